Context: an optimization exercise on an open-source flow, tuned for small area, a short achievable clock period and few clock cycles per item. The choices shown serve that exercise and are no tape-out recipe. Function was checked by simulation only, so behaviour that the tests miss may differ from the original. The runs stand in the order in which they began. Some may have run side by side, so a run need not build on the results above it, and the first need not be the original design. The series may have gaps, and a smaller design here may also do less where the tests do not look. Power figures rest on the tool's default switching activity, not on a simulated workload.

$ cat flow/design.v
package ttf_pkg;
    localparam int OUT_FRAC_BITS = 14;
    localparam int MAG_W         = 51;                   
    localparam int NRM_W         = 30;                   
    localparam int REM_W         = NRM_W + OUT_FRAC_BITS + 3;
    localparam int Q_W           = 16;
    typedef struct packed {
        logic [23:0]        vertex_id;
        logic signed [31:0] pos_x;
        logic signed [31:0] pos_y;
        logic signed [31:0] pos_z;
        logic signed [15:0] tex_u;
        logic signed [15:0] tex_v;
    } t_in;
    typedef struct packed {
        logic [23:0]        out_vertex_id;
        logic signed [15:0] tangent_x;
        logic signed [15:0] tangent_y;
        logic signed [15:0] tangent_z;
        logic signed [15:0] bitangent_x;
        logic signed [15:0] bitangent_y;
        logic signed [15:0] bitangent_z;
        logic               degenerate;
        logic               last_of_triangle;
    } t_out;
    typedef enum logic [4:0] {
        ST_IDLE, ST_DIFF, ST_MUL, ST_ACC, ST_CHECK, ST_DETZERO, ST_ABS, ST_SHIFT,
        ST_SQ, ST_SQACC, ST_SQRT, ST_DIVINIT, ST_DIV, ST_DIVEND, ST_VZERO, ST_NEXTV,
        ST_EMIT
    } t_state;
    typedef enum logic [3:0] {
        OP_NONE, OP_LOAD, OP_DIFF, OP_MUL, OP_ACC, OP_DETZERO, OP_ABS, OP_SHIFT,
        OP_SQ, OP_SQACC, OP_SQRT, OP_DIVINIT, OP_DIV, OP_DIVEND, OP_VZERO
    } t_op;
    typedef struct packed {
        t_op        op;
        logic [3:0] j;        
        logic [1:0] k;        
        logic       n;        
        logic [4:0] step;     
        logic [1:0] corner;   
    } t_cmd;
    typedef struct packed {
        logic det_zero;
        logic need_shift;
        logic all_zero;
        logic root_zero;
    } t_sts;
endpackage
module ttf_ctrl (
    input  logic i_clk,
    input  logic i_rst_n,
    input  logic i_in_valid,
    input  logic i_out_stall,
    input  ttf_pkg::t_sts i_sts,
    output logic o_in_stall,
    output logic o_out_valid,
    output ttf_pkg::t_cmd o_cmd
);
    ttf_pkg::t_state     r_state, n_state;
    logic [4:0] r_cnt, n_cnt;
    logic [3:0] r_j, n_j;
    logic [1:0] r_k, n_k;
    logic       r_n, n_n;
    logic [1:0] r_corner, n_corner;
    always_ff @(posedge i_clk) begin
        if (!i_rst_n) begin
            r_state  <= ttf_pkg::ST_IDLE;
            r_cnt    <= '0;
            r_j      <= '0;
            r_k      <= '0;
            r_n      <= 1'b0;
            r_corner <= '0;
        end else begin
            r_state  <= n_state;
            r_cnt    <= n_cnt;
            r_j      <= n_j;
            r_k      <= n_k;
            r_n      <= n_n;
            r_corner <= n_corner;
        end
    end
    always_comb begin
        n_state  = r_state;
        n_cnt    = r_cnt;
        n_j      = r_j;
        n_k      = r_k;
        n_n      = r_n;
        n_corner = r_corner;
        case (r_state)
            ttf_pkg::ST_IDLE: begin
                if (i_in_valid) begin
                    if (r_corner == 2'd2) begin
                        n_state = ttf_pkg::ST_DIFF;
                    end else begin
                        n_corner = r_corner + 2'd1;
                    end
                end
            end
            ttf_pkg::ST_DIFF: begin
                n_j     = '0;
                n_state = ttf_pkg::ST_MUL;
            end
            ttf_pkg::ST_MUL: n_state = ttf_pkg::ST_ACC;
            ttf_pkg::ST_ACC: begin
                if (r_j == 4'd13) begin
                    n_state = ttf_pkg::ST_CHECK;
                end else begin
                    n_j     = r_j + 4'd1;
                    n_state = ttf_pkg::ST_MUL;
                end
            end
            ttf_pkg::ST_CHECK: begin
                n_n = 1'b0;
                n_k = '0;
                n_state = i_sts.det_zero ? ttf_pkg::ST_DETZERO : ttf_pkg::ST_ABS;
            end
            ttf_pkg::ST_DETZERO: begin
                n_k     = '0;
                n_state = ttf_pkg::ST_EMIT;
            end
            ttf_pkg::ST_ABS: n_state = ttf_pkg::ST_SHIFT;
            ttf_pkg::ST_SHIFT: begin
                if (!i_sts.need_shift) begin
                    n_k     = '0;
                    n_state = i_sts.all_zero ? ttf_pkg::ST_VZERO : ttf_pkg::ST_SQ;
                end
            end
            ttf_pkg::ST_SQ: n_state = ttf_pkg::ST_SQACC;
            ttf_pkg::ST_SQACC: begin
                if (r_k == 2'd2) begin
                    n_cnt   = 5'd31;
                    n_state = ttf_pkg::ST_SQRT;
                end else begin
                    n_k     = r_k + 2'd1;
                    n_state = ttf_pkg::ST_SQ;
                end
            end
            ttf_pkg::ST_SQRT: begin
                if (r_cnt == 5'd0) begin
                    n_k     = '0;
                    n_state = ttf_pkg::ST_DIVINIT;
                end else begin
                    n_cnt = r_cnt - 5'd1;
                end
            end
            ttf_pkg::ST_DIVINIT: begin
                if (i_sts.root_zero) begin
                    n_state = ttf_pkg::ST_VZERO;
                end else begin
                    n_cnt   = 5'd15;
                    n_state = ttf_pkg::ST_DIV;
                end
            end
            ttf_pkg::ST_DIV: begin
                if (r_cnt == 5'd0) begin
                    n_state = ttf_pkg::ST_DIVEND;
                end else begin
                    n_cnt = r_cnt - 5'd1;
                end
            end
            ttf_pkg::ST_DIVEND: begin
                if (r_k == 2'd2) begin
                    n_state = ttf_pkg::ST_NEXTV;
                end else begin
                    n_k     = r_k + 2'd1;
                    n_state = ttf_pkg::ST_DIVINIT;
                end
            end
            ttf_pkg::ST_VZERO: n_state = ttf_pkg::ST_NEXTV;
            ttf_pkg::ST_NEXTV: begin
                n_k = '0;
                if (!r_n) begin
                    n_n     = 1'b1;
                    n_state = ttf_pkg::ST_ABS;
                end else begin
                    n_state = ttf_pkg::ST_EMIT;
                end
            end
            ttf_pkg::ST_EMIT: begin
                if (!i_out_stall) begin
                    if (r_k == 2'd2) begin
                        n_corner = '0;
                        n_state  = ttf_pkg::ST_IDLE;
                    end else begin
                        n_k = r_k + 2'd1;
                    end
                end
            end
            default: n_state = ttf_pkg::ST_IDLE;
        endcase
    end
    always_comb begin
        o_in_stall    = (r_state != ttf_pkg::ST_IDLE);
        o_out_valid   = (r_state == ttf_pkg::ST_EMIT);
        o_cmd.j       = r_j;
        o_cmd.k       = r_k;
        o_cmd.n       = r_n;
        o_cmd.step    = r_cnt;
        o_cmd.corner  = r_corner;
        case (r_state)
            ttf_pkg::ST_IDLE:    o_cmd.op = i_in_valid ? ttf_pkg::OP_LOAD : ttf_pkg::OP_NONE;
            ttf_pkg::ST_DIFF:    o_cmd.op = ttf_pkg::OP_DIFF;
            ttf_pkg::ST_MUL:     o_cmd.op = ttf_pkg::OP_MUL;
            ttf_pkg::ST_ACC:     o_cmd.op = ttf_pkg::OP_ACC;
            ttf_pkg::ST_DETZERO: o_cmd.op = ttf_pkg::OP_DETZERO;
            ttf_pkg::ST_ABS:     o_cmd.op = ttf_pkg::OP_ABS;
            ttf_pkg::ST_SHIFT:   o_cmd.op = i_sts.need_shift ? ttf_pkg::OP_SHIFT : ttf_pkg::OP_NONE;
            ttf_pkg::ST_SQ:      o_cmd.op = ttf_pkg::OP_SQ;
            ttf_pkg::ST_SQACC:   o_cmd.op = ttf_pkg::OP_SQACC;
            ttf_pkg::ST_SQRT:    o_cmd.op = ttf_pkg::OP_SQRT;
            ttf_pkg::ST_DIVINIT: o_cmd.op = ttf_pkg::OP_DIVINIT;
            ttf_pkg::ST_DIV:     o_cmd.op = ttf_pkg::OP_DIV;
            ttf_pkg::ST_DIVEND:  o_cmd.op = ttf_pkg::OP_DIVEND;
            ttf_pkg::ST_VZERO:   o_cmd.op = ttf_pkg::OP_VZERO;
            default:    o_cmd.op = ttf_pkg::OP_NONE;
        endcase
    end
endmodule
module ttf_dp (
    input  logic i_clk,
    input  ttf_pkg::t_cmd i_cmd,
    input  ttf_pkg::t_in  i_data,
    output ttf_pkg::t_sts o_sts,
    output ttf_pkg::t_out o_data
);
    logic signed [31:0]     r_pos [2][3];
    logic signed [15:0]     r_uv  [2][2];
    logic [23:0]            r_id  [2];
    logic signed [31:0]     r_p2  [3];
    logic signed [15:0]     r_uv2 [2];
    logic [23:0]            r_id2;
    logic signed [32:0]     r_e1 [3];
    logic signed [32:0]     r_e2 [3];
    logic signed [16:0]     r_du1, r_dv1, r_du2, r_dv2;
    logic signed [49:0]     r_prod;
    logic signed [49:0]     r_acc;
    logic signed [ttf_pkg::MAG_W-1:0] r_det;
    logic signed [ttf_pkg::MAG_W-1:0] r_vec [6];
    logic [ttf_pkg::MAG_W-1:0]       r_mag [3];
    logic                   r_neg [3];
    logic [2*ttf_pkg::NRM_W-1:0]     r_sq;
    logic [63:0]            r_sum;
    logic [63:0]            r_root;
    logic [ttf_pkg::REM_W-1:0]       r_rem;
    logic [ttf_pkg::Q_W-1:0]         r_quo;
    logic signed [15:0]     r_q [2][3];
    logic                   r_degen;
    logic signed [16:0]     mul_a;
    logic signed [32:0]     mul_b;
    logic [2:0]             pair;
    logic [1:0]             comp;
    logic signed [ttf_pkg::MAG_W-1:0] acc_diff;
    logic [2:0]             vec_base;
    logic [63:0]            sq_bit;
    logic [63:0]            sq_trial;
    logic [ttf_pkg::REM_W-1:0]       div_trial;
    logic [ttf_pkg::Q_W-1:0]         quo_sat;
    always_comb begin
        pair = i_cmd.j[3:1];
        comp = 2'd0;
        mul_a = r_du1;
        mul_b = 33'(r_dv2);
        if (pair == 3'd0) begin
            mul_a = i_cmd.j[0] ? r_du2 : r_du1;
            mul_b = i_cmd.j[0] ? 33'(r_dv1) : 33'(r_dv2);
        end else if (pair <= 3'd3) begin
            comp  = 2'(pair - 3'd1);
            mul_a = i_cmd.j[0] ? r_dv1 : r_dv2;
            mul_b = i_cmd.j[0] ? r_e2[comp] : r_e1[comp];
        end else begin
            comp  = 2'(pair - 3'd4);
            mul_a = i_cmd.j[0] ? r_du2 : r_du1;
            mul_b = i_cmd.j[0] ? r_e1[comp] : r_e2[comp];
        end
    end
    assign acc_diff  = ttf_pkg::MAG_W'(r_acc) - ttf_pkg::MAG_W'(r_prod);
    assign vec_base  = i_cmd.n ? 3'd3 : 3'd0;
    assign sq_bit    = 64'd1 << {i_cmd.step, 1'b0};
    assign sq_trial  = r_root + sq_bit;
    assign div_trial = ttf_pkg::REM_W'(r_root[31:0]) << i_cmd.step[3:0];
    assign quo_sat   = (r_quo > ttf_pkg::Q_W'(32767)) ? ttf_pkg::Q_W'(32767) : r_quo;
    always_ff @(posedge i_clk) begin
        case (i_cmd.op)
            ttf_pkg::OP_LOAD: begin
                if (i_cmd.corner == 2'd2) begin
                    r_p2[0] <= i_data.pos_x;
                    r_p2[1] <= i_data.pos_y;
                    r_p2[2] <= i_data.pos_z;
                    r_uv2[0] <= i_data.tex_u;
                    r_uv2[1] <= i_data.tex_v;
                    r_id2    <= i_data.vertex_id;
                end else begin
                    r_pos[i_cmd.corner[0]][0] <= i_data.pos_x;
                    r_pos[i_cmd.corner[0]][1] <= i_data.pos_y;
                    r_pos[i_cmd.corner[0]][2] <= i_data.pos_z;
                    r_uv[i_cmd.corner[0]][0]  <= i_data.tex_u;
                    r_uv[i_cmd.corner[0]][1]  <= i_data.tex_v;
                    r_id[i_cmd.corner[0]]     <= i_data.vertex_id;
                end
            end
            ttf_pkg::OP_DIFF: begin
                for (int c = 0; c < 3; c++) begin
                    r_e1[c] <= 33'(r_pos[1][c]) - 33'(r_pos[0][c]);
                    r_e2[c] <= 33'(r_p2[c]) - 33'(r_pos[0][c]);
                end
                r_du1   <= 17'(r_uv[1][0]) - 17'(r_uv[0][0]);
                r_dv1   <= 17'(r_uv[1][1]) - 17'(r_uv[0][1]);
                r_du2   <= 17'(r_uv2[0]) - 17'(r_uv[0][0]);
                r_dv2   <= 17'(r_uv2[1]) - 17'(r_uv[0][1]);
                r_degen <= 1'b0;
            end
            ttf_pkg::OP_MUL: r_prod <= 50'(mul_a * mul_b);
            ttf_pkg::OP_ACC: begin
                if (!i_cmd.j[0]) begin
                    r_acc <= r_prod;
                end else if (pair == 3'd0) begin
                    r_det <= acc_diff;
                end else begin
                    r_vec[pair - 3'd1] <= acc_diff;
                end
            end
            ttf_pkg::OP_DETZERO: begin
                for (int c = 0; c < 3; c++) begin
                    r_q[0][c] <= '0;
                    r_q[1][c] <= '0;
                end
                r_degen <= 1'b1;
            end
            ttf_pkg::OP_ABS: begin
                for (int c = 0; c < 3; c++) begin
                    r_neg[c] <= r_vec[vec_base + 3'(c)][ttf_pkg::MAG_W-1] ^ r_det[ttf_pkg::MAG_W-1];
                    r_mag[c] <= r_vec[vec_base + 3'(c)][ttf_pkg::MAG_W-1]
                              ? ttf_pkg::MAG_W'(-r_vec[vec_base + 3'(c)])
                              : ttf_pkg::MAG_W'(r_vec[vec_base + 3'(c)]);
                end
                r_sum  <= '0;
                r_root <= '0;
            end
            ttf_pkg::OP_SHIFT: begin
                for (int c = 0; c < 3; c++) r_mag[c] <= r_mag[c] >> 1;
            end
            ttf_pkg::OP_SQ: r_sq <= r_mag[i_cmd.k][ttf_pkg::NRM_W-1:0] * r_mag[i_cmd.k][ttf_pkg::NRM_W-1:0];
            ttf_pkg::OP_SQACC: r_sum <= r_sum + 64'(r_sq);
            ttf_pkg::OP_SQRT: begin
                if (r_sum >= sq_trial) begin
                    r_sum  <= r_sum - sq_trial;
                    r_root <= (r_root >> 1) + sq_bit;
                end else begin
                    r_root <= r_root >> 1;
                end
            end
            ttf_pkg::OP_DIVINIT: begin
                r_rem <= (ttf_pkg::REM_W'(r_mag[i_cmd.k][ttf_pkg::NRM_W-1:0]) << ttf_pkg::OUT_FRAC_BITS)
                       + ttf_pkg::REM_W'(r_root[31:1]);
                r_quo <= '0;
            end
            ttf_pkg::OP_DIV: begin
                if (r_rem >= div_trial) begin
                    r_rem <= r_rem - div_trial;
                    r_quo[i_cmd.step[3:0]] <= 1'b1;
                end
            end
            ttf_pkg::OP_DIVEND: begin
                r_q[i_cmd.n][i_cmd.k] <= r_neg[i_cmd.k] ? 16'(-quo_sat) : 16'(quo_sat);
            end
            ttf_pkg::OP_VZERO: begin
                for (int c = 0; c < 3; c++) r_q[i_cmd.n][c] <= '0;
                r_degen <= 1'b1;
            end
            default: ;
        endcase
    end
    always_comb begin
        o_sts.det_zero   = (r_det == '0);
        o_sts.need_shift = (|r_mag[0][ttf_pkg::MAG_W-1:ttf_pkg::NRM_W]) | (|r_mag[1][ttf_pkg::MAG_W-1:ttf_pkg::NRM_W])
                         | (|r_mag[2][ttf_pkg::MAG_W-1:ttf_pkg::NRM_W]);
        o_sts.all_zero   = (r_mag[0] == '0) && (r_mag[1] == '0) && (r_mag[2] == '0);
        o_sts.root_zero  = (r_root == '0);
    end
    always_comb begin
        case (i_cmd.k)
            2'd0:    o_data.out_vertex_id = r_id[0];
            2'd1:    o_data.out_vertex_id = r_id[1];
            default: o_data.out_vertex_id = r_id2;
        endcase
        o_data.tangent_x        = r_q[0][0];
        o_data.tangent_y        = r_q[0][1];
        o_data.tangent_z        = r_q[0][2];
        o_data.bitangent_x      = r_q[1][0];
        o_data.bitangent_y      = r_q[1][1];
        o_data.bitangent_z      = r_q[1][2];
        o_data.degenerate       = r_degen;
        o_data.last_of_triangle = (i_cmd.k == 2'd2);
    end
endmodule
module triangle_tangent_frame_top (
    input  logic               i_clk,
    input  logic               i_rst_n,
    input  logic               i_in_valid,
    output logic               o_in_stall,
    input  logic [23:0]        i_vertex_id,
    input  logic signed [31:0] i_pos_x,
    input  logic signed [31:0] i_pos_y,
    input  logic signed [31:0] i_pos_z,
    input  logic signed [15:0] i_tex_u,
    input  logic signed [15:0] i_tex_v,
    output logic               o_out_valid,
    input  logic               i_out_stall,
    output logic [23:0]        o_out_vertex_id,
    output logic signed [15:0] o_tangent_x,
    output logic signed [15:0] o_tangent_y,
    output logic signed [15:0] o_tangent_z,
    output logic signed [15:0] o_bitangent_x,
    output logic signed [15:0] o_bitangent_y,
    output logic signed [15:0] o_bitangent_z,
    output logic               o_degenerate,
    output logic               o_last_of_triangle
);
    ttf_pkg::t_cmd cmd;
    ttf_pkg::t_sts sts;
    ttf_pkg::t_in  in_data;
    ttf_pkg::t_out out_data;
    assign in_data.vertex_id = i_vertex_id;
    assign in_data.pos_x     = i_pos_x;
    assign in_data.pos_y     = i_pos_y;
    assign in_data.pos_z     = i_pos_z;
    assign in_data.tex_u     = i_tex_u;
    assign in_data.tex_v     = i_tex_v;
    assign o_out_vertex_id    = out_data.out_vertex_id;
    assign o_tangent_x        = out_data.tangent_x;
    assign o_tangent_y        = out_data.tangent_y;
    assign o_tangent_z        = out_data.tangent_z;
    assign o_bitangent_x      = out_data.bitangent_x;
    assign o_bitangent_y      = out_data.bitangent_y;
    assign o_bitangent_z      = out_data.bitangent_z;
    assign o_degenerate       = out_data.degenerate;
    assign o_last_of_triangle = out_data.last_of_triangle;
    ttf_ctrl u_ctrl (
        .i_clk       (i_clk),
        .i_rst_n     (i_rst_n),
        .i_in_valid  (i_in_valid),
        .i_out_stall (i_out_stall),
        .i_sts       (sts),
        .o_in_stall  (o_in_stall),
        .o_out_valid (o_out_valid),
        .o_cmd       (cmd)
    );
    ttf_dp u_dp (
        .i_clk  (i_clk),
        .i_cmd  (cmd),
        .i_data (in_data),
        .o_sts  (sts),
        .o_data (out_data)
    );
endmodule
$ cat flow/run.sh
#!/bin/bash
# synth_recipe.tcl (not shown) runs the flow's synth.tcl, then flattens the netlist and writes it again
# the make line also repeats each setting of config.mk as NAME=value (left out here)
make -C /OpenROAD-flow-scripts/flow DESIGN_CONFIG=/design/flow/config.mk WORK_HOME=/design/flow/orfs CLKGATE_MAP_FILE= SYNTH_SCRIPT=/design/flow/synth_recipe.tcl finish
$ cat flow/config.mk
export PLATFORM = sky130hd
export DESIGN_NAME = triangle_tangent_frame_top
export DESIGN_NICKNAME = triangle_tangent_frame_top
export VERILOG_FILES = /design/flow/design.v
export SDC_FILE = /design/flow/constraint.sdc
export NUM_CORES = 4
export LEC_CHECK = 0
export CAP_MARGIN = 20
export CORE_MARGIN = 2
export CORE_UTILIZATION = 40
export SLEW_MARGIN = 20
$ cat flow/constraint.sdc
create_clock -name core_clock -period 10.0 [get_ports {i_clk}]
set_input_delay 2.0000 -clock core_clock [delete_from_list [all_inputs] [get_ports {i_clk}]]
set_output_delay 2.0000 -clock core_clock [all_outputs]
set_load 0.01 [all_outputs]
==> results of run 1 <==
[synthesized netlist by cell type (163+ instances only)]
cell type                  instances  share of area, %
sky130_fd_sc_hd__a21o_1          330               1.7
sky130_fd_sc_hd__a21oi_1         703               2.5
sky130_fd_sc_hd__a22oi_1         184              0.97
sky130_fd_sc_hd__nand3_1         195              0.69
sky130_fd_sc_hd__clkbuf_1        436               1.1
sky130_fd_sc_hd__edfxtp_1       1602                34
sky130_fd_sc_hd__fa_1           1246                18
sky130_fd_sc_hd__nor3_1          212              0.74
sky130_fd_sc_hd__nand2b_1        163              0.72
sky130_fd_sc_hd__mux2i_1         200               1.4
sky130_fd_sc_hd__nand2_1        1606               4.2
sky130_fd_sc_hd__xor2_1          331               2.0
sky130_fd_sc_hd__xnor2_1         468               2.9
sky130_fd_sc_hd__inv_1          1908               5.0
sky130_fd_sc_hd__o21ai_0         698               2.5
sky130_fd_sc_hd__nor2_1         1315               3.5
sky130_fd_sc_hd__ha_1            953               8.4
[repair_timing]
action,in CTS,in global routing
setup endpoints to repair,0,11
gates resized for setup,0,24
setup buffers,0,5
[worst paths after layout]
path / start / to / slack [ns] / depth (start not counted)
setup / recovery: u_ctrl.r_k[0]$_SDFFE_PN0P_ / u_dp.r_sq[59]$_DFFE_PN_ / 0.50 / 35
hold / removal: u_dp.r_prod[33]$_DFFE_PN_ / u_dp.r_acc[33]$_DFFE_PP_ / 0.41 / 0
setup reg to reg: u_ctrl.r_k[0]$_SDFFE_PN0P_ / u_dp.r_sq[59]$_DFFE_PN_ / 0.50 / 35
hold reg to reg: u_dp.r_prod[33]$_DFFE_PN_ / u_dp.r_acc[33]$_DFFE_PP_ / 0.41 / 0
[per-layer routing]
layer  up-vias  global-route usage [%]  routed length (um)
met5         -                       0                  32
met4         6                    7.28               14900
met3       652                    3.60               31300
met2      3651                    36.9              193000
met1     52159                    32.1              186000
li1      49637                       -                   -
[final cells by class]
type	instances	area share [%]
flip-flops and latches	1701	31.5
clock buffers	237	3.32
diodes	18	0.0283
inverters	1922	4.56
repair buffers	635	3.54
well taps	4751	3.74
clock inverters	115	0.808
multi-input cells	10249	52.5
[report_power, final]
part	internal, mW	switching [mW]	total, mW
sequential	8.39	0.0578	8.45
combinational	3.67	5.00	8.67
clock	4.29	3.16	7.45
total	16.4	8.22	24.6
[metrics by stage]
step / setup WS, ns / instances / utilization [%] / hold slack, ns / total power [mW]
2_1_floorplan: 0.233 / 14423 / - / 0.426 / 14.9
3_3_place_gp: 0.356 / 19251 / 42.8 / 0.429 / 17.1
3_5_place_dp: 0.240 / 19251 / 42.8 / 0.434 / 17.2
4_1_cts: 0.222 / 19603 / 44.7 / 0.411 / 24.8
5_1_grt: 0.00614 / 19626 / 44.7 / 0.407 / 26.2
6_report: 0.499 / 19628 / 44.7 / 0.406 / 24.6
[cell families (layout without fill, tap and decap cells)]
| group | Yosys count | in the layout | synth area share [%] |
|---|---|---|---|
| other | 0 | 18 | 0 |
| AO/OA/AOI/OAI | 2857 | 2857 | 12.6 |
| multiplexers | 263 | 263 | 2.07 |
| flip-flops | 1701 | 1701 | 35.2 |
| XOR/XNOR | 799 | 799 | 4.91 |
| AND/OR/NAND/NOR | 4131 | 4131 | 12.8 |
| buffers and inverters | 2473 | 2909 | 6.60 |
| adder cells (fa/ha/maj) | 2199 | 2199 | 25.9 |
[registers in the layout (all words and copies together) (netlist names), 16 cells and up]
name and count:
u_dp.r_acc 50, u_dp.r_det 51, u_dp.r_du1 17, u_dp.r_du2 17
u_dp.r_dv1 17, u_dp.r_dv2 17, u_dp.r_e1 99, u_dp.r_e2 99
u_dp.r_id 48, u_dp.r_id2 24, u_dp.r_mag 153, u_dp.r_p2 96
u_dp.r_pos 192, u_dp.r_prod 50, u_dp.r_q 96, u_dp.r_quo 16
u_dp.r_rem 47, u_dp.r_root 64, u_dp.r_sq 59, u_dp.r_sum 64
u_dp.r_uv 64, u_dp.r_uv2 32, u_dp.r_vec 306
[layout by cell type, fill, tap and decap left out, drive strengths merged, types with 44 or more instances in the layout]
cell type / netlist / routed
a21boi: 44 / 44
dfxtp: 99 / 99
o22ai: 74 / 74
a21o: 330 / 330
a211oi: 140 / 140
nor4: 89 / 89
a31oi: 140 / 140
clkbuf: 437 / 237
nand2: 1607 / 1607
or3: 56 / 56
xnor2: 468 / 468
xor2: 331 / 331
ha: 953 / 953
nand3: 196 / 196
nand4: 98 / 98
o21ai: 768 / 768
fa: 1246 / 1246
o31ai: 50 / 50
inv: 1910 / 1918
mux2i: 200 / 200
a21oi: 706 / 706
nor2b: 140 / 140
nand2b: 163 / 163
nor3: 214 / 214
buf: 114 / 356
and3: 63 / 63
a22oi: 184 / 184
nor2: 1318 / 1318
clkinv: 12 / 86
and2: 68 / 68
o21bai: 88 / 88
or2: 48 / 48
edfxtp: 1602 / 1602
clkdlybuf4s50: 0 / 279
o21a: 98 / 98
==> flow_metrics.tcl, run 1 <==
set metrics [dict create \
    vias_per_cell 5.41 \
    setup.worst_path.class "register to register" \
    timing.hold.worst.class "register to register" \
    number_of_distinct_library_cell_variants_in_the_gate_level_netlist_after_synthesis 108 \
    syn-mean-instance-area_um2 9.88 \
    design.portCount 280 \
    cts.sink_count 1701 \
    largest_net_degree_at_the_start_of_global_routing 154 \
    multi_input_area_mm2 0.0834 \
    cp.required_ns 10.64 \
    synth_sequential_area_ratio_pct 35.2 \
    critical-path-max-stage-delay_ns 0.56 \
    vias_in_the_first_global_route 104144 \
    finalCritPeriodShare_pct 95.0 \
    count_of_final_setup_violators 0 \
    drtIter0Drc 9221 \
    yosys_warnings 8 \
    cts_tree "built" \
    area_delta_synth_final_pct 11.5 \
    route.detailed.wl_per_inst_um 21.7 \
    synthesis.nets 16778 \
    rows 219 \
    nFillCells 33913 \
    seq_area_mm2 0.0501 \
    die-area_mm2 0.361 \
    startpoint_class "register" \
    wl_um 425000 \
    grt_antenna_before_repair 34 \
    cpMaxStageDelayCell "sky130_fd_sc_hd__fa_1" \
    grt-ovfl-total 0 \
    vdd.ir_drop.worst_v 0.000224 \
    fp.dieH_um 601 \
    p_leak_nw 66.2 \
    synth_seq_cells 1701 \
    worst_slew_pin_slew_ns 1.22 \
    final_clock_skew_ns 0.0716 \
    root_buffer "sky130_fd_sc_hd__clkbuf_16" \
    rsz0062_at_grt "false" \
    clock.fmax_mhz 105 \
    path_common_cell "sky130_fd_sc_hd__fa_1" \
    gpl.final_weighted_congestion 0.945 \
    post_synth_instance_area_mm2 0.142 \
    power.density_mw_per_mm2 155 \
    result_of_the_run "finished clean" \
    max_cap_violations 0 \
    clock_path_buffers 4 \
    global_route.usage.total_pct 23.1 \
    cts-buffers-inserted 200 \
    buffer_ports.inserted 279 \
    postSynth.asyncResetShare_pct 0 \
    dp_hpwl_um 334000 \
    cts_hold_buffers 0 \
    routed-via-count 106105 \
    num-nets-final 17064 \
    finalMaxSlewViolations 0 \
    synth_enable_flop_cells 1602 \
    floorplan.initialDensity_pct 40.1 \
    critical_path_peak_fanout 11 \
    core_area_mm2 0.355 \
    timing.critical_path.to_type "register" \
    clock_tree.htree_level_count 4 \
    slew_headroom_pct 18.0 \
    cp.arrival_ns 10.14 \
    share_of_layout_cells_above_drive_strength_1_pct 6.07 \
    detail-route-antenna-nets 0 \
    min_cycle_time_layout_ns 9.50 \
    global_route_wire_length_before_repair_um 642000 \
    most_used_dff_post_synth "sky130_fd_sc_hd__edfxtp_1" \
    drc_errors 0 \
    critical_path_buf_inv_count 10 \
    category_of_cells_accounting_for_the_largest_share_of_critical_path_delay "adder cells" \
    postSynthCellCount 14423 \
    clk_transition_reported_paths_ns 0.06 \
    number_of_optimization_iterations_in_the_first_detailed_route_pass 8 \
    chip_width_um 601 \
    hold_violations 0 \
    fin_setup_tns_ns 0 \
    place_area_mm2 0.152 \
    fin_area_mm2 0.159 \
    insertion_delay_ns 0.94 \
]
Testbench counts, summed over its fixed seeds: cycles 68,300, items 320.
==> inputs of run 2 (changes only) <==
==> flow/design.v (replaced) <==
package ttf_pkg;
    localparam int MAG_W = 49;    
    localparam int NRM_W = 30;    
endpackage
module ttf_sqrt2 (
    input  logic [31:0] i_rem,
    input  logic [31:0] i_root,
    input  logic [3:0]  i_bits,
    output logic [31:0] o_rem,
    output logic [31:0] o_root
);
    always_comb begin
        logic [34:0] rem2, trial, d;
        logic [31:0] rm, rt;
        rm = i_rem;
        rt = i_root;
        for (int i = 0; i < 2; i++) begin
            rem2  = {1'b0, rm, i_bits[3-2*i -: 2]};
            trial = {1'b0, rt, 2'b01};
            d     = rem2 - trial;
            if (!d[34]) begin
                rm = d[31:0];
                rt = {rt[30:0], 1'b1};
            end else begin
                rm = rem2[31:0];
                rt = {rt[30:0], 1'b0};
            end
        end
        o_rem  = rm;
        o_root = rt;
    end
endmodule
module ttf_div2 (
    input  logic [31:0] i_rem,
    input  logic [30:0] i_div,
    output logic [31:0] o_rem,
    output logic [1:0]  o_q
);
    always_comb begin
        logic [32:0] r2, d;
        logic [31:0] rm;
        rm = i_rem;
        for (int i = 0; i < 2; i++) begin
            r2 = {rm, 1'b0};
            d  = r2 - {2'b0, i_div};
            if (!d[32]) begin
                rm = d[31:0];
                o_q[1-i] = 1'b1;
            end else begin
                rm = r2[31:0];
                o_q[1-i] = 1'b0;
            end
        end
        o_rem = rm;
    end
endmodule
module triangle_tangent_frame_top (
    input  logic               i_clk,
    input  logic               i_rst_n,
    input  logic               i_in_valid,
    output logic               o_in_stall,
    input  logic [23:0]        i_vertex_id,
    input  logic signed [31:0] i_pos_x,
    input  logic signed [31:0] i_pos_y,
    input  logic signed [31:0] i_pos_z,
    input  logic signed [15:0] i_tex_u,
    input  logic signed [15:0] i_tex_v,
    output logic               o_out_valid,
    input  logic               i_out_stall,
    output logic [23:0]        o_out_vertex_id,
    output logic signed [15:0] o_tangent_x,
    output logic signed [15:0] o_tangent_y,
    output logic signed [15:0] o_tangent_z,
    output logic signed [15:0] o_bitangent_x,
    output logic signed [15:0] o_bitangent_y,
    output logic signed [15:0] o_bitangent_z,
    output logic               o_degenerate,
    output logic               o_last_of_triangle
);
    localparam int MW = ttf_pkg::MAG_W;
    localparam int NW = ttf_pkg::NRM_W;
    logic [3:0] r_t;           
    logic [3:0] r_v;           
    logic [1:0] r_idx [4];     
    logic [1:0] r_sc;          
    logic [1:0] r_cc;          
    logic [1:0] r_wi;          
    logic       r_full;        
    logic [2:0] r_cnt;         
    logic en, e_free, acc_ok, accept, acc2, start, deliver, last_dlv;
    assign o_out_valid = r_v[3] && (r_t <= 4'd2);
    assign en          = !(o_out_valid && i_out_stall);
    assign e_free      = !r_full && !(r_v[0] && r_t < 4'd14);
    assign acc_ok      = (r_cc == 2'd0) ? (r_cnt != 3'd4) : e_free;
    assign o_in_stall  = !acc_ok;
    assign accept      = i_in_valid && acc_ok;
    assign acc2        = accept && (r_cc == 2'd2);
    assign start       = en && (r_t == 4'd15) && (r_full || acc2);
    assign deliver     = o_out_valid && !i_out_stall;
    assign last_dlv    = deliver && (r_t == 4'd2);
    always_ff @(posedge i_clk) begin
        if (!i_rst_n) begin
            r_t    <= 4'd15;
            r_v    <= '0;
            r_sc   <= '0;
            r_cc   <= '0;
            r_wi   <= '0;
            r_full <= 1'b0;
            r_cnt  <= '0;
        end else begin
            if (accept) r_cc <= (r_cc == 2'd2) ? 2'd0 : r_cc + 2'd1;
            if (acc2) r_wi <= r_wi + 2'd1;
            if (start) r_full <= 1'b0;
            else if (acc2) r_full <= 1'b1;
            r_cnt <= r_cnt + 3'((accept && r_cc == 2'd0) ? 1 : 0) - 3'(last_dlv ? 1 : 0);
            if (en) begin
                if (r_t == 4'd15) begin
                    r_v  <= {r_v[2:0], start};
                    r_sc <= r_sc + (start ? 2'd1 : 2'd0);
                    r_t  <= ({r_v[2:0], start} != 4'd0) ? 4'd0 : 4'd15;
                end else begin
                    r_t <= r_t + 4'd1;
                end
            end
        end
    end
    always_ff @(posedge i_clk) begin
        if (en && r_t == 4'd15) begin
            r_idx[0] <= r_sc;
            r_idx[1] <= r_idx[0];
            r_idx[2] <= r_idx[1];
            r_idx[3] <= r_idx[2];
        end
    end
    logic a0, a1, a2, a3;
    assign a0 = r_v[0];
    assign a1 = r_v[1];
    assign a2 = r_v[2];
    assign a3 = r_v[3];
    logic signed [31:0] r_p0 [3];
    logic signed [15:0] r_u0, r_v0;
    logic signed [32:0] r_e1 [3];
    logic signed [32:0] r_e2 [3];
    logic signed [16:0] r_du1, r_dv1, r_du2, r_dv2;
    logic [23:0]        r_id [4][3];
    always_ff @(posedge i_clk) begin
        if (accept) begin
            r_id[r_wi][r_cc] <= i_vertex_id;
            case (r_cc)
                2'd0: begin
                    r_p0[0] <= i_pos_x;
                    r_p0[1] <= i_pos_y;
                    r_p0[2] <= i_pos_z;
                    r_u0    <= i_tex_u;
                    r_v0    <= i_tex_v;
                end
                2'd1: begin
                    r_e1[0] <= 33'(i_pos_x) - 33'(r_p0[0]);
                    r_e1[1] <= 33'(i_pos_y) - 33'(r_p0[1]);
                    r_e1[2] <= 33'(i_pos_z) - 33'(r_p0[2]);
                    r_du1   <= 17'(i_tex_u) - 17'(r_u0);
                    r_dv1   <= 17'(i_tex_v) - 17'(r_v0);
                end
                default: begin
                    r_e2[0] <= 33'(i_pos_x) - 33'(r_p0[0]);
                    r_e2[1] <= 33'(i_pos_y) - 33'(r_p0[1]);
                    r_e2[2] <= 33'(i_pos_z) - 33'(r_p0[2]);
                    r_du2   <= 17'(i_tex_u) - 17'(r_u0);
                    r_dv2   <= 17'(i_tex_v) - 17'(r_v0);
                end
            endcase
        end
    end
    logic signed [16:0] r_opa;
    logic signed [32:0] r_opx;
    logic signed [49:0] r_prod, r_acc;
    logic signed [16:0] mux_a;
    logic signed [32:0] mux_x;
    always_comb begin
        mux_a = r_du1;
        mux_x = 33'(r_dv2);
        case (r_t)
            4'd0:  begin mux_a = r_du1; mux_x = 33'(r_dv2); end
            4'd1:  begin mux_a = r_du2; mux_x = 33'(r_dv1); end
            4'd2:  begin mux_a = r_dv2; mux_x = r_e1[0]; end
            4'd3:  begin mux_a = r_dv1; mux_x = r_e2[0]; end
            4'd4:  begin mux_a = r_dv2; mux_x = r_e1[1]; end
            4'd5:  begin mux_a = r_dv1; mux_x = r_e2[1]; end
            4'd6:  begin mux_a = r_dv2; mux_x = r_e1[2]; end
            4'd7:  begin mux_a = r_dv1; mux_x = r_e2[2]; end
            4'd8:  begin mux_a = r_du1; mux_x = r_e2[0]; end
            4'd9:  begin mux_a = r_du2; mux_x = r_e1[0]; end
            4'd10: begin mux_a = r_du1; mux_x = r_e2[1]; end
            4'd11: begin mux_a = r_du2; mux_x = r_e1[1]; end
            4'd12: begin mux_a = r_du1; mux_x = r_e2[2]; end
            default: begin mux_a = r_du2; mux_x = r_e1[2]; end
        endcase
    end
    logic signed [50:0] res;
    logic [MW-1:0]      res_mag;
    assign res     = 51'(r_acc) - 51'(r_prod);
    assign res_mag = res[50] ? MW'(-res) : MW'(res);
    logic [MW-1:0] r_mt [3];
    logic [MW-1:0] r_mb [3];
    logic [2:0]    r_st_tmp, r_sb_tmp;
    logic          r_dneg [4];
    logic          r_dzero [4];
    always_ff @(posedge i_clk) begin
        if (en) begin
            if (a0 && r_t <= 4'd13) begin
                r_opa <= mux_a;
                r_opx <= mux_x;
            end
            r_prod <= r_opa * r_opx;
            if (a0 && r_t >= 4'd2) begin
                if (!r_t[0]) begin
                    r_acc <= r_prod;
                end else begin
                    case (r_t)
                        4'd3: begin
                            r_dneg[r_idx[0]]  <= res[50];
                            r_dzero[r_idx[0]] <= (res == '0);
                        end
                        4'd5:  begin r_mt[0] <= res_mag; r_st_tmp[0] <= res[50]; end
                        4'd7:  begin r_mt[1] <= res_mag; r_st_tmp[1] <= res[50]; end
                        4'd9:  begin r_mt[2] <= res_mag; r_st_tmp[2] <= res[50]; end
                        4'd11: begin r_mb[0] <= res_mag; r_sb_tmp[0] <= res[50]; end
                        4'd13: begin r_mb[1] <= res_mag; r_sb_tmp[1] <= res[50]; end
                        default: begin r_mb[2] <= res_mag; r_sb_tmp[2] <= res[50]; end
                    endcase
                end
            end
        end
    end
    logic          nrm_b;
    logic [MW-1:0] nm [3];
    logic [MW-1:0] nor_all;
    logic [4:0]    nsh;
    logic [NW-1:0] nn [3];
    assign nrm_b = !(a0 && r_t == 4'd10);
    always_comb begin
        for (int k = 0; k < 3; k++) nm[k] = nrm_b ? r_mb[k] : r_mt[k];
        nor_all = nm[0] | nm[1] | nm[2];
        nsh = '0;
        for (int i = NW; i < MW; i++) if (nor_all[i]) nsh = 5'(i - NW + 1);
        for (int k = 0; k < 3; k++) nn[k] = NW'(nm[k] >> nsh);
    end
    logic [NW-1:0] r_nt [2][3];
    logic [NW-1:0] r_nb [2][3];
    logic [2:0]    r_st [2];
    logic [2:0]    r_sb [2];
    logic          r_zt [2];
    logic          r_zb [2];
    always_ff @(posedge i_clk) begin
        if (en) begin
            if (a0 && r_t == 4'd10) begin
                for (int k = 0; k < 3; k++) r_nt[r_idx[0][0]][k] <= nn[k];
                r_st[r_idx[0][0]] <= r_st_tmp;
                r_zt[r_idx[0][0]] <= (nor_all == '0);
            end
            if (a1 && r_t == 4'd0) begin
                for (int k = 0; k < 3; k++) r_nb[r_idx[1][0]][k] <= nn[k];
                r_sb[r_idx[1][0]] <= r_sb_tmp;
                r_zb[r_idx[1][0]] <= (nor_all == '0);
            end
        end
    end
    logic [NW-1:0]   r_sqop;
    logic [2*NW-1:0] r_sq;
    logic [2*NW+1:0] r_s;
    logic [2*NW-1:0] sq_full;
    always_comb begin
        sq_full = '0;
        for (int i = 0; i < NW; i++) begin
            logic [2*NW-1:0] row;
            row = '0;
            row[2*i] = r_sqop[i];
            for (int j = i + 1; j < NW; j++) row[i+j+1] = r_sqop[i] & r_sqop[j];
            sq_full = sq_full + row;
        end
    end
    always_ff @(posedge i_clk) begin
        if (en) begin
            if (a0 && r_t >= 4'd11 && r_t <= 4'd13) r_sqop <= r_nt[r_idx[0][0]][r_t - 4'd11];
            else if (a1 && r_t >= 4'd1 && r_t <= 4'd3) r_sqop <= r_nb[r_idx[1][0]][r_t - 4'd1];
            r_sq <= sq_full;
            if ((a0 && r_t == 4'd13) || (a1 && r_t == 4'd3)) r_s <= (2*NW+2)'(r_sq);
            else r_s <= r_s + (2*NW+2)'(r_sq);
        end
    end
    logic [31:0] r_remt, r_roott, r_remb, r_rootb;
    logic [63:0] r_radt, r_radb;
    logic [30:0] r_lt, r_lb;
    logic        firstt, firstb, lastt, lastb;
    logic [31:0] it_rem, it_root, ib_rem, ib_root, ot_rem, ot_root, ob_rem, ob_root;
    logic [63:0] it_rad, ib_rad;
    assign firstt = (r_t == 4'd0);
    assign lastt  = a1 && (r_t == 4'd15);
    assign firstb = a1 && (r_t == 4'd6);
    assign lastb  = a2 && (r_t == 4'd5);
    assign it_rem  = firstt ? 32'd0 : r_remt;
    assign it_root = firstt ? 32'd0 : r_roott;
    assign it_rad  = firstt ? 64'(r_s) : r_radt;
    assign ib_rem  = firstb ? 32'd0 : r_remb;
    assign ib_root = firstb ? 32'd0 : r_rootb;
    assign ib_rad  = firstb ? 64'(r_s) : r_radb;
    ttf_sqrt2 u_sqt (.i_rem(it_rem), .i_root(it_root), .i_bits(it_rad[63:60]),
                     .o_rem(ot_rem), .o_root(ot_root));
    ttf_sqrt2 u_sqb (.i_rem(ib_rem), .i_root(ib_root), .i_bits(ib_rad[63:60]),
                     .o_rem(ob_rem), .o_root(ob_root));
    always_ff @(posedge i_clk) begin
        if (en) begin
            r_remt  <= ot_rem;
            r_roott <= ot_root;
            r_radt  <= {it_rad[59:0], 4'd0};
            r_remb  <= ob_rem;
            r_rootb <= ob_root;
            r_radb  <= {ib_rad[59:0], 4'd0};
            if (lastt) r_lt <= ot_root[30:0];
            if (lastb) r_lb <= ob_root[30:0];
        end
    end
    logic        dfirst, dlast, dsel_b;
    logic [31:0] r_drem [3];
    logic [15:0] r_dq [3];
    logic [31:0] di_rem [3];
    logic [31:0] do_rem [3];
    logic [1:0]  do_q [3];
    logic [30:0] dlen;
    logic        par2;
    assign par2   = r_idx[2][0];
    assign dsel_b = r_t[3];
    assign dfirst = (r_t[2:0] == 3'd0);
    assign dlast  = a2 && (r_t[2:0] == 3'd7);
    assign dlen   = dsel_b ? r_lb : r_lt;
    for (genvar k = 0; k < 3; k++) begin : g_div
        assign di_rem[k] = dfirst ? 32'(dsel_b ? r_nb[par2][k] : r_nt[par2][k]) : r_drem[k];
        ttf_div2 u_div (.i_rem(di_rem[k]), .i_div(dlen), .o_rem(do_rem[k]), .o_q(do_q[k]));
        always_ff @(posedge i_clk) begin
            if (en) begin
                r_drem[k] <= do_rem[k];
                r_dq[k]   <= {r_dq[k][13:0], do_q[k]};
            end
        end
    end
    logic signed [15:0] r_ot [3];
    logic signed [15:0] r_ob [3];
    logic               r_odeg, r_degt;
    logic [15:0]        qf [3];
    logic [15:0]        qv [3];
    logic               zsel, dz, dn;
    logic [2:0]         ssel;
    assign dz   = r_dzero[r_idx[2]];
    assign dn   = r_dneg[r_idx[2]];
    assign zsel = dz | (dsel_b ? r_zb[par2] : r_zt[par2]);
    assign ssel = dsel_b ? r_sb[par2] : r_st[par2];
    always_comb begin
        for (int k = 0; k < 3; k++) begin
            logic [15:0] q16;
            q16   = {r_dq[k][13:0], do_q[k]};
            qf[k] = 16'((16'(q16[15:1]) + 16'd1) >> 1);
            qv[k] = zsel ? 16'd0 : ((ssel[k] ^ dn) ? -qf[k] : qf[k]);
        end
    end
    always_ff @(posedge i_clk) begin
        if (en && dlast) begin
            if (!dsel_b) begin
                for (int k = 0; k < 3; k++) r_ot[k] <= qv[k];
                r_degt <= zsel;
            end else begin
                for (int k = 0; k < 3; k++) r_ob[k] <= qv[k];
                r_odeg <= r_degt | zsel;
            end
        end
    end
    assign o_out_vertex_id    = r_id[r_idx[3]][r_t[1:0]];
    assign o_tangent_x        = r_ot[0];
    assign o_tangent_y        = r_ot[1];
    assign o_tangent_z        = r_ot[2];
    assign o_bitangent_x      = r_ob[0];
    assign o_bitangent_y      = r_ob[1];
    assign o_bitangent_z      = r_ob[2];
    assign o_degenerate       = r_odeg;
    assign o_last_of_triangle = (r_t[1:0] == 2'd2);
endmodule
==> flow_metrics.tcl, run 2 <==
set metrics [dict create \
    synth_seq_cells 2241 \
    slew_headroom_pct 10.3 \
    final_clock_skew_ns 0.135 \
    startpoint_class "register" \
    die-area_mm2 0.413 \
    global_route.usage.total_pct 22.8 \
    synthMostInstantiatedCell "sky130_fd_sc_hd__edfxtp_1" \
    buffer_ports.inserted 279 \
    share_of_layout_cells_above_drive_strength_1_pct 7.87 \
    vias_per_cell 5.63 \
    post_synth_instance_area_mm2 0.163 \
    floorplan.initialDensity_pct 40.2 \
    critical_path_peak_fanout 34 \
    clock_tree.htree_level_count 4 \
    area_delta_synth_final_pct 11.5 \
    vias_in_the_first_global_route 119428 \
    post-synth-top-area-cell "sky130_fd_sc_hd__edfxtp_1" \
    netlist_top_cells_area "sky130_fd_sc_hd__edfxtp_1 41%, sky130_fd_sc_hd__fa_1 11%, sky130_fd_sc_hd__ha_1 6.9%" \
    worst_slew_pin_slew_ns 1.33 \
    clock_path_buffers 4 \
    syn-mean-instance-area_um2 10.6 \
    cpMaxStageDelayCell "sky130_fd_sc_hd__a21oi_1" \
    max_cap_violations 0 \
    setup.worst_path.class "register to register" \
    dp_hpwl_um 356000 \
    postSynthCellCount 15470 \
    rows 234 \
    rsz0062_at_grt "false" \
    reg2reg_from "r_t[1]$_SDFFE_PN1N_" \
    finalCritPeriodShare_pct 94.2 \
    finalMaxSlewViolations 0 \
    synth_enable_flop_cells 2221 \
    critical_path_buf_inv_count 4 \
    wl_um 481000 \
    result_of_the_run "finished clean" \
    timing.hold.worst.class "register to register" \
    drc_errors 0 \
    critical-path-max-stage-delay_ns 0.49 \
    holdPathStages 0 \
    global_route_wire_length_before_repair_um 731000 \
    routed-via-count 119644 \
    route.detailed.wl_per_inst_um 22.6 \
    drtIter0Drc 10492 \
    category_of_cells_accounting_for_the_largest_share_of_critical_path_delay "compound AO/OA/AOI/OAI gates" \
    largest_reg_flops 288 \
    worst_r2r_path_depth 32 \
    cp.arrival_ns 10.12 \
    worst_r2r_endpoint "r_drem[2][6]$_DFFE_PN_" \
    hold_violations 0 \
    post-cts-setup-buffers 0 \
    clock.fmax_mhz 106 \
    insertion_delay_ns 1.05 \
    grt-ovfl-total 0 \
    design.portCount 280 \
    chip_width_um 643 \
    synth_top_area_share_pct 40.8 \
    layout_commonest_cell "sky130_fd_sc_hd__edfxtp_1" \
    core_area_mm2 0.406 \
    place_area_mm2 0.173 \
    fp.dieH_um 643 \
    worstHoldStart "r_prod[40]$_DFFE_PN_" \
    cts_tree "built" \
    hold_path_end "r_acc[40]$_DFFE_PP_" \
    most_used_dff_post_synth "sky130_fd_sc_hd__edfxtp_1" \
    post_synth_most_frequent_cells "2221 x sky130_fd_sc_hd__edfxtp_1, 2078 x sky130_fd_sc_hd__nand2_1, 1386 x sky130_fd_sc_hd__inv_1, 918 x sky130_fd_sc_hd__nor2_1, 902 x sky130_fd_sc_hd__fa_1" \
    number_of_optimization_iterations_in_the_first_detailed_route_pass 9 \
    postSynth.asyncResetShare_pct 0 \
    cts-buffers-inserted 245 \
    fin_setup_tns_ns 0 \
    cp.required_ns 10.70 \
    grt_antenna_before_repair 14 \
    clk_transition_reported_paths_ns 0.07 \
    yosys_warnings 35 \
    num-nets-final 17555 \
    count_of_final_setup_violators 0 \
    r2r_slack_ns 0.58 \
    largest_net_degree_at_the_start_of_global_routing 134 \
    min_cycle_time_layout_ns 9.42 \
    number_of_distinct_library_cell_variants_in_the_gate_level_netlist_after_synthesis 111 \
    synthesis.nets 17423 \
    cts.sink_count 2241 \
    synth_sequential_area_ratio_pct 41.1 \
    fin_area_mm2 0.182 \
    largest_reg_by_ff_count "r_id" \
    detail-route-antenna-nets 0 \
    commonest_cells_after_routing_fill_and_taps_aside "2221 x sky130_fd_sc_hd__edfxtp_1, 2075 x sky130_fd_sc_hd__nand2_1, 1383 x sky130_fd_sc_hd__inv_1" \
    root_buffer "sky130_fd_sc_hd__clkbuf_16" \
    gpl.final_weighted_congestion 0.977 \
    timing.critical_path.to_type "register" \
]
==> run 2: kinds of logic (layout without fill, tap and decap cells) <==
logic type                 after synthesis  in the layout  synth area share, %
buffers and inverters                 2113           2455                 4.95
DFF                                   2241           2241                 41.1
adders and majority gates             1797           1797                 17.9
and+or+nand+nor                       4590           4590                 12.8
other                                    0             18                    0
muxes                                  865            865                 6.86
xor gates and xnor gates               674            674                 3.62
AOI/OAI and AO/OA                     3190           3190                 12.7
==> run 2: stage by stage <==
stage	instances	utilization [%]	setup slack [ns]	hold slack (ns)
2_1_floorplan	15470	-	0.652	0.421
3_3_place_gp	20780	42.6	0.673	0.431
3_5_place_dp	20783	42.7	0.617	0.435
4_1_cts	21240	44.8	0.462	0.379
5_1_grt	21254	44.8	0.0227	0.404
6_report	21258	44.8	0.579	0.382
==> run 2: worst max path at each step <==
stage	startpoint	end	slack (ns)	cells past startpoint
5_1_grt	r_t[1]$_SDFFE_PN1N_	r_drem[2][8]$_DFFE_PN_	0.02	32
3_3_place_gp	r_t[1]$_SDFFE_PN1N_	r_drem[1][6]$_DFFE_PN_	0.67	31
4_1_cts	r_t[1]$_SDFFE_PN1N_	r_drem[1][8]$_DFFE_PN_	0.46	31
6_report	r_t[1]$_SDFFE_PN1N_	r_drem[2][6]$_DFFE_PN_	0.58	32
2_1_floorplan	r_t[3]$_SDFFE_PN1N_	r_drem[2][11]$_DFFE_PN_	0.65	36
3_5_place_dp	r_t[0]$_SDFFE_PN1N_	r_drem[1][4]$_DFFE_PN_	0.62	31
==> run 2: area by class of cell <==
type,count,area (um^2)
Fill cell,38201,224000
Multi-Input combinational cell,11116,88800
Sequential cell,2241,67100
Tap cell,5428,6790
Clock buffer,275,6250
Timing Repair Buffer,600,5430
Inverter,1398,5270
Clock inverter,182,2430
Antenna cell,18,45.0
==> run 2: layer usage <==
layer | global-route usage (%) | part of all wire [%] | up-vias
li1 | - | - | 55386
met1 | 29.8 | 42 | 59352
met2 | 38.3 | 48 | 3999
met3 | 2.63 | 5.8 | 907
met4 | 9.36 | 4.5 | 0
met5 | 0 | 0 | -
==> run 2: what timing repair did <==
item                       CTS  global route
gates resized for setup      0             4
hold buffers                 0             0
setup endpoints to repair    0            27
Testbench counts for the RTL of run 2, summed over its fixed seeds: cycles 5,424, items 320.
Power of run 2 is not shown: the default activity estimate is doubtful for this run.
==> inputs of run 3 (changes only) <==
--- a/flow/config.mk
+++ b/flow/config.mk
@@ -5,7 +5,9 @@
 export SDC_FILE = /design/flow/constraint.sdc
 export NUM_CORES = 4
 export LEC_CHECK = 0
+export ABC_CLOCK_PERIOD_IN_PS = 5000
 export CAP_MARGIN = 20
 export CORE_MARGIN = 2
 export CORE_UTILIZATION = 40
+export SETUP_SLACK_MARGIN = 3.5
 export SLEW_MARGIN = 20
==> flow_metrics.tcl, run 3 <==
set metrics [dict create \
    result_of_the_run "finished clean" \
    grt-ovfl-total 0 \
    postSynthCellCount 15470 \
    synth_seq_cells 2241 \
    number_of_optimization_iterations_in_the_first_detailed_route_pass 9 \
    area_delta_synth_final_pct 19.4 \
    largest_reg_by_ff_count "r_id" \
    final_clock_skew_ns 0.0867 \
    cts-buffers-inserted 268 \
    synthesis.nets 17423 \
    cp.arrival_ns 8.28 \
    synth_sequential_area_ratio_pct 41.1 \
    synthMostInstantiatedCell "sky130_fd_sc_hd__edfxtp_1" \
    reg2reg_from "r_t[0]$_SDFFE_PN1N_" \
    num-nets-final 18202 \
    instances_no_fill 21896 \
    worst_r2r_path_depth 37 \
    floorplan.initialDensity_pct 40.2 \
    hold_violations 0 \
    r2r_slack_ns 2.39 \
    post_synth_instance_area_mm2 0.163 \
    critical_path_peak_fanout 6 \
    dp_hpwl_um 356000 \
    cpMaxStageDelayCell "sky130_fd_sc_hd__a311o_2" \
    clock.fmax_mhz 131 \
    route.detailed.wl_per_inst_um 23.7 \
    vias_in_the_first_global_route 122966 \
    cp.required_ns 10.67 \
    place_inst 20786 \
    fin_setup_tns_ns 0 \
    global_route_wire_length_before_repair_um 768000 \
    root_buffer "sky130_fd_sc_hd__clkbuf_16" \
    critical-path-max-stage-delay_ns 0.41 \
    startpoint_class "register" \
    wl_um 519000 \
    nFillCells 36861 \
    cts_tree "built" \
    worstHoldStart "r_prod[1]$_DFFE_PN_" \
    clock_tree.htree_level_count 5 \
    buffer_ports.inserted 279 \
    postSynth.asyncResetShare_pct 0 \
    cts.sink_count 2241 \
    routed-via-count 124602 \
    share_of_layout_cells_above_drive_strength_1_pct 15.8 \
    global_route.usage.total_pct 24.1 \
    setup.worst_path.class "register to register" \
    path_common_cell "sky130_fd_sc_hd__buf_12" \
    slew_headroom_pct 15.6 \
    timing.hold.worst.class "register to register" \
    final.hold.worst_slack_ns 0.436 \
    commonest_cells_after_routing_fill_and_taps_aside "2221 x sky130_fd_sc_hd__edfxtp_1, 2006 x sky130_fd_sc_hd__nand2_1, 1346 x sky130_fd_sc_hd__inv_1" \
    core_area_mm2 0.406 \
    timing.critical_path.to_type "register" \
    insertion_delay_ns 0.93 \
    finalMaxSlewViolations 0 \
    min_cycle_time_layout_ns 7.61 \
    largest_reg_flops 288 \
    largest_net_degree_at_the_start_of_global_routing 170 \
    cts_hold_buffers 0 \
    syn-mean-instance-area_um2 10.6 \
    synth_enable_flop_cells 2221 \
    vias_per_cell 5.69 \
    termination_of_the_worst_setup_path "r_drem[2][27]$_DFFE_PN_" \
    die-area_mm2 0.413 \
    most_used_dff_post_synth "sky130_fd_sc_hd__edfxtp_1" \
    max_cap_violations 0 \
    worst_r2r_endpoint "r_drem[2][27]$_DFFE_PN_" \
    drtIter0Drc 12183 \
    rsz0062_at_grt "true" \
    clk_transition_reported_paths_ns 0.06 \
    worst_slew_pin_slew_ns 1.26 \
    fp.dieH_um 643 \
    post_synth_most_frequent_cells "2221 x sky130_fd_sc_hd__edfxtp_1, 2078 x sky130_fd_sc_hd__nand2_1, 1386 x sky130_fd_sc_hd__inv_1, 918 x sky130_fd_sc_hd__nor2_1, 902 x sky130_fd_sc_hd__fa_1" \
    number_of_distinct_library_cell_variants_in_the_gate_level_netlist_after_synthesis 111 \
    chip_width_um 643 \
    clock_path_buffers 4 \
    grt_antenna_before_repair 12 \
    finalCritPeriodShare_pct 76.1 \
    layout_commonest_cell "sky130_fd_sc_hd__edfxtp_1" \
    count_of_final_setup_violators 0 \
    rows 234 \
    drc_errors 0 \
    critical_path.startpoint "r_t[0]$_SDFFE_PN1N_" \
    detail-route-antenna-nets 0 \
    gpl.final_weighted_congestion 0.959 \
    yosys_warnings 35 \
    post-synth-top-area-cell "sky130_fd_sc_hd__edfxtp_1" \
    design.portCount 280 \
    netlist_top_cells_area "sky130_fd_sc_hd__edfxtp_1 41%, sky130_fd_sc_hd__fa_1 11%, sky130_fd_sc_hd__ha_1 6.9%" \
    synth_top_area_share_pct 40.8 \
]
## run 3: cell type report
| type | instances | area, um^2 | share of cell area [%] |
|---|---|---|---|
| clock buffers | 301 | 6870 | 3.53 |
| inverters | 1398 | 5380 | 2.76 |
| flip-flops and latches | 2241 | 67100 | 34.4 |
| repair inverters | 2 | 13.8 | 0.00706 |
| clock inverters | 179 | 2070 | 1.06 |
| diodes | 9 | 22.5 | 0.0116 |
| multi-input cells | 11124 | 93800 | 48.1 |
| repair buffers | 1214 | 12900 | 6.61 |
| well taps | 5428 | 6790 | 3.48 |
## run 3: per-layer routing
layer | routed length (um) | up-vias | global-route usage [%]
met5 | 16 | - | 0
met4 | 32000 | 4 | 12.0
met3 | 33400 | 1167 | 3.00
met2 | 240000 | 4787 | 39.3
met1 | 214000 | 61945 | 31.6
li1 | - | 56699 | -
## run 3: worst min path at each step
| stage | endpoint | slack (ns) | cells after the start |
|---|---|---|---|
| floorplan | r_sb[0][0]$_DFFE_PP_ | 0.42 | 0 |
| global placement | r_sb[0][2]$_DFFE_PP_ | 0.42 | 0 |
| detailed placement | r_acc[16]$_DFFE_PP_ | 0.43 | 0 |
| CTS | r_acc[1]$_DFFE_PP_ | 0.43 | 0 |
| global route | r_acc[41]$_DFFE_PP_ | 0.44 | 0 |
| finish | r_acc[1]$_DFFE_PP_ | 0.44 | 0 |
## run 3: kinds of logic (layout without fill, tap and decap cells)
| kind of cell | after synthesis | in the layout | share of synthesized area (%) |
|---|---|---|---|
| compound gates | 3190 | 3192 | 12.7 |
| xor+xnor | 674 | 674 | 3.62 |
| fa+ha+maj | 1797 | 1797 | 17.9 |
| buf+inv | 2113 | 3094 | 4.95 |
| flops | 2241 | 2241 | 41.1 |
| mux | 865 | 865 | 6.86 |
| other cells | 0 | 9 | 0 |
| simple gates | 4590 | 4596 | 12.8 |
## run 3: per-stage QoR
step | cell area [um^2] | worst slack, ns | utilization, %
2_1_floorplan | 164000 | 1.82 | -
3_5_place_dp | 174000 | 0.632 | 42.7
3_3_place_gp | 174000 | 0.693 | 42.7
4_1_cts | 190000 | 2.51 | 46.8
5_1_grt | 195000 | 2.23 | 48.0
6_report | 195000 | 2.39 | 48.0
## run 3: what timing repair did
item,CTS,global route
pin swaps,230,316
cloned,48,23
resized for setup,710,680
setup endpoints to repair,701,600
setup buffers,367,183
## run 3: critical path: cells and delay by family, from the launching register on
| family | cells | cell delay [ns] |
|---|---|---|
| compound gates | 15 | 2.94 |
| simple gates | 9 | 1.66 |
| buf+inv | 8 | 1.07 |
| fa+ha+maj | 3 | 0.77 |
| flops | 1 | 0.35 |
| mux | 1 | 0.29 |
| xor+xnor | 1 | 0.21 |
Power of run 3 is not shown: the default activity estimate is doubtful for this run.
==> inputs of run 4 (changes only) <==
==> flow/design.v (replaced) <==
package ttf_pkg;
    localparam int MAG_W = 49;    
    localparam int NRM_W = 30;    
endpackage
module ttf_sqrt2 (
    input  logic [31:0] i_rem,
    input  logic [31:0] i_root,
    input  logic [3:0]  i_bits,
    output logic [31:0] o_rem,
    output logic [31:0] o_root
);
    always_comb begin
        logic [34:0] rem2, trial, d;
        logic [31:0] rm, rt;
        rm = i_rem;
        rt = i_root;
        for (int i = 0; i < 2; i++) begin
            rem2  = {1'b0, rm, i_bits[3-2*i -: 2]};
            trial = {1'b0, rt, 2'b01};
            d     = rem2 - trial;
            if (!d[34]) begin
                rm = d[31:0];
                rt = {rt[30:0], 1'b1};
            end else begin
                rm = rem2[31:0];
                rt = {rt[30:0], 1'b0};
            end
        end
        o_rem  = rm;
        o_root = rt;
    end
endmodule
module ttf_div2 (
    input  logic [31:0] i_rem,
    input  logic [30:0] i_div,
    output logic [31:0] o_rem,
    output logic [1:0]  o_q
);
    always_comb begin
        logic [32:0] r2, d;
        logic [31:0] rm;
        rm = i_rem;
        for (int i = 0; i < 2; i++) begin
            r2 = {rm, 1'b0};
            d  = r2 - {2'b0, i_div};
            if (!d[32]) begin
                rm = d[31:0];
                o_q[1-i] = 1'b1;
            end else begin
                rm = r2[31:0];
                o_q[1-i] = 1'b0;
            end
        end
        o_rem = rm;
    end
endmodule
module triangle_tangent_frame_top (
    input  logic               i_clk,
    input  logic               i_rst_n,
    input  logic               i_in_valid,
    output logic               o_in_stall,
    input  logic [23:0]        i_vertex_id,
    input  logic signed [31:0] i_pos_x,
    input  logic signed [31:0] i_pos_y,
    input  logic signed [31:0] i_pos_z,
    input  logic signed [15:0] i_tex_u,
    input  logic signed [15:0] i_tex_v,
    output logic               o_out_valid,
    input  logic               i_out_stall,
    output logic [23:0]        o_out_vertex_id,
    output logic signed [15:0] o_tangent_x,
    output logic signed [15:0] o_tangent_y,
    output logic signed [15:0] o_tangent_z,
    output logic signed [15:0] o_bitangent_x,
    output logic signed [15:0] o_bitangent_y,
    output logic signed [15:0] o_bitangent_z,
    output logic               o_degenerate,
    output logic               o_last_of_triangle
);
    localparam int MW = ttf_pkg::MAG_W;
    localparam int NW = ttf_pkg::NRM_W;
    logic [2:0] r_t;           
    logic [5:0] r_v;           
    logic       r_par [6];     
    logic       r_sc;          
    logic [1:0] r_cc;          
    logic       r_full;        
    logic       shift;         
    logic en, e1_free, e2_free, acc_ok, accept, acc2, start, deliver, last_dlv;
    assign o_out_valid = r_v[5] && (r_t >= 3'd2) && (r_t <= 3'd4);
    assign en          = !(o_out_valid && i_out_stall);
    assign e1_free     = !r_full;
    assign e2_free     = !r_full && !(r_v[0] && r_t != 3'd7);
    assign acc_ok      = (r_cc == 2'd0) ? !r_full :
                         (r_cc == 2'd1) ? e1_free : e2_free;
    assign o_in_stall  = !acc_ok;
    assign accept      = i_in_valid && acc_ok;
    assign acc2        = accept && (r_cc == 2'd2);
    assign start       = en && (r_t == 3'd7) && (r_full || acc2);
    assign deliver     = o_out_valid && !i_out_stall;
    assign last_dlv    = deliver && (r_t == 3'd4);
    assign shift       = en && (r_t == 3'd7);
    always_ff @(posedge i_clk) begin
        if (!i_rst_n) begin
            r_t    <= 3'd7;
            r_v    <= '0;
            r_sc   <= '0;
            r_cc   <= '0;
            r_full <= 1'b0;
        end else begin
            if (accept) r_cc <= (r_cc == 2'd2) ? 2'd0 : r_cc + 2'd1;
            if (start) r_full <= 1'b0;
            else if (acc2) r_full <= 1'b1;
            if (en) begin
                if (r_t == 3'd7) begin
                    r_v  <= {r_v[4:0], start};
                    r_sc <= r_sc ^ start;
                    r_t  <= ({r_v[4:0], start} != 6'd0) ? 3'd0 : 3'd7;
                end else begin
                    r_t <= r_t + 3'd1;
                end
            end
        end
    end
    logic [23:0] r_idin [3];
    logic [23:0] r_ida [6][3];
    always_ff @(posedge i_clk) begin
        if (shift) begin
            r_par[0] <= r_sc;
            for (int a = 1; a < 6; a++) r_par[a] <= r_par[a-1];
            r_ida[0][0] <= r_idin[0];
            r_ida[0][1] <= r_idin[1];
            r_ida[0][2] <= acc2 ? i_vertex_id : r_idin[2];
            for (int r = 0; r < 3; r++) begin
                for (int a = 1; a < 6; a++) r_ida[a][r] <= r_ida[a-1][r];
            end
        end
    end
    logic signed [31:0] r_p0 [3];
    logic signed [15:0] r_u0, r_v0;
    logic signed [32:0] r_e1 [3];
    logic signed [32:0] r_e2 [3];
    logic signed [16:0] r_du1, r_dv1, r_du2, r_dv2;
    logic signed [32:0] r_ce1 [3];
    logic signed [16:0] r_cdu1, r_cdv1;
    always_ff @(posedge i_clk) begin
        if (accept) begin
            r_idin[r_cc] <= i_vertex_id;
            case (r_cc)
                2'd0: begin
                    r_p0[0] <= i_pos_x;
                    r_p0[1] <= i_pos_y;
                    r_p0[2] <= i_pos_z;
                    r_u0    <= i_tex_u;
                    r_v0    <= i_tex_v;
                end
                2'd1: begin
                    r_e1[0] <= 33'(i_pos_x) - 33'(r_p0[0]);
                    r_e1[1] <= 33'(i_pos_y) - 33'(r_p0[1]);
                    r_e1[2] <= 33'(i_pos_z) - 33'(r_p0[2]);
                    r_du1   <= 17'(i_tex_u) - 17'(r_u0);
                    r_dv1   <= 17'(i_tex_v) - 17'(r_v0);
                end
                default: begin
                    r_e2[0] <= 33'(i_pos_x) - 33'(r_p0[0]);
                    r_e2[1] <= 33'(i_pos_y) - 33'(r_p0[1]);
                    r_e2[2] <= 33'(i_pos_z) - 33'(r_p0[2]);
                    r_du2   <= 17'(i_tex_u) - 17'(r_u0);
                    r_dv2   <= 17'(i_tex_v) - 17'(r_v0);
                end
            endcase
        end
        if (start) begin
            for (int c = 0; c < 3; c++) r_ce1[c] <= r_e1[c];
            r_cdu1 <= r_du1;
            r_cdv1 <= r_dv1;
        end
    end
    logic signed [16:0] r_opa1, r_opa2;
    logic signed [32:0] r_opx1, r_opx2;
    logic signed [49:0] r_prod1, r_prod2, r_acc1, r_acc2;
    logic signed [16:0] mux_a1, mux_a2;
    logic signed [32:0] mux_x1, mux_x2;
    always_comb begin
        logic [1:0] k;
        k = 2'((r_t - 3'd1) >> 1);
        if (r_t == 3'd0) begin
            mux_a1 = r_cdu1;  mux_x1 = 33'(r_dv2);
            mux_a2 = r_du2;   mux_x2 = 33'(r_cdv1);
        end else if (r_t[0]) begin
            mux_a1 = r_dv2;   mux_x1 = r_ce1[k];
            mux_a2 = r_cdu1;  mux_x2 = r_e2[k];
        end else begin
            mux_a1 = r_cdv1;  mux_x1 = r_e2[k];
            mux_a2 = r_du2;   mux_x2 = r_ce1[k];
        end
    end
    logic signed [50:0] res1, res2;
    logic [MW-1:0]      mag1, mag2;
    assign res1 = 51'(r_acc1) - 51'(r_prod1);
    assign res2 = 51'(r_acc2) - 51'(r_prod2);
    assign mag1 = res1[50] ? MW'(-res1) : MW'(res1);
    assign mag2 = res2[50] ? MW'(-res2) : MW'(res2);
    logic signed [50:0] resd;
    assign resd = 51'(r_prod1) - 51'(r_prod2);
    logic [MW-1:0] r_mt [3];
    logic [MW-1:0] r_mb [3];
    logic [2:0]    r_st_tmp, r_sb_tmp;
    logic [5:0]    r_dneg, r_dzero;
    always_ff @(posedge i_clk) begin
        if (en) begin
            if (r_v[0] && r_t <= 3'd6) begin
                r_opa1 <= mux_a1;
                r_opx1 <= mux_x1;
                r_opa2 <= mux_a2;
                r_opx2 <= mux_x2;
            end
            r_prod1 <= r_opa1 * r_opx1;
            r_prod2 <= r_opa2 * r_opx2;
            r_acc1  <= r_prod1;
            r_acc2  <= r_prod2;
            if (r_v[0] && r_t == 3'd2) begin
                r_dneg[0]  <= resd[50];
                r_dzero[0] <= (resd == '0);
            end
            if (r_t == 3'd7) begin
                r_dneg[5:1]  <= r_dneg[4:0];
                r_dzero[5:1] <= r_dzero[4:0];
            end
            if (r_v[0] && r_t == 3'd4) begin
                r_mt[0] <= mag1; r_st_tmp[0] <= res1[50];
                r_mb[0] <= mag2; r_sb_tmp[0] <= res2[50];
            end
            if (r_v[0] && r_t == 3'd6) begin
                r_mt[1] <= mag1; r_st_tmp[1] <= res1[50];
                r_mb[1] <= mag2; r_sb_tmp[1] <= res2[50];
            end
            if (r_v[1] && r_t == 3'd0) begin
                r_mt[2] <= mag1; r_st_tmp[2] <= res1[50];
                r_mb[2] <= mag2; r_sb_tmp[2] <= res2[50];
            end
        end
    end
    logic          nrm_b;
    logic [MW-1:0] nm [3];
    logic [MW-1:0] nor_all;
    logic [4:0]    nsh;
    logic [NW-1:0] nn [3];
    assign nrm_b = (r_t == 3'd2);
    always_comb begin
        for (int k = 0; k < 3; k++) nm[k] = nrm_b ? r_mb[k] : r_mt[k];
        nor_all = nm[0] | nm[1] | nm[2];
        nsh = '0;
        for (int i = NW; i < MW; i++) if (nor_all[i]) nsh = 5'(i - NW + 1);
        for (int k = 0; k < 3; k++) nn[k] = NW'(nm[k] >> nsh);
    end
    logic [NW-1:0] r_nt [1:3][3];
    logic [NW-1:0] r_nb [1:4][3];
    logic [2:0]    r_st [1:4];
    logic [2:0]    r_sb [1:5];
    logic [1:4]    r_zt;
    logic [1:5]    r_zb;
    always_ff @(posedge i_clk) begin
        if (en) begin
            if (r_v[1] && r_t == 3'd1) begin
                for (int k = 0; k < 3; k++) r_nt[1][k] <= nn[k];
                r_st[1] <= r_st_tmp;
                r_zt[1] <= (nor_all == '0);
            end
            if (r_v[1] && r_t == 3'd2) begin
                for (int k = 0; k < 3; k++) r_nb[1][k] <= nn[k];
                r_sb[1] <= r_sb_tmp;
                r_zb[1] <= (nor_all == '0);
            end
            if (r_t == 3'd7) begin
                for (int k = 0; k < 3; k++) begin
                    for (int a = 2; a <= 3; a++) r_nt[a][k] <= r_nt[a-1][k];
                    for (int a = 2; a <= 4; a++) r_nb[a][k] <= r_nb[a-1][k];
                end
                for (int a = 2; a <= 4; a++) begin
                    r_st[a] <= r_st[a-1];
                    r_zt[a] <= r_zt[a-1];
                end
                for (int a = 2; a <= 5; a++) begin
                    r_sb[a] <= r_sb[a-1];
                    r_zb[a] <= r_zb[a-1];
                end
            end
        end
    end
    logic [NW-1:0]   r_sqop;
    logic [2*NW-1:0] r_sq;
    logic [2*NW+1:0] r_s;
    logic [2*NW-1:0] sq_full;
    always_comb begin
        sq_full = '0;
        for (int i = 0; i < NW; i++) begin
            logic [2*NW-1:0] row;
            row = '0;
            row[2*i] = r_sqop[i];
            for (int j = i + 1; j < NW; j++) row[i+j+1] = r_sqop[i] & r_sqop[j];
            sq_full = sq_full + row;
        end
    end
    always_ff @(posedge i_clk) begin
        if (en) begin
            case (r_t)
                3'd2: r_sqop <= r_nt[1][0];
                3'd3: r_sqop <= r_nt[1][1];
                3'd4: r_sqop <= r_nt[1][2];
                3'd5: r_sqop <= r_nb[1][0];
                3'd6: r_sqop <= r_nb[1][1];
                3'd7: r_sqop <= r_nb[1][2];
                default: ;
            endcase
            r_sq <= sq_full;
            if (r_t == 3'd4 || r_t == 3'd7) r_s <= (2*NW+2)'(r_sq);
            else r_s <= r_s + (2*NW+2)'(r_sq);
        end
    end
    logic [31:0] r_rem [4];
    logic [31:0] r_root [4];
    logic [63:0] r_rad [4];
    logic [31:0] o_rem [4];
    logic [31:0] o_root [4];
    logic [63:0] s_fin;
    logic        ld [4];
    logic [30:0] r_lt, r_lb;
    assign s_fin = 64'(r_s + (2*NW+2)'(r_sq));
    assign ld[0] = r_v[1] && r_t == 3'd6 && !r_par[1];
    assign ld[1] = r_v[1] && r_t == 3'd6 &&  r_par[1];
    assign ld[2] = r_v[2] && r_t == 3'd1 && !r_par[2];
    assign ld[3] = r_v[2] && r_t == 3'd1 &&  r_par[2];
    for (genvar u = 0; u < 4; u++) begin : g_sqrt
        ttf_sqrt2 u_sq (.i_rem(r_rem[u]), .i_root(r_root[u]), .i_bits(r_rad[u][63:60]),
                        .o_rem(o_rem[u]), .o_root(o_root[u]));
        always_ff @(posedge i_clk) begin
            if (en) begin
                r_rem[u]  <= ld[u] ? 32'd0 : o_rem[u];
                r_root[u] <= ld[u] ? 32'd0 : o_root[u];
                r_rad[u]  <= ld[u] ? s_fin : {r_rad[u][59:0], 4'd0};
            end
        end
    end
    always_ff @(posedge i_clk) begin
        if (en) begin
            if (r_v[3] && r_t == 3'd6) r_lt <= r_par[3] ? o_root[1][30:0] : o_root[0][30:0];
            if (r_v[4] && r_t == 3'd1) r_lb <= r_par[4] ? o_root[3][30:0] : o_root[2][30:0];
        end
    end
    logic [31:0] r_drt [3];
    logic [31:0] r_drb [3];
    logic [15:0] r_dqt [3];
    logic [15:0] r_dqb [3];
    logic [31:0] dot_rem [3];
    logic [31:0] dob_rem [3];
    logic [1:0]  dot_q [3];
    logic [1:0]  dob_q [3];
    logic        dldt, dldb;
    assign dldt = (r_t == 3'd6);
    assign dldb = (r_t == 3'd1);
    for (genvar k = 0; k < 3; k++) begin : g_div
        ttf_div2 u_dt (.i_rem(r_drt[k]), .i_div(r_lt), .o_rem(dot_rem[k]), .o_q(dot_q[k]));
        ttf_div2 u_db (.i_rem(r_drb[k]), .i_div(r_lb), .o_rem(dob_rem[k]), .o_q(dob_q[k]));
        always_ff @(posedge i_clk) begin
            if (en) begin
                r_drt[k] <= dldt ? 32'(r_nt[3][k]) : dot_rem[k];
                r_drb[k] <= dldb ? 32'(r_nb[4][k]) : dob_rem[k];
                r_dqt[k] <= {r_dqt[k][13:0], dot_q[k]};
                r_dqb[k] <= {r_dqb[k][13:0], dob_q[k]};
            end
        end
    end
    logic signed [15:0] r_ot [3];
    logic signed [15:0] r_ob [3];
    logic               r_odeg, r_degt;
    logic [15:0]        qvt [3];
    logic [15:0]        qvb [3];
    logic               zt, zb, dnt, dnb;
    assign dnt = r_dneg[4];
    assign dnb = r_dneg[5];
    assign zt  = r_dzero[4] | r_zt[4];
    assign zb  = r_dzero[5] | r_zb[5];
    always_comb begin
        for (int k = 0; k < 3; k++) begin
            logic [15:0] q16, qf;
            q16    = {r_dqt[k][13:0], dot_q[k]};
            qf     = 16'((16'(q16[15:1]) + 16'd1) >> 1);
            qvt[k] = zt ? 16'd0 : ((r_st[4][k] ^ dnt) ? -qf : qf);
            q16    = {r_dqb[k][13:0], dob_q[k]};
            qf     = 16'((16'(q16[15:1]) + 16'd1) >> 1);
            qvb[k] = zb ? 16'd0 : ((r_sb[5][k] ^ dnb) ? -qf : qf);
        end
    end
    always_ff @(posedge i_clk) begin
        if (en) begin
            if (r_v[4] && r_t == 3'd6) begin
                for (int k = 0; k < 3; k++) r_ot[k] <= qvt[k];
                r_degt <= zt;
            end
            if (r_v[5] && r_t == 3'd1) begin
                for (int k = 0; k < 3; k++) r_ob[k] <= qvb[k];
                r_odeg <= r_degt | zb;
            end
        end
    end
    logic [1:0] fr;
    assign fr = 2'(r_t - 3'd2);
    assign o_out_vertex_id    = r_ida[5][fr];
    assign o_tangent_x        = r_ot[0];
    assign o_tangent_y        = r_ot[1];
    assign o_tangent_z        = r_ot[2];
    assign o_bitangent_x      = r_ob[0];
    assign o_bitangent_y      = r_ob[1];
    assign o_bitangent_z      = r_ob[2];
    assign o_degenerate       = r_odeg;
    assign o_last_of_triangle = (r_t == 3'd4);
endmodule
==> flow_metrics.tcl, run 4 <==
set metrics [dict create \
    worst_r2r_path_depth 25 \
    clock_path_buffers 4 \
    yosys_warnings 61 \
    worstHoldStart "r_e1[0][5]$_DFFE_PP_" \
    die-area_mm2 0.606 \
    synthesis.nets 25874 \
    drc_errors 0 \
    commonest_cells_after_routing_fill_and_taps_aside "3438 x sky130_fd_sc_hd__edfxtp_1, 2565 x sky130_fd_sc_hd__nand2_1, 2047 x sky130_fd_sc_hd__inv_1" \
    synthMostInstantiatedCell "sky130_fd_sc_hd__edfxtp_1" \
    nFillCells 54642 \
    cp.required_ns 10.84 \
    post-synth-top-area-cell "sky130_fd_sc_hd__edfxtp_1" \
    clock.fmax_mhz 141 \
    layout_commonest_cell "sky130_fd_sc_hd__edfxtp_1" \
    synth_seq_cells 3451 \
    grt_antenna_before_repair 40 \
    buffer_ports.inserted 279 \
    fp.dieH_um 779 \
    fin_setup_tns_ns 0 \
    largest_reg_flops 408 \
    reg2reg_from "r_sqop[0]$_DFFE_PP_" \
    min_cycle_time_layout_ns 7.07 \
    postSynthCellCount 22857 \
    number_of_optimization_iterations_in_the_first_detailed_route_pass 6 \
    timing.hold.worst.class "register to register" \
    netlist_top_cells_area "sky130_fd_sc_hd__edfxtp_1 43%, sky130_fd_sc_hd__fa_1 12%, sky130_fd_sc_hd__ha_1 7.4%" \
    gpl.final_weighted_congestion 1.00 \
    share_of_layout_cells_above_drive_strength_1_pct 12.8 \
    global_route.usage.total_pct 22.6 \
    core_area_mm2 0.598 \
    syn-mean-instance-area_um2 10.5 \
    max_cap_violations 0 \
    slew_headroom_pct 12.6 \
    global_route_wire_length_before_repair_um 1060000 \
    result_of_the_run "finished clean" \
    clk_transition_reported_paths_ns 0.07 \
    synth_enable_flop_cells 3438 \
    cts-buffers-inserted 386 \
    hold_path_end "r_ce1[0][5]$_DFFE_PP_" \
    dp_hpwl_um 505000 \
    area_delta_synth_final_pct 17.0 \
    num-nets-final 26771 \
    clock_tree.htree_level_count 5 \
    routed-via-count 175975 \
    final_clock_skew_ns 0.119 \
    rsz0062_at_grt "true" \
    finalMaxSlewViolations 0 \
    wl_um 714000 \
    synth_top_area_share_pct 43.0 \
    count_of_final_setup_violators 0 \
    r2r_slack_ns 2.93 \
    detail-route-antenna-nets 0 \
    post_synth_most_frequent_cells "3438 x sky130_fd_sc_hd__edfxtp_1, 2631 x sky130_fd_sc_hd__nand2_1, 2125 x sky130_fd_sc_hd__inv_1, 1779 x sky130_fd_sc_hd__nor2_1, 1452 x sky130_fd_sc_hd__a21oi_1" \
    timing.critical_path.to_type "register" \
    critical_path_peak_fanout 12 \
    grt-ovfl-total 0 \
    largest_net_degree_at_the_start_of_global_routing 175 \
    cts_tree "built" \
    cts.sink_count 3451 \
    hold_violations 0 \
    worst_r2r_endpoint "r_sq[58]$_DFFE_PN_" \
    insertion_delay_ns 1.05 \
    rows 284 \
    startpoint_class "register" \
    largest_reg_by_ff_count "r_ida" \
    vias_in_the_first_global_route 172839 \
    setup.worst_path.class "register to register" \
    drtIter0Drc 14210 \
    worst_slew_pin_slew_ns 1.31 \
    most_used_dff_post_synth "sky130_fd_sc_hd__edfxtp_1" \
    vias_per_cell 5.47 \
    cp.arrival_ns 7.91 \
    holdPathStages 0 \
    design.portCount 280 \
    floorplan.initialDensity_pct 40.1 \
    post_synth_instance_area_mm2 0.240 \
    number_of_distinct_library_cell_variants_in_the_gate_level_netlist_after_synthesis 116 \
    root_buffer "sky130_fd_sc_hd__clkbuf_16" \
    finalCritPeriodShare_pct 70.7 \
    route.detailed.wl_per_inst_um 22.2 \
    postSynth.asyncResetShare_pct 0 \
    synth_sequential_area_ratio_pct 43.1 \
    chip_width_um 779 \
]
## run 4: changes by cell type in the layout (fill, tap and decap cells not counted), moves of 509 or more
cell / previous run / this run
sky130_fd_sc_hd__edfxtp_1: 2221 / 3438
sky130_fd_sc_hd__nor2_1: 840 / 1719
sky130_fd_sc_hd__inv_1: 1346 / 2047
sky130_fd_sc_hd__a21oi_1: 746 / 1305
sky130_fd_sc_hd__nand2_1: 2006 / 2565
sky130_fd_sc_hd__o21ai_0: 598 / 1138
sky130_fd_sc_hd__fa_1: 867 / 1382
sky130_fd_sc_hd__ha_1: 770 / 1279
## run 4: repair_timing
action	in CTS	in global routing
pin swaps	344	424
cloned	44	31
endpoints found under the setup margin	585	534
setup buffers	558	255
hold buffers	0	0
gates resized for setup	835	739
## run 4: per-stage QoR
step	util (%)	instances	cell area, um^2	setup slack [ns]	hold WS [ns]
finish	47.0	32191	281000	2.93	0.366
global route	47.0	32177	281000	2.73	0.367
CTS	45.9	31790	275000	2.99	0.351
detailed placement	42.2	30484	252000	1.68	0.405
global placement	42.1	30481	252000	1.73	0.400
floorplan	-	22857	240000	-6.90	0.400
## run 4: cells by family (layout without fill, tap and decap cells)
| group | after synthesis | after routing | share of synthesized area, % |
|---|---|---|---|
| multiplexers | 541 | 541 | 2.51 |
| flip-flops | 3451 | 3451 | 43.1 |
| other | 0 | 113 | 0 |
| buffers and inverters | 3073 | 4275 | 4.85 |
| adder cells (fa/ha/maj) | 2861 | 2861 | 19.4 |
| AND/OR/NAND/NOR | 6838 | 6846 | 13.0 |
| XOR/XNOR | 1195 | 1195 | 4.38 |
| AO/OA/AOI/OAI | 4898 | 4901 | 12.8 |
## run 4: how the worst max path moves through the flow
| stage | from | to | slack, ns | depth (start not counted) |
|---|---|---|---|---|
| 2_1_floorplan | i_out_stall | register | -6.90 | 3 |
| 3_3_place_gp | r_lt[0]$_DFFE_PP_ | r_drt[1][1]$_DFFE_PN_ | 1.73 | 28 |
| 3_5_place_dp | r_lt[0]$_DFFE_PP_ | r_drt[1][1]$_DFFE_PN_ | 1.68 | 28 |
| 4_1_cts | r_sqop[21]$_DFFE_PP_ | r_sq[58]$_DFFE_PN_ | 2.99 | 28 |
| 5_1_grt | r_opa1[5]$_DFFE_PP_ | r_prod1[47]$_DFFE_PN_ | 2.73 | 29 |
| 6_report | r_sqop[0]$_DFFE_PP_ | r_sq[58]$_DFFE_PN_ | 2.93 | 25 |
## run 4: cell type report
class                           count  area, um^2  share of cell area [%]
Clock inverter                    253        3200                    1.14
Tap cell                         8008       10000                    3.57
Multi-Input combinational cell  16344      131000                    46.6
Sequential cell                  3451      104000                    36.8
Timing Repair Buffer             1429       14800                    5.26
Antenna cell                      113         283                   0.101
Inverter                         2141        8250                    2.94
Clock buffer                      451        9900                    3.53
Timing Repair inverter              1        7.51                 0.00267
## run 4: layer usage
metal	GRT usage, %	up-vias	wire length [um]
met5	0	-	86
met4	10.2	12	38700
met3	3.36	1341	46500
met2	37.2	5713	332000
met1	29.4	86748	297000
li1	-	82161	-
## run 4: critical path, stage by stage, from the launching register on
cell and delay, ns:
sky130_fd_sc_hd__edfxtp_1 0.41, sky130_fd_sc_hd__buf_12 0.16, sky130_fd_sc_hd__buf_12 0.14, sky130_fd_sc_hd__and2_1 0.16
sky130_fd_sc_hd__fa_1 0.51, sky130_fd_sc_hd__fa_1 0.45, sky130_fd_sc_hd__fa_1 0.54, sky130_fd_sc_hd__fa_1 0.44
sky130_fd_sc_hd__fa_1 0.55, sky130_fd_sc_hd__ha_4 0.22, sky130_fd_sc_hd__ha_4 0.24, sky130_fd_sc_hd__a211oi_2 0.27
sky130_fd_sc_hd__nand2_2 0.09, sky130_fd_sc_hd__or4_1 0.41, sky130_fd_sc_hd__nor3_2 0.21, sky130_fd_sc_hd__o21ai_2 0.13
sky130_fd_sc_hd__a21oi_4 0.21, sky130_fd_sc_hd__o21ai_4 0.09, sky130_fd_sc_hd__a41oi_4 0.27, sky130_fd_sc_hd__o31ai_4 0.09
sky130_fd_sc_hd__and3_4 0.18, sky130_fd_sc_hd__o211a_1 0.20, sky130_fd_sc_hd__o21a_1 0.21, sky130_fd_sc_hd__o21ai_2 0.13
sky130_fd_sc_hd__or4b_4 0.47, sky130_fd_sc_hd__o311ai_2 0.09
Testbench counts for the RTL of run 4, summed over its fixed seeds: cycles 2,880, items 320.
Power of run 4 is not shown: default switching activity piles up to over one toggle a cycle in this logic, so the estimate is an artifact.
==> inputs of run 5 (changes only) <==
==> flow/design.v (replaced) <==
package ttf_pkg;
    localparam int MAG_W = 49;    
    localparam int NRM_W = 30;    
endpackage
module ttf_sqrt4 (
    input  logic [32:0] i_rem,
    input  logic [31:0] i_root,
    input  logic [33:0] i_root3,
    input  logic [3:0]  i_bits,
    output logic [32:0] o_rem,
    output logic [31:0] o_root,
    output logic [33:0] o_root3
);
    logic [37:0] x, t1, t2, t3;
    logic [33:0] r3p1, r3p2;
    logic [1:0]  d;
    assign r3p1 = i_root3 + 34'd1;
    assign r3p2 = i_root3 + 34'd2;
    assign x    = {1'b0, i_rem, i_bits};
    assign t1   = x - {3'b0, i_root, 3'b001};
    assign t2   = x - {2'b0, i_root, 4'b0100};
    assign t3   = x - {1'b0, r3p1, 3'b001};
    always_comb begin
        if (!t3[37]) begin
            d     = 2'd3;
            o_rem = t3[32:0];
        end else if (!t2[37]) begin
            d     = 2'd2;
            o_rem = t2[32:0];
        end else if (!t1[37]) begin
            d     = 2'd1;
            o_rem = t1[32:0];
        end else begin
            d     = 2'd0;
            o_rem = x[32:0];
        end
        o_root = {i_root[29:0], d};
        case (d)
            2'd0:    o_root3 = {i_root3[31:0], 2'd0};
            2'd1:    o_root3 = {i_root3[31:0], 2'd3};
            2'd2:    o_root3 = {r3p1[31:0], 2'd2};
            default: o_root3 = {r3p2[31:0], 2'd1};
        endcase
    end
endmodule
module ttf_div4 (
    input  logic [31:0] i_rem,
    input  logic [30:0] i_div,
    input  logic [32:0] i_div3,
    output logic [31:0] o_rem,
    output logic [1:0]  o_q
);
    logic [34:0] x, t1, t2, t3;
    assign x  = {1'b0, i_rem, 2'b00};
    assign t1 = x - {4'b0, i_div};
    assign t2 = x - {3'b0, i_div, 1'b0};
    assign t3 = x - {2'b0, i_div3};
    always_comb begin
        if (!t3[34]) begin
            o_q   = 2'd3;
            o_rem = t3[31:0];
        end else if (!t2[34]) begin
            o_q   = 2'd2;
            o_rem = t2[31:0];
        end else if (!t1[34]) begin
            o_q   = 2'd1;
            o_rem = t1[31:0];
        end else begin
            o_q   = 2'd0;
            o_rem = x[31:0];
        end
    end
endmodule
module triangle_tangent_frame_top (
    input  logic               i_clk,
    input  logic               i_rst_n,
    input  logic               i_in_valid,
    output logic               o_in_stall,
    input  logic [23:0]        i_vertex_id,
    input  logic signed [31:0] i_pos_x,
    input  logic signed [31:0] i_pos_y,
    input  logic signed [31:0] i_pos_z,
    input  logic signed [15:0] i_tex_u,
    input  logic signed [15:0] i_tex_v,
    output logic               o_out_valid,
    input  logic               i_out_stall,
    output logic [23:0]        o_out_vertex_id,
    output logic signed [15:0] o_tangent_x,
    output logic signed [15:0] o_tangent_y,
    output logic signed [15:0] o_tangent_z,
    output logic signed [15:0] o_bitangent_x,
    output logic signed [15:0] o_bitangent_y,
    output logic signed [15:0] o_bitangent_z,
    output logic               o_degenerate,
    output logic               o_last_of_triangle
);
    localparam int MW = ttf_pkg::MAG_W;
    localparam int NW = ttf_pkg::NRM_W;
    logic [2:0] r_t;           
    logic [5:0] r_v;           
    logic       r_par [6];     
    logic       r_sc;          
    logic [1:0] r_cc;          
    logic       r_full;        
    logic en, shift, e1_free, e2_free, acc_ok, accept, acc2, start;
    assign o_out_valid = r_v[5] && (r_t >= 3'd4) && (r_t <= 3'd6);
    assign en          = !(o_out_valid && i_out_stall);
    assign shift       = en && (r_t == 3'd7);
    assign e1_free     = !r_full;
    assign e2_free     = !r_full && !(r_v[0] && r_t != 3'd7);
    assign acc_ok      = (r_cc == 2'd0) ? !r_full :
                         (r_cc == 2'd1) ? e1_free : e2_free;
    assign o_in_stall  = !acc_ok;
    assign accept      = i_in_valid && acc_ok;
    assign acc2        = accept && (r_cc == 2'd2);
    assign start       = shift && (r_full || acc2);
    always_ff @(posedge i_clk) begin
        if (!i_rst_n) begin
            r_t    <= 3'd7;
            r_v    <= '0;
            r_sc   <= 1'b0;
            r_cc   <= '0;
            r_full <= 1'b0;
        end else begin
            if (accept) r_cc <= (r_cc == 2'd2) ? 2'd0 : r_cc + 2'd1;
            if (start) r_full <= 1'b0;
            else if (acc2) r_full <= 1'b1;
            if (en) begin
                if (r_t == 3'd7) begin
                    r_v  <= {r_v[4:0], start};
                    r_sc <= r_sc ^ start;
                    r_t  <= ({r_v[4:0], start} != 6'd0) ? 3'd0 : 3'd7;
                end else begin
                    r_t <= r_t + 3'd1;
                end
            end
        end
    end
    logic signed [31:0] r_p0 [3];
    logic signed [15:0] r_u0, r_v0;
    logic signed [32:0] r_e1 [3];
    logic signed [32:0] r_e2 [3];
    logic signed [16:0] r_du1, r_dv1, r_du2, r_dv2;
    logic signed [32:0] r_ce1 [3];
    logic signed [16:0] r_cdu1, r_cdv1;
    logic [23:0]        r_idin [3];
    logic [23:0]        r_ida [6][3];
    always_ff @(posedge i_clk) begin
        if (accept) begin
            r_idin[r_cc] <= i_vertex_id;
            case (r_cc)
                2'd0: begin
                    r_p0[0] <= i_pos_x;
                    r_p0[1] <= i_pos_y;
                    r_p0[2] <= i_pos_z;
                    r_u0    <= i_tex_u;
                    r_v0    <= i_tex_v;
                end
                2'd1: begin
                    r_e1[0] <= 33'(i_pos_x) - 33'(r_p0[0]);
                    r_e1[1] <= 33'(i_pos_y) - 33'(r_p0[1]);
                    r_e1[2] <= 33'(i_pos_z) - 33'(r_p0[2]);
                    r_du1   <= 17'(i_tex_u) - 17'(r_u0);
                    r_dv1   <= 17'(i_tex_v) - 17'(r_v0);
                end
                default: begin
                    r_e2[0] <= 33'(i_pos_x) - 33'(r_p0[0]);
                    r_e2[1] <= 33'(i_pos_y) - 33'(r_p0[1]);
                    r_e2[2] <= 33'(i_pos_z) - 33'(r_p0[2]);
                    r_du2   <= 17'(i_tex_u) - 17'(r_u0);
                    r_dv2   <= 17'(i_tex_v) - 17'(r_v0);
                end
            endcase
        end
        if (start) begin
            for (int c = 0; c < 3; c++) r_ce1[c] <= r_e1[c];
            r_cdu1 <= r_du1;
            r_cdv1 <= r_dv1;
        end
    end
    always_ff @(posedge i_clk) begin
        if (shift) begin
            r_par[0]    <= r_sc;
            r_ida[0][0] <= r_idin[0];
            r_ida[0][1] <= r_idin[1];
            r_ida[0][2] <= acc2 ? i_vertex_id : r_idin[2];
            for (int a = 1; a < 6; a++) begin
                r_par[a] <= r_par[a-1];
                for (int r = 0; r < 3; r++) r_ida[a][r] <= r_ida[a-1][r];
            end
        end
    end
    logic signed [16:0] r_opa [2];
    logic signed [32:0] r_opx [2];
    logic signed [39:0] r_pp0 [2];
    logic signed [39:0] r_pp1 [2];
    logic signed [37:0] r_pp2 [2];
    logic signed [49:0] r_prod [2];
    logic signed [49:0] r_acc [2];
    logic signed [16:0] mux_a [2];
    logic signed [32:0] mux_x [2];
    always_comb begin
        logic [1:0] k;
        k = 2'((r_t - 3'd1) >> 1);
        if (r_t == 3'd0) begin
            mux_a[0] = r_cdu1;  mux_x[0] = 33'(r_dv2);
            mux_a[1] = r_du2;   mux_x[1] = 33'(r_cdv1);
        end else if (r_t[0]) begin
            mux_a[0] = r_dv2;   mux_x[0] = r_ce1[k];
            mux_a[1] = r_cdu1;  mux_x[1] = r_e2[k];
        end else begin
            mux_a[0] = r_cdv1;  mux_x[0] = r_e2[k];
            mux_a[1] = r_du2;   mux_x[1] = r_ce1[k];
        end
    end
    logic signed [50:0] res [2];
    logic [MW-1:0]      mag [2];
    logic signed [50:0] resd;
    for (genvar m = 0; m < 2; m++) begin : g_mul
        logic signed [6:0] a_lo, a_mid;
        logic signed [4:0] a_hi;
        assign a_lo  = {1'b0, r_opa[m][5:0]};
        assign a_mid = {1'b0, r_opa[m][11:6]};
        assign a_hi  = r_opa[m][16:12];
        assign res[m] = 51'(r_acc[m]) - 51'(r_prod[m]);
        assign mag[m] = res[m][50] ? MW'(51'(r_prod[m]) - 51'(r_acc[m])) : MW'(res[m]);
        always_ff @(posedge i_clk) begin
            if (en) begin
                if (r_v[0] && r_t <= 3'd6) begin
                    r_opa[m] <= mux_a[m];
                    r_opx[m] <= mux_x[m];
                end
                r_pp0[m]  <= a_lo * r_opx[m];
                r_pp1[m]  <= a_mid * r_opx[m];
                r_pp2[m]  <= a_hi * r_opx[m];
                r_prod[m] <= 50'(r_pp0[m]) + (50'(r_pp1[m]) <<< 6) + (50'(r_pp2[m]) <<< 12);
                r_acc[m]  <= r_prod[m];
            end
        end
    end
    assign resd = 51'(r_prod[0]) - 51'(r_prod[1]);
    logic [MW-1:0] r_mt [3];
    logic [MW-1:0] r_mb [3];
    logic [2:0]    r_st_tmp, r_sb_tmp;
    logic [5:0]    r_dneg, r_dzero;
    always_ff @(posedge i_clk) begin
        if (en) begin
            if (r_v[0] && r_t == 3'd3) begin
                r_dneg[0]  <= resd[50];
                r_dzero[0] <= (resd == '0);
            end
            if (r_t == 3'd7) begin
                r_dneg[5:1]  <= r_dneg[4:0];
                r_dzero[5:1] <= r_dzero[4:0];
            end
            if (r_v[0] && r_t == 3'd5) begin
                r_mt[0] <= mag[0]; r_st_tmp[0] <= res[0][50];
                r_mb[0] <= mag[1]; r_sb_tmp[0] <= res[1][50];
            end
            if (r_v[0] && r_t == 3'd7) begin
                r_mt[1] <= mag[0]; r_st_tmp[1] <= res[0][50];
                r_mb[1] <= mag[1]; r_sb_tmp[1] <= res[1][50];
            end
            if (r_v[1] && r_t == 3'd1) begin
                r_mt[2] <= mag[0]; r_st_tmp[2] <= res[0][50];
                r_mb[2] <= mag[1]; r_sb_tmp[2] <= res[1][50];
            end
        end
    end
    logic          nrm_b;
    logic [MW-1:0] nm [3];
    logic [MW-1:0] nor_all;
    logic [4:0]    nsh;
    logic [NW-1:0] nn [3];
    assign nrm_b = r_t[0];
    always_comb begin
        for (int k = 0; k < 3; k++) nm[k] = nrm_b ? r_mb[k] : r_mt[k];
        nor_all = nm[0] | nm[1] | nm[2];
        nsh = '0;
        for (int i = NW; i < MW; i++) if (nor_all[i]) nsh = 5'(i - NW + 1);
        for (int k = 0; k < 3; k++) nn[k] = NW'(nm[k] >> nsh);
    end
    logic [NW-1:0] r_nt [1:3][3];
    logic [NW-1:0] r_nb [1:4][3];
    logic [2:0]    r_st [1:5];
    logic [2:0]    r_sb [1:5];
    logic [1:5]    r_zt;
    logic [1:5]    r_zb;
    always_ff @(posedge i_clk) begin
        if (en) begin
            if (r_v[1] && r_t == 3'd2) begin
                for (int k = 0; k < 3; k++) r_nt[1][k] <= nn[k];
                r_st[1] <= r_st_tmp;
                r_zt[1] <= (nor_all == '0);
            end
            if (r_v[1] && r_t == 3'd3) begin
                for (int k = 0; k < 3; k++) r_nb[1][k] <= nn[k];
                r_sb[1] <= r_sb_tmp;
                r_zb[1] <= (nor_all == '0);
            end
            if (r_t == 3'd7) begin
                for (int k = 0; k < 3; k++) begin
                    for (int a = 2; a <= 3; a++) r_nt[a][k] <= r_nt[a-1][k];
                    for (int a = 2; a <= 4; a++) r_nb[a][k] <= r_nb[a-1][k];
                end
                for (int a = 2; a <= 5; a++) begin
                    r_st[a] <= r_st[a-1];
                    r_zt[a] <= r_zt[a-1];
                    r_sb[a] <= r_sb[a-1];
                    r_zb[a] <= r_zb[a-1];
                end
            end
        end
    end
    logic [NW-1:0]   r_sqop;
    logic [19:0]     r_q00, r_q11, r_q22, r_q01, r_q02, r_q12;
    logic [2*NW+1:0] r_s;
    logic [2*NW+1:0] sq_sum, s_new;
    assign sq_sum = (2*NW+2)'({r_q22, r_q11, r_q00})
                  + ((2*NW+2)'({r_q12, r_q01}) << 11)
                  + ((2*NW+2)'(r_q02) << 21);
    assign s_new  = ((r_t == 3'd5) || (r_t == 3'd0)) ? sq_sum : r_s + sq_sum;
    always_ff @(posedge i_clk) begin
        if (en) begin
            case (r_t)
                3'd3: r_sqop <= r_nt[1][0];
                3'd4: r_sqop <= r_nt[1][1];
                3'd5: r_sqop <= r_nt[1][2];
                3'd6: r_sqop <= r_nb[1][0];
                3'd7: r_sqop <= r_nb[1][1];
                default: r_sqop <= r_nb[2][2];
            endcase
            r_q00 <= r_sqop[9:0] * r_sqop[9:0];
            r_q11 <= r_sqop[19:10] * r_sqop[19:10];
            r_q22 <= r_sqop[29:20] * r_sqop[29:20];
            r_q01 <= r_sqop[9:0] * r_sqop[19:10];
            r_q02 <= r_sqop[9:0] * r_sqop[29:20];
            r_q12 <= r_sqop[19:10] * r_sqop[29:20];
            r_s   <= s_new;
        end
    end
    logic [32:0] r_rem [4];
    logic [31:0] r_root [4];
    logic [33:0] r_root3 [4];
    logic [63:0] r_rad [4];
    logic [32:0] o_rem [4];
    logic [31:0] o_root [4];
    logic [33:0] o_root3 [4];
    logic        ld [4];
    logic [30:0] r_lt, r_lb;
    logic [32:0] r_lt3, r_lb3;
    assign ld[0] = r_v[1] && r_t == 3'd7 && !r_par[1];
    assign ld[1] = r_v[1] && r_t == 3'd7 &&  r_par[1];
    assign ld[2] = r_v[2] && r_t == 3'd2 && !r_par[2];
    assign ld[3] = r_v[2] && r_t == 3'd2 &&  r_par[2];
    for (genvar u = 0; u < 4; u++) begin : g_sqrt
        ttf_sqrt4 u_sq (.i_rem(r_rem[u]), .i_root(r_root[u]), .i_root3(r_root3[u]),
                        .i_bits(r_rad[u][63:60]),
                        .o_rem(o_rem[u]), .o_root(o_root[u]), .o_root3(o_root3[u]));
        always_ff @(posedge i_clk) begin
            if (en) begin
                r_rem[u]   <= ld[u] ? 33'd0 : o_rem[u];
                r_root[u]  <= ld[u] ? 32'd0 : o_root[u];
                r_root3[u] <= ld[u] ? 34'd0 : o_root3[u];
                r_rad[u]   <= ld[u] ? 64'(s_new) : {r_rad[u][59:0], 4'd0};
            end
        end
    end
    always_ff @(posedge i_clk) begin
        if (en) begin
            if (r_v[3] && r_t == 3'd7) begin
                r_lt  <= r_par[3] ? o_root[1][30:0] : o_root[0][30:0];
                r_lt3 <= r_par[3] ? o_root3[1][32:0] : o_root3[0][32:0];
            end
            if (r_v[4] && r_t == 3'd2) begin
                r_lb  <= r_par[4] ? o_root[3][30:0] : o_root[2][30:0];
                r_lb3 <= r_par[4] ? o_root3[3][32:0] : o_root3[2][32:0];
            end
        end
    end
    logic [31:0] r_drt [3];
    logic [31:0] r_drb [3];
    logic [15:0] r_dqt [3];
    logic [15:0] r_dqb [3];
    logic [31:0] dot_rem [3];
    logic [31:0] dob_rem [3];
    logic [1:0]  dot_q [3];
    logic [1:0]  dob_q [3];
    logic        dldt, dldb;
    assign dldt = (r_t == 3'd7);
    assign dldb = (r_t == 3'd2);
    for (genvar k = 0; k < 3; k++) begin : g_div
        ttf_div4 u_dt (.i_rem(r_drt[k]), .i_div(r_lt), .i_div3(r_lt3),
                       .o_rem(dot_rem[k]), .o_q(dot_q[k]));
        ttf_div4 u_db (.i_rem(r_drb[k]), .i_div(r_lb), .i_div3(r_lb3),
                       .o_rem(dob_rem[k]), .o_q(dob_q[k]));
        always_ff @(posedge i_clk) begin
            if (en) begin
                r_drt[k] <= dldt ? 32'(r_nt[3][k]) : dot_rem[k];
                r_drb[k] <= dldb ? 32'(r_nb[4][k]) : dob_rem[k];
                r_dqt[k] <= {r_dqt[k][13:0], dot_q[k]};
                r_dqb[k] <= {r_dqb[k][13:0], dob_q[k]};
            end
        end
    end
    logic signed [15:0] r_ot [3];
    logic signed [15:0] r_ob [3];
    logic               r_odeg;
    logic               fmt_b, zsel, dn;
    logic [2:0]         ssel;
    logic [15:0]        qv [3];
    assign fmt_b = r_t[0];
    assign dn    = r_dneg[5];
    assign zsel  = r_dzero[5] | (fmt_b ? r_zb[5] : r_zt[5]);
    assign ssel  = fmt_b ? r_sb[5] : r_st[5];
    always_comb begin
        for (int k = 0; k < 3; k++) begin
            logic [15:0] q16, qf;
            q16   = fmt_b ? r_dqb[k] : r_dqt[k];
            qf    = 16'((16'(q16[15:1]) + 16'd1) >> 1);
            qv[k] = zsel ? 16'd0 : ((ssel[k] ^ dn) ? -qf : qf);
        end
    end
    always_ff @(posedge i_clk) begin
        if (en) begin
            if (r_v[5] && r_t == 3'd0) begin
                for (int k = 0; k < 3; k++) r_ot[k] <= qv[k];
            end
            if (r_v[5] && r_t == 3'd3) begin
                for (int k = 0; k < 3; k++) r_ob[k] <= qv[k];
                r_odeg <= r_dzero[5] | r_zt[5] | r_zb[5];
            end
        end
    end
    logic [1:0] fr;
    assign fr = 2'(r_t - 3'd4);
    assign o_out_vertex_id    = r_ida[5][fr];
    assign o_tangent_x        = r_ot[0];
    assign o_tangent_y        = r_ot[1];
    assign o_tangent_z        = r_ot[2];
    assign o_bitangent_x      = r_ob[0];
    assign o_bitangent_y      = r_ob[1];
    assign o_bitangent_z      = r_ob[2];
    assign o_degenerate       = r_odeg;
    assign o_last_of_triangle = (r_t == 3'd6);
endmodule
--- a/flow/config.mk
+++ b/flow/config.mk
@@ -5,9 +5,9 @@
 export SDC_FILE = /design/flow/constraint.sdc
 export NUM_CORES = 4
 export LEC_CHECK = 0
-export ABC_CLOCK_PERIOD_IN_PS = 5000
+export ABC_CLOCK_PERIOD_IN_PS = 4500
 export CAP_MARGIN = 20
 export CORE_MARGIN = 2
 export CORE_UTILIZATION = 40
-export SETUP_SLACK_MARGIN = 3.5
+export SETUP_SLACK_MARGIN = 5
 export SLEW_MARGIN = 20
==> flow_metrics.tcl, run 5 <==
set metrics [dict create \
    result_of_the_run "finished clean" \
    cp.arrival_ns 7.04 \
    chip_width_um 852 \
    clock_tree.htree_level_count 5 \
    seq_area_mm2 0.119 \
    max_cap_violations 0 \
    min_cycle_time_layout_ns 6.25 \
    area_delta_synth_final_pct 18.6 \
    nFillCells 65259 \
    path_common_cell "sky130_fd_sc_hd__a21o_1" \
    most_used_dff_post_synth "sky130_fd_sc_hd__edfxtp_1" \
    clock_path_buffers 4 \
    finalMaxSlewViolations 0 \
    drc_errors 0 \
    global_route_wire_length_before_repair_um 1360000 \
    netlist_top_cells_area "sky130_fd_sc_hd__edfxtp_1 41%, sky130_fd_sc_hd__ha_1 10%, sky130_fd_sc_hd__fa_1 8.2%" \
    worst_slew_pin_slew_ns 1.11 \
    syn-mean-instance-area_um2 10.3 \
    critical_path_peak_fanout 5 \
    cpMaxStageDelayCell "sky130_fd_sc_hd__edfxtp_1" \
    drtIter0Drc 17751 \
    critical-path-max-stage-delay_ns 0.42 \
    instances_no_fill 39053 \
    final_clock_skew_ns 0.152 \
    synth_enable_flop_cells 3951 \
    wl_um 920000 \
    post_synth_most_frequent_cells "3951 x sky130_fd_sc_hd__edfxtp_1, 2675 x sky130_fd_sc_hd__nand2_1, 2347 x sky130_fd_sc_hd__ha_1, 2173 x sky130_fd_sc_hd__inv_1, 2154 x sky130_fd_sc_hd__a21oi_1" \
    largest_reg_by_ff_count "r_ida" \
    root_buffer "sky130_fd_sc_hd__clkbuf_16" \
    share_of_layout_cells_above_drive_strength_1_pct 15.0 \
    timing.critical_path.to_type "register" \
    number_of_distinct_library_cell_variants_in_the_gate_level_netlist_after_synthesis 119 \
    post-synth-top-area-cell "sky130_fd_sc_hd__edfxtp_1" \
    vias_per_cell 5.65 \
    vias_in_the_first_global_route 217042 \
    cp.required_ns 10.79 \
    largest_reg_flops 408 \
    buffer_ports.inserted 279 \
    postSynthCellCount 27832 \
    holdPathStages 0 \
    post_synth_instance_area_mm2 0.287 \
    commonest_cells_after_routing_fill_and_taps_aside "3951 x sky130_fd_sc_hd__edfxtp_1, 2554 x sky130_fd_sc_hd__nand2_1, 2180 x sky130_fd_sc_hd__ha_1" \
    place_inst 36865 \
    fin_setup_tns_ns 0 \
    insertion_delay_ns 1.15 \
    routed-via-count 220523 \
    hold_violations 0 \
    synth_seq_cells 3964 \
    clk_transition_reported_paths_ns 0.06 \
    cts_tree "built" \
    synthesis.nets 31513 \
    worst_r2r_path_depth 28 \
    rows 311 \
    yosys_warnings 84 \
    global_route.usage.total_pct 24.2 \
    num-nets-final 32762 \
    synthMostInstantiatedCell "sky130_fd_sc_hd__edfxtp_1" \
    die-area_mm2 0.725 \
    design.portCount 280 \
    cts.sink_count 3964 \
    cts_hold_buffers 0 \
    floorplan.initialDensity_pct 40.1 \
    route.detailed.wl_per_inst_um 23.6 \
    synth_top_area_share_pct 41.3 \
    startpoint_class "register" \
    count_of_final_setup_violators 0 \
    multi_input_area_mm2 0.167 \
    slew_headroom_pct 25.3 \
    place_area_mm2 0.301 \
    grt_antenna_before_repair 70 \
    setup.worst_path.class "register to register" \
    cts-buffers-inserted 442 \
    fin_area_mm2 0.341 \
    number_of_optimization_iterations_in_the_first_detailed_route_pass 9 \
    clock.fmax_mhz 160 \
    synth_sequential_area_ratio_pct 41.4 \
    core_area_mm2 0.717 \
    largest_net_degree_at_the_start_of_global_routing 194 \
    finalCritPeriodShare_pct 62.5 \
    timing.hold.worst.class "register to register" \
    postSynth.asyncResetShare_pct 0 \
    grt-ovfl-total 0 \
    gpl.final_weighted_congestion 0.954 \
    rsz0062_at_grt "true" \
    fp.dieH_um 852 \
    layout_commonest_cell "sky130_fd_sc_hd__edfxtp_1" \
    dp_hpwl_um 664000 \
    detail-route-antenna-nets 0 \
]
-- run 5: per-stage QoR --
| stage | utilization, % | hold WS, ns | worst slack (ns) |
|---|---|---|---|
| CTS | 46.5 | 0.301 | 3.79 |
| floorplan | - | 0.400 | -7.74 |
| finish | 47.6 | 0.325 | 3.75 |
| global route | 47.6 | 0.330 | 3.46 |
| detailed placement | 42.0 | 0.405 | 1.80 |
| global placement | 41.9 | 0.400 | 1.77 |
-- run 5: final timing paths --
kind | slack, ns | to | start
max | 3.75 | r_rad[1][54]$_DFFE_PN_ | r_q00[12]$_DFFE_PN_
min | 0.33 | r_prod[1][0]$_DFFE_PN_ | r_pp0[1][0]$_DFFE_PN_
max reg2reg | 3.75 | r_rad[1][54]$_DFFE_PN_ | r_q00[12]$_DFFE_PN_
min reg2reg | 0.33 | r_prod[1][0]$_DFFE_PN_ | r_pp0[1][0]$_DFFE_PN_
-- run 5: cell families (layout without fill, tap and decap cells) --
logic type      after synthesis  count (layout)  synth area share, %
fa+ha+maj                  3525            3525                 18.4
xor+xnor                   1679            1679                 5.12
buf+inv                    3235            4855                 4.32
compound gates             7086            7092                 15.7
simple gates               7715            7717                 12.6
other cells                   0              47                    0
flops                      3964            3964                 41.4
mux                         628             628                 2.53
-- run 5: what timing repair did --
action,in CTS,in global routing
gates resized for setup,2075,1093
setup buffers,920,335
endpoints found under the setup margin,1815,1105
pin swaps,773,692
cloned,46,17
-- run 5: area by class of cell --
type | count | share of cell area, %
well taps | 9546 | 3.50
diodes | 47 | 0.0345
repair inverters | 2 | 0.00514
clock inverters | 314 | 1.09
inverters | 2180 | 2.45
flip-flops and latches | 3964 | 34.9
clock buffers | 509 | 3.33
multi-input cells | 20641 | 49.1
repair buffers | 1850 | 5.60
-- run 5: layer usage --
layer / GRT usage (%) / wire length (um) / vias up / share of wire (%)
met3: 2.78 / 52500 / 1641 / 5.7
met2: 40.7 / 432000 / 6717 / 47
met4: 9.87 / 47100 / 14 / 5.1
li1: - / - / 102815 / -
met5: 0 / 84 / - / 0.0091
met1: 31.9 / 388000 / 109336 / 42
-- run 5: critical path: cells and delay by family, from the launching register on --
family / cells / cell delay [ns]
fa+ha+maj: 4 / 1.08
simple gates: 5 / 0.76
buf+inv: 1 / 0.17
compound gates: 15 / 2.93
xor+xnor: 2 / 0.30
flops: 1 / 0.42
mux: 1 / 0.23
Testbench counts for the RTL of run 5, summed over its fixed seeds: cycles 2,896, items 320.
Power of run 5 is left out for the same reason.
==> inputs of run 6 (changes only) <==
--- a/flow/design.v
+++ b/flow/design.v
@@ -192,9 +192,8 @@
     end
     logic signed [16:0] r_opa [2];
     logic signed [32:0] r_opx [2];
-    logic signed [39:0] r_pp0 [2];
-    logic signed [39:0] r_pp1 [2];
-    logic signed [37:0] r_pp2 [2];
+    logic signed [42:0] r_pp0 [2];
+    logic signed [40:0] r_pp1 [2];
     logic signed [49:0] r_prod [2];
     logic signed [49:0] r_acc [2];
     logic signed [16:0] mux_a [2];
@@ -217,11 +216,10 @@
     logic [MW-1:0]      mag [2];
     logic signed [50:0] resd;
     for (genvar m = 0; m < 2; m++) begin : g_mul
-        logic signed [6:0] a_lo, a_mid;
-        logic signed [4:0] a_hi;
-        assign a_lo  = {1'b0, r_opa[m][5:0]};
-        assign a_mid = {1'b0, r_opa[m][11:6]};
-        assign a_hi  = r_opa[m][16:12];
+        logic signed [9:0] a_lo;
+        logic signed [7:0] a_hi;
+        assign a_lo = {1'b0, r_opa[m][8:0]};
+        assign a_hi = r_opa[m][16:9];
         assign res[m] = 51'(r_acc[m]) - 51'(r_prod[m]);
         assign mag[m] = res[m][50] ? MW'(51'(r_prod[m]) - 51'(r_acc[m])) : MW'(res[m]);
         always_ff @(posedge i_clk) begin
@@ -231,9 +229,8 @@
                     r_opx[m] <= mux_x[m];
                 end
                 r_pp0[m]  <= a_lo * r_opx[m];
-                r_pp1[m]  <= a_mid * r_opx[m];
-                r_pp2[m]  <= a_hi * r_opx[m];
-                r_prod[m] <= 50'(r_pp0[m]) + (50'(r_pp1[m]) <<< 6) + (50'(r_pp2[m]) <<< 12);
+                r_pp1[m]  <= a_hi * r_opx[m];
+                r_prod[m] <= 50'(r_pp0[m]) + (50'(r_pp1[m]) <<< 9);
                 r_acc[m]  <= r_prod[m];
             end
         end
@@ -312,14 +309,26 @@
             end
         end
     end
+    localparam int SQ_SPLIT = 10;
     logic [NW-1:0]   r_sqop;
-    logic [19:0]     r_q00, r_q11, r_q22, r_q01, r_q02, r_q12;
+    logic [2*NW-1:0] r_sqa, r_sqb;
+    logic [2*NW-1:0] sqa, sqb;
     logic [2*NW+1:0] r_s;
-    logic [2*NW+1:0] sq_sum, s_new;
-    assign sq_sum = (2*NW+2)'({r_q22, r_q11, r_q00})
-                  + ((2*NW+2)'({r_q12, r_q01}) << 11)
-                  + ((2*NW+2)'(r_q02) << 21);
-    assign s_new  = ((r_t == 3'd5) || (r_t == 3'd0)) ? sq_sum : r_s + sq_sum;
+    logic [2*NW+1:0] s_new, s_base;
+    always_comb begin
+        sqa = '0;
+        sqb = '0;
+        for (int i = 0; i < NW; i++) begin
+            logic [2*NW-1:0] row;
+            row = '0;
+            row[2*i] = r_sqop[i];
+            for (int j = i + 1; j < NW; j++) row[i+j+1] = r_sqop[i] & r_sqop[j];
+            if (i < SQ_SPLIT) sqa = sqa + row;
+            else sqb = sqb + row;
+        end
+    end
+    assign s_base = ((r_t == 3'd5) || (r_t == 3'd0)) ? '0 : r_s;
+    assign s_new  = s_base + (2*NW+2)'(r_sqa) + (2*NW+2)'(r_sqb);
     always_ff @(posedge i_clk) begin
         if (en) begin
             case (r_t)
@@ -330,12 +339,8 @@
                 3'd7: r_sqop <= r_nb[1][1];
                 default: r_sqop <= r_nb[2][2];
             endcase
-            r_q00 <= r_sqop[9:0] * r_sqop[9:0];
-            r_q11 <= r_sqop[19:10] * r_sqop[19:10];
-            r_q22 <= r_sqop[29:20] * r_sqop[29:20];
-            r_q01 <= r_sqop[9:0] * r_sqop[19:10];
-            r_q02 <= r_sqop[9:0] * r_sqop[29:20];
-            r_q12 <= r_sqop[19:10] * r_sqop[29:20];
+            r_sqa <= sqa;
+            r_sqb <= sqb;
             r_s   <= s_new;
         end
     end
--- a/flow/config.mk
+++ b/flow/config.mk
@@ -5,7 +5,7 @@
 export SDC_FILE = /design/flow/constraint.sdc
 export NUM_CORES = 4
 export LEC_CHECK = 0
-export ABC_CLOCK_PERIOD_IN_PS = 4500
+export ABC_CLOCK_PERIOD_IN_PS = 5000
 export CAP_MARGIN = 20
 export CORE_MARGIN = 2
 export CORE_UTILIZATION = 40
==> flow_metrics.tcl, run 6 <==
set metrics [dict create \
    layout_commonest_cell "sky130_fd_sc_hd__edfxtp_1" \
    max_cap_violations 0 \
    clock.fmax_mhz 157 \
    critical_path.startpoint "r_opa[1][4]$_DFFE_PP_" \
    wl_um 895000 \
    rows 306 \
    fp.dieH_um 838 \
    result_of_the_run "finished clean" \
    synth_sequential_area_ratio_pct 41.6 \
    global_route_wire_length_before_repair_um 1310000 \
    dp_hpwl_um 641000 \
    clk_transition_reported_paths_ns 0.07 \
    termination_of_the_worst_setup_path "r_pp0[1][41]$_DFFE_PN_" \
    drc_errors 0 \
    syn-mean-instance-area_um2 10.3 \
    vias_in_the_first_global_route 208222 \
    postSynth.asyncResetShare_pct 0 \
    cts_tree "built" \
    synth_seq_cells 3858 \
    critical_path_peak_fanout 7 \
    routed-via-count 211563 \
    detail-route-antenna-nets 0 \
    gpl.final_weighted_congestion 0.943 \
    post_synth_instance_area_mm2 0.278 \
    netlist_top_cells_area "sky130_fd_sc_hd__edfxtp_1 41%, sky130_fd_sc_hd__ha_1 9.3%, sky130_fd_sc_hd__fa_1 9.0%" \
    place_inst 35673 \
    timing.critical_path.to_type "register" \
    area_delta_synth_final_pct 18.1 \
    fin_setup_tns_ns 0 \
    groute.layer.met1.usage_pct 31.2 \
    r2r_slack_ns 3.61 \
    drtIter0Drc 18145 \
    commonest_cells_after_routing_fill_and_taps_aside "3845 x sky130_fd_sc_hd__edfxtp_1, 2378 x sky130_fd_sc_hd__nand2_1, 2358 x sky130_fd_sc_hd__inv_1" \
    cts.sink_count 3858 \
    number_of_distinct_library_cell_variants_in_the_gate_level_netlist_after_synthesis 110 \
    nFillCells 63187 \
    postSynthCellCount 26916 \
    chip_width_um 838 \
    num-nets-final 31516 \
    setup.worst_path.class "register to register" \
    global_route.usage.total_pct 24.3 \
    worst_slew_pin_slew_ns 1.25 \
    met2_track_usage_gr_pct 40.3 \
    timing.hold.worst.class "register to register" \
    post_synth_most_frequent_cells "3845 x sky130_fd_sc_hd__edfxtp_1, 2471 x sky130_fd_sc_hd__nand2_1, 2438 x sky130_fd_sc_hd__inv_1, 2080 x sky130_fd_sc_hd__ha_1, 1836 x sky130_fd_sc_hd__a21oi_1" \
    synthesis.nets 30400 \
    floorplan.initialDensity_pct 40.1 \
    cp.arrival_ns 7.19 \
    route.detailed.wl_per_inst_um 23.8 \
    busiest_layer "met2" \
    rsz0062_at_grt "true" \
    post-synth-top-area-cell "sky130_fd_sc_hd__edfxtp_1" \
    finish.utilization_pct 47.4 \
    met3_demand_to_capacity_share_in_global_routing_pct 2.64 \
    clock_tree.htree_level_count 5 \
    grt-ovfl-total 0 \
    final_clock_skew_ns 0.114 \
    reg2reg_from "r_opa[1][4]$_DFFE_PP_" \
    slew_headroom_pct 15.3 \
    min_cycle_time_layout_ns 6.39 \
    worst_r2r_endpoint "r_pp0[1][41]$_DFFE_PN_" \
    clock_path_buffers 4 \
    die-area_mm2 0.703 \
    hold_violations 0 \
    number_of_optimization_iterations_in_the_first_detailed_route_pass 9 \
    most_used_dff_post_synth "sky130_fd_sc_hd__edfxtp_1" \
    finalCritPeriodShare_pct 63.9 \
    cts-buffers-inserted 432 \
    synth_enable_flop_cells 3845 \
    core_area_mm2 0.694 \
    startpoint_class "register" \
    worst_r2r_path_depth 22 \
    instances_no_fill 37638 \
    largest_reg_flops 408 \
    insertion_delay_ns 1.12 \
    largest_net_degree_at_the_start_of_global_routing 178 \
    design.portCount 280 \
    root_buffer "sky130_fd_sc_hd__clkbuf_16" \
    largest_reg_by_ff_count "r_ida" \
    yosys_warnings 82 \
    synth_top_area_share_pct 41.5 \
    finalMaxSlewViolations 0 \
    share_of_layout_cells_above_drive_strength_1_pct 14.4 \
    grt_antenna_before_repair 43 \
    buffer_ports.inserted 279 \
    cp.required_ns 10.80 \
    vias_per_cell 5.62 \
    synthMostInstantiatedCell "sky130_fd_sc_hd__edfxtp_1" \
    count_of_final_setup_violators 0 \
]
==> run 6: cell types whose count changed after synthesis, moves of 106 or more <==
cell                       before   now
sky130_fd_sc_hd__a21oi_1     2154  1836
sky130_fd_sc_hd__ha_1        2347  2080
sky130_fd_sc_hd__inv_1       2173  2438
sky130_fd_sc_hd__and2_1       881  1126
sky130_fd_sc_hd__nor2_1      1878  1668
sky130_fd_sc_hd__nand2_1     2675  2471
sky130_fd_sc_hd__mux2i_1      377   570
sky130_fd_sc_hd__a21o_1       851   715
sky130_fd_sc_hd__xnor2_1     1078   969
sky130_fd_sc_hd__edfxtp_1    3951  3845
==> run 6: how the worst min path moves through the flow <==
stage | endpoint | slack [ns] | depth (start not counted) | start
3_3_place_gp | r_ida[12][9]$_DFFE_PP_ | 0.40 | 0 | r_ida[9][9]$_DFFE_PP_
4_1_cts | r_nb[7][2]$_DFFE_PP_ | 0.39 | 0 | r_nb[4][2]$_DFFE_PP_
2_1_floorplan | register | 0.40 | 0 | r_idin[2][0]$_DFFE_PP_
3_5_place_dp | register | 0.40 | 0 | r_idin[2][16]$_DFFE_PP_
6_report | r_nb[7][2]$_DFFE_PP_ | 0.39 | 0 | r_nb[4][2]$_DFFE_PP_
5_1_grt | r_nb[7][2]$_DFFE_PP_ | 0.40 | 0 | r_nb[4][2]$_DFFE_PP_
==> run 6: area by class of cell <==
| class | count | area (um^2) | share of cell area [%] |
|---|---|---|---|
| diodes | 15 | 37.5 | 0.0114 |
| clock inverters | 277 | 3350 | 1.02 |
| clock buffers | 508 | 11100 | 3.39 |
| repair buffers | 1705 | 17900 | 5.43 |
| inverters | 2442 | 9280 | 2.82 |
| multi-input cells | 19593 | 160000 | 48.6 |
| flip-flops and latches | 3858 | 116000 | 35.2 |
| well taps | 9240 | 11600 | 3.52 |
==> run 6: critical path, cell delays in order (launching register included) <==
cell and delay [ns]:
sky130_fd_sc_hd__edfxtp_1 0.49, sky130_fd_sc_hd__buf_12 0.18, sky130_fd_sc_hd__buf_16 0.13, sky130_fd_sc_hd__and2_4 0.15, sky130_fd_sc_hd__fa_1 0.49, sky130_fd_sc_hd__fa_1 0.44
sky130_fd_sc_hd__fa_1 0.55, sky130_fd_sc_hd__fa_1 0.44, sky130_fd_sc_hd__fa_1 0.55, sky130_fd_sc_hd__ha_4 0.22, sky130_fd_sc_hd__and2_4 0.14, sky130_fd_sc_hd__a221o_1 0.37
sky130_fd_sc_hd__a21oi_2 0.21, sky130_fd_sc_hd__o21ai_2 0.08, sky130_fd_sc_hd__o2111ai_2 0.25, sky130_fd_sc_hd__nand3b_1 0.25, sky130_fd_sc_hd__a21boi_2 0.28, sky130_fd_sc_hd__o311ai_2 0.13
sky130_fd_sc_hd__a31o_2 0.22, sky130_fd_sc_hd__a21o_1 0.17, sky130_fd_sc_hd__a21oi_2 0.12, sky130_fd_sc_hd__o21bai_1 0.08, sky130_fd_sc_hd__xor2_1 0.14
==> run 6: layer usage <==
| layer | up-vias | share of wire, % |
|---|---|---|
| li1 | 98359 | - |
| met1 | 104474 | 41 |
| met2 | 6804 | 47 |
| met3 | 1904 | 5.4 |
| met4 | 22 | 6.6 |
| met5 | - | 0.017 |
==> run 6: repair_timing <==
action	4_1_cts	5_1_grt
endpoints found under the setup margin	2593	1262
pin swaps	688	643
hold buffers	0	0
gates resized for setup	1866	1090
setup buffers	763	327
endpoints found under the hold margin	0	0
cloned	54	21
==> run 6: stage by stage <==
stage                     area [um^2]  worst slack [ns]  hold WS, ns
after detailed placement       292000              2.28        0.405
after CTS                      321000              3.64        0.385
after global routing           329000              3.42        0.402
after floorplan                278000             -7.99        0.400
final                          329000              3.61        0.389
after global placement         291000              2.18        0.400
==> run 6: kinds of logic (layout without fill, tap and decap cells) <==
group                      after synthesis  count (layout)  share of synthesized area [%]
AOI/OAI and AO/OA                     6535            6540                           14.9
xor gates and xnor gates              1502            1502                           4.72
adders and majority gates             3328            3328                           18.3
buffers and inverters                 3484            4932                           4.77
DFF                                   3858            3858                           41.6
muxes                                  775             775                           2.94
other                                    0              15                              0
and+or+nand+nor                       7434            7448                           12.7
Testbench counts for the RTL of run 6, summed over its fixed seeds: cycles 2,896, items 320.
Power of run 6 is left out for the same reason.
==> inputs of run 7 (changes only) <==
==> flow/design.v: back to that of run 4 <==
--- a/flow/config.mk
+++ b/flow/config.mk
@@ -8,6 +8,7 @@
 export ABC_CLOCK_PERIOD_IN_PS = 5000
 export CAP_MARGIN = 20
 export CORE_MARGIN = 2
-export CORE_UTILIZATION = 40
-export SETUP_SLACK_MARGIN = 5
+export CORE_UTILIZATION = 50
+export SETUP_SLACK_MARGIN = 3.5
 export SLEW_MARGIN = 20
+export TNS_END_PERCENT = 5
==> flow_metrics.tcl, run 7 <==
set metrics [dict create \
    result_of_the_run "finished clean" \
    finalCritPeriodShare_pct 72.3 \
    vias_per_cell 5.75 \
    largest_reg_flops 408 \
    buffer_ports.inserted 279 \
    synthesis.nets 25874 \
    routed-via-count 173488 \
    largest_net_degree_at_the_start_of_global_routing 171 \
    worst_slew_pin_slew_ns 1.43 \
    global_route_wire_length_before_repair_um 1050000 \
    timing.critical_path.to_type "register" \
    die-area_mm2 0.486 \
    final_clock_skew_ns 0.0785 \
    worstPathCellList "inv_2 > ha_2 > buf_6 > nor2b_4 > buf_12 > nor4_1 > a21oi_1 > o21ai_0 > a21oi_1 > o22ai_1 > a21o_2 > buf_4 > and3_1 > a311oi_1 > mux2i_1 > nor2_1 > nor2_1 > nor2_1 > a311oi_1 > a21oi_1" \
    fp.dieH_um 697 \
    drc_errors 0 \
    timing.hold.worst.class "register to register" \
    multi_input_area_mm2 0.128 \
    setup.worst_path.class "register to register" \
    number_of_distinct_library_cell_variants_in_the_gate_level_netlist_after_synthesis 116 \
    core_area_mm2 0.478 \
    layout_commonest_cell "sky130_fd_sc_hd__edfxtp_1" \
    most_used_dff_post_synth "sky130_fd_sc_hd__edfxtp_1" \
    drtIter0Drc 15726 \
    min_cycle_time_layout_ns 7.23 \
    detail-route-antenna-nets 0 \
    floorplan.initialDensity_pct 50.2 \
    synthMostInstantiatedCell "sky130_fd_sc_hd__edfxtp_1" \
    route.detailed.wl_per_inst_um 23.4 \
    synth_seq_cells 3451 \
    max_cap_violations 0 \
    r2r_slack_ns 2.77 \
    holdPathStages 0 \
    insertion_delay_ns 1.03 \
    cp.required_ns 10.65 \
    post_synth_most_frequent_cells "3438 x sky130_fd_sc_hd__edfxtp_1, 2631 x sky130_fd_sc_hd__nand2_1, 2125 x sky130_fd_sc_hd__inv_1, 1779 x sky130_fd_sc_hd__nor2_1, 1452 x sky130_fd_sc_hd__a21oi_1" \
    finalMaxSlewViolations 0 \
    num-nets-final 26315 \
    vias_in_the_first_global_route 169778 \
    cpMaxStageDelayCell "sky130_fd_sc_hd__a311oi_1" \
    largest_reg_by_ff_count "r_ida" \
    yosys_warnings 61 \
    clock_tree.htree_level_count 5 \
    postSynthCellCount 22857 \
    root_buffer "sky130_fd_sc_hd__clkbuf_16" \
    critical-path-max-stage-delay_ns 1.03 \
    cts.sink_count 3451 \
    design.portCount 280 \
    area_delta_synth_final_pct 12.5 \
    critical_path_peak_fanout 62 \
    syn-mean-instance-area_um2 10.5 \
    synth_enable_flop_cells 3438 \
    wl_um 707000 \
    grt-ovfl-total 0 \
    dp_hpwl_um 521000 \
    post_synth_instance_area_mm2 0.240 \
    startpoint_class "register" \
    postSynth.asyncResetShare_pct 0 \
    slew_headroom_pct 3.84 \
    worst_r2r_path_depth 20 \
    nFillCells 41130 \
    place_inst 28913 \
    clock_path_buffers 4 \
    synth_sequential_area_ratio_pct 43.1 \
    rsz0062_at_grt "true" \
    number_of_optimization_iterations_in_the_first_detailed_route_pass 10 \
    cts_tree "built" \
    post-synth-top-area-cell "sky130_fd_sc_hd__edfxtp_1" \
    share_of_layout_cells_above_drive_strength_1_pct 8.60 \
    count_of_final_setup_violators 0 \
    synth_top_area_share_pct 43.0 \
    cp.arrival_ns 7.88 \
    global_route.usage.total_pct 28.5 \
    hold_violations 0 \
    clock.fmax_mhz 138 \
    commonest_cells_after_routing_fill_and_taps_aside "3438 x sky130_fd_sc_hd__edfxtp_1, 2617 x sky130_fd_sc_hd__nand2_1, 2100 x sky130_fd_sc_hd__inv_1" \
    netlist_top_cells_area "sky130_fd_sc_hd__edfxtp_1 43%, sky130_fd_sc_hd__fa_1 12%, sky130_fd_sc_hd__ha_1 7.4%" \
    grt_antenna_before_repair 81 \
    cts-buffers-inserted 381 \
    seq_area_mm2 0.104 \
    clk_transition_reported_paths_ns 0.06 \
    gpl.final_weighted_congestion 0.988 \
    rows 254 \
    instances_no_fill 30154 \
    chip_width_um 697 \
    fin_setup_tns_ns 0 \
]
==> run 7: cell types whose count changed in the layout (fill, tap and decap cells not counted), moves of 197 or more <==
cell and delta:
sky130_fd_sc_hd__ha_1 -575, sky130_fd_sc_hd__edfxtp_1 -407, sky130_fd_sc_hd__buf_4 -372, sky130_fd_sc_hd__and2_1 -366, sky130_fd_sc_hd__buf_6 -276, sky130_fd_sc_hd__inv_1 -258
sky130_fd_sc_hd__nand2_1 +239, sky130_fd_sc_hd__mux2i_1 -214, sky130_fd_sc_hd__fa_1 +211, sky130_fd_sc_hd__nor2_1 +201, sky130_fd_sc_hd__a21o_1 -197
==> run 7: layout make-up <==
class | instances | area share (%)
Antenna cell | 148 | 0.137
Inverter | 2141 | 3.01
Tap cell | 6400 | 2.97
Timing Repair Buffer | 984 | 3.69
Multi-Input combinational cell | 16339 | 47.2
Clock inverter | 244 | 0.944
Clock buffer | 447 | 3.67
Sequential cell | 3451 | 38.3
==> run 7: worst max-delay path, delay by kind of cell, from the launching register on <==
| kind | cells | cell delay, ns |
|---|---|---|
| adder cells (fa/ha/maj) | 1 | 0.39 |
| buffers and inverters | 4 | 1.59 |
| AO/OA/AOI/OAI | 8 | 2.91 |
| multiplexers | 1 | 0.34 |
| flip-flops | 1 | 0.34 |
| AND/OR/NAND/NOR | 6 | 1.17 |
==> run 7: routing by layer <==
layer	GRT usage (%)	share of wire, %
met3	3.69	6.0
met2	47.0	47
met4	16.2	6.8
met1	36.4	40
met5	0	0.020
==> run 7: timing repair <==
action	CTS	global route
hold buffers	0	0
gates resized for setup	397	171
pin swaps	158	79
setup buffers	322	48
setup endpoints to repair	595	629
cloned	21	11
==> run 7: kinds of logic (layout without fill, tap and decap cells) <==
kind of cell    Yosys count  count (layout)  synth area share [%]
flops                  3451            3451                  43.1
fa+ha+maj              2861            2861                  19.4
buf+inv                3073            3816                  4.85
compound gates         4898            4901                  12.8
mux                     541             541                  2.51
simple gates           6838            6839                  13.0
other cells               0             148                     0
xor+xnor               1195            1197                  4.38
==> run 7: path summary, 6_finish.rpt <==
check | from | endpoint
setup / recovery | r_t[0]$_SDFFE_PN1N_ | r_nt[0][22]$_DFFE_PP_
hold reg to reg | r_e1[1][3]$_DFFE_PP_ | r_ce1[1][3]$_DFFE_PP_
hold / removal | r_e1[1][3]$_DFFE_PP_ | r_ce1[1][3]$_DFFE_PP_
setup reg to reg | r_t[0]$_SDFFE_PN1N_ | r_nt[0][22]$_DFFE_PP_
==> run 7: stage by stage <==
stage / utilization (%) / instance area, um^2 / setup slack [ns] / hold slack (ns)
after detailed placement: 52.3 / 250000 / 1.39 / 0.405
after global placement: 52.3 / 250000 / 1.44 / 0.400
after floorplan: - / 240000 / -6.90 / 0.400
after CTS: 56.1 / 268000 / 2.99 / 0.353
after global routing: 56.4 / 270000 / 2.58 / 0.368
final: 56.4 / 270000 / 2.77 / 0.366
Testbench counts for the RTL of run 7, summed over its fixed seeds: cycles 2,880, items 320.
Power of run 7 is left out for the same reason.
==> inputs of run 8 (changes only) <==
--- a/flow/design.v
+++ b/flow/design.v
@@ -89,7 +89,7 @@
     logic en, e1_free, e2_free, acc_ok, accept, acc2, start, deliver, last_dlv;
     assign o_out_valid = r_v[5] && (r_t >= 3'd2) && (r_t <= 3'd4);
     assign en          = !(o_out_valid && i_out_stall);
-    assign e1_free     = !r_full;
+    assign e1_free     = !r_full && !(r_v[0] && r_t < 3'd6);
     assign e2_free     = !r_full && !(r_v[0] && r_t != 3'd7);
     assign acc_ok      = (r_cc == 2'd0) ? !r_full :
                          (r_cc == 2'd1) ? e1_free : e2_free;
@@ -141,8 +141,6 @@
     logic signed [32:0] r_e1 [3];
     logic signed [32:0] r_e2 [3];
     logic signed [16:0] r_du1, r_dv1, r_du2, r_dv2;
-    logic signed [32:0] r_ce1 [3];
-    logic signed [16:0] r_cdu1, r_cdv1;
     always_ff @(posedge i_clk) begin
         if (accept) begin
             r_idin[r_cc] <= i_vertex_id;
@@ -170,11 +168,6 @@
                 end
             endcase
         end
-        if (start) begin
-            for (int c = 0; c < 3; c++) r_ce1[c] <= r_e1[c];
-            r_cdu1 <= r_du1;
-            r_cdv1 <= r_dv1;
-        end
     end
     logic signed [16:0] r_opa1, r_opa2;
     logic signed [32:0] r_opx1, r_opx2;
@@ -185,14 +178,14 @@
         logic [1:0] k;
         k = 2'((r_t - 3'd1) >> 1);
         if (r_t == 3'd0) begin
-            mux_a1 = r_cdu1;  mux_x1 = 33'(r_dv2);
-            mux_a2 = r_du2;   mux_x2 = 33'(r_cdv1);
+            mux_a1 = r_du1;   mux_x1 = 33'(r_dv2);
+            mux_a2 = r_du2;   mux_x2 = 33'(r_dv1);
         end else if (r_t[0]) begin
-            mux_a1 = r_dv2;   mux_x1 = r_ce1[k];
-            mux_a2 = r_cdu1;  mux_x2 = r_e2[k];
+            mux_a1 = r_dv2;   mux_x1 = r_e1[k];
+            mux_a2 = r_du2;   mux_x2 = r_e1[k];
         end else begin
-            mux_a1 = r_cdv1;  mux_x1 = r_e2[k];
-            mux_a2 = r_du2;   mux_x2 = r_ce1[k];
+            mux_a1 = r_dv1;   mux_x1 = r_e2[k];
+            mux_a2 = r_du1;   mux_x2 = r_e2[k];
         end
     end
     logic signed [50:0] res1, res2;
@@ -229,15 +222,15 @@
             end
             if (r_v[0] && r_t == 3'd4) begin
                 r_mt[0] <= mag1; r_st_tmp[0] <= res1[50];
-                r_mb[0] <= mag2; r_sb_tmp[0] <= res2[50];
+                r_mb[0] <= mag2; r_sb_tmp[0] <= !res2[50];
             end
             if (r_v[0] && r_t == 3'd6) begin
                 r_mt[1] <= mag1; r_st_tmp[1] <= res1[50];
-                r_mb[1] <= mag2; r_sb_tmp[1] <= res2[50];
+                r_mb[1] <= mag2; r_sb_tmp[1] <= !res2[50];
             end
             if (r_v[1] && r_t == 3'd0) begin
                 r_mt[2] <= mag1; r_st_tmp[2] <= res1[50];
-                r_mb[2] <= mag2; r_sb_tmp[2] <= res2[50];
+                r_mb[2] <= mag2; r_sb_tmp[2] <= !res2[50];
             end
         end
     end
--- a/flow/config.mk
+++ b/flow/config.mk
@@ -11,4 +11,3 @@
 export CORE_UTILIZATION = 50
 export SETUP_SLACK_MARGIN = 3.5
 export SLEW_MARGIN = 20
-export TNS_END_PERCENT = 5
==> flow_metrics.tcl, run 8 <==
set metrics [dict create \
    fp.dieH_um 686 \
    buffer_ports.inserted 279 \
    hold_violations 0 \
    synthesis.nets 24824 \
    synth_top_area_share_pct 42.6 \
    synthMostInstantiatedCell "sky130_fd_sc_hd__edfxtp_1" \
    vias_in_the_first_global_route 166594 \
    finish.utilization_pct 58.4 \
    root_buffer "sky130_fd_sc_hd__clkbuf_16" \
    result_of_the_run "finished clean" \
    cts_tree "built" \
    dp_hpwl_um 491000 \
    clock.fmax_mhz 142 \
    synth_sequential_area_ratio_pct 42.7 \
    gpl.final_weighted_congestion 1.01 \
    commonest_cells_after_routing_fill_and_taps_aside "3305 x sky130_fd_sc_hd__edfxtp_1, 2617 x sky130_fd_sc_hd__nand2_1, 2083 x sky130_fd_sc_hd__inv_1" \
    finalCritPeriodShare_pct 70.4 \
    insertion_delay_ns 1.02 \
    postSynth.asyncResetShare_pct 0 \
    number_of_distinct_library_cell_variants_in_the_gate_level_netlist_after_synthesis 105 \
    synth_enable_flop_cells 3305 \
    path_common_cell "sky130_fd_sc_hd__fa_1" \
    post_synth_most_frequent_cells "3305 x sky130_fd_sc_hd__edfxtp_1, 2724 x sky130_fd_sc_hd__nand2_1, 2156 x sky130_fd_sc_hd__inv_1, 1478 x sky130_fd_sc_hd__nor2_1, 1438 x sky130_fd_sc_hd__fa_1" \
    layout_commonest_cell "sky130_fd_sc_hd__edfxtp_1" \
    rows 250 \
    cpMaxStageDelayCell "sky130_fd_sc_hd__fa_1" \
    timing.critical_path.to_type "register" \
    detail-route-antenna-nets 0 \
    vias_per_cell 5.81 \
    grt-ovfl-total 0 \
    worst_slew_pin_slew_ns 1.25 \
    drc_errors 0 \
    post-synth-top-area-cell "sky130_fd_sc_hd__edfxtp_1" \
    critical-path-max-stage-delay_ns 0.54 \
    route.detailed.wl_per_inst_um 23.4 \
    final_clock_skew_ns 0.110 \
    count_of_final_setup_violators 0 \
    number_of_optimization_iterations_in_the_first_detailed_route_pass 6 \
    synth_seq_cells 3318 \
    place_area_mm2 0.243 \
    chip_width_um 686 \
    setup.worst_path.class "register to register" \
    most_used_dff_post_synth "sky130_fd_sc_hd__edfxtp_1" \
    area_delta_synth_final_pct 16.2 \
    floorplan.initialDensity_pct 50.2 \
    largest_reg_by_ff_count "r_ida" \
    timing.hold.worst.class "register to register" \
    cts_hold_buffers 0 \
    yosys_warnings 59 \
    num-nets-final 25729 \
    clock_path_buffers 4 \
    clk_transition_reported_paths_ns 0.06 \
    critical_path_peak_fanout 17 \
    cp.required_ns 10.71 \
    global_route.usage.total_pct 28.2 \
    cts-buffers-inserted 369 \
    cts.sink_count 3318 \
    wl_um 683000 \
    max_cap_violations 0 \
    largest_net_degree_at_the_start_of_global_routing 181 \
    syn-mean-instance-area_um2 10.7 \
    clock_tree.htree_level_count 5 \
    routed-via-count 169777 \
    post_synth_instance_area_mm2 0.233 \
    fin_area_mm2 0.271 \
    global_route_wire_length_before_repair_um 1020000 \
    netlist_top_cells_area "sky130_fd_sc_hd__edfxtp_1 43%, sky130_fd_sc_hd__fa_1 12%, sky130_fd_sc_hd__ha_1 7.6%" \
    finalMaxSlewViolations 0 \
    postSynthCellCount 21807 \
    die-area_mm2 0.471 \
    rsz0062_at_grt "true" \
    grt_antenna_before_repair 38 \
    drtIter0Drc 15124 \
    cp.arrival_ns 7.75 \
    largest_reg_flops 408 \
    design.portCount 280 \
    slew_headroom_pct 14.6 \
    share_of_layout_cells_above_drive_strength_1_pct 12.9 \
    core_area_mm2 0.464 \
    min_cycle_time_layout_ns 7.04 \
    startpoint_class "register" \
]
run 8: changes by cell type after synthesis, moves of 77 or more:
cell | previous run | this run
sky130_fd_sc_hd__edfxtp_1 | 3438 | 3305
sky130_fd_sc_hd__nor3_1 | 407 | 203
sky130_fd_sc_hd__a21oi_1 | 1452 | 1139
sky130_fd_sc_hd__mux4_2 | 30 | 144
sky130_fd_sc_hd__nor2_1 | 1779 | 1478
sky130_fd_sc_hd__mux2i_1 | 321 | 244
sky130_fd_sc_hd__nand2_1 | 2631 | 2724
run 8: area by class of cell:
class,count,area (um^2)
timing repair buffer,1355,14200
antenna,39,97.6
sequential,3318,99500
clock buffer,445,9590
inverter,2173,8360
timing repair inverter,7,81.3
multi-input combinational,15488,128000
tap,6174,7720
fill,38874,193000
clock inverter,233,2770
run 8: what timing repair did:
action / CTS / global route
resized for setup: 870 / 756
setup buffers: 555 / 179
pin swaps: 331 / 387
setup endpoints to repair: 603 / 454
cloned: 32 / 27
run 8: metrics by stage:
step | hold WS (ns) | std cells | TNS, ns | worst slack [ns]
6_report | 0.366 | 29232 | 0 | 2.96
5_1_grt | 0.374 | 29208 | 0 | 2.73
4_1_cts | 0.365 | 28984 | 0 | 3.03
3_5_place_dp | 0.405 | 27719 | 0 | 1.13
3_3_place_gp | 0.400 | 27716 | 0 | 1.29
2_1_floorplan | 0.400 | 21807 | -7828.31 | -6.93
run 8: per-layer routing:
layer	vias to the layer above	global-route usage (%)	share of wire (%)
li1	78537	-	-
met1	84043	37.4	41
met2	5873	46.0	47
met3	1306	4.38	7.1
met4	18	12.3	5.0
met5	-	0	0.016
run 8: kinds of logic after synthesis:
| family | Yosys count | synth area share (%) |
|---|---|---|
| and+or+nand+nor | 6351 | 12.4 |
| AOI/OAI and AO/OA | 4566 | 12.5 |
| DFF | 3318 | 42.7 |
| buffers and inverters | 3014 | 4.88 |
| adders and majority gates | 2861 | 20.0 |
| xor gates and xnor gates | 1194 | 4.50 |
| muxes | 503 | 3.00 |
run 8: critical path, delay by kind of cell (launching register included):
family	cells	cell delay, ns
flip-flops	1	0.42
buffers and inverters	7	0.76
AO/OA/AOI/OAI	10	1.81
adder cells (fa/ha/maj)	7	3.36
AND/OR/NAND/NOR	2	0.28
XOR/XNOR	1	0.14
run 8: final timing paths:
| check | start | end | slack [ns] | depth (start not counted) |
|---|---|---|---|---|
| min reg2reg | r_nb[5][11]$_DFFE_PP_ | r_nb[8][11]$_DFFE_PP_ | 0.37 | 0 |
| min | r_nb[5][11]$_DFFE_PP_ | r_nb[8][11]$_DFFE_PP_ | 0.37 | 0 |
| max | r_opa1[6]$_DFFE_PP_ | r_prod1[46]$_DFFE_PN_ | 2.96 | 27 |
| max reg2reg | r_opa1[6]$_DFFE_PP_ | r_prod1[46]$_DFFE_PN_ | 2.96 | 27 |
Testbench counts for the RTL of run 8, summed over its fixed seeds: cycles 2,880, items 320.
Power of run 8 is left out for the same reason.
==> inputs of run 9 (changes only) <==
--- a/flow/config.mk
+++ b/flow/config.mk
@@ -9,5 +9,6 @@
 export CAP_MARGIN = 20
 export CORE_MARGIN = 2
 export CORE_UTILIZATION = 50
+export CTS_BUF_LIST = sky130_fd_sc_hd__clkbuf_8
 export SETUP_SLACK_MARGIN = 3.5
 export SLEW_MARGIN = 20
==> flow_metrics.tcl, run 9 <==
set metrics [dict create \
    result_of_the_run "finished clean" \
    path_common_cell "sky130_fd_sc_hd__buf_12" \
    worst_r2r_path_depth 32 \
    chip_width_um 686 \
    share_of_layout_cells_above_drive_strength_1_pct 13.3 \
    global_route_wire_length_before_repair_um 1020000 \
    synth_sequential_area_ratio_pct 42.7 \
    cp.required_ns 10.90 \
    grt-ovfl-total 0 \
    cts-buffers-inserted 587 \
    clk_transition_reported_paths_ns 0.06 \
    r2r_slack_ns 2.99 \
    critical-path-max-stage-delay_ns 0.59 \
    synthXorXnorAreaFrac_pct 4.50 \
    hold_violations 0 \
    route.detailed.wl_per_inst_um 23.1 \
    cpMaxStageDelayCell "sky130_fd_sc_hd__or4b_4" \
    num-nets-final 25925 \
    fin_area_mm2 0.269 \
    holdPathStages 0 \
    slew_headroom_pct 14.0 \
    cts_tree "built" \
    design.portCount 280 \
    postSynthCellCount 21807 \
    largest_reg_by_ff_count "r_ida" \
    place_area_mm2 0.243 \
    startpoint_class "register" \
    dp_hpwl_um 491000 \
    cp.arrival_ns 7.91 \
    synth-adder-area-share_pct 20.0 \
    netlist_top_cells_area "sky130_fd_sc_hd__edfxtp_1 43%, sky130_fd_sc_hd__fa_1 12%, sky130_fd_sc_hd__ha_1 7.6%" \
    placement.setup.worst_slack_ns 1.13 \
    synthMostInstantiatedCell "sky130_fd_sc_hd__edfxtp_1" \
    worst_slack_ns 2.99 \
    root_buffer "sky130_fd_sc_hd__clkbuf_8" \
    core_area_mm2 0.464 \
    timing.hold.worst.class "register to register" \
    clock.fmax_mhz 143 \
    count_of_final_setup_violators 0 \
    synth_seq_cells 3318 \
    cts_hold_buffers 0 \
    multi_input_area_mm2 0.128 \
    clock_tree.htree_level_count 6 \
    main_combinational_cell_family_by_area_after_synthesis "adder cells" \
    synth_enable_flop_cells 3305 \
    finalCritPeriodShare_pct 70.1 \
    gpl.final_weighted_congestion 1.01 \
    synth_top_area_share_pct 42.6 \
    layout_commonest_cell "sky130_fd_sc_hd__edfxtp_1" \
    largest_reg_flops 408 \
    worst_r2r_endpoint "r_drb[2][7]$_DFFE_PN_" \
    rows 250 \
    number_of_distinct_library_cell_variants_in_the_gate_level_netlist_after_synthesis 105 \
    vias_in_the_first_global_route 168035 \
    post_synth_instance_area_mm2 0.233 \
    number_of_optimization_iterations_in_the_first_detailed_route_pass 9 \
    buffer_ports.inserted 279 \
    critical_path_peak_fanout 6 \
    seq_area_mm2 0.0995 \
    wl_um 682000 \
    cts.sink_count 3318 \
    setup.worst_path.class "register to register" \
    syn-mean-instance-area_um2 10.7 \
    max_cap_violations 0 \
    final_clock_skew_ns 0.0908 \
    min_cycle_time_layout_ns 7.01 \
    post-synth-top-area-cell "sky130_fd_sc_hd__edfxtp_1" \
    floorplan.initialDensity_pct 50.2 \
    yosys_warnings 59 \
    reg2reg_from "r_lb[1]$_DFFE_PP_" \
    global_route.usage.total_pct 28.1 \
    grt_antenna_before_repair 41 \
    critical_path.startpoint "r_lb[1]$_DFFE_PP_" \
    most_used_dff_post_synth "sky130_fd_sc_hd__edfxtp_1" \
    clock_path_buffers 4 \
    commonest_cells_after_routing_fill_and_taps_aside "3305 x sky130_fd_sc_hd__edfxtp_1, 2615 x sky130_fd_sc_hd__nand2_1, 2263 x sky130_fd_sc_hd__inv_1" \
    vias_per_cell 5.76 \
    worst_slew_pin_slew_ns 1.28 \
    drc_errors 0 \
    detail-route-antenna-nets 0 \
    post_synth_most_frequent_cells "3305 x sky130_fd_sc_hd__edfxtp_1, 2724 x sky130_fd_sc_hd__nand2_1, 2156 x sky130_fd_sc_hd__inv_1, 1478 x sky130_fd_sc_hd__nor2_1, 1438 x sky130_fd_sc_hd__fa_1" \
    postSynth.asyncResetShare_pct 0 \
    die-area_mm2 0.471 \
    timing.critical_path.to_type "register" \
    rsz0062_at_grt "true" \
    fp.dieH_um 686 \
    drtIter0Drc 14918 \
    synth.area.mux_share_pct 3.00 \
    routed-via-count 170304 \
    termination_of_the_worst_setup_path "r_drb[2][7]$_DFFE_PN_" \
    synth-simple-area-share_pct 12.4 \
    nFillCells 39337 \
    finalMaxSlewViolations 0 \
    largest_net_degree_at_the_start_of_global_routing 181 \
    synth_compound_area_share_pct 12.5 \
    synthesis.nets 24824 \
    finish.utilization_pct 58.0 \
    area_delta_synth_final_pct 15.4 \
    insertion_delay_ns 1.25 \
]
## run 9: worst max-delay path, delay by kind of cell, from the launching register on
kind | cells | cell delay (ns)
XOR/XNOR | 1 | 0.17
AND/OR/NAND/NOR | 3 | 0.70
multiplexers | 1 | 0.32
buffers and inverters | 9 | 1.29
AO/OA/AOI/OAI | 16 | 3.32
adder cells (fa/ha/maj) | 2 | 0.49
flip-flops | 1 | 0.42
## run 9: worst min-delay path by stage
| stage | start | end | slack, ns |
|---|---|---|---|
| after floorplan | r_idin[2][0]$_DFFE_PP_ | register | 0.40 |
| after global placement | r_nt[4][27]$_DFFE_PP_ | r_nt[7][27]$_DFFE_PP_ | 0.40 |
| after detailed placement | r_idin[2][0]$_DFFE_PP_ | register | 0.40 |
| after CTS | r_nt[4][24]$_DFFE_PP_ | r_nt[7][24]$_DFFE_PP_ | 0.38 |
| after global routing | r_nt[4][24]$_DFFE_PP_ | r_nt[7][24]$_DFFE_PP_ | 0.40 |
| final | r_st[3][2]$_DFFE_PP_ | r_st[4][2]$_DFFE_PP_ | 0.39 |
## run 9: logic make-up (layout without fill, tap and decap cells)
kind of cell,count (synthesis),in the layout
multiplexers,503,503
buffers and inverters,3014,4563
AO/OA/AOI/OAI,4566,4566
other,0,39
adder cells (fa/ha/maj),2861,2861
AND/OR/NAND/NOR,6351,6360
flip-flops,3318,3318
XOR/XNOR,1194,1196
## run 9: layout make-up
class / count / area share [%]
Multi-Input combinational cell: 15486 / 47.6
Sequential cell: 3318 / 37.0
Timing Repair Buffer: 1334 / 5.17
Inverter: 2173 / 3.10
Clock buffer: 598 / 3.06
Tap cell: 6174 / 2.88
Clock inverter: 450 / 1.12
Antenna cell: 39 / 0.0363
Timing Repair inverter: 8 / 0.0354
## run 9: per-stage QoR
step	hold slack, ns	TNS [ns]	cells
final	0.393	0	29580
after global routing	0.395	0	29558
after CTS	0.383	0	29322
after detailed placement	0.405	0	27719
after global placement	0.400	0	27716
after floorplan	0.400	-7828.31	21807
## run 9: what timing repair did
action	in CTS	in global routing
pin swaps	307	392
setup buffers	527	189
setup endpoints to repair	623	428
resized for setup	769	762
cloned	28	28
endpoints found under the hold margin	0	0
## run 9: metal layers
metal  global-route usage [%]  routed length [um]  part of all wire (%)  vias up
met3                     4.93               49200                   7.2     1344
met1                     37.0              282000                    41    83932
met2                     45.7              316000                    46     5988
met4                     12.7               35200                   5.2       30
met5                        0                 180                 0.026        -
li1                         -                   -                     -    79010
Power of run 9 is left out for the same reason.
==> inputs of run 10 (changes only) <==
--- a/flow/design.v
+++ b/flow/design.v
@@ -87,7 +87,7 @@
     logic       r_full;        
     logic       shift;         
     logic en, e1_free, e2_free, acc_ok, accept, acc2, start, deliver, last_dlv;
-    assign o_out_valid = r_v[5] && (r_t >= 3'd2) && (r_t <= 3'd4);
+    assign o_out_valid = r_v[5] && (r_t[2] && r_t != 3'd6);
     assign en          = !(o_out_valid && i_out_stall);
     assign e1_free     = !r_full && !(r_v[0] && r_t < 3'd6);
     assign e2_free     = !r_full && !(r_v[0] && r_t != 3'd7);
@@ -171,6 +171,8 @@
     end
     logic signed [16:0] r_opa1, r_opa2;
     logic signed [32:0] r_opx1, r_opx2;
+    logic signed [42:0] r_pl1, r_pl2;
+    logic signed [40:0] r_ph1, r_ph2;
     logic signed [49:0] r_prod1, r_prod2, r_acc1, r_acc2;
     logic signed [16:0] mux_a1, mux_a2;
     logic signed [32:0] mux_x1, mux_x2;
@@ -188,6 +190,12 @@
             mux_a2 = r_du1;   mux_x2 = r_e2[k];
         end
     end
+    logic signed [9:0]  al1, al2;
+    logic signed [7:0]  ah1, ah2;
+    assign al1 = {1'b0, r_opa1[8:0]};
+    assign ah1 = r_opa1[16:9];
+    assign al2 = {1'b0, r_opa2[8:0]};
+    assign ah2 = r_opa2[16:9];
     logic signed [50:0] res1, res2;
     logic [MW-1:0]      mag1, mag2;
     assign res1 = 51'(r_acc1) - 51'(r_prod1);
@@ -208,11 +216,15 @@
                 r_opa2 <= mux_a2;
                 r_opx2 <= mux_x2;
             end
-            r_prod1 <= r_opa1 * r_opx1;
-            r_prod2 <= r_opa2 * r_opx2;
+            r_pl1   <= al1 * r_opx1;
+            r_ph1   <= ah1 * r_opx1;
+            r_pl2   <= al2 * r_opx2;
+            r_ph2   <= ah2 * r_opx2;
+            r_prod1 <= 50'(r_pl1) + (50'(r_ph1) <<< 9);
+            r_prod2 <= 50'(r_pl2) + (50'(r_ph2) <<< 9);
             r_acc1  <= r_prod1;
             r_acc2  <= r_prod2;
-            if (r_v[0] && r_t == 3'd2) begin
+            if (r_v[0] && r_t == 3'd3) begin
                 r_dneg[0]  <= resd[50];
                 r_dzero[0] <= (resd == '0);
             end
@@ -220,15 +232,15 @@
                 r_dneg[5:1]  <= r_dneg[4:0];
                 r_dzero[5:1] <= r_dzero[4:0];
             end
-            if (r_v[0] && r_t == 3'd4) begin
+            if (r_v[0] && r_t == 3'd5) begin
                 r_mt[0] <= mag1; r_st_tmp[0] <= res1[50];
                 r_mb[0] <= mag2; r_sb_tmp[0] <= !res2[50];
             end
-            if (r_v[0] && r_t == 3'd6) begin
+            if (r_v[0] && r_t == 3'd7) begin
                 r_mt[1] <= mag1; r_st_tmp[1] <= res1[50];
                 r_mb[1] <= mag2; r_sb_tmp[1] <= !res2[50];
             end
-            if (r_v[1] && r_t == 3'd0) begin
+            if (r_v[1] && r_t == 3'd1) begin
                 r_mt[2] <= mag1; r_st_tmp[2] <= res1[50];
                 r_mb[2] <= mag2; r_sb_tmp[2] <= !res2[50];
             end
@@ -239,7 +251,7 @@
     logic [MW-1:0] nor_all;
     logic [4:0]    nsh;
     logic [NW-1:0] nn [3];
-    assign nrm_b = (r_t == 3'd2);
+    assign nrm_b = (r_t == 3'd3);
     always_comb begin
         for (int k = 0; k < 3; k++) nm[k] = nrm_b ? r_mb[k] : r_mt[k];
         nor_all = nm[0] | nm[1] | nm[2];
@@ -249,18 +261,18 @@
     end
     logic [NW-1:0] r_nt [1:3][3];
     logic [NW-1:0] r_nb [1:4][3];
-    logic [2:0]    r_st [1:4];
+    logic [2:0]    r_st [1:5];
     logic [2:0]    r_sb [1:5];
-    logic [1:4]    r_zt;
+    logic [1:5]    r_zt;
     logic [1:5]    r_zb;
     always_ff @(posedge i_clk) begin
         if (en) begin
-            if (r_v[1] && r_t == 3'd1) begin
+            if (r_v[1] && r_t == 3'd2) begin
                 for (int k = 0; k < 3; k++) r_nt[1][k] <= nn[k];
                 r_st[1] <= r_st_tmp;
                 r_zt[1] <= (nor_all == '0);
             end
-            if (r_v[1] && r_t == 3'd2) begin
+            if (r_v[1] && r_t == 3'd3) begin
                 for (int k = 0; k < 3; k++) r_nb[1][k] <= nn[k];
                 r_sb[1] <= r_sb_tmp;
                 r_zb[1] <= (nor_all == '0);
@@ -270,7 +282,7 @@
                     for (int a = 2; a <= 3; a++) r_nt[a][k] <= r_nt[a-1][k];
                     for (int a = 2; a <= 4; a++) r_nb[a][k] <= r_nb[a-1][k];
                 end
-                for (int a = 2; a <= 4; a++) begin
+                for (int a = 2; a <= 5; a++) begin
                     r_st[a] <= r_st[a-1];
                     r_zt[a] <= r_zt[a-1];
                 end
@@ -281,34 +293,39 @@
             end
         end
     end
+    localparam int SQ_SPLIT = 10;
     logic [NW-1:0]   r_sqop;
-    logic [2*NW-1:0] r_sq;
+    logic [2*NW-1:0] r_sqa, r_sqb;
+    logic [2*NW-1:0] sqa, sqb;
     logic [2*NW+1:0] r_s;
-    logic [2*NW-1:0] sq_full;
+    logic [2*NW+1:0] s_new, s_base;
     always_comb begin
-        sq_full = '0;
+        sqa = '0;
+        sqb = '0;
         for (int i = 0; i < NW; i++) begin
             logic [2*NW-1:0] row;
             row = '0;
             row[2*i] = r_sqop[i];
             for (int j = i + 1; j < NW; j++) row[i+j+1] = r_sqop[i] & r_sqop[j];
-            sq_full = sq_full + row;
+            if (i < SQ_SPLIT) sqa = sqa + row;
+            else sqb = sqb + row;
         end
     end
+    assign s_base = ((r_t == 3'd5) || (r_t == 3'd0)) ? '0 : r_s;
+    assign s_new  = s_base + (2*NW+2)'(r_sqa) + (2*NW+2)'(r_sqb);
     always_ff @(posedge i_clk) begin
         if (en) begin
             case (r_t)
-                3'd2: r_sqop <= r_nt[1][0];
-                3'd3: r_sqop <= r_nt[1][1];
-                3'd4: r_sqop <= r_nt[1][2];
-                3'd5: r_sqop <= r_nb[1][0];
-                3'd6: r_sqop <= r_nb[1][1];
-                3'd7: r_sqop <= r_nb[1][2];
-                default: ;
+                3'd3: r_sqop <= r_nt[1][0];
+                3'd4: r_sqop <= r_nt[1][1];
+                3'd5: r_sqop <= r_nt[1][2];
+                3'd6: r_sqop <= r_nb[1][0];
+                3'd7: r_sqop <= r_nb[1][1];
+                default: r_sqop <= r_nb[2][2];
             endcase
-            r_sq <= sq_full;
-            if (r_t == 3'd4 || r_t == 3'd7) r_s <= (2*NW+2)'(r_sq);
-            else r_s <= r_s + (2*NW+2)'(r_sq);
+            r_sqa <= sqa;
+            r_sqb <= sqb;
+            r_s   <= s_new;
         end
     end
     logic [31:0] r_rem [4];
@@ -316,14 +333,12 @@
     logic [63:0] r_rad [4];
     logic [31:0] o_rem [4];
     logic [31:0] o_root [4];
-    logic [63:0] s_fin;
     logic        ld [4];
     logic [30:0] r_lt, r_lb;
-    assign s_fin = 64'(r_s + (2*NW+2)'(r_sq));
-    assign ld[0] = r_v[1] && r_t == 3'd6 && !r_par[1];
-    assign ld[1] = r_v[1] && r_t == 3'd6 &&  r_par[1];
-    assign ld[2] = r_v[2] && r_t == 3'd1 && !r_par[2];
-    assign ld[3] = r_v[2] && r_t == 3'd1 &&  r_par[2];
+    assign ld[0] = r_v[1] && r_t == 3'd7 && !r_par[1];
+    assign ld[1] = r_v[1] && r_t == 3'd7 &&  r_par[1];
+    assign ld[2] = r_v[2] && r_t == 3'd2 && !r_par[2];
+    assign ld[3] = r_v[2] && r_t == 3'd2 &&  r_par[2];
     for (genvar u = 0; u < 4; u++) begin : g_sqrt
         ttf_sqrt2 u_sq (.i_rem(r_rem[u]), .i_root(r_root[u]), .i_bits(r_rad[u][63:60]),
                         .o_rem(o_rem[u]), .o_root(o_root[u]));
@@ -331,14 +346,14 @@
             if (en) begin
                 r_rem[u]  <= ld[u] ? 32'd0 : o_rem[u];
                 r_root[u] <= ld[u] ? 32'd0 : o_root[u];
-                r_rad[u]  <= ld[u] ? s_fin : {r_rad[u][59:0], 4'd0};
+                r_rad[u]  <= ld[u] ? 64'(s_new) : {r_rad[u][59:0], 4'd0};
             end
         end
     end
     always_ff @(posedge i_clk) begin
         if (en) begin
-            if (r_v[3] && r_t == 3'd6) r_lt <= r_par[3] ? o_root[1][30:0] : o_root[0][30:0];
-            if (r_v[4] && r_t == 3'd1) r_lb <= r_par[4] ? o_root[3][30:0] : o_root[2][30:0];
+            if (r_v[3] && r_t == 3'd7) r_lt <= r_par[3] ? o_root[1][30:0] : o_root[0][30:0];
+            if (r_v[4] && r_t == 3'd2) r_lb <= r_par[4] ? o_root[3][30:0] : o_root[2][30:0];
         end
     end
     logic [31:0] r_drt [3];
@@ -350,8 +365,8 @@
     logic [1:0]  dot_q [3];
     logic [1:0]  dob_q [3];
     logic        dldt, dldb;
-    assign dldt = (r_t == 3'd6);
-    assign dldb = (r_t == 3'd1);
+    assign dldt = (r_t == 3'd7);
+    assign dldb = (r_t == 3'd2);
     for (genvar k = 0; k < 3; k++) begin : g_div
         ttf_div2 u_dt (.i_rem(r_drt[k]), .i_div(r_lt), .o_rem(dot_rem[k]), .o_q(dot_q[k]));
         ttf_div2 u_db (.i_rem(r_drb[k]), .i_div(r_lb), .o_rem(dob_rem[k]), .o_q(dob_q[k]));
@@ -366,39 +381,35 @@
     end
     logic signed [15:0] r_ot [3];
     logic signed [15:0] r_ob [3];
-    logic               r_odeg, r_degt;
+    logic               r_odeg;
     logic [15:0]        qvt [3];
     logic [15:0]        qvb [3];
-    logic               zt, zb, dnt, dnb;
-    assign dnt = r_dneg[4];
-    assign dnb = r_dneg[5];
-    assign zt  = r_dzero[4] | r_zt[4];
-    assign zb  = r_dzero[5] | r_zb[5];
+    logic               zt, zb, dn;
+    assign dn = r_dneg[5];
+    assign zt = r_dzero[5] | r_zt[5];
+    assign zb = r_dzero[5] | r_zb[5];
     always_comb begin
         for (int k = 0; k < 3; k++) begin
-            logic [15:0] q16, qf;
-            q16    = {r_dqt[k][13:0], dot_q[k]};
-            qf     = 16'((16'(q16[15:1]) + 16'd1) >> 1);
-            qvt[k] = zt ? 16'd0 : ((r_st[4][k] ^ dnt) ? -qf : qf);
-            q16    = {r_dqb[k][13:0], dob_q[k]};
-            qf     = 16'((16'(q16[15:1]) + 16'd1) >> 1);
-            qvb[k] = zb ? 16'd0 : ((r_sb[5][k] ^ dnb) ? -qf : qf);
+            logic [15:0] qf;
+            qf     = 16'((16'(r_dqt[k][15:1]) + 16'd1) >> 1);
+            qvt[k] = zt ? 16'd0 : ((r_st[5][k] ^ dn) ? -qf : qf);
+            qf     = 16'((16'(r_dqb[k][15:1]) + 16'd1) >> 1);
+            qvb[k] = zb ? 16'd0 : ((r_sb[5][k] ^ dn) ? -qf : qf);
         end
     end
     always_ff @(posedge i_clk) begin
         if (en) begin
-            if (r_v[4] && r_t == 3'd6) begin
+            if (r_v[5] && r_t == 3'd0) begin
                 for (int k = 0; k < 3; k++) r_ot[k] <= qvt[k];
-                r_degt <= zt;
             end
-            if (r_v[5] && r_t == 3'd1) begin
+            if (r_v[5] && r_t == 3'd3) begin
                 for (int k = 0; k < 3; k++) r_ob[k] <= qvb[k];
-                r_odeg <= r_degt | zb;
+                r_odeg <= zt | zb;
             end
         end
     end
     logic [1:0] fr;
-    assign fr = 2'(r_t - 3'd2);
+    assign fr = r_t[1:0] == 2'd3 ? 2'd2 : r_t[1:0];
     assign o_out_vertex_id    = r_ida[5][fr];
     assign o_tangent_x        = r_ot[0];
     assign o_tangent_y        = r_ot[1];
@@ -407,5 +418,5 @@
     assign o_bitangent_y      = r_ob[1];
     assign o_bitangent_z      = r_ob[2];
     assign o_degenerate       = r_odeg;
-    assign o_last_of_triangle = (r_t == 3'd4);
+    assign o_last_of_triangle = (r_t == 3'd7);
 endmodule
==> flow/config.mk (replaced) <==
export PLATFORM = sky130hd
export DESIGN_NAME = triangle_tangent_frame_top
export DESIGN_NICKNAME = triangle_tangent_frame_top
export VERILOG_FILES = /design/flow/design.v
export SDC_FILE = /design/flow/constraint.sdc
export NUM_CORES = 4
export LEC_CHECK = 0
export ABC_CLOCK_PERIOD_IN_PS = 4500
export CAP_MARGIN = 20
export CORE_MARGIN = 2
export CORE_UTILIZATION = 50
export SETUP_SLACK_MARGIN = 4
export SLEW_MARGIN = 20
==> flow_metrics.tcl, run 10 <==
set metrics [dict create \
    grt_antenna_before_repair 21 \
    number_of_distinct_library_cell_variants_in_the_gate_level_netlist_after_synthesis 106 \
    startpoint_class "register" \
    seq_area_mm2 0.106 \
    worst_r2r_path_depth 30 \
    main_combinational_cell_family_by_area_after_synthesis "adder cells" \
    reg2reg_from "r_lt[1]$_DFFE_PP_" \
    detail-route-antenna-nets 0 \
    final_clock_skew_ns 0.105 \
    critical_path_peak_fanout 7 \
    min_cycle_time_layout_ns 6.88 \
    global_route_wire_length_before_repair_um 1040000 \
    most_used_dff_post_synth "sky130_fd_sc_hd__edfxtp_1" \
    cp.arrival_ns 7.62 \
    die-area_mm2 0.490 \
    fp.dieH_um 700 \
    cpMaxStageDelayCell "sky130_fd_sc_hd__fa_2" \
    result_of_the_run "finished clean" \
    vias_in_the_first_global_route 171412 \
    vias_per_cell 5.73 \
    yosys_warnings 59 \
    clk_transition_reported_paths_ns 0.07 \
    timing.hold.worst.class "register to register" \
    synthXorXnorAreaFrac_pct 4.74 \
    synth-adder-area-share_pct 18.8 \
    placement.setup.worst_slack_ns 1.11 \
    insertion_delay_ns 1.04 \
    core_area_mm2 0.482 \
    grt-ovfl-total 0 \
    postSynth.asyncResetShare_pct 0 \
    cts.sink_count 3521 \
    cts_hold_buffers 0 \
    synthesis.nets 25753 \
    synthMostInstantiatedCell "sky130_fd_sc_hd__edfxtp_1" \
    syn-mean-instance-area_um2 10.7 \
    cts-buffers-inserted 390 \
    synth_sequential_area_ratio_pct 43.6 \
    drc_errors 0 \
    synth_enable_flop_cells 3508 \
    share_of_layout_cells_above_drive_strength_1_pct 13.8 \
    critical-path-max-stage-delay_ns 0.44 \
    fin_setup_tns_ns 0 \
    drtIter0Drc 14277 \
    hold_violations 0 \
    area_delta_synth_final_pct 16.9 \
    design.portCount 280 \
    hold_path_end "r_nt[8][29]$_DFFE_PP_" \
    post_synth_most_frequent_cells "3508 x sky130_fd_sc_hd__edfxtp_1, 2258 x sky130_fd_sc_hd__nand2_1, 2179 x sky130_fd_sc_hd__inv_1, 1649 x sky130_fd_sc_hd__ha_1, 1577 x sky130_fd_sc_hd__nor2_1" \
    num-nets-final 26788 \
    post_synth_instance_area_mm2 0.242 \
    gpl.final_weighted_congestion 0.942 \
    worst_slack_ns 3.12 \
    rsz0062_at_grt "true" \
    dp_hpwl_um 494000 \
    nFillCells 40389 \
    synth_top_area_share_pct 43.5 \
    largest_net_degree_at_the_start_of_global_routing 197 \
    max_cap_violations 0 \
    global_route.usage.total_pct 27.7 \
    commonest_cells_after_routing_fill_and_taps_aside "3508 x sky130_fd_sc_hd__edfxtp_1, 2160 x sky130_fd_sc_hd__nand2_1, 2072 x sky130_fd_sc_hd__inv_1" \
    finalCritPeriodShare_pct 68.8 \
    routed-via-count 174720 \
    layout_commonest_cell "sky130_fd_sc_hd__edfxtp_1" \
    timing.critical_path.to_type "register" \
    worst_r2r_endpoint "r_drt[1][19]$_DFFE_PN_" \
    wl_um 700000 \
    buffer_ports.inserted 279 \
    root_buffer "sky130_fd_sc_hd__clkbuf_16" \
    route.detailed.wl_per_inst_um 23.0 \
    multi_input_area_mm2 0.133 \
    largest_reg_by_ff_count "r_ida" \
    worst_slew_pin_slew_ns 1.34 \
    synth.area.mux_share_pct 2.52 \
    clock_path_buffers 4 \
    largest_reg_flops 408 \
    synth_seq_cells 3521 \
    clock_tree.htree_level_count 5 \
    number_of_optimization_iterations_in_the_first_detailed_route_pass 8 \
    post-synth-top-area-cell "sky130_fd_sc_hd__edfxtp_1" \
    cp.required_ns 10.73 \
    r2r_slack_ns 3.12 \
    holdPathStages 0 \
    slew_headroom_pct 10.8 \
    setup.worst_path.class "register to register" \
    clock.fmax_mhz 145 \
    chip_width_um 700 \
    synth_compound_area_share_pct 12.9 \
    synth-simple-area-share_pct 12.7 \
    floorplan.initialDensity_pct 50.2 \
    netlist_top_cells_area "sky130_fd_sc_hd__edfxtp_1 43%, sky130_fd_sc_hd__fa_1 10%, sky130_fd_sc_hd__ha_1 8.5%" \
    count_of_final_setup_violators 0 \
    worstHoldStart "r_nt[5][29]$_DFFE_PP_" \
    rows 255 \
    finalMaxSlewViolations 0 \
    cts_tree "built" \
    postSynthCellCount 22702 \
]
run 10: cell count changes in the layout (fill, tap and decap cells not counted), moves of 182 or more:
cell                        before   now
sky130_fd_sc_hd__inv_1        2263  2072
sky130_fd_sc_hd__nand2_1      2615  2160
sky130_fd_sc_hd__clkbuf_8      598     1
sky130_fd_sc_hd__a21oi_1      1028  1258
sky130_fd_sc_hd__and2_1        696  1048
sky130_fd_sc_hd__edfxtp_1     3305  3508
sky130_fd_sc_hd__ha_1         1292  1474
sky130_fd_sc_hd__clkbuf_16      18   408
run 10: logic make-up after synthesis:
kind of cell / count (synthesis)
compound gates: 4928
xor+xnor: 1310
fa+ha+maj: 2895
buf+inv: 3024
flops: 3521
mux: 492
simple gates: 6532
run 10: area by class of cell:
class	count	area share, %
Clock buffer	468	3.55
Multi-Input combinational cell	16174	47.1
Clock inverter	247	0.951
Antenna cell	13	0.0115
Tap cell	6425	2.84
Sequential cell	3521	37.3
Timing Repair Buffer	1457	5.26
Timing Repair inverter	7	0.0318
Inverter	2186	2.99
run 10: metal layers:
metal	global-route usage, %	wire (um)	part of all wire, %
met5	0	113	0.016
met4	14.3	42300	6.0
met3	2.91	37000	5.3
met2	46.3	333000	48
met1	35.7	288000	41
run 10: worst max path at each step:
| stage | from | endpoint | slack, ns | cells after the start |
|---|---|---|---|---|
| after floorplan | i_out_stall | r_v[4]$_SDFFE_PN0P_ | -7.54 | 5 |
| after global placement | r_lt[0]$_DFFE_PP_ | r_drt[1][25]$_DFFE_PN_ | 1.20 | 29 |
| after detailed placement | r_lb[0]$_DFFE_PP_ | r_drb[2][6]$_DFFE_PN_ | 1.11 | 30 |
| after CTS | r_lt[1]$_DFFE_PP_ | r_drt[1][17]$_DFFE_PN_ | 3.24 | 34 |
| after global routing | r_lt[1]$_DFFE_PP_ | r_drt[1][19]$_DFFE_PN_ | 2.87 | 33 |
| final | r_lt[1]$_DFFE_PP_ | r_drt[1][19]$_DFFE_PN_ | 3.12 | 30 |
run 10: what timing repair did:
action / in CTS / in global routing
setup buffers: 574 / 295
setup endpoints to repair: 919 / 698
pin swaps: 472 / 466
cloned: 53 / 28
gates resized for setup: 1173 / 876
run 10: worst max-delay path, delay by kind of cell, from the launching register on:
| kind | cells | cell delay [ns] |
|---|---|---|
| AO/OA/AOI/OAI | 19 | 4.36 |
| buffers and inverters | 5 | 0.75 |
| adder cells (fa/ha/maj) | 2 | 0.70 |
| flip-flops | 1 | 0.41 |
| AND/OR/NAND/NOR | 3 | 0.20 |
| XOR/XNOR | 1 | 0.18 |
run 10: through the flow:
stage	hold slack (ns)	instances	cell area [um^2]	util (%)
after floorplan	0.400	22702	242000	-
after global placement	0.400	28819	252000	52.3
after detailed placement	0.405	28819	252000	52.3
after CTS	0.356	30161	276000	57.3
after global routing	0.375	30487	283000	58.7
final	0.381	30498	283000	58.7
Testbench counts for the RTL of run 10, summed over its fixed seeds: cycles 2,904, items 320.
Power of run 10 is left out for the same reason.
==> inputs of run 11 (changes only) <==
==> flow/design.v: back to that of run 8 <==
--- a/flow/config.mk
+++ b/flow/config.mk
@@ -5,9 +5,9 @@
 export SDC_FILE = /design/flow/constraint.sdc
 export NUM_CORES = 4
 export LEC_CHECK = 0
-export ABC_CLOCK_PERIOD_IN_PS = 4500
+export ABC_CLOCK_PERIOD_IN_PS = 5000
 export CAP_MARGIN = 20
 export CORE_MARGIN = 2
-export CORE_UTILIZATION = 50
-export SETUP_SLACK_MARGIN = 4
+export CORE_UTILIZATION = 65
+export SETUP_SLACK_MARGIN = 3.5
 export SLEW_MARGIN = 20
==> flow_metrics.tcl, run 11 <==
set metrics [dict create \
    result_of_the_run "finished clean" \
    fp.dieH_um 603 \
    global_route.usage.total_pct 36.3 \
    holdPathStages 0 \
    layout_commonest_cell "sky130_fd_sc_hd__edfxtp_1" \
    vias_per_cell 6.26 \
    synth_compound_area_share_pct 12.5 \
    synth-simple-area-share_pct 12.4 \
    gpl.final_weighted_congestion 1.02 \
    final_clock_skew_ns 0.0812 \
    buffer_ports.inserted 279 \
    largest_reg_flops 408 \
    worstHoldStart "r_nb[7][18]$_DFFE_PP_" \
    share_of_layout_cells_above_drive_strength_1_pct 13.2 \
    drtIter0Drc 18845 \
    cp.arrival_ns 7.93 \
    floorplan.initialDensity_pct 65.4 \
    global_route_wire_length_before_repair_um 1010000 \
    cpMaxStageDelayCell "sky130_fd_sc_hd__or4b_4" \
    insertion_delay_ns 1.01 \
    postSynthCellCount 21807 \
    count_of_final_setup_violators 0 \
    main_combinational_cell_family_by_area_after_synthesis "adder cells" \
    clock_path_buffers 4 \
    r2r_slack_ns 2.92 \
    syn-mean-instance-area_um2 10.7 \
    postSynth.asyncResetShare_pct 0 \
    detail-route-antenna-nets 0 \
    timing.hold.worst.class "register to register" \
    clock_tree.htree_level_count 5 \
    synthMostInstantiatedCell "sky130_fd_sc_hd__edfxtp_1" \
    synthXorXnorAreaFrac_pct 4.50 \
    nFillCells 23949 \
    rsz0062_at_grt "true" \
    number_of_distinct_library_cell_variants_in_the_gate_level_netlist_after_synthesis 105 \
    reg2reg_from "r_lb[1]$_DFFE_PP_" \
    cts_tree "built" \
    num-nets-final 25807 \
    dp_hpwl_um 472000 \
    synthesis.nets 24824 \
    fin_setup_tns_ns 0 \
    synth_seq_cells 3318 \
    cts-buffers-inserted 352 \
    worst_slack_ns 2.92 \
    commonest_cells_after_routing_fill_and_taps_aside "3305 x sky130_fd_sc_hd__edfxtp_1, 2613 x sky130_fd_sc_hd__nand2_1, 2080 x sky130_fd_sc_hd__inv_1" \
    chip_width_um 603 \
    hold_violations 0 \
    timing.critical_path.to_type "register" \
    worst_r2r_endpoint "r_drb[2][31]$_SDFFCE_PP0N_" \
    core_area_mm2 0.356 \
    area_delta_synth_final_pct 15.3 \
    synth_enable_flop_cells 3305 \
    hold_path_end "r_nb[10][18]$_DFFE_PP_" \
    grt-ovfl-total 0 \
    worst_slew_pin_slew_ns 1.35 \
    cts.sink_count 3318 \
    synth-adder-area-share_pct 20.0 \
    critical-path-max-stage-delay_ns 0.59 \
    post-synth-top-area-cell "sky130_fd_sc_hd__edfxtp_1" \
    drc_errors 0 \
    path_common_cell "sky130_fd_sc_hd__buf_6" \
    finalCritPeriodShare_pct 70.8 \
    rows 219 \
    routed-via-count 174459 \
    worst_r2r_path_depth 30 \
    post_synth_most_frequent_cells "3305 x sky130_fd_sc_hd__edfxtp_1, 2724 x sky130_fd_sc_hd__nand2_1, 2156 x sky130_fd_sc_hd__inv_1, 1478 x sky130_fd_sc_hd__nor2_1, 1438 x sky130_fd_sc_hd__fa_1" \
    synth_sequential_area_ratio_pct 42.7 \
    startpoint_class "register" \
    most_used_dff_post_synth "sky130_fd_sc_hd__edfxtp_1" \
    critical_path.startpoint "r_lb[1]$_DFFE_PP_" \
    yosys_warnings 59 \
    wl_um 678000 \
    grt_antenna_before_repair 44 \
    root_buffer "sky130_fd_sc_hd__clkbuf_16" \
    die-area_mm2 0.363 \
    max_cap_violations 0 \
    cp.required_ns 10.85 \
    clock.fmax_mhz 141 \
    vias_in_the_first_global_route 170301 \
    setup.worst_path.class "register to register" \
    post_synth_instance_area_mm2 0.233 \
    netlist_top_cells_area "sky130_fd_sc_hd__edfxtp_1 43%, sky130_fd_sc_hd__fa_1 12%, sky130_fd_sc_hd__ha_1 7.6%" \
    synth_top_area_share_pct 42.6 \
    synth.area.mux_share_pct 3.00 \
    largest_reg_by_ff_count "r_ida" \
    route.detailed.wl_per_inst_um 24.3 \
    critical_path_peak_fanout 5 \
    finalMaxSlewViolations 0 \
    clk_transition_reported_paths_ns 0.06 \
    design.portCount 280 \
    slew_headroom_pct 10.1 \
    placement.setup.worst_slack_ns 1.33 \
    number_of_optimization_iterations_in_the_first_detailed_route_pass 10 \
    final.hold.worst_slack_ns 0.363 \
    largest_net_degree_at_the_start_of_global_routing 197 \
    min_cycle_time_layout_ns 7.08 \
]
## run 11: layout make-up
class / count / area (um^2) / area share (%)
Sequential cell: 3318 / 99500 / 37.1
Clock buffer: 417 / 9070 / 3.38
Antenna cell: 46 / 115 / 0.0429
Inverter: 2173 / 8360 / 3.11
Clock inverter: 221 / 2550 / 0.951
Tap cell: 4751 / 5940 / 2.21
Timing Repair Buffer: 1448 / 14700 / 5.46
Multi-Input combinational cell: 15489 / 128000 / 47.8
Timing Repair inverter: 8 / 76.3 / 0.0284
## run 11: cell families (layout without fill, tap and decap cells)
group	after synthesis	count (layout)
AO/OA/AOI/OAI	4566	4566
XOR/XNOR	1194	1194
adder cells (fa/ha/maj)	2861	2861
buffers and inverters	3014	4267
flip-flops	3318	3318
multiplexers	503	503
other	0	46
AND/OR/NAND/NOR	6351	6365
## run 11: worst max-delay path by stage
| stage | endpoint | slack, ns |
|---|---|---|
| 3_3_place_gp | r_sq[58]$_DFFE_PN_ | 1.53 |
| 6_report | r_drb[2][31]$_SDFFCE_PP0N_ | 2.92 |
| 3_5_place_dp | r_sq[58]$_DFFE_PN_ | 1.33 |
| 2_1_floorplan | r_t[0]$_SDFFE_PN1N_ | -6.93 |
| 5_1_grt | r_sq[56]$_DFFE_PN_ | 2.74 |
| 4_1_cts | r_sq[57]$_DFFE_PN_ | 3.11 |
## run 11: per-stage QoR
stage / instances / utilization (%) / area [um^2]
finish: 27871 / 75.4 / 269000
floorplan: 21807 / - / 233000
CTS: 27558 / 73.8 / 263000
global placement: 26241 / 67.6 / 241000
detailed placement: 26245 / 67.6 / 241000
global route: 27855 / 75.4 / 268000
## run 11: worst max-delay path, delay by kind of cell (launching register included)
| family | cells | cell delay, ns |
|---|---|---|
| adders and majority gates | 2 | 0.44 |
| AOI/OAI and AO/OA | 17 | 3.73 |
| muxes | 1 | 0.32 |
| DFF | 1 | 0.43 |
| buffers and inverters | 7 | 0.80 |
| and+or+nand+nor | 3 | 1.20 |
## run 11: what timing repair did
action	CTS	global route
setup buffers	635	234
hold buffers	0	0
cloned	40	31
pin swaps	374	503
endpoints found under the setup margin	468	534
gates resized for setup	799	816
## run 11: per-layer routing
layer  up-vias  GRT usage [%]  wire, um
met2      8581           58.0    312000
met1     85136           46.6    256000
met4        30           21.6     48600
met5         -              0       211
met3      2060           6.40     60700
li1      78652              -         -
Testbench counts for the RTL of run 11, summed over its fixed seeds: cycles 2,880, items 320.
Power of run 11 is left out for the same reason.
==> inputs of run 12 (changes only) <==
--- a/flow/config.mk
+++ b/flow/config.mk
@@ -8,6 +8,7 @@
 export ABC_CLOCK_PERIOD_IN_PS = 5000
 export CAP_MARGIN = 20
 export CORE_MARGIN = 2
-export CORE_UTILIZATION = 65
+export CORE_UTILIZATION = 50
+export CTS_BUF_LIST = sky130_fd_sc_hd__clkbuf_4 sky130_fd_sc_hd__clkbuf_8
 export SETUP_SLACK_MARGIN = 3.5
 export SLEW_MARGIN = 20
==> flow_metrics.tcl, run 12 <==
set metrics [dict create \
    worst_slack_ns 3.01 \
    placement.setup.worst_slack_ns 1.13 \
    path_common_cell "sky130_fd_sc_hd__fa_1" \
    detail-route-antenna-nets 0 \
    grt_antenna_before_repair 41 \
    chip_width_um 686 \
    final_clock_skew_ns 0.103 \
    cts_tree "built" \
    clk_transition_reported_paths_ns 0.07 \
    timing.critical_path.to_type "register" \
    fp.dieH_um 686 \
    cp.required_ns 10.99 \
    met1_wire_length_um 283000 \
    buffer_ports.inserted 279 \
    detailed_routed_wire_length_on_met3_um 48400 \
    grt-ovfl-total 0 \
    global_route.usage.total_pct 28.2 \
    r2r_slack_ns 3.01 \
    setup.worst_path.class "register to register" \
    post-synth-top-area-cell "sky130_fd_sc_hd__edfxtp_1" \
    route.detailed.wl_per_inst_um 23.1 \
    hold_path_end "r_st[4][2]$_DFFE_PP_" \
    critical-path-max-stage-delay_ns 0.55 \
    clock_path_buffers 4 \
    drtIter0Drc 14759 \
    postSynthCellCount 21807 \
    critical_path_peak_fanout 7 \
    synthMostInstantiatedCell "sky130_fd_sc_hd__edfxtp_1" \
    min_cycle_time_layout_ns 6.99 \
    commonest_cells_after_routing_fill_and_taps_aside "3305 x sky130_fd_sc_hd__edfxtp_1, 2623 x sky130_fd_sc_hd__nand2_1, 2080 x sky130_fd_sc_hd__inv_1" \
    vias_in_the_first_global_route 168668 \
    post_synth_most_frequent_cells "3305 x sky130_fd_sc_hd__edfxtp_1, 2724 x sky130_fd_sc_hd__nand2_1, 2156 x sky130_fd_sc_hd__inv_1, 1478 x sky130_fd_sc_hd__nor2_1, 1438 x sky130_fd_sc_hd__fa_1" \
    cts.sink_count 3318 \
    highest_routing_layer_actually_used "met5" \
    synth_seq_cells 3318 \
    worstHoldStart "r_st[3][2]$_DFFE_PP_" \
    cts_hold_buffers 0 \
    routed-via-count 170554 \
    die-area_mm2 0.471 \
    cts-buffers-inserted 587 \
    synth_sequential_area_ratio_pct 42.7 \
    count_of_final_setup_violators 0 \
    synthesis.nets 24824 \
    design.portCount 280 \
    worst_r2r_path_depth 26 \
    number_of_optimization_iterations_in_the_first_detailed_route_pass 9 \
    startpoint_class "register" \
    largest_reg_flops 408 \
    clock_tree.htree_level_count 6 \
    num-nets-final 25939 \
    synth_top_area_share_pct 42.6 \
    reg2reg_from "r_sqop[4]$_DFFE_PP_" \
    slew_headroom_pct 9.27 \
    area_delta_synth_final_pct 15.9 \
    final.hold.worst_slack_ns 0.393 \
    fin_setup_tns_ns 0 \
    finalCritPeriodShare_pct 69.9 \
    rows 250 \
    cpMaxStageDelayCell "sky130_fd_sc_hd__fa_1" \
    dp_hpwl_um 491000 \
    post_synth_instance_area_mm2 0.233 \
    timing.hold.worst.class "register to register" \
    largest_net_degree_at_the_start_of_global_routing 181 \
    finalMaxSlewViolations 0 \
    drc_errors 0 \
    holdPathStages 0 \
    yosys_warnings 59 \
    cp.arrival_ns 7.98 \
    root_buffer "sky130_fd_sc_hd__clkbuf_8" \
    share_of_layout_cells_above_drive_strength_1_pct 14.3 \
    met2WireLength_um 315000 \
    clock.fmax_mhz 143 \
    core_area_mm2 0.464 \
    netlist_top_cells_area "sky130_fd_sc_hd__edfxtp_1 43%, sky130_fd_sc_hd__fa_1 12%, sky130_fd_sc_hd__ha_1 7.6%" \
    largest_reg_by_ff_count "r_ida" \
    layout_commonest_cell "sky130_fd_sc_hd__edfxtp_1" \
    number_of_distinct_library_cell_variants_in_the_gate_level_netlist_after_synthesis 105 \
    place_inst 27719 \
    result_of_the_run "finished clean" \
    floorplan.initialDensity_pct 50.2 \
    rsz0062_at_grt "true" \
    syn-mean-instance-area_um2 10.7 \
    global_route_wire_length_before_repair_um 1020000 \
    synth_enable_flop_cells 3305 \
    hold_violations 0 \
    gpl.final_weighted_congestion 1.01 \
    instances_no_fill 29595 \
    most_used_dff_post_synth "sky130_fd_sc_hd__edfxtp_1" \
    max_cap_violations 0 \
    postSynth.asyncResetShare_pct 0 \
    worst_r2r_endpoint "r_sq[58]$_DFFE_PN_" \
    insertion_delay_ns 1.24 \
    wl_um 683000 \
    worst_slew_pin_slew_ns 1.34 \
    vias_per_cell 5.76 \
]
==> run 12: critical path, delay by kind of cell (launching register included) <==
kind	cells	cell delay [ns]
compound gates	12	2.50
xor+xnor	1	0.07
fa+ha+maj	7	3.01
simple gates	2	0.23
flops	1	0.37
buf+inv	4	0.52
==> run 12: cell type report <==
cell class,instances,area (um^2)
clock inverters,278,2360
diodes,40,100
inverters,2173,8330
repair buffers,1348,14100
multi-input cells,15486,128000
flip-flops and latches,3318,99500
repair inverters,8,98.8
clock buffers,770,9520
fillers,39133,194000
well taps,6174,7720
==> run 12: worst max-delay path by stage <==
stage | start | endpoint
2_1_floorplan | i_out_stall | r_t[0]$_SDFFE_PN1N_
3_3_place_gp | r_lt[0]$_DFFE_PP_ | r_drt[0][18]$_DFFE_PN_
3_5_place_dp | r_lt[0]$_DFFE_PP_ | r_drt[0][18]$_DFFE_PN_
4_1_cts | r_opx1[5]$_DFFE_PP_ | r_prod1[46]$_DFFE_PN_
5_1_grt | r_opa1[16]$_DFFE_PP_ | r_prod1[48]$_DFFE_PN_
6_report | r_sqop[4]$_DFFE_PP_ | r_sq[58]$_DFFE_PN_
==> run 12: kinds of logic after synthesis <==
logic type	Yosys count	synth area share, %
AND/OR/NAND/NOR	6351	12.4
AO/OA/AOI/OAI	4566	12.5
flip-flops	3318	42.7
buffers and inverters	3014	4.88
adder cells (fa/ha/maj)	2861	20.0
XOR/XNOR	1194	4.50
multiplexers	503	3.00
==> run 12: routing by layer <==
| metal | vias to the layer above | global-route usage [%] |
|---|---|---|
| li1 | 79071 | - |
| met1 | 84116 | 37.2 |
| met2 | 5983 | 45.6 |
| met3 | 1364 | 4.85 |
| met4 | 20 | 13.2 |
| met5 | - | 0 |
==> run 12: repair_timing <==
item,4_1_cts,5_1_grt
setup buffers,560,171
gates cloned,39,16
resized for setup,937,685
setup endpoints to repair,622,429
pin swaps,371,365
==> run 12: metrics by stage <==
| stage | util, % | cell area [um^2] |
|---|---|---|
| final | 58.2 | 270000 |
| after global routing | 58.2 | 270000 |
| after CTS | 57.2 | 265000 |
| after detailed placement | 52.5 | 243000 |
| after global placement | 52.4 | 243000 |
| after floorplan | - | 233000 |
Power of run 12 is left out for the same reason.
==> inputs of run 13 (changes only) <==
--- a/flow/design.v
+++ b/flow/design.v
@@ -86,8 +86,8 @@
     logic [1:0] r_cc;          
     logic       r_full;        
     logic       shift;         
-    logic en, e1_free, e2_free, acc_ok, accept, acc2, start, deliver, last_dlv;
-    assign o_out_valid = r_v[5] && (r_t >= 3'd2) && (r_t <= 3'd4);
+    logic en, e1_free, e2_free, acc_ok, accept, acc2, start;
+    assign o_out_valid = r_v[5] && (r_t >= 3'd1) && (r_t <= 3'd3);
     assign en          = !(o_out_valid && i_out_stall);
     assign e1_free     = !r_full && !(r_v[0] && r_t < 3'd6);
     assign e2_free     = !r_full && !(r_v[0] && r_t != 3'd7);
@@ -97,8 +97,6 @@
     assign accept      = i_in_valid && acc_ok;
     assign acc2        = accept && (r_cc == 2'd2);
     assign start       = en && (r_t == 3'd7) && (r_full || acc2);
-    assign deliver     = o_out_valid && !i_out_stall;
-    assign last_dlv    = deliver && (r_t == 3'd4);
     assign shift       = en && (r_t == 3'd7);
     always_ff @(posedge i_clk) begin
         if (!i_rst_n) begin
@@ -171,31 +169,30 @@
     end
     logic signed [16:0] r_opa1, r_opa2;
     logic signed [32:0] r_opx1, r_opx2;
-    logic signed [49:0] r_prod1, r_prod2, r_acc1, r_acc2;
+    logic signed [49:0] r_prod1, r_prod2;
+    logic signed [32:0] r_ce12;
     logic signed [16:0] mux_a1, mux_a2;
     logic signed [32:0] mux_x1, mux_x2;
     always_comb begin
         logic [1:0] k;
-        k = 2'((r_t - 3'd1) >> 1);
+        logic signed [32:0] e1k;
+        k   = 2'((r_t - 3'd1) >> 1);
+        e1k = (r_t == 3'd6) ? r_ce12 : r_e1[k];
         if (r_t == 3'd0) begin
             mux_a1 = r_du1;   mux_x1 = 33'(r_dv2);
             mux_a2 = r_du2;   mux_x2 = 33'(r_dv1);
         end else if (r_t[0]) begin
-            mux_a1 = r_dv2;   mux_x1 = r_e1[k];
-            mux_a2 = r_du2;   mux_x2 = r_e1[k];
+            mux_a1 = r_dv2;   mux_x1 = e1k;
+            mux_a2 = r_dv1;   mux_x2 = r_e2[k];
         end else begin
-            mux_a1 = r_dv1;   mux_x1 = r_e2[k];
-            mux_a2 = r_du1;   mux_x2 = r_e2[k];
+            mux_a1 = r_du1;   mux_x1 = r_e2[k];
+            mux_a2 = r_du2;   mux_x2 = e1k;
         end
     end
-    logic signed [50:0] res1, res2;
-    logic [MW-1:0]      mag1, mag2;
-    assign res1 = 51'(r_acc1) - 51'(r_prod1);
-    assign res2 = 51'(r_acc2) - 51'(r_prod2);
-    assign mag1 = res1[50] ? MW'(-res1) : MW'(res1);
-    assign mag2 = res2[50] ? MW'(-res2) : MW'(res2);
-    logic signed [50:0] resd;
-    assign resd = 51'(r_prod1) - 51'(r_prod2);
+    logic signed [50:0] res;
+    logic [MW-1:0]      mag;
+    assign res = 51'(r_prod1) - 51'(r_prod2);
+    assign mag = res[50] ? MW'(-res) : MW'(res);
     logic [MW-1:0] r_mt [3];
     logic [MW-1:0] r_mb [3];
     logic [2:0]    r_st_tmp, r_sb_tmp;
@@ -208,30 +205,23 @@
                 r_opa2 <= mux_a2;
                 r_opx2 <= mux_x2;
             end
+            if (r_v[0] && r_t == 3'd5) r_ce12 <= r_e1[2];
             r_prod1 <= r_opa1 * r_opx1;
             r_prod2 <= r_opa2 * r_opx2;
-            r_acc1  <= r_prod1;
-            r_acc2  <= r_prod2;
             if (r_v[0] && r_t == 3'd2) begin
-                r_dneg[0]  <= resd[50];
-                r_dzero[0] <= (resd == '0);
+                r_dneg[0]  <= res[50];
+                r_dzero[0] <= (res == '0);
             end
             if (r_t == 3'd7) begin
                 r_dneg[5:1]  <= r_dneg[4:0];
                 r_dzero[5:1] <= r_dzero[4:0];
             end
-            if (r_v[0] && r_t == 3'd4) begin
-                r_mt[0] <= mag1; r_st_tmp[0] <= res1[50];
-                r_mb[0] <= mag2; r_sb_tmp[0] <= !res2[50];
-            end
-            if (r_v[0] && r_t == 3'd6) begin
-                r_mt[1] <= mag1; r_st_tmp[1] <= res1[50];
-                r_mb[1] <= mag2; r_sb_tmp[1] <= !res2[50];
-            end
-            if (r_v[1] && r_t == 3'd0) begin
-                r_mt[2] <= mag1; r_st_tmp[2] <= res1[50];
-                r_mb[2] <= mag2; r_sb_tmp[2] <= !res2[50];
-            end
+            if (r_v[0] && r_t == 3'd3) begin r_mt[0] <= mag; r_st_tmp[0] <= res[50]; end
+            if (r_v[0] && r_t == 3'd4) begin r_mb[0] <= mag; r_sb_tmp[0] <= res[50]; end
+            if (r_v[0] && r_t == 3'd5) begin r_mt[1] <= mag; r_st_tmp[1] <= res[50]; end
+            if (r_v[0] && r_t == 3'd6) begin r_mb[1] <= mag; r_sb_tmp[1] <= res[50]; end
+            if (r_v[0] && r_t == 3'd7) begin r_mt[2] <= mag; r_st_tmp[2] <= res[50]; end
+            if (r_v[1] && r_t == 3'd0) begin r_mb[2] <= mag; r_sb_tmp[2] <= res[50]; end
         end
     end
     logic          nrm_b;
@@ -239,7 +229,7 @@
     logic [MW-1:0] nor_all;
     logic [4:0]    nsh;
     logic [NW-1:0] nn [3];
-    assign nrm_b = (r_t == 3'd2);
+    assign nrm_b = (r_t == 3'd1);
     always_comb begin
         for (int k = 0; k < 3; k++) nm[k] = nrm_b ? r_mb[k] : r_mt[k];
         nor_all = nm[0] | nm[1] | nm[2];
@@ -255,12 +245,12 @@
     logic [1:5]    r_zb;
     always_ff @(posedge i_clk) begin
         if (en) begin
-            if (r_v[1] && r_t == 3'd1) begin
+            if (r_v[1] && r_t == 3'd0) begin
                 for (int k = 0; k < 3; k++) r_nt[1][k] <= nn[k];
                 r_st[1] <= r_st_tmp;
                 r_zt[1] <= (nor_all == '0);
             end
-            if (r_v[1] && r_t == 3'd2) begin
+            if (r_v[1] && r_t == 3'd1) begin
                 for (int k = 0; k < 3; k++) r_nb[1][k] <= nn[k];
                 r_sb[1] <= r_sb_tmp;
                 r_zb[1] <= (nor_all == '0);
@@ -298,16 +288,16 @@
     always_ff @(posedge i_clk) begin
         if (en) begin
             case (r_t)
-                3'd2: r_sqop <= r_nt[1][0];
-                3'd3: r_sqop <= r_nt[1][1];
-                3'd4: r_sqop <= r_nt[1][2];
-                3'd5: r_sqop <= r_nb[1][0];
-                3'd6: r_sqop <= r_nb[1][1];
-                3'd7: r_sqop <= r_nb[1][2];
+                3'd1: r_sqop <= r_nt[1][0];
+                3'd2: r_sqop <= r_nt[1][1];
+                3'd3: r_sqop <= r_nt[1][2];
+                3'd4: r_sqop <= r_nb[1][0];
+                3'd5: r_sqop <= r_nb[1][1];
+                3'd6: r_sqop <= r_nb[1][2];
                 default: ;
             endcase
             r_sq <= sq_full;
-            if (r_t == 3'd4 || r_t == 3'd7) r_s <= (2*NW+2)'(r_sq);
+            if (r_t == 3'd3 || r_t == 3'd6) r_s <= (2*NW+2)'(r_sq);
             else r_s <= r_s + (2*NW+2)'(r_sq);
         end
     end
@@ -320,10 +310,10 @@
     logic        ld [4];
     logic [30:0] r_lt, r_lb;
     assign s_fin = 64'(r_s + (2*NW+2)'(r_sq));
-    assign ld[0] = r_v[1] && r_t == 3'd6 && !r_par[1];
-    assign ld[1] = r_v[1] && r_t == 3'd6 &&  r_par[1];
-    assign ld[2] = r_v[2] && r_t == 3'd1 && !r_par[2];
-    assign ld[3] = r_v[2] && r_t == 3'd1 &&  r_par[2];
+    assign ld[0] = r_v[1] && r_t == 3'd5 && !r_par[1];
+    assign ld[1] = r_v[1] && r_t == 3'd5 &&  r_par[1];
+    assign ld[2] = r_v[2] && r_t == 3'd0 && !r_par[2];
+    assign ld[3] = r_v[2] && r_t == 3'd0 &&  r_par[2];
     for (genvar u = 0; u < 4; u++) begin : g_sqrt
         ttf_sqrt2 u_sq (.i_rem(r_rem[u]), .i_root(r_root[u]), .i_bits(r_rad[u][63:60]),
                         .o_rem(o_rem[u]), .o_root(o_root[u]));
@@ -337,8 +327,8 @@
     end
     always_ff @(posedge i_clk) begin
         if (en) begin
-            if (r_v[3] && r_t == 3'd6) r_lt <= r_par[3] ? o_root[1][30:0] : o_root[0][30:0];
-            if (r_v[4] && r_t == 3'd1) r_lb <= r_par[4] ? o_root[3][30:0] : o_root[2][30:0];
+            if (r_v[3] && r_t == 3'd5) r_lt <= r_par[3] ? o_root[1][30:0] : o_root[0][30:0];
+            if (r_v[4] && r_t == 3'd0) r_lb <= r_par[4] ? o_root[3][30:0] : o_root[2][30:0];
         end
     end
     logic [31:0] r_drt [3];
@@ -350,8 +340,8 @@
     logic [1:0]  dot_q [3];
     logic [1:0]  dob_q [3];
     logic        dldt, dldb;
-    assign dldt = (r_t == 3'd6);
-    assign dldb = (r_t == 3'd1);
+    assign dldt = (r_t == 3'd5);
+    assign dldb = (r_t == 3'd0);
     for (genvar k = 0; k < 3; k++) begin : g_div
         ttf_div2 u_dt (.i_rem(r_drt[k]), .i_div(r_lt), .o_rem(dot_rem[k]), .o_q(dot_q[k]));
         ttf_div2 u_db (.i_rem(r_drb[k]), .i_div(r_lb), .o_rem(dob_rem[k]), .o_q(dob_q[k]));
@@ -387,18 +377,18 @@
     end
     always_ff @(posedge i_clk) begin
         if (en) begin
-            if (r_v[4] && r_t == 3'd6) begin
+            if (r_v[4] && r_t == 3'd5) begin
                 for (int k = 0; k < 3; k++) r_ot[k] <= qvt[k];
                 r_degt <= zt;
             end
-            if (r_v[5] && r_t == 3'd1) begin
+            if (r_v[5] && r_t == 3'd0) begin
                 for (int k = 0; k < 3; k++) r_ob[k] <= qvb[k];
                 r_odeg <= r_degt | zb;
             end
         end
     end
     logic [1:0] fr;
-    assign fr = 2'(r_t - 3'd2);
+    assign fr = 2'(r_t - 3'd1);
     assign o_out_vertex_id    = r_ida[5][fr];
     assign o_tangent_x        = r_ot[0];
     assign o_tangent_y        = r_ot[1];
@@ -407,5 +397,5 @@
     assign o_bitangent_y      = r_ob[1];
     assign o_bitangent_z      = r_ob[2];
     assign o_degenerate       = r_odeg;
-    assign o_last_of_triangle = (r_t == 3'd4);
+    assign o_last_of_triangle = (r_t == 3'd3);
 endmodule
--- a/flow/config.mk
+++ b/flow/config.mk
@@ -9,6 +9,6 @@
 export CAP_MARGIN = 20
 export CORE_MARGIN = 2
 export CORE_UTILIZATION = 50
-export CTS_BUF_LIST = sky130_fd_sc_hd__clkbuf_4 sky130_fd_sc_hd__clkbuf_8
+export CTS_BUF_LIST = sky130_fd_sc_hd__clkbuf_8
 export SETUP_SLACK_MARGIN = 3.5
 export SLEW_MARGIN = 20
==> flow_metrics.tcl, run 13 <==
set metrics [dict create \
    hold_violations 0 \
    cp.arrival_ns 8.39 \
    seq_area_mm2 0.0975 \
    syn-mean-instance-area_um2 10.6 \
    post_synth_instance_area_mm2 0.228 \
    root_buffer "sky130_fd_sc_hd__clkbuf_8" \
    synth_enable_flop_cells 3238 \
    synthesis.nets 24461 \
    grt_antenna_before_repair 31 \
    cts-buffers-inserted 575 \
    global_route.usage.total_pct 29.2 \
    place_area_mm2 0.237 \
    floorplan.initialDensity_pct 50.2 \
    multi_input_area_mm2 0.124 \
    route.detailed.wl_per_inst_um 23.8 \
    count_of_final_setup_violators 0 \
    clock.fmax_mhz 135 \
    critical_path_peak_fanout 6 \
    cts_hold_buffers 0 \
    slew_headroom_pct 14.8 \
    path_common_cell "sky130_fd_sc_hd__buf_6" \
    clk_transition_reported_paths_ns 0.07 \
    worst_slew_pin_slew_ns 1.27 \
    met2_track_usage_gr_pct 47.5 \
    synth_top_area_share_pct 42.7 \
    drtIter0Drc 14949 \
    buffer_ports.inserted 279 \
    rsz0062_at_grt "true" \
    core_area_mm2 0.453 \
    netlist_top_cells_area "sky130_fd_sc_hd__edfxtp_1 43%, sky130_fd_sc_hd__fa_1 13%, sky130_fd_sc_hd__ha_1 7.3%" \
    number_of_distinct_library_cell_variants_in_the_gate_level_netlist_after_synthesis 116 \
    area_delta_synth_final_pct 15.7 \
    routed-via-count 168769 \
    busiest_layer "met2" \
    yosys_warnings 59 \
    cts.sink_count 3251 \
    chip_width_um 679 \
    final_clock_skew_ns 0.0805 \
    largest_reg_by_ff_count "r_ida" \
    result_of_the_run "finished clean" \
    insertion_delay_ns 1.24 \
    number_of_optimization_iterations_in_the_first_detailed_route_pass 6 \
    grt-ovfl-total 0 \
    met3_demand_to_capacity_share_in_global_routing_pct 4.65 \
    detail-route-antenna-nets 0 \
    num-nets-final 25619 \
    max_cap_violations 0 \
    rows 247 \
    most_used_dff_post_synth "sky130_fd_sc_hd__edfxtp_1" \
    timing.critical_path.to_type "register" \
    cp.required_ns 10.96 \
    die-area_mm2 0.461 \
    startpoint_class "register" \
    clock_path_buffers 4 \
    post_synth_most_frequent_cells "3238 x sky130_fd_sc_hd__edfxtp_1, 2706 x sky130_fd_sc_hd__nand2_1, 2101 x sky130_fd_sc_hd__inv_1, 1499 x sky130_fd_sc_hd__nor2_1, 1436 x sky130_fd_sc_hd__fa_1" \
    share_of_layout_cells_above_drive_strength_1_pct 14.1 \
    setup.worst_path.class "register to register" \
    nFillCells 38502 \
    commonest_cells_after_routing_fill_and_taps_aside "3238 x sky130_fd_sc_hd__edfxtp_1, 2571 x sky130_fd_sc_hd__nand2_1, 2202 x sky130_fd_sc_hd__inv_1" \
    largest_reg_flops 408 \
    fin_area_mm2 0.263 \
    postSynthCellCount 21547 \
    timing.hold.worst.class "register to register" \
    cpMaxStageDelayCell "sky130_fd_sc_hd__edfxtp_1" \
    synthMostInstantiatedCell "sky130_fd_sc_hd__edfxtp_1" \
    vias_per_cell 5.79 \
    dp_hpwl_um 491000 \
    layout_commonest_cell "sky130_fd_sc_hd__edfxtp_1" \
    finalMaxSlewViolations 0 \
    drc_errors 0 \
    fp.dieH_um 679 \
    largest_net_degree_at_the_start_of_global_routing 206 \
    cts_tree "built" \
    design.portCount 280 \
    wl_um 693000 \
    critical-path-max-stage-delay_ns 0.44 \
    clock_tree.htree_level_count 6 \
    finalCritPeriodShare_pct 74.3 \
    synth_sequential_area_ratio_pct 42.8 \
    vias_in_the_first_global_route 167387 \
    groute.layer.met1.usage_pct 37.0 \
    synth_seq_cells 3251 \
    global_route_wire_length_before_repair_um 1030000 \
    min_cycle_time_layout_ns 7.43 \
    gpl.final_weighted_congestion 0.969 \
    post-synth-top-area-cell "sky130_fd_sc_hd__edfxtp_1" \
    postSynth.asyncResetShare_pct 0 \
]
[run 13: timing repair]
action | CTS | global route
setup buffers | 651 | 207
gates resized for setup | 915 | 645
setup endpoints to repair | 449 | 443
gates cloned | 41 | 22
pin swaps | 398 | 387
[run 13: path summary, 6_finish.rpt]
| check | start | endpoint | slack (ns) | cells after the start |
|---|---|---|---|---|
| setup reg to reg | r_lt[0]$_DFFE_PP_ | r_drt[0][1]$_DFFE_PN_ | 2.57 | 39 |
| hold reg to reg | r_idin[1][10]$_DFFE_PP_ | r_ida[1][10]$_DFFE_PP_ | 0.38 | 0 |
| hold / removal | r_idin[1][10]$_DFFE_PP_ | r_ida[1][10]$_DFFE_PP_ | 0.38 | 0 |
| setup / recovery | r_lt[0]$_DFFE_PP_ | r_drt[0][1]$_DFFE_PN_ | 2.57 | 39 |
[run 13: kinds of logic (layout without fill, tap and decap cells)]
logic type      after synthesis  count (layout)  share of synthesized area [%]
compound gates             4541            4545                           12.6
simple gates               6423            6429                           12.9
other cells                   0              22                              0
flops                      3251            3251                           42.8
mux                         508             508                           2.66
buf+inv                    3009            4592                           5.04
xor+xnor                   1057            1057                           4.07
fa+ha+maj                  2758            2758                           19.9
[run 13: critical path, delay by kind of cell (launching register included)]
kind,cells,cell delay [ns]
fa+ha+maj,2,0.66
buf+inv,15,1.98
xor+xnor,1,0.12
flops,1,0.44
compound gates,13,2.42
simple gates,8,1.50
[run 13: stage by stage]
| stage | std cells | setup slack [ns] | hold slack (ns) | util, % | TNS [ns] |
|---|---|---|---|---|---|
| floorplan | 21547 | -6.96 | 0.400 | - | -7831.53 |
| global placement | 27180 | 1.25 | 0.400 | 52.3 | 0 |
| detailed placement | 27181 | 1.14 | 0.405 | 52.3 | 0 |
| CTS | 28885 | 2.70 | 0.389 | 57.0 | 0 |
| global route | 29117 | 2.28 | 0.390 | 58.1 | 0 |
| finish | 29138 | 2.57 | 0.378 | 58.1 | 0 |
[run 13: final cells by class]
| type | count | area share (%) |
|---|---|---|
| Multi-Input combinational cell | 15297 | 47.2 |
| Clock buffer | 588 | 3.07 |
| Antenna cell | 22 | 0.0209 |
| Timing Repair inverter | 7 | 0.0247 |
| Inverter | 2112 | 3.12 |
| Sequential cell | 3251 | 37.0 |
| Clock inverter | 424 | 1.07 |
| Tap cell | 5976 | 2.84 |
| Timing Repair Buffer | 1461 | 5.61 |
[run 13: per-layer routing]
layer  wire, um  vias to the layer above
met2     322000                     6202
met1     276000                    82907
met4      46800                       18
met3      47100                     1646
met5        114                        -
li1           -                    77996
Testbench counts for the RTL of run 13, summed over its fixed seeds: cycles 2,872, items 320.
Power of run 13 is left out for the same reason.
==> inputs of run 14 (changes only) <==
--- a/flow/design.v
+++ b/flow/design.v
@@ -193,10 +193,11 @@
     logic [MW-1:0]      mag;
     assign res = 51'(r_prod1) - 51'(r_prod2);
     assign mag = res[50] ? MW'(-res) : MW'(res);
-    logic [MW-1:0] r_mt [3];
-    logic [MW-1:0] r_mb [3];
-    logic [2:0]    r_st_tmp, r_sb_tmp;
+    logic [MW-1:0] r_m [5];
+    logic [4:0]    r_sg;
+    logic          m_shift;
     logic [5:0]    r_dneg, r_dzero;
+    assign m_shift = (r_v[0] && r_t >= 3'd3) || (r_v[1] && r_t == 3'd0);
     always_ff @(posedge i_clk) begin
         if (en) begin
             if (r_v[0] && r_t <= 3'd6) begin
@@ -216,22 +217,22 @@
                 r_dneg[5:1]  <= r_dneg[4:0];
                 r_dzero[5:1] <= r_dzero[4:0];
             end
-            if (r_v[0] && r_t == 3'd3) begin r_mt[0] <= mag; r_st_tmp[0] <= res[50]; end
-            if (r_v[0] && r_t == 3'd4) begin r_mb[0] <= mag; r_sb_tmp[0] <= res[50]; end
-            if (r_v[0] && r_t == 3'd5) begin r_mt[1] <= mag; r_st_tmp[1] <= res[50]; end
-            if (r_v[0] && r_t == 3'd6) begin r_mb[1] <= mag; r_sb_tmp[1] <= res[50]; end
-            if (r_v[0] && r_t == 3'd7) begin r_mt[2] <= mag; r_st_tmp[2] <= res[50]; end
-            if (r_v[1] && r_t == 3'd0) begin r_mb[2] <= mag; r_sb_tmp[2] <= res[50]; end
+            if (m_shift) begin
+                r_m[0]  <= mag;
+                r_sg[0] <= res[50];
+                for (int i = 1; i < 5; i++) begin
+                    r_m[i]  <= r_m[i-1];
+                    r_sg[i] <= r_sg[i-1];
+                end
+            end
         end
     end
-    logic          nrm_b;
     logic [MW-1:0] nm [3];
     logic [MW-1:0] nor_all;
     logic [4:0]    nsh;
     logic [NW-1:0] nn [3];
-    assign nrm_b = (r_t == 3'd1);
     always_comb begin
-        for (int k = 0; k < 3; k++) nm[k] = nrm_b ? r_mb[k] : r_mt[k];
+        for (int k = 0; k < 3; k++) nm[k] = r_m[4 - 2*k];
         nor_all = nm[0] | nm[1] | nm[2];
         nsh = '0;
         for (int i = NW; i < MW; i++) if (nor_all[i]) nsh = 5'(i - NW + 1);
@@ -247,12 +248,12 @@
         if (en) begin
             if (r_v[1] && r_t == 3'd0) begin
                 for (int k = 0; k < 3; k++) r_nt[1][k] <= nn[k];
-                r_st[1] <= r_st_tmp;
+                r_st[1] <= {r_sg[0], r_sg[2], r_sg[4]};
                 r_zt[1] <= (nor_all == '0);
             end
             if (r_v[1] && r_t == 3'd1) begin
                 for (int k = 0; k < 3; k++) r_nb[1][k] <= nn[k];
-                r_sb[1] <= r_sb_tmp;
+                r_sb[1] <= {r_sg[0], r_sg[2], r_sg[4]};
                 r_zb[1] <= (nor_all == '0);
             end
             if (r_t == 3'd7) begin
==> flow_metrics.tcl, run 14 <==
set metrics [dict create \
    result_of_the_run "finished clean" \
    synthesis.nets 24100 \
    route.detailed.wl_per_inst_um 22.6 \
    largest_net_degree_at_the_start_of_global_routing 209 \
    buffer_ports.inserted 279 \
    seq_area_mm2 0.0960 \
    hold_violations 0 \
    final_clock_skew_ns 0.0953 \
    root_buffer "sky130_fd_sc_hd__clkbuf_8" \
    finalMaxSlewViolations 0 \
    synth_sequential_area_ratio_pct 42.8 \
    floorplan.initialDensity_pct 50.3 \
    drtIter0Drc 13122 \
    critical-path-max-stage-delay_ns 0.51 \
    nFillCells 38081 \
    number_of_optimization_iterations_in_the_first_detailed_route_pass 10 \
    grt-ovfl-total 0 \
    post_synth_instance_area_mm2 0.224 \
    cp.required_ns 10.88 \
    critical_path_peak_fanout 7 \
    postSynthCellCount 21186 \
    critical_path_buf_inv_count 6 \
    timing.critical_path.to_type "register" \
    multi_input_area_mm2 0.123 \
    yosys_warnings 57 \
    core_area_mm2 0.446 \
    clock_path_buffers 4 \
    setup.worst_path.class "register to register" \
    area_delta_synth_final_pct 15.7 \
    layout_commonest_cell "sky130_fd_sc_hd__edfxtp_1" \
    routed-via-count 163750 \
    wl_um 647000 \
    min_cycle_time_layout_ns 6.79 \
    vias_per_cell 5.72 \
    clk_transition_reported_paths_ns 0.06 \
    drc_errors 0 \
    number_of_distinct_library_cell_variants_in_the_gate_level_netlist_after_synthesis 117 \
    postSynth.asyncResetShare_pct 0 \
    cts_tree "built" \
    num-nets-final 25155 \
    post-synth-top-area-cell "sky130_fd_sc_hd__edfxtp_1" \
    category_of_cells_accounting_for_the_largest_share_of_critical_path_delay "compound AO/OA/AOI/OAI gates" \
    netlist_top_cells_area "sky130_fd_sc_hd__edfxtp_1 43%, sky130_fd_sc_hd__fa_1 13%, sky130_fd_sc_hd__ha_1 7.4%" \
    vias_in_the_first_global_route 161728 \
    synthMostInstantiatedCell "sky130_fd_sc_hd__edfxtp_1" \
    rsz0062_at_grt "true" \
    post_synth_most_frequent_cells "3188 x sky130_fd_sc_hd__edfxtp_1, 2579 x sky130_fd_sc_hd__nand2_1, 2072 x sky130_fd_sc_hd__inv_1, 1436 x sky130_fd_sc_hd__fa_1, 1418 x sky130_fd_sc_hd__nor2_1" \
    cts.sink_count 3201 \
    cts-buffers-inserted 565 \
    startpoint_class "register" \
    syn-mean-instance-area_um2 10.6 \
    gpl.final_weighted_congestion 0.929 \
    synth_top_area_share_pct 42.7 \
    chip_width_um 673 \
    max_cap_violations 0 \
    global_route_wire_length_before_repair_um 971000 \
    design.portCount 280 \
    synth_seq_cells 3201 \
    cp.arrival_ns 7.67 \
    largest_reg_by_ff_count "r_ida" \
    reg2reg_from "r_lb[17]$_DFFE_PP_" \
    rows 245 \
    detail-route-antenna-nets 0 \
    timing.hold.worst.class "register to register" \
    path_common_cell "sky130_fd_sc_hd__a21o_1" \
    worst_slew_pin_slew_ns 1.35 \
    count_of_final_setup_violators 0 \
    worstHoldStart "r_m[3][13]$_DFFE_PP_" \
    fin_area_mm2 0.259 \
    largest_reg_flops 408 \
    fp.dieH_um 673 \
    slew_headroom_pct 9.29 \
    global_route.usage.total_pct 27.8 \
    finalCritPeriodShare_pct 67.9 \
    critical_path.startpoint "r_lb[17]$_DFFE_PP_" \
    dp_hpwl_um 453000 \
    clock_tree.htree_level_count 6 \
    die-area_mm2 0.453 \
    grt_antenna_before_repair 29 \
    clock.fmax_mhz 147 \
    commonest_cells_after_routing_fill_and_taps_aside "3188 x sky130_fd_sc_hd__edfxtp_1, 2487 x sky130_fd_sc_hd__nand2_1, 2134 x sky130_fd_sc_hd__inv_1" \
    place_area_mm2 0.233 \
    most_used_dff_post_synth "sky130_fd_sc_hd__edfxtp_1" \
    insertion_delay_ns 1.25 \
    cts_hold_buffers 0 \
    synth_enable_flop_cells 3188 \
    cpMaxStageDelayCell "sky130_fd_sc_hd__or4_4" \
    share_of_layout_cells_above_drive_strength_1_pct 13.4 \
]
-- run 14: cell count changes in the layout (fill, tap and decap cells not counted), moves of 38 or more --
cell and change:
sky130_fd_sc_hd__a21o_1 +95, sky130_fd_sc_hd__a21oi_1 +69, sky130_fd_sc_hd__buf_4 -101, sky130_fd_sc_hd__edfxtp_1 -50, sky130_fd_sc_hd__inv_1 -68, sky130_fd_sc_hd__mux2i_1 +69, sky130_fd_sc_hd__mux4_2 -49, sky130_fd_sc_hd__nand2_1 -84
sky130_fd_sc_hd__nand4_1 +38, sky130_fd_sc_hd__nor2_1 -78, sky130_fd_sc_hd__o21ai_0 +63, sky130_fd_sc_hd__o22ai_1 -117, sky130_fd_sc_hd__or3_1 -55, sky130_fd_sc_hd__xor2_1 +43
-- run 14: worst reg2reg max path: cells and delay by family, from the launching register on --
| kind | cells | cell delay, ns |
|---|---|---|
| adder cells (fa/ha/maj) | 2 | 0.46 |
| AO/OA/AOI/OAI | 13 | 3.31 |
| multiplexers | 2 | 0.48 |
| flip-flops | 1 | 0.36 |
| buffers and inverters | 6 | 0.83 |
| XOR/XNOR | 1 | 0.29 |
| AND/OR/NAND/NOR | 3 | 0.78 |
-- run 14: routing by layer --
metal  wire length [um]  global-route usage, %
met1             266000                   36.1
met2             306000                   46.4
met3              40100                   4.04
met4              34600                   12.7
met5                 98                      0
-- run 14: path summary, 6_finish.rpt --
path | end | slack [ns] | cells past startpoint
min reg2reg | r_m[4][13]$_DFFE_PP_ | 0.38 | 0
max | r_drb[0][30]$_SDFFCE_PP0N_ | 3.21 | 27
max reg2reg | r_drb[0][30]$_SDFFCE_PP0N_ | 3.21 | 27
min | r_m[4][13]$_DFFE_PP_ | 0.38 | 0
-- run 14: through the flow --
step	TNS (ns)	worst slack (ns)	utilization (%)	cells	hold WS, ns
6_report	0	3.21	58.2	28647	0.381
5_1_grt	0	3.00	58.2	28637	0.379
4_1_cts	0	3.32	56.9	28320	0.369
3_5_place_dp	0	1.34	52.3	26771	0.405
3_3_place_gp	0	1.41	52.3	26770	0.400
2_1_floorplan	-8974.46	-7.08	-	21186	0.400
-- run 14: repair_timing --
| item | CTS | global route |
|---|---|---|
| gates resized for setup | 825 | 719 |
| setup endpoints to repair | 417 | 382 |
| gates cloned | 47 | 21 |
| setup buffers | 493 | 269 |
| pin swaps | 331 | 425 |
-- run 14: layout make-up --
| class | instances | area share [%] |
|---|---|---|
| repair inverters | 9 | 0.0391 |
| inverters | 2091 | 3.16 |
| clock buffers | 572 | 3.04 |
| flip-flops and latches | 3201 | 37.0 |
| multi-input cells | 15037 | 47.3 |
| well taps | 5928 | 2.86 |
| repair buffers | 1336 | 5.36 |
| diodes | 36 | 0.0347 |
| clock inverters | 437 | 1.18 |
-- run 14: cell families after synthesis --
logic type / after synthesis / synth area share (%)
AO/OA/AOI/OAI: 4528 / 12.7
AND/OR/NAND/NOR: 6159 / 12.6
multiplexers: 515 / 2.46
flip-flops: 3201 / 42.8
buffers and inverters: 2962 / 5.02
adder cells (fa/ha/maj): 2758 / 20.2
XOR/XNOR: 1063 / 4.19
Testbench counts for the RTL of run 14, summed over its fixed seeds: cycles 2,872, items 320.
Power of run 14 is left out for the same reason.
==> inputs of run 15 (changes only) <==
--- a/flow/config.mk
+++ b/flow/config.mk
@@ -10,5 +10,5 @@
 export CORE_MARGIN = 2
 export CORE_UTILIZATION = 50
 export CTS_BUF_LIST = sky130_fd_sc_hd__clkbuf_8
-export SETUP_SLACK_MARGIN = 3.5
+export SETUP_SLACK_MARGIN = 4.5
 export SLEW_MARGIN = 20
==> flow_metrics.tcl, run 15 <==
set metrics [dict create \
    post_synth_most_frequent_cells "3188 x sky130_fd_sc_hd__edfxtp_1, 2579 x sky130_fd_sc_hd__nand2_1, 2072 x sky130_fd_sc_hd__inv_1, 1436 x sky130_fd_sc_hd__fa_1, 1418 x sky130_fd_sc_hd__nor2_1" \
    finalMaxSlewViolations 0 \
    postSynth.asyncResetShare_pct 0 \
    path_common_cell "sky130_fd_sc_hd__fa_1" \
    vias_in_the_first_global_route 164007 \
    most_used_dff_post_synth "sky130_fd_sc_hd__edfxtp_1" \
    synth_top_area_share_pct 42.7 \
    synth_sequential_area_ratio_pct 42.8 \
    min_cycle_time_layout_ns 6.75 \
    cpMaxStageDelayCell "sky130_fd_sc_hd__fa_1" \
    floorplan.initialDensity_pct 50.3 \
    reg2reg_from "r_opa1[16]$_DFFE_PP_" \
    cts-buffers-inserted 568 \
    result_of_the_run "finished clean" \
    cp.arrival_ns 7.69 \
    syn-mean-instance-area_um2 10.6 \
    core_area_mm2 0.446 \
    critical_path_peak_fanout 7 \
    gpl.final_weighted_congestion 0.948 \
    max_cap_violations 0 \
    area_delta_synth_final_pct 19.1 \
    worst_slack_ns 3.25 \
    slew_headroom_pct 8.56 \
    largest_net_degree_at_the_start_of_global_routing 190 \
    postSynthCellCount 21186 \
    layout_commonest_cell "sky130_fd_sc_hd__edfxtp_1" \
    worst_slew_pin_slew_ns 1.36 \
    num-nets-final 25492 \
    final_clock_skew_ns 0.115 \
    share_of_layout_cells_above_drive_strength_1_pct 17.0 \
    grt-ovfl-total 0 \
    root_buffer "sky130_fd_sc_hd__clkbuf_8" \
    fp.dieH_um 673 \
    critical-path-max-stage-delay_ns 0.54 \
    wl_um 661000 \
    design.portCount 280 \
    post_synth_instance_area_mm2 0.224 \
    synthesis.nets 24100 \
    timing.critical_path.to_type "register" \
    yosys_warnings 57 \
    clock.fmax_mhz 148 \
    routed-via-count 165523 \
    nFillCells 36923 \
    synth_seq_cells 3201 \
    route.detailed.wl_per_inst_um 22.8 \
    cp.required_ns 10.93 \
    vias_per_cell 5.71 \
    setup.worst_path.class "register to register" \
    synth_enable_flop_cells 3188 \
    count_of_final_setup_violators 0 \
    detail-route-antenna-nets 0 \
    global_route.usage.total_pct 28.3 \
    rows 245 \
    number_of_distinct_library_cell_variants_in_the_gate_level_netlist_after_synthesis 117 \
    rsz0062_at_grt "true" \
    timing.hold.worst.class "register to register" \
    clock_path_buffers 4 \
    hold_violations 0 \
    insertion_delay_ns 1.23 \
    startpoint_class "register" \
    global_route_wire_length_before_repair_um 986000 \
    netlist_top_cells_area "sky130_fd_sc_hd__edfxtp_1 43%, sky130_fd_sc_hd__fa_1 13%, sky130_fd_sc_hd__ha_1 7.4%" \
    drtIter0Drc 13787 \
    cts_hold_buffers 0 \
    cts_tree "built" \
    worstHoldStart "r_m[3][38]$_DFFE_PP_" \
    clk_transition_reported_paths_ns 0.06 \
    largest_reg_by_ff_count "r_ida" \
    critical_path.startpoint "r_opa1[16]$_DFFE_PP_" \
    commonest_cells_after_routing_fill_and_taps_aside "3188 x sky130_fd_sc_hd__edfxtp_1, 2427 x sky130_fd_sc_hd__nand2_1, 2114 x sky130_fd_sc_hd__inv_1" \
    chip_width_um 673 \
    cts.sink_count 3201 \
    finalCritPeriodShare_pct 67.5 \
    grt_antenna_before_repair 29 \
    post-synth-top-area-cell "sky130_fd_sc_hd__edfxtp_1" \
    clock_tree.htree_level_count 6 \
    die-area_mm2 0.453 \
    dp_hpwl_um 455000 \
    drc_errors 0 \
    synthMostInstantiatedCell "sky130_fd_sc_hd__edfxtp_1" \
    buffer_ports.inserted 279 \
    placement.setup.worst_slack_ns 1.40 \
    largest_reg_flops 408 \
    number_of_optimization_iterations_in_the_first_detailed_route_pass 8 \
]
-- run 15: path summary, 6_finish.rpt --
path	endpoint	slack, ns	cells after the start
worst max-delay path	r_prod1[49]$_DFFE_PN_	3.25	25
worst min-delay path	r_m[4][38]$_DFFE_PP_	0.35	0
worst max register to register	r_prod1[49]$_DFFE_PN_	3.25	25
worst min register to register	r_m[4][38]$_DFFE_PP_	0.35	0
-- run 15: critical path, delay by kind of cell (launching register included) --
family	cells	cell delay [ns]
AOI/OAI and AO/OA	10	1.63
xor gates and xnor gates	1	0.13
adders and majority gates	7	3.28
buffers and inverters	5	0.62
DFF	1	0.47
and+or+nand+nor	2	0.36
-- run 15: layer usage --
layer | part of all wire, % | vias to the layer above | track usage (%) | wire length (um)
li1 | - | 77075 | - | -
met1 | 40 | 81688 | 36.5 | 267000
met2 | 48 | 5352 | 47.3 | 316000
met3 | 6.3 | 1404 | 3.99 | 41600
met4 | 5.4 | 4 | 12.9 | 35500
met5 | 0.0026 | - | 0 | 17
-- run 15: final cells by class --
| cell class | count | area (um^2) | area share [%] |
|---|---|---|---|
| flip-flops and latches | 3201 | 96000 | 36.0 |
| repair buffers | 1666 | 17900 | 6.72 |
| well taps | 5928 | 7420 | 2.78 |
| clock buffers | 574 | 7900 | 2.96 |
| multi-input cells | 15037 | 126000 | 47.2 |
| clock inverters | 427 | 3070 | 1.15 |
| inverters | 2091 | 8150 | 3.05 |
| repair inverters | 13 | 198 | 0.0741 |
| diodes | 56 | 140 | 0.0525 |
-- run 15: timing repair --
item | in CTS | in global routing
resized for setup | 1650 | 966
setup buffers | 773 | 260
endpoints found under the setup margin | 561 | 548
pin swaps | 615 | 514
cloned | 84 | 16
-- run 15: through the flow --
step / area, um^2 / utilization, % / setup TNS, ns / instances / hold WS [ns]
6_report: 267000 / 59.9 / 0 / 28993 / 0.354
5_1_grt: 267000 / 59.9 / 0 / 28960 / 0.354
4_1_cts: 260000 / 58.4 / 0 / 28659 / 0.328
3_5_place_dp: 233000 / 52.4 / 0 / 26801 / 0.405
3_3_place_gp: 233000 / 52.4 / 0 / 26801 / 0.400
2_1_floorplan: 224000 / - / -8974.46 / 21186 / 0.400
-- run 15: cell families (layout without fill, tap and decap cells) --
kind of cell    after synthesis  count (layout)  synth area share [%]
fa+ha+maj                  2758            2758                  20.2
buf+inv                    2962            4771                  5.02
other cells                   0              56                     0
simple gates               6159            6164                  12.6
mux                         515             515                  2.46
flops                      3201            3201                  42.8
compound gates             4528            4530                  12.7
xor+xnor                   1063            1070                  4.19
Power of run 15 is left out for the same reason.
==> inputs of run 16 (changes only) <==
--- a/flow/config.mk
+++ b/flow/config.mk
@@ -10,5 +10,5 @@
 export CORE_MARGIN = 2
 export CORE_UTILIZATION = 50
 export CTS_BUF_LIST = sky130_fd_sc_hd__clkbuf_8
-export SETUP_SLACK_MARGIN = 4.5
+export SETUP_SLACK_MARGIN = 3.0
 export SLEW_MARGIN = 20
==> flow_metrics.tcl, run 16 <==
set metrics [dict create \
    global_route.usage.total_pct 27.1 \
    synthesis.nets 24100 \
    layout_commonest_cell "sky130_fd_sc_hd__edfxtp_1" \
    synth_enable_flop_cells 3188 \
    syn-mean-instance-area_um2 10.6 \
    drc_errors 0 \
    synth_sequential_area_ratio_pct 42.8 \
    clock.fmax_mhz 146 \
    insertion_delay_ns 1.24 \
    area_delta_synth_final_pct 12.0 \
    core_area_mm2 0.446 \
    largest_reg_by_ff_count "r_ida" \
    yosys_warnings 57 \
    rsz0062_at_grt "true" \
    chip_width_um 673 \
    startpoint_class "register" \
    clock_tree.htree_level_count 6 \
    cts.sink_count 3201 \
    cp.required_ns 10.95 \
    multi_input_area_mm2 0.119 \
    post-synth-top-area-cell "sky130_fd_sc_hd__edfxtp_1" \
    postSynth.asyncResetShare_pct 0 \
    design.portCount 280 \
    global_route_wire_length_before_repair_um 947000 \
    vias_in_the_first_global_route 158866 \
    nFillCells 38875 \
    fin_setup_tns_ns 0 \
    cts-buffers-inserted 565 \
    result_of_the_run "finished clean" \
    worst_r2r_path_depth 25 \
    route.detailed.wl_per_inst_um 22.2 \
    detail-route-antenna-nets 0 \
    floorplan.initialDensity_pct 50.3 \
    dp_hpwl_um 453000 \
    timing.critical_path.to_type "register" \
    rows 245 \
    critical_path_peak_fanout 7 \
    synth_top_area_share_pct 42.7 \
    hold_violations 0 \
    place_area_mm2 0.233 \
    number_of_distinct_library_cell_variants_in_the_gate_level_netlist_after_synthesis 117 \
    largest_reg_flops 408 \
    largest_net_degree_at_the_start_of_global_routing 209 \
    timing.hold.worst.class "register to register" \
    finish.utilization_pct 56.3 \
    fp.dieH_um 673 \
    seq_area_mm2 0.0960 \
    num-nets-final 24744 \
    share_of_layout_cells_above_drive_strength_1_pct 9.37 \
    max_cap_violations 0 \
    root_buffer "sky130_fd_sc_hd__clkbuf_8" \
    post_synth_instance_area_mm2 0.224 \
    finalCritPeriodShare_pct 68.6 \
    grt-ovfl-total 0 \
    postSynthCellCount 21186 \
    wl_um 628000 \
    post_synth_most_frequent_cells "3188 x sky130_fd_sc_hd__edfxtp_1, 2579 x sky130_fd_sc_hd__nand2_1, 2072 x sky130_fd_sc_hd__inv_1, 1436 x sky130_fd_sc_hd__fa_1, 1418 x sky130_fd_sc_hd__nor2_1" \
    worst_slew_pin_slew_ns 1.33 \
    final_clock_skew_ns 0.102 \
    count_of_final_setup_violators 0 \
    netlist_top_cells_area "sky130_fd_sc_hd__edfxtp_1 43%, sky130_fd_sc_hd__fa_1 13%, sky130_fd_sc_hd__ha_1 7.4%" \
    setup.worst_path.class "register to register" \
    final.hold.worst_slack_ns 0.375 \
    most_used_dff_post_synth "sky130_fd_sc_hd__edfxtp_1" \
    min_cycle_time_layout_ns 6.86 \
    number_of_optimization_iterations_in_the_first_detailed_route_pass 8 \
    clk_transition_reported_paths_ns 0.06 \
    cp.arrival_ns 7.81 \
    gpl.final_weighted_congestion 0.929 \
    buffer_ports.inserted 279 \
    holdPathStages 0 \
    cts_tree "built" \
    synthMostInstantiatedCell "sky130_fd_sc_hd__edfxtp_1" \
    routed-via-count 160629 \
    grt_antenna_before_repair 28 \
    die-area_mm2 0.453 \
    cts_hold_buffers 0 \
    finalMaxSlewViolations 0 \
    drtIter0Drc 13004 \
    commonest_cells_after_routing_fill_and_taps_aside "3188 x sky130_fd_sc_hd__edfxtp_1, 2571 x sky130_fd_sc_hd__nand2_1, 2192 x sky130_fd_sc_hd__inv_1" \
    fin_area_mm2 0.251 \
    clock_path_buffers 4 \
    slew_headroom_pct 10.9 \
    vias_per_cell 5.69 \
    synth_seq_cells 3201 \
]
## run 16: through the flow
| stage | setup WS, ns | std cells |
|---|---|---|
| floorplan | -7.08 | 21186 |
| global placement | 1.41 | 26770 |
| detailed placement | 1.34 | 26771 |
| CTS | 3.00 | 27997 |
| global route | 2.85 | 28231 |
| finish | 3.14 | 28245 |
## run 16: final timing paths
check                                           start                    end  slack [ns]
worst max-delay path              r_opa1[5]$_DFFE_PP_  r_prod1[49]$_DFFE_PN_        3.14
worst min-delay path            r_nb[5][23]$_DFFE_PP_  r_nb[8][23]$_DFFE_PP_        0.37
worst max register to register    r_opa1[5]$_DFFE_PP_  r_prod1[49]$_DFFE_PN_        3.14
worst min register to register  r_nb[5][23]$_DFFE_PP_  r_nb[8][23]$_DFFE_PP_        0.37
## run 16: routing by layer
layer	track usage (%)	share of wire (%)
met4	11.3	4.7
met5	0	0.012
met2	45.6	48
met1	35.1	42
met3	3.73	5.8
## run 16: cell families after synthesis
kind of cell	Yosys count	synth area share (%)
simple gates	6159	12.6
xor+xnor	1063	4.19
fa+ha+maj	2758	20.2
compound gates	4528	12.7
flops	3201	42.8
mux	515	2.46
buf+inv	2962	5.02
## run 16: critical path, stage by stage (launching register included)
cell and delay, ns:
sky130_fd_sc_hd__edfxtp_1 0.44, sky130_fd_sc_hd__buf_12 0.18, sky130_fd_sc_hd__and2_1 0.16, sky130_fd_sc_hd__fa_1 0.54, sky130_fd_sc_hd__inv_1 0.06, sky130_fd_sc_hd__fa_1 0.56
sky130_fd_sc_hd__fa_1 0.45, sky130_fd_sc_hd__fa_1 0.55, sky130_fd_sc_hd__inv_1 0.05, sky130_fd_sc_hd__fa_1 0.50, sky130_fd_sc_hd__inv_1 0.06, sky130_fd_sc_hd__fa_1 0.48
sky130_fd_sc_hd__inv_1 0.06, sky130_fd_sc_hd__ha_4 0.31, sky130_fd_sc_hd__o311ai_4 0.12, sky130_fd_sc_hd__a21o_1 0.20, sky130_fd_sc_hd__a21o_1 0.22, sky130_fd_sc_hd__a21oi_2 0.18
sky130_fd_sc_hd__o2111ai_2 0.21, sky130_fd_sc_hd__a21oi_2 0.23, sky130_fd_sc_hd__o21ai_4 0.10, sky130_fd_sc_hd__buf_6 0.14, sky130_fd_sc_hd__o311ai_4 0.23, sky130_fd_sc_hd__nor3b_4 0.29
sky130_fd_sc_hd__o22ai_2 0.13, sky130_fd_sc_hd__xnor2_1 0.15
## run 16: cell type report
type,instances,share of cell area (%)
multi-input combinational,15035,47.5
timing repair inverter,3,0.00947
antenna,45,0.0449
inverter,2091,3.20
clock inverter,437,1.22
sequential,3201,38.3
timing repair buffer,933,3.67
clock buffer,572,3.14
tap,5928,2.96
## run 16: what timing repair did
item                       CTS  global route
gates cloned                 9            21
gates resized for setup    162           410
pin swaps                   24           166
setup endpoints to repair  333           343
setup buffers              208           182
Power of run 16 is left out for the same reason.
==> inputs of run 17 (changes only) <==
--- a/flow/config.mk
+++ b/flow/config.mk
@@ -10,5 +10,5 @@
 export CORE_MARGIN = 2
 export CORE_UTILIZATION = 50
 export CTS_BUF_LIST = sky130_fd_sc_hd__clkbuf_8
-export SETUP_SLACK_MARGIN = 3.0
+export SETUP_SLACK_MARGIN = 2.5
 export SLEW_MARGIN = 20
==> flow_metrics.tcl, run 17 <==
set metrics [dict create \
    cpMaxStageDelayCell "sky130_fd_sc_hd__a311o_2" \
    route.detailed.wl_per_inst_um 22.0 \
    buffer_ports.inserted 279 \
    post_synth_most_frequent_cells "3188 x sky130_fd_sc_hd__edfxtp_1, 2579 x sky130_fd_sc_hd__nand2_1, 2072 x sky130_fd_sc_hd__inv_1, 1436 x sky130_fd_sc_hd__fa_1, 1418 x sky130_fd_sc_hd__nor2_1" \
    layout_commonest_cell "sky130_fd_sc_hd__edfxtp_1" \
    yosys_warnings 57 \
    setup.worst_path.class "register to register" \
    worstHoldStart "r_nb[5][23]$_DFFE_PP_" \
    post_synth_instance_area_mm2 0.224 \
    synth_enable_flop_cells 3188 \
    path_common_cell "sky130_fd_sc_hd__a21oi_1" \
    fp.dieH_um 673 \
    timing.critical_path.to_type "register" \
    number_of_distinct_library_cell_variants_in_the_gate_level_netlist_after_synthesis 117 \
    core_area_mm2 0.446 \
    post-synth-top-area-cell "sky130_fd_sc_hd__edfxtp_1" \
    category_of_cells_accounting_for_the_largest_share_of_critical_path_delay "compound AO/OA/AOI/OAI gates" \
    drc_errors 0 \
    startpoint_class "register" \
    synth_sequential_area_ratio_pct 42.8 \
    cts-buffers-inserted 565 \
    finalCritPeriodShare_pct 72.3 \
    critical_path_buf_inv_count 4 \
    clock_path_buffers 4 \
    synthesis.nets 24100 \
    share_of_layout_cells_above_drive_strength_1_pct 7.52 \
    worst_slew_pin_slew_ns 1.40 \
    finish.utilization_pct 55.4 \
    global_route_wire_length_before_repair_um 941000 \
    chip_width_um 673 \
    largest_reg_by_ff_count "r_ida" \
    root_buffer "sky130_fd_sc_hd__clkbuf_8" \
    grt_antenna_before_repair 29 \
    rows 245 \
    commonest_cells_after_routing_fill_and_taps_aside "3188 x sky130_fd_sc_hd__edfxtp_1, 2572 x sky130_fd_sc_hd__nand2_1, 2219 x sky130_fd_sc_hd__inv_1" \
    cp.required_ns 11.07 \
    result_of_the_run "finished clean" \
    clk_transition_reported_paths_ns 0.06 \
    cp.arrival_ns 8.30 \
    dp_hpwl_um 453000 \
    critical_path.startpoint "r_lt[8]$_DFFE_PP_" \
    critical_path_peak_fanout 35 \
    vias_per_cell 5.68 \
    slew_headroom_pct 6.40 \
    drtIter0Drc 12564 \
    timing.hold.worst.class "register to register" \
    gpl.final_weighted_congestion 0.929 \
    routed-via-count 159076 \
    worst_r2r_endpoint "r_drt[2][17]$_DFFE_PN_" \
    worst_r2r_path_depth 27 \
    worst_slack_ns 2.77 \
    netlist_top_cells_area "sky130_fd_sc_hd__edfxtp_1 43%, sky130_fd_sc_hd__fa_1 13%, sky130_fd_sc_hd__ha_1 7.4%" \
    finalMaxSlewViolations 0 \
    min_cycle_time_layout_ns 7.23 \
    clock_tree.htree_level_count 6 \
    synth_top_area_share_pct 42.7 \
    floorplan.initialDensity_pct 50.3 \
    cts.sink_count 3201 \
    hold_violations 0 \
    largest_reg_flops 408 \
    placement.setup.worst_slack_ns 1.34 \
    postSynthCellCount 21186 \
    die-area_mm2 0.453 \
    fin_setup_tns_ns 0 \
    vias_in_the_first_global_route 157943 \
    final_clock_skew_ns 0.0942 \
    cts_hold_buffers 0 \
    number_of_optimization_iterations_in_the_first_detailed_route_pass 10 \
    syn-mean-instance-area_um2 10.6 \
    synth_seq_cells 3201 \
    largest_net_degree_at_the_start_of_global_routing 209 \
    rsz0062_at_grt "true" \
    insertion_delay_ns 1.24 \
    worstSetupPathDepth 27 \
    synthMostInstantiatedCell "sky130_fd_sc_hd__edfxtp_1" \
    detail-route-antenna-nets 0 \
    area_delta_synth_final_pct 10.2 \
    critical-path-max-stage-delay_ns 0.50 \
    design.portCount 280 \
    termination_of_the_worst_setup_path "r_drt[2][17]$_DFFE_PN_" \
    most_used_dff_post_synth "sky130_fd_sc_hd__edfxtp_1" \
    num-nets-final 24519 \
    cts_tree "built" \
    place_area_mm2 0.233 \
    r2r_slack_ns 2.77 \
    clock.fmax_mhz 138 \
    reg2reg_from "r_lt[8]$_DFFE_PP_" \
    max_cap_violations 0 \
    wl_um 618000 \
    count_of_final_setup_violators 0 \
    grt-ovfl-total 0 \
    fin_area_mm2 0.247 \
    postSynth.asyncResetShare_pct 0 \
    global_route.usage.total_pct 26.9 \
]
run 17: kinds of logic (layout without fill, tap and decap cells):
group,count (synthesis),count (layout),share of synthesized area (%)
AND/OR/NAND/NOR,6159,6161,12.6
AO/OA/AOI/OAI,4528,4529,12.7
multiplexers,515,515,2.46
flip-flops,3201,3201,42.8
other,0,44,0
XOR/XNOR,1063,1068,4.19
adder cells (fa/ha/maj),2758,2758,20.2
buffers and inverters,2962,3815,5.02
run 17: metal layers:
layer / vias to the layer above / part of all wire [%] / routed length (um) / GRT usage (%)
li1: 75030 / - / - / -
met1: 78372 / 42 / 257000 / 34.8
met2: 4550 / 48 / 297000 / 45.4
met3: 1110 / 5.8 / 36100 / 3.82
met4: 14 / 4.6 / 28100 / 10.9
met5: - / 0.014 / 88 / 0
run 17: worst min path at each step:
stage	endpoint	slack, ns	cells after the start
3_5_place_dp	register	0.40	0
2_1_floorplan	register	0.40	0
3_3_place_gp	r_ida[0][14]$_DFFE_PP_	0.40	0
5_1_grt	r_nb[8][23]$_DFFE_PP_	0.38	0
6_report	r_nb[8][23]$_DFFE_PP_	0.37	0
4_1_cts	r_nb[8][23]$_DFFE_PP_	0.37	0
run 17: area by class of cell:
class / count / area [um^2]
fill: 39207 / 199000
multi-input combinational: 15031 / 118000
sequential: 3201 / 96000
inverter: 2091 / 7930
clock buffer: 572 / 7870
tap: 5928 / 7420
timing repair buffer: 713 / 6760
clock inverter: 437 / 3050
antenna: 44 / 110
timing repair inverter: 2 / 12.5
run 17: what timing repair did:
action / in CTS / in global routing
setup endpoints to repair: 234 / 297
gates resized for setup: 32 / 103
cloned: 2 / 8
setup buffers: 93 / 92
hold endpoints to repair: 0 / 0
pin swaps: 4 / 17
run 17: stage by stage:
stage               hold slack, ns  std cells
finish                       0.373      28019
global route                 0.379      28006
CTS                          0.369      27875
detailed placement           0.405      26771
global placement             0.400      26770
floorplan                    0.400      21186
Power of run 17 is left out for the same reason.
==> inputs of run 18 (changes only) <==
--- a/flow/config.mk
+++ b/flow/config.mk
@@ -10,5 +10,5 @@
 export CORE_MARGIN = 2
 export CORE_UTILIZATION = 50
 export CTS_BUF_LIST = sky130_fd_sc_hd__clkbuf_8
-export SETUP_SLACK_MARGIN = 2.5
+export SETUP_SLACK_MARGIN = 2.0
 export SLEW_MARGIN = 20
==> flow_metrics.tcl, run 18 <==
set metrics [dict create \
    post_synth_instance_area_mm2 0.224 \
    cp.arrival_ns 8.63 \
    wl_um 614000 \
    cpMaxStageDelayCell "sky130_fd_sc_hd__edfxtp_1" \
    floorplan.initialDensity_pct 50.3 \
    postSynthCellCount 21186 \
    slew_headroom_pct 6.85 \
    fp.dieH_um 673 \
    clock.fmax_mhz 131 \
    insertion_delay_ns 1.24 \
    chip_width_um 673 \
    finalCritPeriodShare_pct 76.5 \
    critical_path_peak_fanout 17 \
    path_common_cell "sky130_fd_sc_hd__fa_1" \
    result_of_the_run "finished clean" \
    cts-buffers-inserted 565 \
    largest_reg_by_ff_count "r_ida" \
    layout_commonest_cell "sky130_fd_sc_hd__edfxtp_1" \
    vias_in_the_first_global_route 157541 \
    buffer_ports.inserted 279 \
    grt-ovfl-total 0 \
    critical-path-max-stage-delay_ns 0.66 \
    cts.sink_count 3201 \
    place_inst 26771 \
    post-synth-top-area-cell "sky130_fd_sc_hd__edfxtp_1" \
    detail-route-antenna-nets 0 \
    synth_sequential_area_ratio_pct 42.8 \
    worst_slack_ns 2.35 \
    syn-mean-instance-area_um2 10.6 \
    synth_enable_flop_cells 3188 \
    clk_transition_reported_paths_ns 0.07 \
    route.detailed.wl_per_inst_um 22.0 \
    share_of_layout_cells_above_drive_strength_1_pct 6.74 \
    count_of_final_setup_violators 0 \
    setup.worst_path.class "register to register" \
    clock_tree.htree_level_count 6 \
    number_of_distinct_library_cell_variants_in_the_gate_level_netlist_after_synthesis 117 \
    largest_reg_flops 408 \
    post_synth_most_frequent_cells "3188 x sky130_fd_sc_hd__edfxtp_1, 2579 x sky130_fd_sc_hd__nand2_1, 2072 x sky130_fd_sc_hd__inv_1, 1436 x sky130_fd_sc_hd__fa_1, 1418 x sky130_fd_sc_hd__nor2_1" \
    core_area_mm2 0.446 \
    timing.critical_path.to_type "register" \
    timing.hold.worst.class "register to register" \
    postSynth.asyncResetShare_pct 0 \
    cp.required_ns 10.98 \
    min_cycle_time_layout_ns 7.65 \
    grt_antenna_before_repair 27 \
    max_cap_violations 0 \
    clock_path_buffers 4 \
    synth_top_area_share_pct 42.7 \
    rsz0062_at_grt "false" \
    gpl.final_weighted_congestion 0.929 \
    design.portCount 280 \
    instances_no_fill 27891 \
    worstPathCellList "and2_1 > fa_1 > inv_1 > fa_1 > fa_1 > fa_1 > inv_1 > fa_1 > inv_1 > fa_1 > inv_1 > ha_1 > a21oi_1 > nor2b_1 > or3_1 > o2111ai_1 > a31o_2 > o21ai_0 > a21oi_1 > a21oi_1 > o22ai_1 > o21ai_0 > a21oi_1 > xnor2_1" \
    finalMaxSlewViolations 0 \
    commonest_cells_after_routing_fill_and_taps_aside "3188 x sky130_fd_sc_hd__edfxtp_1, 2574 x sky130_fd_sc_hd__nand2_1, 2226 x sky130_fd_sc_hd__inv_1" \
    placement.setup.worst_slack_ns 1.34 \
    worst_slew_pin_slew_ns 1.39 \
    number_of_optimization_iterations_in_the_first_detailed_route_pass 9 \
    hold_violations 0 \
    synthMostInstantiatedCell "sky130_fd_sc_hd__edfxtp_1" \
    final_clock_skew_ns 0.0919 \
    vias_per_cell 5.68 \
    global_route.usage.total_pct 26.7 \
    startpoint_class "register" \
    yosys_warnings 57 \
    fin_setup_tns_ns 0 \
    largest_net_degree_at_the_start_of_global_routing 209 \
    die-area_mm2 0.453 \
    area_delta_synth_final_pct 9.45 \
    drtIter0Drc 12614 \
    cts_tree "built" \
    place_area_mm2 0.233 \
    rows 245 \
    most_used_dff_post_synth "sky130_fd_sc_hd__edfxtp_1" \
    netlist_top_cells_area "sky130_fd_sc_hd__edfxtp_1 43%, sky130_fd_sc_hd__fa_1 13%, sky130_fd_sc_hd__ha_1 7.4%" \
    num-nets-final 24391 \
    routed-via-count 158507 \
    global_route_wire_length_before_repair_um 938000 \
    synthesis.nets 24100 \
    fin_area_mm2 0.245 \
    synth_seq_cells 3201 \
    dp_hpwl_um 453000 \
    drc_errors 0 \
    root_buffer "sky130_fd_sc_hd__clkbuf_8" \
]
[run 18: changes by cell type in the layout (fill, tap and decap cells not counted), sizes merged]
cell and delta:
nand3 -1, clkinvlp -7, or2 -1, a21oi -1
clkinv -1, inv +7, buf -124
[run 18: final cells by class]
| cell class | instances | area, um^2 |
|---|---|---|
| Timing Repair inverter | 1 | 7.51 |
| Clock inverter | 437 | 3050 |
| Inverter | 2091 | 7890 |
| Fill cell | 39309 | 201000 |
| Multi-Input combinational cell | 15028 | 117000 |
| Sequential cell | 3201 | 96000 |
| Timing Repair Buffer | 589 | 5410 |
| Clock buffer | 572 | 7870 |
| Tap cell | 5928 | 7420 |
| Antenna cell | 44 | 110 |
[run 18: logic make-up after synthesis]
group | after synthesis | share of synthesized area [%]
DFF | 3201 | 42.8
adders and majority gates | 2758 | 20.2
and+or+nand+nor | 6159 | 12.6
AOI/OAI and AO/OA | 4528 | 12.7
xor gates and xnor gates | 1063 | 4.19
muxes | 515 | 2.46
buffers and inverters | 2962 | 5.02
[run 18: metrics by stage]
step	hold WS, ns	utilization, %
3_3_place_gp	0.400	52.3
5_1_grt	0.379	55.0
3_5_place_dp	0.405	52.3
4_1_cts	0.369	54.8
6_report	0.370	55.0
2_1_floorplan	0.400	-
[run 18: path summary, 6_finish.rpt]
| kind | depth (start not counted) | endpoint | start | slack [ns] |
|---|---|---|---|---|
| max | 24 | r_prod1[48]$_DFFE_PN_ | r_opx1[5]$_DFFE_PP_ | 2.35 |
| min | 0 | r_nb[8][23]$_DFFE_PP_ | r_nb[5][23]$_DFFE_PP_ | 0.37 |
| max reg2reg | 24 | r_prod1[48]$_DFFE_PN_ | r_opx1[5]$_DFFE_PP_ | 2.35 |
| min reg2reg | 0 | r_nb[8][23]$_DFFE_PP_ | r_nb[5][23]$_DFFE_PP_ | 0.37 |
[run 18: worst max-delay path, delay by kind of cell, from the launching register on]
kind	cells	cell delay (ns)
flops	1	0.66
simple gates	3	0.78
compound gates	9	2.32
buf+inv	4	0.21
fa+ha+maj	7	3.34
xor+xnor	1	0.09
[run 18: routing by layer]
metal / vias to the layer above / share of wire (%) / global-route usage (%)
met1: 78067 / 42 / 34.7
met5: - / 0.011 / 0
li1: 74783 / - / -
met4: 12 / 4.4 / 10.6
met3: 1036 / 5.7 / 3.64
met2: 4609 / 48 / 45.4
[run 18: what timing repair did]
action                                  CTS  global route
hold buffers                              0             0
resized for setup                        13            33
setup buffers                            11            48
gates cloned                              2             4
pin swaps                                 1             4
endpoints found under the setup margin  159           232
Power of run 18 is left out for the same reason.
==> inputs of run 19 (changes only) <==
--- a/flow/config.mk
+++ b/flow/config.mk
@@ -8,7 +8,7 @@
 export ABC_CLOCK_PERIOD_IN_PS = 5000
 export CAP_MARGIN = 20
 export CORE_MARGIN = 2
-export CORE_UTILIZATION = 50
+export CORE_UTILIZATION = 45
 export CTS_BUF_LIST = sky130_fd_sc_hd__clkbuf_8
-export SETUP_SLACK_MARGIN = 2.0
+export SETUP_SLACK_MARGIN = 3.0
 export SLEW_MARGIN = 20
==> flow_metrics.tcl, run 19 <==
set metrics [dict create \
    result_of_the_run "finished clean" \
    insertion_delay_ns 1.26 \
    route.detailed.wl_per_inst_um 21.3 \
    post_synth_most_frequent_cells "3188 x sky130_fd_sc_hd__edfxtp_1, 2579 x sky130_fd_sc_hd__nand2_1, 2072 x sky130_fd_sc_hd__inv_1, 1436 x sky130_fd_sc_hd__fa_1, 1418 x sky130_fd_sc_hd__nor2_1" \
    number_of_distinct_library_cell_variants_in_the_gate_level_netlist_after_synthesis 117 \
    die-area_mm2 0.504 \
    post_synth_instance_area_mm2 0.224 \
    synth_top_area_share_pct 42.7 \
    postSynthCellCount 21186 \
    worst_slack_ns 3.15 \
    commonest_cells_after_routing_fill_and_taps_aside "3188 x sky130_fd_sc_hd__edfxtp_1, 2572 x sky130_fd_sc_hd__nand2_1, 2198 x sky130_fd_sc_hd__inv_1" \
    critical-path-max-stage-delay_ns 0.55 \
    synth_seq_cells 3201 \
    detail-route-antenna-nets 0 \
    buffer_ports.inserted 279 \
    wl_um 615000 \
    vias_in_the_first_global_route 158278 \
    grt-ovfl-total 0 \
    dp_hpwl_um 444000 \
    clock_tree.htree_level_count 6 \
    path_common_cell "sky130_fd_sc_hd__fa_1" \
    main_combinational_cell_family_by_area_after_synthesis "adder cells" \
    startpoint_class "register" \
    slew_headroom_pct 15.8 \
    worst_r2r_endpoint "r_sq[58]$_DFFE_PN_" \
    design.portCount 280 \
    rsz0062_at_grt "true" \
    netlist_top_cells_area "sky130_fd_sc_hd__edfxtp_1 43%, sky130_fd_sc_hd__fa_1 13%, sky130_fd_sc_hd__ha_1 7.4%" \
    final_clock_skew_ns 0.108 \
    synthXorXnorAreaFrac_pct 4.19 \
    count_of_final_setup_violators 0 \
    place_inst 27513 \
    chip_width_um 710 \
    synth-simple-area-share_pct 12.6 \
    worst_slew_pin_slew_ns 1.25 \
    fin_setup_tns_ns 0 \
    synth-adder-area-share_pct 20.2 \
    seq_area_mm2 0.0960 \
    most_used_dff_post_synth "sky130_fd_sc_hd__edfxtp_1" \
    holdPathStages 0 \
    post-synth-top-area-cell "sky130_fd_sc_hd__edfxtp_1" \
    setup.worst_path.class "register to register" \
    synth_enable_flop_cells 3188 \
    drtIter0Drc 12539 \
    min_cycle_time_layout_ns 6.85 \
    hold_violations 0 \
    fp.dieH_um 710 \
    cts.sink_count 3201 \
    hold_path_end "r_nt[7][6]$_DFFE_PP_" \
    synth.area.mux_share_pct 2.46 \
    cp.required_ns 10.92 \
    max_cap_violations 0 \
    num-nets-final 24716 \
    floorplan.initialDensity_pct 45.1 \
    timing.hold.worst.class "register to register" \
    number_of_optimization_iterations_in_the_first_detailed_route_pass 8 \
    multi_input_area_mm2 0.119 \
    clock_path_buffers 4 \
    syn-mean-instance-area_um2 10.6 \
    largest_reg_flops 408 \
    clk_transition_reported_paths_ns 0.06 \
    reg2reg_from "r_sqop[15]$_DFFE_PP_" \
    synth_compound_area_share_pct 12.7 \
    finalMaxSlewViolations 0 \
    routed-via-count 159745 \
    root_buffer "sky130_fd_sc_hd__clkbuf_8" \
    synthesis.nets 24100 \
    worstPathCellList "buf_12 > buf_12 > nand2_1 > fa_1 > fa_1 > inv_1 > fa_1 > fa_1 > fa_1 > ha_1 > ha_2 > a21o_1 > a21o_1 > a21oi_1 > o21ai_1 > a211o_1 > a32oi_4 > a211oi_4 > o31ai_4 > o21ai_2 > a31o_2 > a31oi_2 > o21bai_1 > xor2_1" \
    layout_commonest_cell "sky130_fd_sc_hd__edfxtp_1" \
    r2r_slack_ns 3.15 \
    critical_path_buf_inv_count 3 \
    drc_errors 0 \
    worstHoldStart "r_nt[4][6]$_DFFE_PP_" \
    critical_path_peak_fanout 9 \
    cp.arrival_ns 7.77 \
    vias_per_cell 5.52 \
    timing.critical_path.to_type "register" \
    category_of_cells_accounting_for_the_largest_share_of_critical_path_delay "adder cells" \
    finalCritPeriodShare_pct 68.5 \
    area_delta_synth_final_pct 12.0 \
    largest_net_degree_at_the_start_of_global_routing 195 \
    nFillCells 45022 \
    synth_sequential_area_ratio_pct 42.8 \
    grt_antenna_before_repair 35 \
    cpMaxStageDelayCell "sky130_fd_sc_hd__fa_1" \
    gpl.final_weighted_congestion 0.947 \
    core_area_mm2 0.497 \
    synthMostInstantiatedCell "sky130_fd_sc_hd__edfxtp_1" \
    cts_tree "built" \
    global_route.usage.total_pct 23.9 \
    clock.fmax_mhz 146 \
    instances_no_fill 28936 \
    finish.utilization_pct 50.5 \
    cts-buffers-inserted 568 \
    worst_r2r_path_depth 24 \
    yosys_warnings 57 \
    largest_reg_by_ff_count "r_ida" \
    global_route_wire_length_before_repair_um 936000 \
    share_of_layout_cells_above_drive_strength_1_pct 9.00 \
    postSynth.asyncResetShare_pct 0 \
    placement.setup.worst_slack_ns 1.30 \
    rows 259 \
]
## run 19: cell counts after synthesis
Identical to the previous run, type by type.
## run 19: per-layer routing
layer / global-route usage (%) / wire length, um / vias up
li1: - / - / 75455
met1: 31.3 / 261000 / 78487
met2: 39.7 / 289000 / 4654
met3: 3.64 / 37300 / 1133
met4: 9.89 / 27900 / 16
met5: 0 / 119 / -
## run 19: stage by stage
stage | instance area, um^2 | hold WS [ns]
finish | 251000 | 0.387
global route | 251000 | 0.355
CTS | 248000 | 0.349
detailed placement | 234000 | 0.405
global placement | 234000 | 0.400
floorplan | 224000 | 0.400
## run 19: how the worst max path moves through the flow
stage / startpoint / to / cells past startpoint
floorplan: i_out_stall / r_t[1]$_SDFFE_PN1N_ / 9
finish: r_sqop[15]$_DFFE_PP_ / r_sq[58]$_DFFE_PN_ / 24
detailed placement: r_lb[0]$_DFFE_PP_ / r_drb[2][29]$_DFFE_PN_ / 29
global placement: r_lb[0]$_DFFE_PP_ / r_drb[2][27]$_DFFE_PN_ / 29
CTS: r_lt[0]$_DFFE_PP_ / r_drt[1][1]$_DFFE_PN_ / 27
global route: r_opa1[16]$_DFFE_PP_ / r_prod1[45]$_DFFE_PN_ / 27
## run 19: timing repair
item	4_1_cts	5_1_grt
setup buffers	218	130
hold endpoints to repair	0	0
hold buffers	0	0
setup endpoints to repair	321	348
cloned	11	13
resized for setup	149	339
pin swaps	29	129
## run 19: worst register-to-register path: cells and delay by family, from the launching register on
family	cells	cell delay (ns)
simple gates	1	0.07
xor+xnor	1	0.14
compound gates	12	2.42
flops	1	0.51
fa+ha+maj	7	3.05
buf+inv	3	0.40
## run 19: cells by family after synthesis
| family | count (synthesis) |
|---|---|
| simple gates | 6159 |
| mux | 515 |
| fa+ha+maj | 2758 |
| compound gates | 4528 |
| buf+inv | 2962 |
| flops | 3201 |
| xor+xnor | 1063 |
## run 19: final cells by class
cell class | instances | area share, %
Antenna cell | 53 | 0.0529
Clock buffer | 572 | 3.14
Clock inverter | 424 | 1.11
Inverter | 2091 | 3.19
Multi-Input combinational cell | 15033 | 47.4
Sequential cell | 3201 | 38.3
Tap cell | 6655 | 3.32
Timing Repair Buffer | 904 | 3.49
Timing Repair inverter | 3 | 0.00948
Power of run 19 is left out for the same reason.

## static timing again, ports no longer ideal
In the flow no input, the clock included, has a driving cell. The finished layouts below were timed again as built, in two steps.
Step 1 (the two cells are an assumption about what drives the block):
set clk [get_ports {i_clk}]
set_driving_cell -lib_cell sky130_fd_sc_hd__clkbuf_16 $clk
set_driving_cell -lib_cell sky130_fd_sc_hd__buf_2 [delete_from_list [all_inputs] $clk]
Step 2 times the ports against the registers' clock, not the clock port: input delays grow and output delays shrink by t, the midpoint of the rising clock arrivals with the driver on.
a / b / c = ideal ports / drivers / drivers and shift; a / b = the first two.
run	shift t [ns]	slack for setup (ns)	worst data-port slew with drivers (ns)	cell pins on the clock port's net
run 1	1.012	0.499 / 0.499 / 0.499	0.38	1
run 2	1.077	0.579 / 0.579 / 0.579	0.13	1
run 3	0.998	2.392 / 2.392 / 2.392	0.15	1
run 4	1.117	2.925 / 2.925 / 2.899	0.29	1
run 5	1.216	3.752 / 3.752 / 3.752	0.22	1
run 6	1.191	3.611 / 3.611 / 3.611	0.18	1
run 7	1.122	2.773 / 2.773 / 2.773	0.26	1
run 8	1.083	2.965 / 2.965 / 2.965	0.18	1
run 9	1.317	2.991 / 2.991 / 2.991	0.16	1
run 10	1.115	3.118 / 3.118 / 3.118	0.15	1
run 11	1.079	2.917 / 2.917 / 2.917	0.24	1
run 12	1.319	3.006 / 3.006 / 3.006	0.15	1
run 13	1.313	2.570 / 2.570 / 2.570	0.19	1
run 14	1.318	3.209 / 3.209 / 3.013	0.19	1
run 15	1.292	3.245 / 3.245 / 3.245	0.17	1
run 16	1.311	3.139 / 3.139 / 2.986	0.19	1
run 17	1.313	2.768 / 2.768 / 2.768	0.19	1
run 18	1.313	2.350 / 2.350 / 2.350	0.19	1
run 19	1.324	3.150 / 3.150 / 2.872	0.19	1
After both steps setup and hold are still met in every run listed. For run 19, which loses most, drivers alone change the setup slack by 0.000 ns; drivers and shift together by -0.278 ns.
